Context: an optimization exercise on an open-source flow, tuned for small area. The choices shown serve that exercise and are no tape-out recipe. Function was checked by simulation only, so behaviour that the tests miss may differ from the original. Order is by start time. A run may have started before the one above it ended, and the first run may already hold edits. Some runs may be left out. An edit can pass the tests and still lose a function that they never use. Power figures rest on the tool's default switching activity, not on a simulated workload.

==> design/flow/design.v <==
`default_nettype none
package mprs_pkg;
  localparam logic [15:0] POLL_RST  = 16'd1000;
  localparam logic [11:0] WAIT_RST  = 12'd100;
  localparam logic [3:0]  RETRY_RST = 4'd5;
  localparam logic CMD_TICK = 1'b0;
  localparam logic CMD_BYTE = 1'b1;
  localparam logic [1:0] REG_POLL  = 2'd0;
  localparam logic [1:0] REG_WAIT  = 2'd1;
  localparam logic [1:0] REG_RETRY = 2'd2;
  localparam int BUF_LO  = 6;
  localparam int BUF_HI  = 34;
  localparam int CNT_MAX = 35;
  localparam logic [2:0] PH_SCALE  = 3'd0;   
  localparam logic [2:0] PH_VALUES = 3'd1;   
  localparam logic [2:0] PH_VAL    = 3'd2;   
  localparam logic [2:0] PH_ERRS   = 3'd3;   
  localparam logic [2:0] PH_ERRV   = 3'd4;   
  localparam logic [7:0] EXP_FIXED = 8'hFE;
  typedef struct packed {
    logic       command;
    logic [7:0] rx_byte;
  } in_item_t;
  typedef struct packed {
    logic [2:0]        action;
    logic [3:0]        quantity;
    logic [15:0]       raw_value;
    logic signed [7:0] decimal_exponent;
    logic              last;
  } out_item_t;
  typedef struct packed {
    logic [15:0] poll_period;
    logic [11:0] reply_wait;
    logic [3:0]  retry_limit;
  } cfg_t;
endpackage
`default_nettype wire
`default_nettype none
import mprs_pkg::*;
module mprs_ctrl
(
  input  wire        clk,
  input  wire        rst_n,
  input  mprs_pkg::cfg_t       cfg,
  input  wire        in_valid,
  output logic       in_stall,
  input  mprs_pkg::in_item_t   in_data,
  output logic       out_valid,
  input  wire        out_stall,
  output mprs_pkg::out_item_t  out_data,
  output logic       buf_clr,
  output logic       buf_wr,
  output logic [3:0] k,
  input  wire        nonempty,
  input  wire [7:0]  lo,
  input  wire [7:0]  hi,
  input  wire [7:0]  rd_vexp,
  input  wire [7:0]  rd_cexp,
  input  wire [7:0]  rd_pexp
);
  logic [2:0]  ph_r;
  logic [3:0]  attempts_r;
  logic [11:0] timer_r;
  logic [15:0] since_r;
  logic [7:0]  vexp_r, cexp_r, pexp_r;
  logic        out_valid_r;
  logic        busy, is_val, emit_more, take, tick;
  logic [15:0] since_inc;
  logic        closed, good, tk_poll, tk_count, tk_retry, tk_fail, go_exp, go_values;
  logic [7:0]  val_exp;
  assign busy      = !ph_r[2] && !ph_r[1];
  assign is_val    = ph_r == PH_VAL;
  assign k         = attempts_r;
  assign emit_more = is_val && (attempts_r != 4'd15);
  assign in_stall  = out_valid_r && (out_stall || emit_more);
  assign take      = in_valid && !in_stall;
  assign tick      = take && (in_data.command == CMD_TICK);
  assign buf_wr    = take && (in_data.command == CMD_BYTE) && busy;
  assign since_inc = (since_r == 16'hFFFF) ? since_r : since_r + 16'd1;
  assign closed    = busy && !(timer_r < cfg.reply_wait);
  assign good      = closed && nonempty;
  assign tk_poll   = !busy && (since_inc >= cfg.poll_period);
  assign tk_count  = busy && (timer_r < cfg.reply_wait);
  assign go_exp    = good && (ph_r == PH_SCALE);
  assign go_values = good && (ph_r == PH_VALUES);
  assign tk_retry  = closed && !good && (attempts_r < cfg.retry_limit);
  assign tk_fail   = closed && !good && !(attempts_r < cfg.retry_limit);
  assign buf_clr   = tick && (tk_poll || go_exp);
  always_ff @(posedge clk) begin
    if (!rst_n) begin
      ph_r        <= PH_VAL;
      since_r     <= 16'd0;
      out_valid_r <= 1'b0;
    end else begin
      out_valid_r <= out_valid_r && (out_stall || emit_more);
      if (tick) begin
        since_r <= go_values ? 16'd0 : since_inc;
        if (tk_poll) begin
          ph_r        <= PH_SCALE;
          out_valid_r <= 1'b1;
        end else if (tk_retry) begin
          out_valid_r <= 1'b1;
        end else if (go_exp) begin
          ph_r        <= PH_VALUES;
          out_valid_r <= 1'b1;
        end else if (go_values) begin
          ph_r        <= PH_VAL;
          out_valid_r <= 1'b1;
        end else if (tk_fail) begin
          ph_r        <= (ph_r == PH_SCALE) ? PH_ERRS : PH_ERRV;
          out_valid_r <= 1'b1;
        end
      end
    end
  end
  always_ff @(posedge clk) begin
    if (tick) begin
      if (tk_poll || go_exp || go_values) begin
        attempts_r <= 4'd0;
      end else if (tk_retry) begin
        attempts_r <= attempts_r + 4'd1;
      end
      if (tk_poll || tk_retry || go_exp) begin
        timer_r <= 12'd0;
      end else if (tk_count) begin
        timer_r <= timer_r + 12'd1;
      end
    end else if (out_valid_r && !out_stall && emit_more) begin
      attempts_r <= attempts_r + 4'd1;
    end
  end
  always_ff @(posedge clk) begin
    if (tick && go_exp) begin
      vexp_r <= rd_vexp;
      cexp_r <= rd_cexp;
      pexp_r <= rd_pexp;
    end
  end
  always_comb begin
    if (k < 4'd3) begin
      val_exp = vexp_r;
    end else if (k < 4'd6) begin
      val_exp = cexp_r;
    end else if (k < 4'd12) begin
      val_exp = pexp_r;
    end else begin
      val_exp = EXP_FIXED;
    end
  end
  assign out_valid                 = out_valid_r;
  assign out_data.action           = ph_r;
  assign out_data.quantity         = is_val ? k : 4'd0;
  assign out_data.raw_value        = is_val ? {hi, lo} : 16'd0;
  assign out_data.decimal_exponent = is_val ? val_exp : 8'd0;
  assign out_data.last             = is_val ? (k == 4'd15) : 1'b1;
endmodule
`default_nettype wire
`default_nettype none
import mprs_pkg::*;
module mprs_datapath
(
  input  wire        clk,
  input  wire        rst_n,
  input  wire        clr,        
  input  wire        wr,         
  input  wire [7:0]  wdata,
  input  wire [3:0]  k,          
  output logic       nonempty,   
  output logic [7:0] lo,
  output logic [7:0] hi,
  output logic [7:0] vexp,       
  output logic [7:0] cexp,
  output logic [7:0] pexp
);
  logic [5:0] bcnt_r;
  logic [5:0] hwm_r;
  logic [7:0] mem [BUF_LO:BUF_HI];
  logic       wr_ok;
  assign wr_ok    = wr && (bcnt_r != 6'(CNT_MAX));
  assign nonempty = bcnt_r != 6'd0;
  always_ff @(posedge clk) begin
    if (clr) begin
      bcnt_r <= 6'd0;
    end else if (wr_ok) begin
      bcnt_r <= bcnt_r + 6'd1;
    end
  end
  always_ff @(posedge clk) begin
    if (!rst_n) begin
      hwm_r <= 6'd0;
    end else if (wr_ok && (bcnt_r == hwm_r)) begin
      hwm_r <= hwm_r + 6'd1;
    end
  end
  for (genvar p = BUF_LO; p <= BUF_HI; p++) begin : g_pos
    always_ff @(posedge clk) begin
      if (wr_ok && (bcnt_r == 6'(p))) begin
        mem[p] <= wdata;
      end
    end
  end
  function automatic logic [7:0] rd(input int p);
    rd = (hwm_r > 6'(p)) ? mem[p] : 8'h00;
  endfunction
  assign vexp = rd(7);
  assign cexp = rd(8);
  assign pexp = rd(9);
  always_comb begin
    case (k)
      4'd0:  begin lo = rd(6);  hi = rd(7);  end
      4'd1:  begin lo = rd(8);  hi = rd(9);  end
      4'd2:  begin lo = rd(10); hi = rd(11); end
      4'd3:  begin lo = rd(12); hi = rd(13); end
      4'd4:  begin lo = rd(14); hi = rd(15); end
      4'd5:  begin lo = rd(16); hi = rd(17); end
      4'd6:  begin lo = rd(18); hi = rd(19); end
      4'd7:  begin lo = rd(20); hi = rd(21); end
      4'd8:  begin lo = rd(22); hi = rd(23); end
      4'd9:  begin lo = rd(24); hi = rd(25); end
      4'd10: begin lo = rd(26); hi = rd(27); end
      4'd11: begin lo = rd(28); hi = rd(29); end
      4'd12: begin lo = rd(30); hi = 8'h00;  end
      4'd13: begin lo = rd(31); hi = 8'h00;  end
      4'd14: begin lo = rd(32); hi = 8'h00;  end
      default: begin lo = rd(33); hi = rd(34); end
    endcase
  end
endmodule
`default_nettype wire
`default_nettype none
import mprs_pkg::*;
module meter_poll_retry_sequencer_unit
(
  input  wire        clk,
  input  wire        rst_n,
  input  wire        in_valid,
  output logic       in_stall,
  input  mprs_pkg::in_item_t   in_data,
  output logic       out_valid,
  input  wire        out_stall,
  output mprs_pkg::out_item_t  out_data,
  input  wire        psel,
  input  wire        penable,
  input  wire        pwrite,
  input  wire [3:0]  paddr,
  input  wire [31:0] pwdata,
  output logic [31:0] prdata,
  output logic       pready
);
  mprs_pkg::cfg_t cfg_r;
  logic       wr_en;
  logic       buf_clr, buf_wr, nonempty;
  logic [3:0] k;
  logic [7:0] lo, hi, rd_vexp, rd_cexp, rd_pexp;
  assign pready = 1'b1;
  assign wr_en  = psel && penable && pwrite;
  always_ff @(posedge clk) begin
    if (!rst_n) begin
      cfg_r.poll_period <= POLL_RST;
      cfg_r.reply_wait  <= WAIT_RST;
      cfg_r.retry_limit <= RETRY_RST;
    end else if (wr_en) begin
      case (paddr[3:2])
        REG_POLL:  cfg_r.poll_period <= pwdata[15:0];
        REG_WAIT:  cfg_r.reply_wait  <= pwdata[11:0];
        REG_RETRY: cfg_r.retry_limit <= pwdata[3:0];
        default: begin
        end
      endcase
    end
  end
  always_comb begin
    case (paddr[3:2])
      REG_POLL:  prdata = {16'h0000, cfg_r.poll_period};
      REG_WAIT:  prdata = {20'h00000, cfg_r.reply_wait};
      REG_RETRY: prdata = {28'h0000000, cfg_r.retry_limit};
      default:   prdata = '0;
    endcase
  end
  mprs_ctrl u_ctrl (
    .clk       (clk),
    .rst_n     (rst_n),
    .cfg       (cfg_r),
    .in_valid  (in_valid),
    .in_stall  (in_stall),
    .in_data   (in_data),
    .out_valid (out_valid),
    .out_stall (out_stall),
    .out_data  (out_data),
    .buf_clr   (buf_clr),
    .buf_wr    (buf_wr),
    .k         (k),
    .nonempty  (nonempty),
    .lo        (lo),
    .hi        (hi),
    .rd_vexp   (rd_vexp),
    .rd_cexp   (rd_cexp),
    .rd_pexp   (rd_pexp)
  );
  mprs_datapath u_dp (
    .clk      (clk),
    .rst_n    (rst_n),
    .clr      (buf_clr),
    .wr       (buf_wr),
    .wdata    (in_data.rx_byte),
    .k        (k),
    .nonempty (nonempty),
    .lo       (lo),
    .hi       (hi),
    .vexp     (rd_vexp),
    .cexp     (rd_cexp),
    .pexp     (rd_pexp)
  );
endmodule
`default_nettype wire
==> design/flow/run.sh <==
#!/bin/bash
# synth_recipe.tcl (not shown) runs the flow's synth.tcl, then flattens the netlist and writes it again
# the make line also repeats each setting of config.mk as NAME=value (left out here)
make -C /OpenROAD-flow-scripts/flow DESIGN_CONFIG=/design/flow/config.mk WORK_HOME=/design/flow/orfs CLKGATE_MAP_FILE= SYNTH_SCRIPT=/design/flow/synth_recipe.tcl finish
==> design/flow/config.mk <==
export PLATFORM = sky130hd
export DESIGN_NAME = meter_poll_retry_sequencer_unit
export DESIGN_NICKNAME = meter_poll_retry_sequencer_unit
export VERILOG_FILES = /design/flow/design.v
export SDC_FILE = /design/flow/constraint.sdc
export NUM_CORES = 4
export LEC_CHECK = 0
export CAP_MARGIN = 20
export CORE_MARGIN = 2
export CORE_UTILIZATION = 40
export SLEW_MARGIN = 20
==> design/flow/constraint.sdc <==
create_clock -name core_clock -period 6.0 [get_ports {clk}]
set_input_delay 1.2000 -clock core_clock [delete_from_list [all_inputs] [get_ports {clk}]]
set_output_delay 1.2000 -clock core_clock [all_outputs]
set_load 0.01 [all_outputs]
==> results of run 1 <==
## flip-flops by register name (all words and copies together) (netlist names)
register            cells
u_ctrl.ph_r             3
u_ctrl.out_valid_r      1
u_ctrl.attempts_r       4
u_dp.mem              232
cfg_r                  32
u_ctrl.vexp_r           8
u_ctrl.timer_r         12
u_ctrl.cexp_r           8
u_ctrl.since_r         16
u_dp.bcnt_r             6
u_dp.hwm_r              6
u_ctrl.pexp_r           8
## routing by layer
layer / routed length [um] / up-vias / part of all wire
met3: 3130 / 41 / 0.080
met5: 0 / - / 0
li1: - / 4962 / -
met2: 17700 / 389 / 0.45
met4: 648 / 0 / 0.016
met1: 17900 / 5082 / 0.45
## cells in the mapped netlist, types with 20 or more instances
library cell	n
sky130_fd_sc_hd__a21boi_0	21
sky130_fd_sc_hd__a21oi_1	69
sky130_fd_sc_hd__a222oi_1	22
sky130_fd_sc_hd__a22oi_1	56
sky130_fd_sc_hd__and3_1	24
sky130_fd_sc_hd__buf_4	23
sky130_fd_sc_hd__clkbuf_1	35
sky130_fd_sc_hd__dfxtp_1	64
sky130_fd_sc_hd__edfxtp_1	272
sky130_fd_sc_hd__ha_1	43
sky130_fd_sc_hd__inv_1	51
sky130_fd_sc_hd__mux2i_1	24
sky130_fd_sc_hd__nand2_1	112
sky130_fd_sc_hd__nand3_1	37
sky130_fd_sc_hd__nand4_1	24
sky130_fd_sc_hd__nor2_1	82
sky130_fd_sc_hd__nor2b_1	34
sky130_fd_sc_hd__nor3_1	26
sky130_fd_sc_hd__xnor2_1	20
sky130_fd_sc_hd__xor2_1	23
## layout make-up
cell class / instances / area, um^2 / area share
tap: 511 / 639 / 0.0357
sequential: 336 / 9450 / 0.527
multi-input combinational: 822 / 5390 / 0.301
clock inverter: 24 / 298 / 0.0166
clock buffer: 42 / 933 / 0.0521
timing repair buffer: 112 / 1020 / 0.0571
inverter: 51 / 191 / 0.0107
## critical path, cell delays in order (launching register included)
cell                              delay [ns]
sky130_fd_sc_hd__edfxtp_1               0.67
sky130_fd_sc_hd__ha_1                   0.49
sky130_fd_sc_hd__or2_2                  0.34
sky130_fd_sc_hd__a21oi_1                0.15
sky130_fd_sc_hd__o211a_1                0.60
sky130_fd_sc_hd__and3_1                 0.51
sky130_fd_sc_hd__a221oi_1               0.16
sky130_fd_sc_hd__a31oi_1                0.25
sky130_fd_sc_hd__clkdlybuf4s50_1        0.59
## kinds of logic after synthesis
kind of cell,count (synthesis),synth area share
AOI/OAI and AO/OA,287,0.134
xor gates and xnor gates,43,0.0245
adders and majority gates,43,0.0350
buffers and inverters,128,0.0408
DFF,336,0.614
muxes,25,0.0163
other,2,0.000488
and+or+nand+nor,407,0.135
## where the power goes
part	total, uW	leakage (uW)	switching, uW	internal [uW]
Sequential	2530	0.00298	10.2	2520
Combinational	153	0.00256	98.5	54.7
Clock	2310	0.000600	928	1390
Total	4990	0.00614	1040	3960
## stage by stage
stage | area [um^2] | total power, uW | worst slack (ns)
2_1_floorplan | 15400 | 2650 | 0.705
3_3_place_gp | 16700 | 2730 | 1.13
3_5_place_dp | 16700 | 2730 | 1.06
4_1_cts | 17900 | 5040 | 0.471
5_1_grt | 17900 | 5150 | 0.248
6_report | 17900 | 4990 | 0.477
## worst paths after layout
kind,endpoint,from,slack (ns),cells after the start
hold reg to reg,cfg_r[31]$_SDFFE_PN0P_,cfg_r[31]$_SDFFE_PN0P_,0.47,2
setup reg to reg,u_ctrl.timer_r[3]$_SDFFCE_PP0P_,u_ctrl.since_r[7]$_SDFFE_PN0P_,1.70,12
hold / removal,cfg_r[31]$_SDFFE_PN0P_,cfg_r[31]$_SDFFE_PN0P_,0.47,2
setup / recovery,out_data[17],u_ctrl.attempts_r[1]$_DFFE_PP_,0.48,8
==> results.tsv, run 1 <==
metric	value	unit
run status	complete, no violations	
post-synthesis sequential area ratio	0.614	
post-synthesis cell type with the largest combined area	sky130_fd_sc_hd__edfxtp_1	
top flip-flop cell by instance count after synthesis	sky130_fd_sc_hd__edfxtp_1	
Global Route met3 Usage	0.0436	
met2 Usage GRT	0.298	
final-report setup violation count	0	
average instance area after synthesis	12.1	um^2
Post-Syn Instances	1271	
number of global-route vias before repair	10088	
Die Outline Area	40000	um^2
Core Region	37800	um^2
count of antenna-violating nets left after detailed routing	0	
data arrival time of the critical path	4.32	ns
number of placed I/O pins	119	
worst slew margin relative to its limit	0.234	
worst setup path category	reg2out	
clk buf depth	3	
layout filler cell count	3416	
post-CTS clock slew at the launch and capture registers of the worst setup and hold paths	0.06	ns
Detailed Routing Iterations Pass 1	6	
power density relative to cell area	279	nW/um^2
peak supply drop	0.000199	V
area added between synthesis and finish	16.5	%
effective utilization at floorplan	0.407	
number of gates given a new drive strength after cts	0	
CTS H-tree depth	2	
FMAX	0.181	GHz
pin count of the biggest net entering global routing	54	
portion of synthesized cell area occupied by the leading cell type	0.531	
period utilization	0.921	
post-layout net count	1454	
Max-cap violations	0	
most common cell after layout, fill and taps aside	sky130_fd_sc_hd__edfxtp_1	
total negative slack for setup checks	0	ns
maximum fanout encountered on the critical timing path	16	
number of distinct library cells after synthesis	74	
highest-count cells in the layout ignoring fill and taps	sky130_fd_sc_hd__edfxtp_1 (272), sky130_fd_sc_hd__nand2_1 (112), sky130_fd_sc_hd__nor2_1 (82)	
worst slack on hold paths	0.467	ns
die boundary width	200	um
CTS buffer count	36	
data required time of the worst path	4.80	ns
latest clock arrival within the worst-skew pair	0.56	ns
GRT busiest layer	met2	
Yosys Warn Count	4	
Max Clock Skew	0.0194	ns
Final Hold Vio Count	0	
fraction of final layout cells sized beyond drive strength 1	0.0815	
synthesized flop and latch total	336	
Post-CTS Setup Repair Bufs	0	
routability cong.	0.891	
measured slew at the worst slew-check pin	1.15	ns
clock tree from TritonCTS	done	
sum of routed wire length over all layers	39300	um
leakage power total	0.00614	uW
number of enable-type register cells in the synthesized netlist	272	
count of hold buffers inserted by post-cts repair	0	
antenna cell count	0	
setup repair after global routing missed its margin	no	
GRT Util Overall	0.194	
Port Buffers	83	
first-pass GRT wire length	60200	um
number of antenna violations at the first check in global routing	0	
half-perimeter wire length after detailed placement	27000	um
CTS root buffer	sky130_fd_sc_hd__clkbuf_16	
final global-route overflow total	0	
drt via density	5.52	
Via Count	10474	
Tmin final	5.52	ns
routing usage on met1	0.280	
worst min path class	reg2reg	
top area cells in the synthesized netlist	sky130_fd_sc_hd__edfxtp_1 (53%), sky130_fd_sc_hd__dfxtp_1 (8.3%), sky130_fd_sc_hd__ha_1 (3.5%), sky130_fd_sc_hd__a22oi_1 (2.7%), sky130_fd_sc_hd__nand2_1 (2.7%)	
final cell count without fillers	1898	
kind of end point of the critical path	output port	
kind of start point of the critical path	register	
cell area after technology mapping	15400	um^2
final number of max-transition violations	0	
DRC violation total after the first TritonRoute iteration	1041	
post-synthesis async set-or-reset flop share	0	
Util after Layout	0.475	
DRC violation count after routing	0	
Routed wire per std cell	20.7	um
count of standard-cell rows	71	
Die Ht	200	um
clock sink total	336	
total placed cells including tap cells	1832	
==> run 2, diff against run 1 <==
--- a/design/flow/config.mk
+++ b/design/flow/config.mk
@@ -8,4 +8,6 @@
 export CAP_MARGIN = 20
 export CORE_MARGIN = 2
-export CORE_UTILIZATION = 40
+export CORE_UTILIZATION = 65
+export CTS_CLUSTER_DIAMETER = 80
+export CTS_CLUSTER_SIZE = 28
 export SLEW_MARGIN = 20
==> run 2 against run 1 <==
Compared with the run above: still clean; sequential cell count unchanged; hold slack gained 0.0087 ns; power is 20% lower; clock power is 42% lower; synthesized cell count unchanged; sequential share of layout area rose by 2.9 points; cell area decreased by 5.3%; first-iteration DRC count up 6.8%; critical endpoint is now out_data[24]; largest power group unchanged.
==> results.tsv, run 2 <==
metric	value	unit	change
number of gates given a new drive strength after cts	0		unchanged
Post-Syn Instances	1271		unchanged
Final Hold Vio Count	0		unchanged
kind of start point of the critical path	register		
number of placed I/O pins	119		unchanged
biggest cell delay along the critical path	0.68	ns	about the same
kind of end point of the critical path	output port		
worst min path class	reg2reg		
final-report setup violation count	0		unchanged
run status	complete, no violations		
number of distinct library cells after synthesis	74		unchanged
biggest regs	u_dp.mem x232, cfg_r x32, u_ctrl.since_r x16		
peak supply drop	0.000244	V	+23%
total negative slack for setup checks	0	ns	unchanged
routability cong.	0.922		+3.4%
top flip-flop cell by instance count after synthesis	sky130_fd_sc_hd__edfxtp_1		
Post-CTS Setup Repair Bufs	0		unchanged
power density relative to cell area	236	nW/um^2	-15%
drt via density	6.34		+15%
maximum fanout encountered on the critical timing path	16		unchanged
Via Count	10542		+0.65%
Tmin final	5.59	ns	+0.0668 ns
startpoint of the worst-slack reg-to-reg timing path	u_ctrl.since_r[7]$_SDFFE_PN0P_		
sequential share of power	0.630		+0.124
data arrival time of the critical path	4.39	ns	+0.07 ns
Detailed Routing Iterations Pass 1	8		+2
clock tree from TritonCTS	done		
Routed wire per std cell	22.0	um	+6.3%
FMAX	0.179	GHz	-1.2%
leading cell type by number of instances after synthesis	sky130_fd_sc_hd__edfxtp_1		
clock sink total	336		unchanged
Max-cap violations	0		unchanged
sw power	855	uW	-18%
antenna cell count	0		unchanged
Max Clock Skew	0.0207	ns	+0.00125 ns
Die Outline Area	24900	um^2	-38%
cell area after technology mapping	15400	um^2	unchanged
cells along the critical path	ha_1 > or2_2 > a21oi_1 > o211a_1 > and3_1 > a221oi_1 > a31oi_1 > clkdlybuf4s50_1		
Util after Layout	0.728		+0.253
effective utilization at floorplan	0.659		+0.252
internal cell power	3150	uW	-20%
post-layout net count	1433		-1.4%
fraction of final layout cells sized beyond drive strength 1	0.0595		-0.0219
worst slew margin relative to its limit	0.246		+0.0126
cell depth of the worst min-delay path	2		unchanged
final number of max-transition violations	0		unchanged
GRT Util Overall	0.293		+0.0993
setup repair after global routing missed its margin	no		
Port Buffers	83		unchanged
DRC violation count after routing	0		unchanged
number of antenna violations at the first check in global routing	0		unchanged
launch instance of the worst min-delay path	cfg_r[31]$_SDFFE_PN0P_		
number of global-route vias before repair	9855		-2.3%
period utilization	0.932		+0.0111
synthesized flop and latch total	336		unchanged
count of standard-cell rows	56		-21%
half-perimeter wire length after detailed placement	25300	um	-6.2%
DRC violation total after the first TritonRoute iteration	1112		+6.8%
CTS buffer count	17		-53%
sum of routed wire length over all layers	36600	um	-6.8%
count of hold buffers inserted by post-cts repair	0		unchanged
portion of synthesized cell area occupied by the leading cell type	0.531		unchanged
flip-flop count of the largest register after layout	232		unchanged
Worst Setup SP	u_ctrl.attempts_r[1]$_DFFE_PP_		
portion of total power attributed to the clock network	0.333		-0.130
Core Region	23300	um^2	-38%
highest-count cells in the layout ignoring fill and taps	sky130_fd_sc_hd__edfxtp_1 (272), sky130_fd_sc_hd__nand2_1 (112), sky130_fd_sc_hd__nor2_1 (82)		
average instance area after synthesis	12.1	um^2	unchanged
Yosys Warn Count	4		unchanged
top area cells in the synthesized netlist	sky130_fd_sc_hd__edfxtp_1 (53%), sky130_fd_sc_hd__dfxtp_1 (8.3%), sky130_fd_sc_hd__ha_1 (3.5%), sky130_fd_sc_hd__a22oi_1 (2.7%), sky130_fd_sc_hd__nand2_1 (2.7%)		
worst setup path category	reg2out		
Die Ht	158	um	-21%
synth cell count leaders	sky130_fd_sc_hd__edfxtp_1 (272), sky130_fd_sc_hd__nand2_1 (112), sky130_fd_sc_hd__nor2_1 (82)		
Comb power frac	0.038		+0.007
Biggest register	u_dp.mem		
first-pass GRT wire length	55100	um	-8.5%
final global-route overflow total	0		unchanged
measured slew at the worst slew-check pin	1.12	ns	-0.0275 ns
post-synthesis sequential area ratio	0.614		unchanged
latest clock arrival within the worst-skew pair	0.53	ns	-0.03 ns
die boundary width	158	um	-21%
number of enable-type register cells in the synthesized netlist	272		unchanged
post-synthesis cell type with the largest combined area	sky130_fd_sc_hd__edfxtp_1		
leakage power total	0.00578	uW	-5.8%
CTS root buffer	sky130_fd_sc_hd__clkbuf_16		
pin count of the biggest net entering global routing	54		unchanged
CTS H-tree depth	1		-1
post-synthesis async set-or-reset flop share	0		unchanged
post-CTS clock slew at the launch and capture registers of the worst setup and hold paths	0.11	ns	+0.05 ns
switching share of power	0.213		+0.00570
count of antenna-violating nets left after detailed routing	0		unchanged
clk buf depth	3		unchanged
area added between synthesis and finish	10.4	%	
data required time of the worst path	4.80	ns	about the same
most common cell after layout, fill and taps aside	sky130_fd_sc_hd__edfxtp_1		
cell with the largest stage delay on the worst path	sky130_fd_sc_hd__edfxtp_1		
logic depth of the worst register-to-register path	11		-1
[run 2: cell counts after synthesis]
Identical to the previous run, type by type.
[run 2: power by group through the flow]
stage | registers (uW) | clock network [uW] | logic, uW
after global placement | 2580 | 0 | 147
after global routing | 2530 | 1410 | 165
final | 2520 | 1330 | 151
after CTS | 2520 | 1340 | 151
after detailed placement | 2580 | 0 | 150
after floorplan | 2570 | 0 | 81.0
[run 2: path summary, 6_finish.rpt]
path | endpoint | slack [ns]
worst max-delay path | out_data[24] | 0.41
worst min-delay path | cfg_r[31]$_SDFFE_PN0P_ | 0.48
worst max register to register | u_ctrl.timer_r[10]$_SDFFCE_PP0P_ | 1.78
worst min register to register | cfg_r[31]$_SDFFE_PN0P_ | 0.48
[run 2: logic make-up (layout without fill, tap and decap cells)]
logic type / count (synthesis) / count (layout) / synth area share
and+or+nand+nor: 407 / 407 / 0.135
DFF: 336 / 336 / 0.614
AOI/OAI and AO/OA: 287 / 287 / 0.134
buffers and inverters: 128 / 186 / 0.0408
adders and majority gates: 43 / 43 / 0.0350
xor gates and xnor gates: 43 / 43 / 0.0245
muxes: 25 / 25 / 0.0163
other: 2 / 17 / 0.000488
[run 2: layout make-up]
class,instances,area (um^2)
multi-input cells,822,5400
inverters,51,191
fillers,1631,6350
flip-flops and latches,336,9450
well taps,319,399
clock buffers,18,429
repair buffers,110,1010
clock inverters,7,104
[run 2: critical path: cells and delay by family, from the launching register on]
kind,cells,cell delay (ns)
AND/OR/NAND/NOR,2,0.88
adder cells (fa/ha/maj),1,0.47
flip-flops,1,0.68
AO/OA/AOI/OAI,4,1.22
buffers and inverters,1,0.59
[run 2: per-layer routing]
layer	vias to the layer above	track usage	wire, um
met5	-	0	0
met4	0	0.0909	1190
met3	69	0.0381	2830
met2	446	0.498	17800
met1	5147	0.398	14800
li1	4880	-	-
[run 2: stage by stage]
stage          cells  hold WS (ns)  area [um^2]  setup WS [ns]  total power [uW]
6_report        1663         0.476        17000          0.410              4010
5_1_grt         1663         0.503        17000          0.237              4100
4_1_cts         1663         0.476        17000          0.502              4020
3_5_place_dp    1638         0.462        16500           1.08              2730
3_3_place_gp    1638         0.452        16500           1.08              2720
2_1_floorplan   1286         0.443        15400          0.705              2650
==> run 3, diff against run 2 <==
--- a/design/flow/config.mk
+++ b/design/flow/config.mk
@@ -8,6 +8,7 @@
 export CAP_MARGIN = 20
 export CORE_MARGIN = 2
-export CORE_UTILIZATION = 65
-export CTS_CLUSTER_DIAMETER = 80
-export CTS_CLUSTER_SIZE = 28
+export CORE_UTILIZATION = 75
+export CTS_CLUSTER_DIAMETER = 60
+export CTS_CLUSTER_SIZE = 24
+export PLACE_DENSITY = 0.8
 export SLEW_MARGIN = 20
==> run 3 against run 2 <==
Compared with the run above: still clean; sequential share of layout area fell by 0.70 points; cell area rose by 1.3%; register-to-register slack got worse by 0.14 ns; sequential power barely moved; hold slack got worse by 0.0065 ns; sequential cell count did not move; synthesized area did not move; wire length rose by 7.6%; power rose by 9.4%; critical path depth rose by 1; critical endpoint unchanged; highest routed layer unchanged.
==> results.tsv, run 3 <==
metric	value	unit	change
clock sink total	336		unchanged
area of the multi-input gates	5390	um^2	about the same
final cell count without fillers	1632		-1.9%
number of gates given a new drive strength after cts	0		unchanged
Via Count	11168		+5.9%
number of distinct library cells after synthesis	74		unchanged
worst slew margin relative to its limit	0.240		-0.00642
cell area after technology mapping	15400	um^2	unchanged
most common cell after layout, fill and taps aside	sky130_fd_sc_hd__edfxtp_1		
leakage power total	0.00593	uW	+2.5%
proportion of synthesized area in mux cells	0.0163		unchanged
flip-flop count of the largest register after layout	232		unchanged
run status	complete, no violations		
pin count of the biggest net entering global routing	43		-20%
XOR/XNOR share of the synthesized area	0.0245		unchanged
Simple-Gate Fraction of Synth Area	0.135		unchanged
complex-gate fraction of the synthesized area	0.134		unchanged
final-report setup violation count	0		unchanged
number of placed I/O pins	119		unchanged
CTS buffer count	23		+6
Routed wire per std cell	24.1	um	+9.6%
count of standard-cell rows	52		-7.1%
period utilization	0.905		-0.0267
CP Buf/Inv Count	2		+1
Post-Syn Instances	1271		unchanged
biggest regs	u_dp.mem x232, cfg_r x32, u_ctrl.since_r x16		
highest-count cells in the layout ignoring fill and taps	sky130_fd_sc_hd__edfxtp_1 (272), sky130_fd_sc_hd__nand2_1 (112), sky130_fd_sc_hd__nor2_1 (82)		
half-perimeter wire length after detailed placement	26400	um	+4.4%
cell class contributing the biggest share of worst-path delay	compound AO/OA/AOI/OAI gates		
final number of max-transition violations	0		unchanged
combinational family with the most area after synthesis	simple AND/OR/NAND/NOR gates		
kind of start point of the critical path	register		
GRT Util Overall	0.365		+0.0713
Yosys Warn Count	4		unchanged
biggest cell delay along the critical path	0.79	ns	+0.11 ns
synthesized-area fraction occupied by adder cells	0.0350		unchanged
measured slew at the worst slew-check pin	1.14	ns	+0.0147 ns
post-CTS clock slew at the launch and capture registers of the worst setup and hold paths	0.09	ns	-0.02 ns
synth cell count leaders	sky130_fd_sc_hd__edfxtp_1 (272), sky130_fd_sc_hd__nand2_1 (112), sky130_fd_sc_hd__nor2_1 (82)		
final global-route overflow total	0		unchanged
worst min path class	reg2reg		
DRC violation total after the first TritonRoute iteration	1680		+51%
clock tree from TritonCTS	done		
post-layout net count	1440		+0.49%
Total Power	4390	uW	+9.4%
maximum fanout encountered on the critical timing path	8		-8
Port Buffers	83		unchanged
Biggest register	u_dp.mem		
total negative slack for setup checks	0	ns	unchanged
latest clock arrival within the worst-skew pair	0.55	ns	+0.02 ns
setup slack on the worst flop-to-flop path	1.64	ns	-0.14 ns
Post-CTS Setup Repair Bufs	0		unchanged
setup repair after global routing missed its margin	no		
Final Hold Vio Count	0		unchanged
kind of end point of the critical path	output port		
data required time of the worst path	4.80	ns	about the same
cell type with the highest occurrence count on the critical path	sky130_fd_sc_hd__a21oi_1		
DRC violation count after routing	0		unchanged
Tmin final	5.43	ns	-0.160 ns
post-synthesis cell type with the largest combined area	sky130_fd_sc_hd__edfxtp_1		
area added between synthesis and finish	11.8	%	
sum of routed wire length over all layers	39400	um	+7.6%
effective utilization at floorplan	0.763		+0.103
number of antenna violations at the first check in global routing	0		unchanged
worst setup path category	reg2out		
routability cong.	0.929		+0.78%
count of antenna-violating nets left after detailed routing	0		unchanged
antenna cell count	0		unchanged
footprint of the flip-flops and latches	9450	um^2	unchanged
Die Outline Area	21700	um^2	-13%
CTS root buffer	sky130_fd_sc_hd__clkbuf_16		
data arrival time of the critical path	4.23	ns	-0.16 ns
portion of synthesized cell area occupied by the leading cell type	0.531		unchanged
top flip-flop cell by instance count after synthesis	sky130_fd_sc_hd__edfxtp_1		
clk buf depth	3		unchanged
CTS H-tree depth	1		unchanged
Max Clock Skew	0.0299	ns	+0.00927 ns
first-pass GRT wire length	60500	um	+9.7%
cells along the critical path	inv_1 > ha_1 > or3b_2 > a21oi_1 > a22oi_1 > nand2_1 > a21oi_1 > a31oi_1 > clkdlybuf4s50_1		
average instance area after synthesis	12.1	um^2	unchanged
Util after Layout	0.853		+0.125
leading cell type by number of instances after synthesis	sky130_fd_sc_hd__edfxtp_1		
post-synthesis sequential area ratio	0.614		unchanged
count of hold buffers inserted by post-cts repair	0		unchanged
top area cells in the synthesized netlist	sky130_fd_sc_hd__edfxtp_1 (53%), sky130_fd_sc_hd__dfxtp_1 (8.3%), sky130_fd_sc_hd__ha_1 (3.5%), sky130_fd_sc_hd__a22oi_1 (2.7%), sky130_fd_sc_hd__nand2_1 (2.7%)		
die boundary width	147	um	-6.7%
peak supply drop	0.000398	V	+63%
cell with the largest stage delay on the worst path	sky130_fd_sc_hd__a21oi_1		
FMAX	0.184	GHz	+3.0%
power density relative to cell area	255	nW/um^2	+8.1%
post-synthesis async set-or-reset flop share	0		unchanged
Detailed Routing Iterations Pass 1	8		unchanged
synthesized flop and latch total	336		unchanged
drt via density	6.84		+8.0%
Max-cap violations	0		unchanged
number of global-route vias before repair	10832		+9.9%
total placed cells including tap cells	1590		-2.9%
Die Ht	147	um	-6.7%
Core Region	20200	um^2	-14%
number of enable-type register cells in the synthesized netlist	272		unchanged
fraction of final layout cells sized beyond drive strength 1	0.0720		+0.0124
layout filler cell count	1040		-36%
[run 3: cell count changes in the layout (fill, tap and decap cells not counted), moves of 2 or more]
cell | before | now
sky130_fd_sc_hd__inv_8 | 0 | 7
sky130_fd_sc_hd__clkbuf_16 | 17 | 23
sky130_fd_sc_hd__nor3_2 | 6 | 4
sky130_fd_sc_hd__nor3_1 | 22 | 24
sky130_fd_sc_hd__clkinvlp_4 | 1 | 3
sky130_fd_sc_hd__clkinv_8 | 2 | 0
sky130_fd_sc_hd__inv_6 | 1 | 5
[run 3: final cells by class]
| cell class | count | share of cell area |
|---|---|---|
| Clock buffer | 23 | 0.0335 |
| Multi-Input combinational cell | 822 | 0.314 |
| Sequential cell | 336 | 0.549 |
| Tap cell | 270 | 0.0196 |
| Timing Repair Buffer | 111 | 0.0594 |
| Clock inverter | 19 | 0.0134 |
| Inverter | 51 | 0.0111 |
[run 3: per-stage QoR]
step	setup slack [ns]	hold slack, ns	area [um^2]
floorplan	0.705	0.443	15400
global placement	1.40	0.453	16400
detailed placement	1.31	0.460	16400
CTS	0.672	0.471	17200
global route	0.390	0.504	17200
finish	0.570	0.469	17200
[run 3: layer usage]
layer | up-vias | track usage | routed length [um]
met2 | 755 | 0.600 | 19200
met1 | 5379 | 0.503 | 14900
li1 | 4916 | - | -
met5 | - | 0 | 0
met4 | 0 | 0.123 | 1290
met3 | 118 | 0.0618 | 4060
[run 3: worst paths after layout]
check,start,to,cells after the start
worst max-delay path,u_ctrl.attempts_r[0]$_DFFE_PP_,out_data[24],9
worst min register to register,cfg_r[28]$_SDFFE_PN0P_,cfg_r[28]$_SDFFE_PN0P_,2
worst min-delay path,cfg_r[28]$_SDFFE_PN0P_,cfg_r[28]$_SDFFE_PN0P_,2
worst max register to register,u_ctrl.since_r[7]$_SDFFE_PN0P_,u_ctrl.timer_r[9]$_SDFFCE_PP0P_,11
[run 3: worst register-to-register path, stage by stage, from the launching register on]
cell                        delay (ns)
sky130_fd_sc_hd__dfxtp_1          0.52
sky130_fd_sc_hd__nand4_1          0.17
sky130_fd_sc_hd__nor3_1           0.57
sky130_fd_sc_hd__nand2_1          0.33
sky130_fd_sc_hd__xnor2_1          0.28
sky130_fd_sc_hd__ha_1             0.27
sky130_fd_sc_hd__nand2b_1         0.14
sky130_fd_sc_hd__a211oi_1         0.26
sky130_fd_sc_hd__o2111ai_1        0.16
sky130_fd_sc_hd__a21oi_1          0.59
sky130_fd_sc_hd__o21ai_1          0.33
sky130_fd_sc_hd__o21a_1           0.44
[run 3: kinds of logic after synthesis]
family | count (synthesis)
adder cells (fa/ha/maj) | 43
buffers and inverters | 128
AO/OA/AOI/OAI | 287
XOR/XNOR | 43
flip-flops | 336
AND/OR/NAND/NOR | 407
other | 2
multiplexers | 25
[run 3: where the power goes]
| group | internal [uW] | total [uW] | switching (uW) |
|---|---|---|---|
| Combinational | 54.0 | 150 | 96.3 |
| Clock | 841 | 1710 | 872 |
| Sequential | 2510 | 2530 | 10.9 |
==> run 4, diff against run 3 <==
--- a/design/flow/design.v
+++ b/design/flow/design.v
@@ -9,7 +9,7 @@
   localparam logic [1:0] REG_WAIT  = 2'd1;
   localparam logic [1:0] REG_RETRY = 2'd2;
-  localparam int BUF_LO  = 6;
-  localparam int BUF_HI  = 34;
-  localparam int CNT_MAX = 35;
+  localparam int RING_N = 29;
+  localparam logic [5:0] WIDX_OPEN = 6'd58;   
+  localparam logic [5:0] WIDX_FULL = 6'd29;   
   localparam logic [2:0] PH_SCALE  = 3'd0;   
   localparam logic [2:0] PH_VALUES = 3'd1;   
@@ -52,7 +52,10 @@
   output logic       buf_wr,
   output logic [3:0] k,
+  output logic       load,
   input  wire        nonempty,
-  input  wire [7:0]  lo,
-  input  wire [7:0]  hi,
+  input  wire        wr_hold,
+  input  wire        rd_align,
+  input  wire        exp_align,
+  input  wire [15:0] raw,
   input  wire [7:0]  rd_vexp,
   input  wire [7:0]  rd_cexp,
@@ -65,5 +68,5 @@
   logic [7:0]  vexp_r, cexp_r, pexp_r;
   logic        out_valid_r;
-  logic        busy, is_val, emit_more, take, tick;
+  logic        busy, is_val, is_byte, dlv, take, tick;
   logic [15:0] since_inc;
   logic        closed, good, tk_poll, tk_count, tk_retry, tk_fail, go_exp, go_values;
@@ -72,9 +75,6 @@
   assign is_val    = ph_r == PH_VAL;
   assign k         = attempts_r;
-  assign emit_more = is_val && (attempts_r != 4'd15);
-  assign in_stall  = out_valid_r && (out_stall || emit_more);
-  assign take      = in_valid && !in_stall;
-  assign tick      = take && (in_data.command == CMD_TICK);
-  assign buf_wr    = take && (in_data.command == CMD_BYTE) && busy;
+  assign is_byte   = in_data.command == CMD_BYTE;
+  assign dlv       = out_valid_r && !out_stall;
   assign since_inc = (since_r == 16'hFFFF) ? since_r : since_r + 16'd1;
   assign closed    = busy && !(timer_r < cfg.reply_wait);
@@ -86,12 +86,26 @@
   assign tk_retry  = closed && !good && (attempts_r < cfg.retry_limit);
   assign tk_fail   = closed && !good && !(attempts_r < cfg.retry_limit);
+  assign in_stall  = (out_valid_r && out_stall) || is_val ||
+                     (is_byte ? (busy && wr_hold) : (go_exp && !exp_align));
+  assign take      = in_valid && !in_stall;
+  assign tick      = take && !is_byte;
+  assign buf_wr    = take && is_byte && busy;
   assign buf_clr   = tick && (tk_poll || go_exp);
+  assign load      = is_val && !out_valid_r && rd_align;
   always_ff @(posedge clk) begin
     if (!rst_n) begin
-      ph_r        <= PH_VAL;
+      ph_r        <= PH_ERRS;
       since_r     <= 16'd0;
       out_valid_r <= 1'b0;
     end else begin
-      out_valid_r <= out_valid_r && (out_stall || emit_more);
+      if (dlv) begin
+        out_valid_r <= 1'b0;
+        if (is_val && (attempts_r == 4'd15)) begin
+          ph_r <= PH_ERRS;
+        end
+      end
+      if (load) begin
+        out_valid_r <= 1'b1;
+      end
       if (tick) begin
         since_r <= go_values ? 16'd0 : since_inc;
@@ -106,5 +120,4 @@
         end else if (go_values) begin
           ph_r        <= PH_VAL;
-          out_valid_r <= 1'b1;
         end else if (tk_fail) begin
           ph_r        <= (ph_r == PH_SCALE) ? PH_ERRS : PH_ERRV;
@@ -126,5 +139,5 @@
         timer_r <= timer_r + 12'd1;
       end
-    end else if (out_valid_r && !out_stall && emit_more) begin
+    end else if (dlv && is_val) begin
       attempts_r <= attempts_r + 4'd1;
     end
@@ -151,5 +164,5 @@
   assign out_data.action           = ph_r;
   assign out_data.quantity         = is_val ? k : 4'd0;
-  assign out_data.raw_value        = is_val ? {hi, lo} : 16'd0;
+  assign out_data.raw_value        = is_val ? raw : 16'd0;
   assign out_data.decimal_exponent = is_val ? val_exp : 8'd0;
   assign out_data.last             = is_val ? (k == 4'd15) : 1'b1;
@@ -166,64 +179,67 @@
   input  wire [7:0]  wdata,
   input  wire [3:0]  k,          
+  input  wire        load,       
   output logic       nonempty,   
-  output logic [7:0] lo,
-  output logic [7:0] hi,
+  output logic       wr_hold,    
+  output logic       rd_align,   
+  output logic       exp_align,  
+  output logic [15:0] raw,
   output logic [7:0] vexp,       
   output logic [7:0] cexp,
   output logic [7:0] pexp
 );
-  logic [5:0] bcnt_r;
-  logic [5:0] hwm_r;
-  logic [7:0] mem [BUF_LO:BUF_HI];
-  logic       wr_ok;
-  assign wr_ok    = wr && (bcnt_r != 6'(CNT_MAX));
-  assign nonempty = bcnt_r != 6'd0;
+  logic [7:0] ring [RING_N];
+  logic [4:0] ptr_r;
+  logic [5:0] widx_r;
+  logic [4:0] hv_r;
+  logic [15:0] raw_r;
+  logic       to_ring, wr_now;
+  logic [4:0] ridx;
+  logic       lo_ok, hi_ok;
+  assign to_ring   = !widx_r[5] && (widx_r != WIDX_FULL);
+  assign wr_now    = wr && to_ring;
+  assign nonempty  = widx_r != WIDX_OPEN;
+  assign wr_hold   = to_ring && (ptr_r != widx_r[4:0]);
+  always_ff @(posedge clk) begin
+    if (!rst_n) begin
+      ptr_r <= 5'd0;
+    end else begin
+      ptr_r <= (ptr_r == 5'(RING_N - 1)) ? 5'd0 : ptr_r + 5'd1;
+    end
+  end
+  always_ff @(posedge clk) begin
+    ring[0] <= wr_now ? wdata : ring[RING_N - 1];
+    for (int i = 1; i < RING_N; i++) begin
+      ring[i] <= ring[i - 1];
+    end
+  end
   always_ff @(posedge clk) begin
     if (clr) begin
-      bcnt_r <= 6'd0;
-    end else if (wr_ok) begin
-      bcnt_r <= bcnt_r + 6'd1;
+      widx_r <= WIDX_OPEN;
+    end else if (wr && (widx_r != WIDX_FULL)) begin
+      widx_r <= widx_r + 6'd1;
     end
   end
   always_ff @(posedge clk) begin
     if (!rst_n) begin
-      hwm_r <= 6'd0;
-    end else if (wr_ok && (bcnt_r == hwm_r)) begin
-      hwm_r <= hwm_r + 6'd1;
+      hv_r <= 5'd0;
+    end else if (wr_now && (widx_r[4:0] == hv_r)) begin
+      hv_r <= hv_r + 5'd1;
     end
   end
-  for (genvar p = BUF_LO; p <= BUF_HI; p++) begin : g_pos
-    always_ff @(posedge clk) begin
-      if (wr_ok && (bcnt_r == 6'(p))) begin
-        mem[p] <= wdata;
-      end
+  assign ridx      = (k < 4'd12) ? {k, 1'b0} : 5'(k) + 5'd12;
+  assign rd_align  = ptr_r == ridx;
+  assign lo_ok     = ridx < hv_r;
+  assign hi_ok     = ((ridx + 5'd1) < hv_r) && !((k >= 4'd12) && (k != 4'd15));
+  always_ff @(posedge clk) begin
+    if (load) begin
+      raw_r <= {hi_ok ? ring[RING_N - 2] : 8'h00, lo_ok ? ring[RING_N - 1] : 8'h00};
     end
   end
-  function automatic logic [7:0] rd(input int p);
-    rd = (hwm_r > 6'(p)) ? mem[p] : 8'h00;
-  endfunction
-  assign vexp = rd(7);
-  assign cexp = rd(8);
-  assign pexp = rd(9);
-  always_comb begin
-    case (k)
-      4'd0:  begin lo = rd(6);  hi = rd(7);  end
-      4'd1:  begin lo = rd(8);  hi = rd(9);  end
-      4'd2:  begin lo = rd(10); hi = rd(11); end
-      4'd3:  begin lo = rd(12); hi = rd(13); end
-      4'd4:  begin lo = rd(14); hi = rd(15); end
-      4'd5:  begin lo = rd(16); hi = rd(17); end
-      4'd6:  begin lo = rd(18); hi = rd(19); end
-      4'd7:  begin lo = rd(20); hi = rd(21); end
-      4'd8:  begin lo = rd(22); hi = rd(23); end
-      4'd9:  begin lo = rd(24); hi = rd(25); end
-      4'd10: begin lo = rd(26); hi = rd(27); end
-      4'd11: begin lo = rd(28); hi = rd(29); end
-      4'd12: begin lo = rd(30); hi = 8'h00;  end
-      4'd13: begin lo = rd(31); hi = 8'h00;  end
-      4'd14: begin lo = rd(32); hi = 8'h00;  end
-      default: begin lo = rd(33); hi = rd(34); end
-    endcase
-  end
+  assign raw = raw_r;
+  assign exp_align = ptr_r == 5'd1;
+  assign vexp = (hv_r > 5'd1) ? ring[RING_N - 1] : 8'h00;
+  assign cexp = (hv_r > 5'd2) ? ring[RING_N - 2] : 8'h00;
+  assign pexp = (hv_r > 5'd3) ? ring[RING_N - 3] : 8'h00;
 endmodule
 `default_nettype wire
@@ -250,7 +266,8 @@
   mprs_pkg::cfg_t cfg_r;
   logic       wr_en;
-  logic       buf_clr, buf_wr, nonempty;
+  logic       buf_clr, buf_wr, nonempty, load, wr_hold, rd_align, exp_align;
   logic [3:0] k;
-  logic [7:0] lo, hi, rd_vexp, rd_cexp, rd_pexp;
+  logic [15:0] raw;
+  logic [7:0] rd_vexp, rd_cexp, rd_pexp;
   assign pready = 1'b1;
   assign wr_en  = psel && penable && pwrite;
@@ -291,7 +308,10 @@
     .buf_wr    (buf_wr),
     .k         (k),
+    .load      (load),
     .nonempty  (nonempty),
-    .lo        (lo),
-    .hi        (hi),
+    .wr_hold   (wr_hold),
+    .rd_align  (rd_align),
+    .exp_align (exp_align),
+    .raw       (raw),
     .rd_vexp   (rd_vexp),
     .rd_cexp   (rd_cexp),
@@ -299,16 +319,19 @@
   );
   mprs_datapath u_dp (
-    .clk      (clk),
-    .rst_n    (rst_n),
-    .clr      (buf_clr),
-    .wr       (buf_wr),
-    .wdata    (in_data.rx_byte),
-    .k        (k),
-    .nonempty (nonempty),
-    .lo       (lo),
-    .hi       (hi),
-    .vexp     (rd_vexp),
-    .cexp     (rd_cexp),
-    .pexp     (rd_pexp)
+    .clk       (clk),
+    .rst_n     (rst_n),
+    .clr       (buf_clr),
+    .wr        (buf_wr),
+    .wdata     (in_data.rx_byte),
+    .k         (k),
+    .load      (load),
+    .nonempty  (nonempty),
+    .wr_hold   (wr_hold),
+    .rd_align  (rd_align),
+    .exp_align (exp_align),
+    .raw       (raw),
+    .vexp      (rd_vexp),
+    .cexp      (rd_cexp),
+    .pexp      (rd_pexp)
   );
 endmodule
--- a/design/flow/config.mk
+++ b/design/flow/config.mk
@@ -8,7 +8,6 @@
 export CAP_MARGIN = 20
 export CORE_MARGIN = 2
-export CORE_UTILIZATION = 75
-export CTS_CLUSTER_DIAMETER = 60
-export CTS_CLUSTER_SIZE = 24
-export PLACE_DENSITY = 0.8
+export CORE_UTILIZATION = 65
+export CTS_CLUSTER_DIAMETER = 80
+export CTS_CLUSTER_SIZE = 28
 export SLEW_MARGIN = 20
==> run 4 against run 3 <==
Compared with the run above: hold slack worse by 0.15 ns; worst setup slack better by 0.83 ns; combinational power down 26%; synthesized area down 19%; critical path depth down 4; critical endpoint is now prdata[1]; via count down 32%.
==> results.tsv, run 4 <==
metric	value	unit	change
startpoint of the worst-slack reg-to-reg timing path	u_ctrl.since_r[0]$_SDFFE_PN0P_		
post-synthesis cell type with the largest combined area	sky130_fd_sc_hd__dfxtp_1		
pin count of the biggest net entering global routing	73		+70%
top area cells in the synthesized netlist	sky130_fd_sc_hd__dfxtp_1 (48%), sky130_fd_sc_hd__edfxtp_1 (13%), sky130_fd_sc_hd__ha_1 (5.0%), sky130_fd_sc_hd__and2_1 (3.3%), sky130_fd_sc_hd__nand2_1 (2.4%)		
Port Buffers	83		unchanged
portion of synthesized cell area occupied by the leading cell type	0.482		-0.0488
period utilization	0.766		-0.139
worst setup path category	in2out		
latest clock arrival within the worst-skew pair	0.51	ns	-0.04 ns
cell area after technology mapping	12500	um^2	-19%
cell type with the highest occurrence count on the critical path	sky130_fd_sc_hd__clkdlybuf4s50_1		
Post-CTS Setup Repair Bufs	0		unchanged
final global-route overflow total	0		unchanged
clk buf depth	3		unchanged
sequential share of power	0.640		+0.065
count of standard-cell rows	50		-3.8%
Die Outline Area	20300	um^2	-6.4%
fraction of final layout cells sized beyond drive strength 1	0.0590		-0.0130
launch instance of the worst min-delay path	u_dp.ring[19][4]$_DFF_P_		
portion of total power attributed to the clock network	0.331		-0.059
FMAX	0.218	GHz	+18%
sw power	785	uW	-20%
sum of routed wire length over all layers	23200	um	-41%
peak supply drop	0.000330	V	-17%
highest-count cells in the layout ignoring fill and taps	sky130_fd_sc_hd__dfxtp_1 (300), sky130_fd_sc_hd__clkdlybuf4s50_1 (82), sky130_fd_sc_hd__nand2_1 (79)		
cell depth of the worst min-delay path	0		-2
Max Clock Skew	0.0264	ns	-0.00348 ns
top flip-flop cell by instance count after synthesis	sky130_fd_sc_hd__dfxtp_1		
data arrival time of the critical path	3.40	ns	-0.83 ns
drt via density	5.45		-20%
number of antenna violations at the first check in global routing	0		unchanged
worst min path class	reg2reg		
CTS H-tree depth	1		unchanged
count of antenna-violating nets left after detailed routing	0		unchanged
measured slew at the worst slew-check pin	1.04	ns	-0.0924 ns
leakage power total	0.00539	uW	-9.0%
Tmin final	4.60	ns	-0.834 ns
GRT Util Overall	0.229		-0.135
number of placed I/O pins	119		unchanged
power density relative to cell area	274	nW/um^2	+7.5%
post-layout net count	1247		-13%
Die Ht	142	um	-3.2%
most common cell after layout, fill and taps aside	sky130_fd_sc_hd__dfxtp_1		
layout filler cell count	1362		+31%
Worst Setup SP	paddr[2]		
area added between synthesis and finish	11.4	%	
effective utilization at floorplan	0.664		-0.0990
cells along the critical path	clkdlybuf4s50_1 > nor2b_1 > nand2_1 > o21ai_0 > clkdlybuf4s50_1		
switching share of power	0.206		-0.0167
Via Count	7558		-32%
worst slew margin relative to its limit	0.296		+0.0566
kind of start point of the critical path	input pin		
kind of end point of the critical path	output port		
CTS buffer count	17		-26%
number of gates given a new drive strength after cts	0		unchanged
Max-cap violations	0		unchanged
number of distinct library cells after synthesis	76		+2.7%
setup repair after global routing missed its margin	no		
synth cell count leaders	sky130_fd_sc_hd__dfxtp_1 (300), sky130_fd_sc_hd__nand2_1 (79), sky130_fd_sc_hd__and2_1 (66)		
Biggest register	u_dp.ring		
Routed wire per std cell	16.7	um	-31%
number of global-route vias before repair	7094		-35%
setup slack on the worst flop-to-flop path	2.06	ns	+0.42 ns
clock tree from TritonCTS	done		
total negative slack for setup checks	0	ns	unchanged
post-CTS clock slew at the launch and capture registers of the worst setup and hold paths	0.10	ns	about the same
Yosys Warn Count	4		unchanged
routability cong.	0.834		-10%
count of hold buffers inserted by post-cts repair	0		unchanged
post-synthesis sequential area ratio	0.617		+0.00288
die boundary width	142	um	-3.2%
synthesized flop and latch total	356		+6.0%
logic depth of the worst register-to-register path	13		+2
hold endpoint	u_dp.ring[20][4]$_DFF_P_		
flip-flop count of the largest register after layout	232		unchanged
first-pass GRT wire length	36800	um	-39%
final number of max-transition violations	0		unchanged
run status	complete, no violations		
final-report setup violation count	0		unchanged
cell with the largest stage delay on the worst path	sky130_fd_sc_hd__clkdlybuf4s50_1		
post-synthesis async set-or-reset flop share	0		unchanged
number of enable-type register cells in the synthesized netlist	56		-79%
half-perimeter wire length after detailed placement	15500	um	-41%
Detailed Routing Iterations Pass 1	7		-1
biggest regs	u_dp.ring x232, cfg_r x32		
antenna cell count	0		unchanged
clock sink total	356		+6.0%
DRC violation count after routing	0		unchanged
Comb power frac	0.029		-0.005
CTS root buffer	sky130_fd_sc_hd__clkbuf_16		
Core Region	18800	um^2	-6.9%
data required time of the worst path	4.80	ns	about the same
Post-Syn Instances	1078		-15%
average instance area after synthesis	11.6	um^2	-4.5%
Total Power	3810	uW	-13%
biggest cell delay along the critical path	0.94	ns	+0.15 ns
internal cell power	3020	uW	-11%
leading cell type by number of instances after synthesis	sky130_fd_sc_hd__dfxtp_1		
maximum fanout encountered on the critical timing path	21		+13
Final Hold Vio Count	0		unchanged
end of the worst register-to-register path	u_ctrl.timer_r[9]$_SDFFCE_PP0P_		
DRC violation total after the first TritonRoute iteration	458		-73%
Util after Layout	0.740		-0.113
-- run 4: layer usage --
layer | share of wire | track usage | wire, um
met5 | 0 | 0 | 0
met4 | 0.021 | 0.0620 | 493
met3 | 0.050 | 0.0296 | 1150
met2 | 0.47 | 0.376 | 10800
met1 | 0.46 | 0.325 | 10700
-- run 4: power by group through the flow --
stage | clock network [uW] | logic (uW) | registers, uW
2_1_floorplan | 0 | 76.9 | 2480
3_3_place_gp | 0 | 109 | 2490
3_5_place_dp | 0 | 111 | 2490
4_1_cts | 1300 | 111 | 2430
5_1_grt | 1380 | 123 | 2440
6_report | 1260 | 111 | 2430
-- run 4: cells by family after synthesis --
| kind of cell | count (synthesis) | share of synthesized area |
|---|---|---|
| DFF | 356 | 0.617 |
| and+or+nand+nor | 336 | 0.148 |
| xor gates and xnor gates | 48 | 0.0344 |
| AOI/OAI and AO/OA | 137 | 0.0732 |
| adders and majority gates | 50 | 0.0502 |
| muxes | 37 | 0.0332 |
| other | 2 | 0.000603 |
| buffers and inverters | 112 | 0.0429 |
-- run 4: final cells by class --
type | instances | area, um^2 | area share
clock buffer | 23 | 448 | 0.0323
timing repair buffer | 93 | 906 | 0.0653
inverter | 52 | 195 | 0.0141
multi-input combinational | 625 | 4300 | 0.310
sequential | 356 | 7690 | 0.554
tap | 234 | 293 | 0.0211
clock inverter | 4 | 48.8 | 0.00352
-- run 4: through the flow --
| stage | instances | hold WS (ns) | instance area (um^2) | setup slack (ns) |
|---|---|---|---|---|
| after floorplan | 1093 | 0.310 | 12500 | 2.40 |
| after global placement | 1358 | 0.310 | 13400 | 1.41 |
| after detailed placement | 1358 | 0.312 | 13400 | 1.41 |
| after CTS | 1385 | 0.319 | 13900 | 1.41 |
| after global routing | 1387 | 0.331 | 13900 | 1.22 |
| final | 1387 | 0.321 | 13900 | 1.40 |
-- run 4: critical path, delay by kind of cell --
kind	cells	cell delay [ns]
AOI/OAI and AO/OA	1	0.11
and+or+nand+nor	2	0.55
buffers and inverters	2	1.53
-- run 4: how the worst max path moves through the flow --
stage	to	slack, ns	depth (start not counted)
3_5_place_dp	prdata[1]	1.41	5
2_1_floorplan	u_ctrl.timer_r[0]$_SDFFCE_PP0P_	2.40	13
6_report	prdata[1]	1.40	5
3_3_place_gp	prdata[3]	1.41	5
5_1_grt	prdata[2]	1.22	5
4_1_cts	prdata[1]	1.41	5
==> run 5, diff against run 4 <==
--- a/design/flow/design.v
+++ b/design/flow/design.v
@@ -72,4 +72,5 @@
   logic        closed, good, tk_poll, tk_count, tk_retry, tk_fail, go_exp, go_values;
   logic [7:0]  val_exp;
+  logic        pf;
   assign busy      = !ph_r[2] && !ph_r[1];
   assign is_val    = ph_r == PH_VAL;
@@ -150,4 +151,5 @@
     end
   end
+  assign pf = (k >= 4'd12) && (k != 4'd15);
   always_comb begin
     if (k < 4'd3) begin
@@ -164,5 +166,5 @@
   assign out_data.action           = ph_r;
   assign out_data.quantity         = is_val ? k : 4'd0;
-  assign out_data.raw_value        = is_val ? raw : 16'd0;
+  assign out_data.raw_value        = {(is_val && !pf) ? raw[15:8] : 8'd0, is_val ? raw[7:0] : 8'd0};
   assign out_data.decimal_exponent = is_val ? val_exp : 8'd0;
   assign out_data.last             = is_val ? (k == 4'd15) : 1'b1;
@@ -192,9 +194,8 @@
   logic [4:0] ptr_r;
   logic [5:0] widx_r;
-  logic [4:0] hv_r;
+  logic       clr_turn_r;
   logic [15:0] raw_r;
   logic       to_ring, wr_now;
   logic [4:0] ridx;
-  logic       lo_ok, hi_ok;
   assign to_ring   = !widx_r[5] && (widx_r != WIDX_FULL);
   assign wr_now    = wr && to_ring;
@@ -203,11 +204,15 @@
   always_ff @(posedge clk) begin
     if (!rst_n) begin
-      ptr_r <= 5'd0;
+      ptr_r      <= 5'd0;
+      clr_turn_r <= 1'b1;
     end else begin
       ptr_r <= (ptr_r == 5'(RING_N - 1)) ? 5'd0 : ptr_r + 5'd1;
+      if (ptr_r == 5'(RING_N - 1)) begin
+        clr_turn_r <= 1'b0;
+      end
     end
   end
   always_ff @(posedge clk) begin
-    ring[0] <= wr_now ? wdata : ring[RING_N - 1];
+    ring[0] <= wr_now ? wdata : (clr_turn_r ? 8'h00 : ring[RING_N - 1]);
     for (int i = 1; i < RING_N; i++) begin
       ring[i] <= ring[i - 1];
@@ -221,25 +226,16 @@
     end
   end
-  always_ff @(posedge clk) begin
-    if (!rst_n) begin
-      hv_r <= 5'd0;
-    end else if (wr_now && (widx_r[4:0] == hv_r)) begin
-      hv_r <= hv_r + 5'd1;
-    end
-  end
   assign ridx      = (k < 4'd12) ? {k, 1'b0} : 5'(k) + 5'd12;
-  assign rd_align  = ptr_r == ridx;
-  assign lo_ok     = ridx < hv_r;
-  assign hi_ok     = ((ridx + 5'd1) < hv_r) && !((k >= 4'd12) && (k != 4'd15));
+  assign rd_align  = !clr_turn_r && (ptr_r == ridx);
   always_ff @(posedge clk) begin
     if (load) begin
-      raw_r <= {hi_ok ? ring[RING_N - 2] : 8'h00, lo_ok ? ring[RING_N - 1] : 8'h00};
+      raw_r <= {ring[RING_N - 2], ring[RING_N - 1]};
     end
   end
   assign raw = raw_r;
-  assign exp_align = ptr_r == 5'd1;
-  assign vexp = (hv_r > 5'd1) ? ring[RING_N - 1] : 8'h00;
-  assign cexp = (hv_r > 5'd2) ? ring[RING_N - 2] : 8'h00;
-  assign pexp = (hv_r > 5'd3) ? ring[RING_N - 3] : 8'h00;
+  assign exp_align = !clr_turn_r && (ptr_r == 5'd1);
+  assign vexp = ring[RING_N - 1];
+  assign cexp = ring[RING_N - 2];
+  assign pexp = ring[RING_N - 3];
 endmodule
 `default_nettype wire
==> run 5 against run 4 <==
Compared with the run above: wire length fell by 3.9%; utilization grew 0.22 points; critical path type unchanged; cell area decreased by 4.0%; sequential share of layout area increased by 1.7 points; clock power barely moved; via count shrank 4.0%; clock skew down 0.0055 ns; non-clock buffer count shrank 3; hold slack about the same; power fell by 0.73%; global-route usage is 0.11 points lower.
==> results.tsv, run 5 <==
metric	value	unit	change
data arrival time of the critical path	3.51	ns	+0.11 ns
latest clock arrival within the worst-skew pair	0.50	ns	about the same
half-perimeter wire length after detailed placement	14800	um	-4.7%
number of global-route vias before repair	6925		-2.4%
Total Power	3780	uW	-0.73%
effective utilization at floorplan	0.663		-0.000990
clock tree from TritonCTS	done		
highest-count cells in the layout ignoring fill and taps	sky130_fd_sc_hd__dfxtp_1 (296), sky130_fd_sc_hd__clkdlybuf4s50_1 (82), sky130_fd_sc_hd__nand2_1 (74)		
routability cong.	0.896		+7.4%
cells along the critical path	clkdlybuf4s50_1 > a21oi_1 > nand3b_1 > a211oi_4 > buf_4 > or2_2 > clkdlybuf4s50_1		
number of distinct library cells after synthesis	74		-2.6%
peak supply drop	0.000367	V	+11%
synthesized flop and latch total	352		-1.1%
antenna cell count	0		unchanged
worst slew margin relative to its limit	0.248		-0.0490
final global-route overflow total	0		unchanged
data required time of the worst path	4.80	ns	about the same
total negative slack for setup checks	0	ns	unchanged
worst min path class	reg2reg		
internal cell power	3000	uW	-0.60%
final number of max-transition violations	0		unchanged
count of standard-cell rows	49		-2.0%
combinational family with the most area after synthesis	simple AND/OR/NAND/NOR gates		
top area cells in the synthesized netlist	sky130_fd_sc_hd__dfxtp_1 (50%), sky130_fd_sc_hd__edfxtp_1 (14%), sky130_fd_sc_hd__ha_1 (4.1%), sky130_fd_sc_hd__mux2i_1 (2.7%), sky130_fd_sc_hd__nand2_1 (2.3%)		
kind of start point of the critical path	input pin		
DRC violation count after routing	0		unchanged
power density relative to cell area	284	nW/um^2	+3.4%
final-report setup violation count	0		unchanged
startpoint of the worst-slack reg-to-reg timing path	u_ctrl.since_r[1]$_SDFFE_PN0P_		
run status	complete, no violations		
CP Buf/Inv Count	3		+1
CTS H-tree depth	1		unchanged
Max Clock Skew	0.0209	ns	-0.00550 ns
measured slew at the worst slew-check pin	1.13	ns	+0.0843 ns
Die Outline Area	19400	um^2	-4.3%
CTS buffer count	17		unchanged
CTS root buffer	sky130_fd_sc_hd__clkbuf_16		
sw power	776	uW	-1.2%
Post-CTS Setup Repair Bufs	0		unchanged
average instance area after synthesis	11.6	um^2	+0.51%
cell class contributing the biggest share of worst-path delay	buffers and inverters		
Via Count	7255		-4.0%
Biggest register	u_dp.ring		
hold endpoint	u_dp.ring[23][0]$_DFF_P_		
cell with the largest stage delay on the worst path	sky130_fd_sc_hd__clkdlybuf4s50_1		
Routed wire per std cell	16.8	um	+0.71%
FMAX	0.212	GHz	-2.5%
launch instance of the worst min-delay path	u_dp.ring[22][0]$_DFF_P_		
leading cell type by number of instances after synthesis	sky130_fd_sc_hd__dfxtp_1		
setup repair after global routing missed its margin	no		
setup slack on the worst flop-to-flop path	1.50	ns	-0.56 ns
number of antenna violations at the first check in global routing	0		unchanged
XOR/XNOR share of the synthesized area	0.0243		-0.0101
clock sink total	352		-1.1%
portion of synthesized cell area occupied by the leading cell type	0.498		+0.0156
sequential share of power	0.639		about the same
DRC violation total after the first TritonRoute iteration	412		-10%
Core Region	18000	um^2	-4.3%
post-layout net count	1177		-5.6%
end of the worst register-to-register path	u_ctrl.timer_r[5]$_SDFFCE_PP0P_		
Tmin final	4.71	ns	+0.116 ns
post-CTS clock slew at the launch and capture registers of the worst setup and hold paths	0.10	ns	about the same
die boundary width	139	um	-2.2%
logic depth of the worst register-to-register path	13		unchanged
drt via density	5.48		+0.56%
proportion of synthesized area in mux cells	0.0392		+0.00595
Detailed Routing Iterations Pass 1	5		-2
count of antenna-violating nets left after detailed routing	0		unchanged
Max-cap violations	0		unchanged
biggest regs	u_dp.ring x232, cfg_r x32		
Yosys Warn Count	4		unchanged
sum of routed wire length over all layers	22300	um	-3.9%
GRT Util Overall	0.228		-0.00113
count of hold buffers inserted by post-cts repair	0		unchanged
maximum fanout encountered on the critical timing path	17		-19%
first-pass GRT wire length	35900	um	-2.4%
complex-gate fraction of the synthesized area	0.0830		+0.00980
portion of total power attributed to the clock network	0.329		-0.002
kind of end point of the critical path	output port		
biggest cell delay along the critical path	0.53	ns	-0.41 ns
cell depth of the worst min-delay path	0		unchanged
cell area after technology mapping	11900	um^2	-4.4%
most common cell after layout, fill and taps aside	sky130_fd_sc_hd__dfxtp_1		
number of enable-type register cells in the synthesized netlist	56		unchanged
leakage power total	0.00517	uW	-4.1%
top flip-flop cell by instance count after synthesis	sky130_fd_sc_hd__dfxtp_1		
Port Buffers	83		unchanged
post-synthesis async set-or-reset flop share	0		unchanged
cell type with the highest occurrence count on the critical path	sky130_fd_sc_hd__clkdlybuf4s50_1		
number of gates given a new drive strength after cts	0		unchanged
synth cell count leaders	sky130_fd_sc_hd__dfxtp_1 (296), sky130_fd_sc_hd__nand2_1 (74), sky130_fd_sc_hd__nor2_1 (73)		
Comb power frac	0.032		+0.003
post-synthesis cell type with the largest combined area	sky130_fd_sc_hd__dfxtp_1		
Final Hold Vio Count	0		unchanged
number of placed I/O pins	119		unchanged
Simple-Gate Fraction of Synth Area	0.132		-0.0161
Die Ht	139	um	-2.2%
Post-Syn Instances	1025		-4.9%
Crit. path cell count	7		+2
post-synthesis sequential area ratio	0.639		+0.0219
period utilization	0.785		+0.0194
flip-flop count of the largest register after layout	232		unchanged
worst setup path category	in2out		
synthesized-area fraction occupied by adder cells	0.0410		-0.00923
fraction of final layout cells sized beyond drive strength 1	0.0575		-0.00144
pin count of the biggest net entering global routing	57		-22%
area added between synthesis and finish	11.9	%	
clk buf depth	3		unchanged
switching share of power	0.205		-0.000991
## run 5: cell families after synthesis
family / count (synthesis)
simple gates: 307
mux: 45
other cells: 2
buf+inv: 107
xor+xnor: 33
fa+ha+maj: 39
flops: 352
compound gates: 140
## run 5: power by group through the flow
stage	Sequential, uW	Combinational (uW)	Clock (uW)
floorplan	2460	87.4	0
global placement	2470	118	0
detailed placement	2470	120	0
finish	2410	121	1240
global route	2420	135	1360
CTS	2410	121	1280
## run 5: cell type report
cell class | instances | area [um^2]
Sequential cell | 352 | 7610
Fill cell | 1236 | 4640
Multi-Input combinational cell | 581 | 3890
Timing Repair Buffer | 90 | 878
Clock buffer | 24 | 452
Tap cell | 229 | 287
Inverter | 44 | 165
Clock inverter | 4 | 50.0
## run 5: how the worst max path moves through the flow
stage	startpoint	endpoint
floorplan	out_stall	u_ctrl.cexp_r[0]$_DFFE_PP_
global placement	in_data[8]	in_stall
detailed placement	in_data[8]	in_stall
CTS	in_data[8]	in_stall
global route	in_data[8]	in_stall
finish	in_data[8]	in_stall
## run 5: metal layers
metal	global-route usage	vias to the layer above	share of wire
met3	0.0303	39	0.040
li1	-	3616	-
met2	0.372	149	0.47
met5	0	-	0
met1	0.327	3451	0.47
met4	0.0579	0	0.024
## run 5: per-stage QoR
| stage | cells | util | area, um^2 | hold WS [ns] | setup slack (ns) |
|---|---|---|---|---|---|
| 2_1_floorplan | 1040 | - | 12000 | 0.310 | 0.922 |
| 3_3_place_gp | 1296 | 0.714 | 12800 | 0.311 | 1.34 |
| 4_1_cts | 1324 | 0.742 | 13300 | 0.321 | 1.30 |
| 3_5_place_dp | 1296 | 0.714 | 12800 | 0.312 | 1.32 |
| 5_1_grt | 1324 | 0.742 | 13300 | 0.328 | 1.18 |
| 6_report | 1324 | 0.742 | 13300 | 0.321 | 1.29 |
==> run 6, diff against run 5 <==
==> design/flow/flow/run.sh (new file) <==
#!/bin/bash
# Layout flow: the standard ORFS flow, with small buffers on the ports and a clock
# tree without dummy loads. Everything else (synthesis, floorplan, power grid, tap cells,
# placement, routing) is the standard flow unchanged.
set -euo pipefail
export BUFFER_PORTS_ARGS="-buffer_cell sky130_fd_sc_hd__buf_1"
export CTS_ARGS="-sink_clustering_enable -repair_clock_nets -sink_clustering_size 28 -sink_clustering_max_diameter 80 -dont_use_dummy_load"
bash standard.sh > standard_flow.log 2>&1
==> design/flow/standard.sh (new file) <==
#!/bin/bash
# synth_recipe.tcl (not shown) runs the flow's synth.tcl, then flattens the netlist and writes it again
# the make line also repeats each setting of config.mk as NAME=value (left out here)
make -C /OpenROAD-flow-scripts/flow DESIGN_CONFIG=/design/flow/config.mk WORK_HOME=/design/flow/orfs CLKGATE_MAP_FILE= SYNTH_SCRIPT=/design/flow/synth_recipe.tcl "${@:-finish}"
removed: design/flow/run.sh
==> run 6 against run 5 <==
Compared with the run above: clock power is 6% lower; largest power group unchanged; maximum frequency grew 6.6%; final cell count decreased by 0.68%; critical path depth up 6; synthesized cell count did not move; sequential cell count unchanged; highest routed layer unchanged; synthesized area did not move; global-route usage decreased by 0.37 points; via count is 0.36% lower; non-clock buffer count up 1; utilization decreased by 3.2 points.
==> results.tsv, run 6 <==
metric	value	unit	change
leakage power total	0.00494	uW	-4.4%
post-synthesis sequential area ratio	0.639		unchanged
cell class contributing the biggest share of worst-path delay	compound AO/OA/AOI/OAI gates		
sum of routed wire length over all layers	21700	um	-2.6%
Tmin final	4.42	ns	-0.291 ns
final number of max-transition violations	0		unchanged
CP Buf/Inv Count	0		-3
latest clock arrival within the worst-skew pair	0.51	ns	about the same
logic depth of the worst register-to-register path	13		unchanged
Via Count	7229		-0.36%
routability cong.	0.853		-4.7%
end of the worst register-to-register path	u_ctrl.timer_r[6]$_SDFFCE_PP0P_		
post-synthesis async set-or-reset flop share	0		unchanged
Post-Place Cell Area	12300	um^2	-3.9%
power density relative to cell area	289	nW/um^2	+1.9%
Biggest register	u_dp.ring		
top area cells in the synthesized netlist	sky130_fd_sc_hd__dfxtp_1 (50%), sky130_fd_sc_hd__edfxtp_1 (14%), sky130_fd_sc_hd__ha_1 (4.1%), sky130_fd_sc_hd__mux2i_1 (2.7%), sky130_fd_sc_hd__nand2_1 (2.3%)		
Util after Layout	0.710		-0.0322
data arrival time of the critical path	4.60	ns	+1.09 ns
biggest regs	u_dp.ring x232, cfg_r x32		
Yosys Warn Count	4		unchanged
clk buf depth	3		unchanged
final-report setup violation count	0		unchanged
flip-flop count of the largest register after layout	232		unchanged
biggest cell delay along the critical path	0.50	ns	-0.03 ns
maximum fanout encountered on the critical timing path	14		-3
period utilization	0.737		-0.0485
first-pass GRT wire length	35500	um	-1.1%
pin count of the biggest net entering global routing	57		unchanged
GRT Util Overall	0.225		-0.00371
number of enable-type register cells in the synthesized netlist	56		unchanged
portion of total power attributed to the clock network	0.317		-0.012
hold endpoint	u_dp.ring[21][2]$_DFF_P_		
most common cell after layout, fill and taps aside	sky130_fd_sc_hd__dfxtp_1		
Final Hold Vio Count	0		unchanged
post-CTS clock slew at the launch and capture registers of the worst setup and hold paths	0.10	ns	about the same
post-route cell area	12700	um^2	-4.3%
count of antenna-violating nets left after detailed routing	0		unchanged
Detailed Routing Iterations Pass 1	5		unchanged
Max-cap violations	0		unchanged
internal cell power	2950	uW	-1.9%
FMAX	0.226	GHz	+6.6%
CTS root buffer	sky130_fd_sc_hd__clkbuf_16		
final global-route overflow total	0		unchanged
number of global-route vias before repair	6994		+1.0%
Max Clock Skew	0.0616	ns	+0.0407 ns
worst slack on hold paths	0.309	ns	-0.0112 ns
number of antenna violations at the first check in global routing	0		unchanged
average instance area after synthesis	11.6	um^2	unchanged
number of gates given a new drive strength after cts	0		unchanged
worst setup path category	reg2reg		
switching share of power	0.200		-0.00501
Port Buffers	83		unchanged
leading cell type by number of instances after synthesis	sky130_fd_sc_hd__dfxtp_1		
kind of end point of the critical path	register		
effective utilization at floorplan	0.663		unchanged
cell area after technology mapping	11900	um^2	unchanged
count of standard-cell rows	49		unchanged
cells along the critical path	ha_1 > nand3_1 > or3_1 > or2_1 > nand2_1 > o21a_1 > ha_1 > a2111oi_0 > o21ai_0 > a221o_1 > a22o_1 > a21o_1 > o21a_1		
Die Outline Area	19400	um^2	unchanged
setup repair after global routing missed its margin	no		
total negative slack for setup checks	0	ns	unchanged
synth cell count leaders	sky130_fd_sc_hd__dfxtp_1 (296), sky130_fd_sc_hd__nand2_1 (74), sky130_fd_sc_hd__nor2_1 (73)		
CTS buffer count	17		unchanged
kind of start point of the critical path	register		
Post-CTS Setup Repair Bufs	0		unchanged
portion of synthesized cell area occupied by the leading cell type	0.498		unchanged
synthesized flop and latch total	352		unchanged
DRC violation count after routing	0		unchanged
post-synthesis cell type with the largest combined area	sky130_fd_sc_hd__dfxtp_1		
Core Region	18000	um^2	unchanged
clock tree from TritonCTS	done		
setup slack on the worst flop-to-flop path	1.58	ns	+0.08 ns
sw power	738	uW	-4.9%
Routed wire per std cell	16.5	um	-1.9%
cell depth of the worst min-delay path	0		unchanged
die boundary width	139	um	unchanged
number of distinct library cells after synthesis	74		unchanged
startpoint of the worst-slack reg-to-reg timing path	u_ctrl.since_r[1]$_SDFFE_PN0P_		
sequential share of power	0.655		+0.016
area added between synthesis and finish	7.07	%	
number of placed I/O pins	119		unchanged
highest-count cells in the layout ignoring fill and taps	sky130_fd_sc_hd__dfxtp_1 (296), sky130_fd_sc_hd__buf_1 (82), sky130_fd_sc_hd__nand2_1 (74)		
CTS H-tree depth	1		unchanged
data required time of the worst path	6.18	ns	+1.38 ns
Die Ht	139	um	unchanged
top flip-flop cell by instance count after synthesis	sky130_fd_sc_hd__dfxtp_1		
count of hold buffers inserted by post-cts repair	0		unchanged
drt via density	5.50		+0.32%
clock sink total	352		unchanged
half-perimeter wire length after detailed placement	14400	um	-3.1%
Comb power frac	0.028		-0.004
run status	complete, no violations		
worst slew margin relative to its limit	0.298		+0.0509
peak supply drop	0.000335	V	-8.6%
DRC violation total after the first TritonRoute iteration	368		-11%
launch instance of the worst min-delay path	u_dp.ring[20][2]$_DFF_P_		
fraction of final layout cells sized beyond drive strength 1	0.0553		-0.00223
cell with the largest stage delay on the worst path	sky130_fd_sc_hd__or3_1		
measured slew at the worst slew-check pin	1.05	ns	-0.0763 ns
worst min path class	reg2reg		
Post-Syn Instances	1025		unchanged
post-layout net count	1178		+0.085%
run 6: cell families (layout without fill, tap and decap cells):
group,after synthesis,in the layout,synth area share
AO/OA/AOI/OAI,140,140,0.0830
flip-flops,352,352,0.639
adder cells (fa/ha/maj),39,39,0.0410
other,2,18,0.000631
AND/OR/NAND/NOR,307,307,0.132
buffers and inverters,107,152,0.0407
multiplexers,45,45,0.0392
XOR/XNOR,33,33,0.0243
run 6: metrics by stage:
step	power [uW]	setup slack, ns	instances
global route	3800	1.33	1314
global placement	2570	1.58	1297
detailed placement	2570	1.55	1297
finish	3680	1.58	1315
floorplan	2550	0.922	1040
CTS	3710	1.59	1314
run 6: layout make-up:
cell class / count / area, um^2
Antenna cell: 1 / 2.50
Clock buffer: 17 / 425
Fill cell: 1331 / 5220
Inverter: 44 / 165
Multi-Input combinational cell: 581 / 3890
Sequential cell: 352 / 7610
Tap cell: 229 / 287
Timing Repair Buffer: 91 / 373
run 6: worst reg2reg max path, stage by stage, from the launching register on:
cell and delay (ns):
sky130_fd_sc_hd__dfxtp_1 0.39, sky130_fd_sc_hd__ha_1 0.24, sky130_fd_sc_hd__nand3_1 0.22, sky130_fd_sc_hd__or3_1 0.50
sky130_fd_sc_hd__or2_1 0.36, sky130_fd_sc_hd__nand2_1 0.12, sky130_fd_sc_hd__o21a_1 0.13, sky130_fd_sc_hd__ha_1 0.23
sky130_fd_sc_hd__a2111oi_0 0.36, sky130_fd_sc_hd__o21ai_0 0.15, sky130_fd_sc_hd__a221o_1 0.37, sky130_fd_sc_hd__a22o_1 0.27
sky130_fd_sc_hd__a21o_1 0.35, sky130_fd_sc_hd__o21a_1 0.45
run 6: worst max path at each step:
| stage | start | to | slack, ns | cells past startpoint |
|---|---|---|---|---|
| after floorplan | out_stall | u_ctrl.cexp_r[0]$_DFFE_PP_ | 0.92 | 5 |
| after global placement | u_ctrl.since_r[1]$_SDFFE_PN0P_ | u_ctrl.timer_r[1]$_SDFFCE_PP0P_ | 1.58 | 13 |
| after detailed placement | u_ctrl.since_r[1]$_SDFFE_PN0P_ | u_ctrl.timer_r[6]$_SDFFCE_PP0P_ | 1.55 | 13 |
| after CTS | u_ctrl.since_r[1]$_SDFFE_PN0P_ | u_ctrl.timer_r[6]$_SDFFCE_PP0P_ | 1.59 | 13 |
| after global routing | u_ctrl.since_r[1]$_SDFFE_PN0P_ | u_ctrl.timer_r[6]$_SDFFCE_PP0P_ | 1.33 | 13 |
| final | u_ctrl.since_r[1]$_SDFFE_PN0P_ | u_ctrl.timer_r[6]$_SDFFCE_PP0P_ | 1.58 | 13 |
run 6: power groups by stage:
| stage | Clock, uW | Combinational [uW] | Sequential, uW |
|---|---|---|---|
| 2_1_floorplan | 0 | 87.4 | 2460 |
| 3_3_place_gp | 0 | 100 | 2470 |
| 3_5_place_dp | 0 | 102 | 2470 |
| 4_1_cts | 1190 | 103 | 2410 |
| 5_1_grt | 1270 | 116 | 2420 |
| 6_report | 1170 | 103 | 2410 |
run 6: metal layers:
layer	wire length [um]	global-route usage	up-vias
met5	0	0	-
met4	486	0.0590	0
met3	654	0.0231	31
met2	10100	0.369	132
met1	10500	0.322	3450
li1	-	-	3616
==> run 7, diff against run 6 <==
--- a/design/flow/design.v
+++ b/design/flow/design.v
@@ -81,5 +81,5 @@
   assign closed    = busy && !(timer_r < cfg.reply_wait);
   assign good      = closed && nonempty;
-  assign tk_poll   = !busy && (since_inc >= cfg.poll_period);
+  assign tk_poll   = !busy && (since_r >= cfg.poll_period);
   assign tk_count  = busy && (timer_r < cfg.reply_wait);
   assign go_exp    = good && (ph_r == PH_SCALE);
@@ -97,5 +97,5 @@
     if (!rst_n) begin
       ph_r        <= PH_ERRS;
-      since_r     <= 16'd0;
+      since_r     <= 16'd1;
       out_valid_r <= 1'b0;
     end else begin
@@ -110,5 +110,5 @@
       end
       if (tick) begin
-        since_r <= go_values ? 16'd0 : since_inc;
+        since_r <= go_values ? 16'd1 : since_inc;
         if (tk_poll) begin
           ph_r        <= PH_SCALE;
==> run 7 against run 6 <==
Compared with the run above: sequential cell count unchanged; still clean on timing, DRC and antenna; largest power group unchanged; count of clock-buffer cells in the layout unchanged; register-to-register slack improved by 0.91 ns; clock skew decreased by 0.021 ns; sequential power about the same; critical path type is now reg2out; maximum frequency increased by 9.2%; synthesized area decreased by 3.6%.
==> results.tsv, run 7 <==
metric	value	unit	change
maximum fanout encountered on the critical timing path	11		-3
portion of synthesized cell area occupied by the leading cell type	0.516		+0.0187
routability cong.	0.861		+0.86%
area added between synthesis and finish	7.49	%	
latest clock arrival within the worst-skew pair	0.51	ns	about the same
number of distinct library cells after synthesis	67		-9.5%
total negative slack for setup checks	0	ns	unchanged
cell with the largest stage delay on the worst path	sky130_fd_sc_hd__a22oi_2		
post-synthesis async set-or-reset flop share	0		unchanged
sequential share of power	0.660		+0.005
Tmin final	4.05	ns	-0.371 ns
Total Power	3650	uW	-1.1%
CTS buffer count	17		unchanged
clk buf depth	3		unchanged
synth cell count leaders	sky130_fd_sc_hd__dfxtp_1 (296), sky130_fd_sc_hd__nor2_1 (76), sky130_fd_sc_hd__nand2_1 (72)		
kind of end point of the critical path	output port		
drt via density	5.39		-1.9%
total placed cells including tap cells	1248		-3.8%
Die Outline Area	18700	um^2	-3.5%
data arrival time of the critical path	2.85	ns	-1.75 ns
power density relative to cell area	296	nW/um^2	+2.3%
FMAX	0.247	GHz	+9.2%
post-CTS clock slew at the launch and capture registers of the worst setup and hold paths	0.10	ns	about the same
layout filler cell count	1276		-4.1%
period utilization	0.675		-0.0619
leakage power total	0.00466	uW	-5.7%
Yosys Warn Count	4		unchanged
DRC violation total after the first TritonRoute iteration	341		-7.3%
setup repair after global routing missed its margin	no		
Max Clock Skew	0.0409	ns	-0.0208 ns
CTS H-tree depth	1		unchanged
post-layout net count	1133		-3.8%
Biggest register	u_dp.ring		
internal cell power	2930	uW	-0.48%
Util after Layout	0.713		+0.00349
number of antenna violations at the first check in global routing	0		unchanged
first-pass GRT wire length	32000	um	-10%
effective utilization at floorplan	0.663		+0.000669
worst setup path category	reg2out		
count of antenna-violating nets left after detailed routing	0		unchanged
number of placed I/O pins	119		unchanged
DRC violation count after routing	0		unchanged
Max-cap violations	0		unchanged
cell class contributing the biggest share of worst-path delay	compound AO/OA/AOI/OAI gates		
final-report setup violation count	0		unchanged
clock tree from TritonCTS	done		
sum of routed wire length over all layers	20600	um	-5.2%
half-perimeter wire length after detailed placement	14200	um	-1.1%
data required time of the worst path	4.80	ns	-1.38 ns
Post-Syn Instances	975		-4.9%
switching share of power	0.196		-0.00460
measured slew at the worst slew-check pin	0.981	ns	-0.0716 ns
portion of total power attributed to the clock network	0.318		about the same
number of gates given a new drive strength after cts	0		unchanged
final cell count without fillers	1265		-3.8%
biggest regs	u_dp.ring x232, cfg_r x32		
top flip-flop cell by instance count after synthesis	sky130_fd_sc_hd__dfxtp_1		
GRT Util Overall	0.219		-0.00533
Port Buffers	83		unchanged
cell area after technology mapping	11500	um^2	-3.6%
run status	complete, no violations		
Detailed Routing Iterations Pass 1	5		unchanged
Comb power frac	0.022		-0.006
biggest cell delay along the critical path	0.49	ns	about the same
final global-route overflow total	0		unchanged
clock sink total	352		unchanged
pin count of the biggest net entering global routing	29		-49%
average instance area after synthesis	11.8	um^2	+1.3%
Post-CTS Setup Repair Bufs	0		unchanged
Routed wire per std cell	16.3	um	-1.5%
CTS root buffer	sky130_fd_sc_hd__clkbuf_16		
antenna cell count	0		-1
number of global-route vias before repair	6312		-9.8%
Final Hold Vio Count	0		unchanged
count of hold buffers inserted by post-cts repair	0		unchanged
peak supply drop	0.000273	V	-19%
highest-count cells in the layout ignoring fill and taps	sky130_fd_sc_hd__dfxtp_1 (296), sky130_fd_sc_hd__buf_1 (83), sky130_fd_sc_hd__nor2_1 (76)		
final number of max-transition violations	0		unchanged
worst min path class	reg2reg		
Via Count	6821		-5.6%
most common cell after layout, fill and taps aside	sky130_fd_sc_hd__dfxtp_1		
synthesized flop and latch total	352		unchanged
flip-flop count of the largest register after layout	232		unchanged
cells along the critical path	ha_1 > nand4_1 > nor2_1 > a211o_1 > a22oi_2 > o311ai_0 > buf_1		
sw power	714	uW	-3.3%
top area cells in the synthesized netlist	sky130_fd_sc_hd__dfxtp_1 (52%), sky130_fd_sc_hd__edfxtp_1 (15%), sky130_fd_sc_hd__ha_1 (4.3%), sky130_fd_sc_hd__mux2i_1 (2.7%), sky130_fd_sc_hd__nor2_1 (2.5%)		
count of standard-cell rows	48		-2.0%
CP Buf/Inv Count	1		+1
kind of start point of the critical path	register		
post-synthesis sequential area ratio	0.663		+0.0240
die boundary width	137	um	-1.8%
number of enable-type register cells in the synthesized netlist	56		unchanged
worst slew margin relative to its limit	0.346		+0.0473
Die Ht	137	um	-1.8%
leading cell type by number of instances after synthesis	sky130_fd_sc_hd__dfxtp_1		
fraction of final layout cells sized beyond drive strength 1	0.0413		-0.0140
post-synthesis cell type with the largest combined area	sky130_fd_sc_hd__dfxtp_1		
Core Region	17300	um^2	-3.7%
[run 7: cell types whose count changed after synthesis, sizes merged, moves of 9 or more]
cell	change
a21oi	+17
mux2	-11
nand2b	+9
nand3	-13
nor2b	-18
o211ai	-10
o21ai	+12
[run 7: cells by family (layout without fill, tap and decap cells)]
group | Yosys count | in the layout | synth area share
mux | 33 | 33 | 0.0290
buf+inv | 100 | 150 | 0.0390
other cells | 2 | 17 | 0.000654
simple gates | 277 | 277 | 0.120
flops | 352 | 352 | 0.663
fa+ha+maj | 39 | 39 | 0.0425
xor+xnor | 29 | 29 | 0.0221
compound gates | 143 | 143 | 0.0840
[run 7: through the flow]
| stage | cell area [um^2] | hold slack, ns | worst slack (ns) |
|---|---|---|---|
| finish | 12300 | 0.316 | 1.95 |
| floorplan | 11500 | 0.310 | 2.52 |
| global route | 12300 | 0.320 | 1.82 |
| global placement | 11900 | 0.310 | 2.32 |
| CTS | 12300 | 0.314 | 1.93 |
| detailed placement | 11900 | 0.312 | 2.25 |
[run 7: worst paths after layout]
kind | startpoint | cells after the start | slack, ns | endpoint
setup / recovery | u_ctrl.timer_r[10]$_SDFFCE_PN0P_ | 7 | 1.95 | in_stall
hold / removal | u_dp.ring[2][7]$_DFF_P_ | 0 | 0.32 | u_dp.ring[3][7]$_DFF_P_
setup reg to reg | u_ctrl.attempts_r[1]$_DFFE_PP_ | 7 | 2.49 | u_ctrl.timer_r[11]$_SDFFCE_PN0P_
hold reg to reg | u_dp.ring[2][7]$_DFF_P_ | 0 | 0.32 | u_dp.ring[3][7]$_DFF_P_
[run 7: layer usage]
layer | wire [um] | track usage
met5 | 0 | 0
met4 | 566 | 0.0670
met3 | 910 | 0.0330
met2 | 9390 | 0.357
met1 | 9700 | 0.306
[run 7: layout make-up]
| type | instances | area (um^2) | area share |
|---|---|---|---|
| clock buffer | 17 | 425 | 0.0345 |
| inverter | 44 | 165 | 0.0134 |
| multi-input combinational | 538 | 3500 | 0.284 |
| sequential | 352 | 7610 | 0.617 |
| timing repair buffer | 89 | 357 | 0.0289 |
| tap | 225 | 282 | 0.0228 |
[run 7: power groups by stage]
stage | logic, uW | registers [uW] | clock network (uW)
5_1_grt | 90.4 | 2410 | 1270
2_1_floorplan | 66.3 | 2450 | 0
6_report | 80.5 | 2400 | 1160
4_1_cts | 80.6 | 2400 | 1190
3_5_place_dp | 80.1 | 2460 | 0
3_3_place_gp | 78.9 | 2460 | 0
==> run 8, diff against run 7 <==
--- a/design/flow/design.v
+++ b/design/flow/design.v
@@ -43,4 +43,5 @@
   input  wire        rst_n,
   input  mprs_pkg::cfg_t       cfg,
+  input  wire        cfg_wr,
   input  wire        in_valid,
   output logic       in_stall,
@@ -56,5 +57,5 @@
   input  wire        wr_hold,
   input  wire        rd_align,
-  input  wire        exp_align,
+  input  wire [4:0]  ptr,
   input  wire [15:0] raw,
   input  wire [7:0]  rd_vexp,
@@ -62,15 +63,76 @@
   input  wire [7:0]  rd_pexp
 );
+  localparam logic [1:0] UPD_NONE  = 2'd0;
+  localparam logic [1:0] UPD_COUNT = 2'd1;   
+  localparam logic [1:0] UPD_OPEN  = 2'd2;   
+  localparam logic [1:0] UPD_GOOD  = 2'd3;   
   logic [2:0]  ph_r;
   logic [3:0]  attempts_r;
-  logic [11:0] timer_r;
-  logic [15:0] since_r;
   logic [7:0]  vexp_r, cexp_r, pexp_r;
   logic        out_valid_r;
+  logic        cring [RING_N];
+  logic [1:0]  upd_r;
+  logic        carry_r, ge_r, ones_r, lt_r, dirty_r;
+  logic        at_since, at_timer, turn_end;
+  logic        obit, nbit, cbit, cin;
+  logic [27:0] cfg_bits;
   logic        busy, is_val, is_byte, dlv, take, tick;
-  logic [15:0] since_inc;
   logic        closed, good, tk_poll, tk_count, tk_retry, tk_fail, go_exp, go_values;
-  logic [7:0]  val_exp;
   logic        pf;
+  logic [7:0]  val_exp;
+  assign at_since = !ptr[4];
+  assign at_timer = ptr[4] && (ptr[3:2] != 2'b11);
+  assign turn_end = ptr == 5'(RING_N - 1);
+  assign cfg_bits = {cfg.reply_wait, cfg.poll_period};
+  assign cbit     = cfg_bits[ptr];
+  assign obit     = cring[RING_N - 1];
+  assign cin      = (ptr == 5'd0) ? !ones_r : (ptr == 5'd16) ? 1'b1 : carry_r;
+  always_comb begin
+    nbit = obit;
+    if (at_since) begin
+      if (upd_r == UPD_GOOD) begin
+        nbit = ptr == 5'd0;
+      end else if (upd_r != UPD_NONE) begin
+        nbit = obit ^ cin;
+      end
+    end else if (at_timer) begin
+      if ((upd_r == UPD_OPEN) || (upd_r == UPD_GOOD)) begin
+        nbit = 1'b0;
+      end else if (upd_r == UPD_COUNT) begin
+        nbit = obit ^ cin;
+      end
+    end
+  end
+  always_ff @(posedge clk) begin
+    cring[0] <= nbit;
+    for (int i = 1; i < RING_N; i++) begin
+      cring[i] <= cring[i - 1];
+    end
+    carry_r <= obit && cin;
+    if (at_since) begin
+      ge_r   <= (nbit && !cbit) || ((nbit == cbit) && ((ptr == 5'd0) || ge_r));
+      ones_r <= nbit && ((ptr == 5'd0) || ones_r);
+    end
+    if (at_timer) begin
+      lt_r <= (!nbit && cbit) || ((nbit == cbit) && (ptr != 5'd16) && lt_r);
+    end
+  end
+  always_ff @(posedge clk) begin
+    if (!rst_n) begin
+      upd_r   <= UPD_GOOD;
+      dirty_r <= 1'b0;
+    end else begin
+      if (turn_end) begin
+        dirty_r <= 1'b0;
+        if (tick) begin
+          upd_r <= go_values ? UPD_GOOD : (tk_poll || tk_retry || go_exp) ? UPD_OPEN : UPD_COUNT;
+        end else begin
+          upd_r <= UPD_NONE;
+        end
+      end else if (cfg_wr) begin
+        dirty_r <= 1'b1;
+      end
+    end
+  end
   assign busy      = !ph_r[2] && !ph_r[1];
   assign is_val    = ph_r == PH_VAL;
@@ -78,9 +140,8 @@
   assign is_byte   = in_data.command == CMD_BYTE;
   assign dlv       = out_valid_r && !out_stall;
-  assign since_inc = (since_r == 16'hFFFF) ? since_r : since_r + 16'd1;
-  assign closed    = busy && !(timer_r < cfg.reply_wait);
+  assign closed    = busy && !lt_r;
   assign good      = closed && nonempty;
-  assign tk_poll   = !busy && (since_r >= cfg.poll_period);
-  assign tk_count  = busy && (timer_r < cfg.reply_wait);
+  assign tk_poll   = !busy && ge_r;
+  assign tk_count  = busy && lt_r;
   assign go_exp    = good && (ph_r == PH_SCALE);
   assign go_values = good && (ph_r == PH_VALUES);
@@ -88,5 +149,5 @@
   assign tk_fail   = closed && !good && !(attempts_r < cfg.retry_limit);
   assign in_stall  = (out_valid_r && out_stall) || is_val ||
-                     (is_byte ? (busy && wr_hold) : (go_exp && !exp_align));
+                     (is_byte ? (busy && wr_hold) : !(turn_end && !dirty_r));
   assign take      = in_valid && !in_stall;
   assign tick      = take && !is_byte;
@@ -97,5 +158,4 @@
     if (!rst_n) begin
       ph_r        <= PH_ERRS;
-      since_r     <= 16'd1;
       out_valid_r <= 1'b0;
     end else begin
@@ -110,5 +170,4 @@
       end
       if (tick) begin
-        since_r <= go_values ? 16'd1 : since_inc;
         if (tk_poll) begin
           ph_r        <= PH_SCALE;
@@ -135,9 +194,4 @@
         attempts_r <= attempts_r + 4'd1;
       end
-      if (tk_poll || tk_retry || go_exp) begin
-        timer_r <= 12'd0;
-      end else if (tk_count) begin
-        timer_r <= timer_r + 12'd1;
-      end
     end else if (dlv && is_val) begin
       attempts_r <= attempts_r + 4'd1;
@@ -185,5 +239,5 @@
   output logic       wr_hold,    
   output logic       rd_align,   
-  output logic       exp_align,  
+  output logic [4:0] ptr,        
   output logic [15:0] raw,
   output logic [7:0] vexp,       
@@ -227,5 +281,6 @@
   end
   assign ridx      = (k < 4'd12) ? {k, 1'b0} : 5'(k) + 5'd12;
-  assign rd_align  = !clr_turn_r && (ptr_r == ridx);
+  assign rd_align  = ptr_r == ridx;
+  assign ptr       = ptr_r;
   always_ff @(posedge clk) begin
     if (load) begin
@@ -234,8 +289,7 @@
   end
   assign raw = raw_r;
-  assign exp_align = !clr_turn_r && (ptr_r == 5'd1);
-  assign vexp = ring[RING_N - 1];
-  assign cexp = ring[RING_N - 2];
-  assign pexp = ring[RING_N - 3];
+  assign vexp = ring[RING_N - 3];
+  assign cexp = ring[RING_N - 4];
+  assign pexp = ring[RING_N - 5];
 endmodule
 `default_nettype wire
@@ -262,5 +316,6 @@
   mprs_pkg::cfg_t cfg_r;
   logic       wr_en;
-  logic       buf_clr, buf_wr, nonempty, load, wr_hold, rd_align, exp_align;
+  logic       buf_clr, buf_wr, nonempty, load, wr_hold, rd_align;
+  logic [4:0] ptr;
   logic [3:0] k;
   logic [15:0] raw;
@@ -295,4 +350,5 @@
     .rst_n     (rst_n),
     .cfg       (cfg_r),
+    .cfg_wr    (wr_en),
     .in_valid  (in_valid),
     .in_stall  (in_stall),
@@ -308,5 +364,5 @@
     .wr_hold   (wr_hold),
     .rd_align  (rd_align),
-    .exp_align (exp_align),
+    .ptr       (ptr),
     .raw       (raw),
     .rd_vexp   (rd_vexp),
@@ -325,5 +381,5 @@
     .wr_hold   (wr_hold),
     .rd_align  (rd_align),
-    .exp_align (exp_align),
+    .ptr       (ptr),
     .raw       (raw),
     .vexp      (rd_vexp),
==> run 8 against run 7 <==
Compared with the run above: utilization rose by 0.55 points; highest routed layer unchanged; sequential share of layout area increased by 5.6 points; count of clock-buffer cells in the layout unchanged; first-iteration DRC count grew 19%; clock power about the same; power grew 3.9%; non-clock buffer count shrank 2; largest cell class unchanged; synthesized cell count down 15%; via count decreased by 14%; final cell count fell by 12%.
==> results.tsv, run 8 <==
metric	value	unit	change
kind of start point of the critical path	register		
number of gates given a new drive strength after cts	0		unchanged
CTS root buffer	sky130_fd_sc_hd__clkbuf_16		
DRC violation count after routing	0		unchanged
average instance area after synthesis	12.8	um^2	+8.4%
Yosys Warn Count	5		+1
cell area after technology mapping	10600	um^2	-7.9%
Max Clock Skew	0.0383	ns	-0.00256 ns
half-perimeter wire length after detailed placement	12200	um	-14%
Biggest register	u_dp.ring		
Core Region	15900	um^2	-8.2%
complex-gate fraction of the synthesized area	0.0559		-0.0281
Simple-Gate Fraction of Synth Area	0.112		-0.00801
run status	complete, no violations		
leading cell type by number of instances after synthesis	sky130_fd_sc_hd__dfxtp_1		
biggest cell delay along the critical path	0.84	ns	+0.35 ns
total negative slack for setup checks	0	ns	unchanged
count of antenna-violating nets left after detailed routing	0		unchanged
clk buf depth	3		unchanged
post-CTS clock slew at the launch and capture registers of the worst setup and hold paths	0.10	ns	about the same
most common cell after layout, fill and taps aside	sky130_fd_sc_hd__dfxtp_1		
number of placed I/O pins	119		unchanged
combinational family with the most area after synthesis	simple AND/OR/NAND/NOR gates		
synthesized-area fraction occupied by adder cells	0.0142		-0.0283
maximum fanout encountered on the critical timing path	16		+5
post-synthesis sequential area ratio	0.726		+0.0632
leakage power total	0.00443	uW	-4.9%
data required time of the worst path	4.80	ns	about the same
Max-cap violations	0		unchanged
post-synthesis cell type with the largest combined area	sky130_fd_sc_hd__dfxtp_1		
die boundary width	132	um	-3.9%
final number of max-transition violations	0		unchanged
DRC violation total after the first TritonRoute iteration	407		+19%
drt via density	5.27		-2.2%
count of standard-cell rows	46		-4.2%
post-layout net count	966		-15%
fraction of final layout cells sized beyond drive strength 1	0.0533		+0.0120
CTS H-tree depth	1		unchanged
Util after Layout	0.719		+0.00554
Port Buffers	83		unchanged
FMAX	0.251	GHz	+1.6%
kind of end point of the critical path	output port		
worst setup path category	reg2out		
XOR/XNOR share of the synthesized area	0.00994		-0.0122
Routed wire per std cell	16.7	um	+2.4%
area added between synthesis and finish	7.98	%	
flip-flop count of the largest register after layout	232		unchanged
cell type with the highest occurrence count on the critical path	sky130_fd_sc_hd__nor2_1		
pin count of the biggest net entering global routing	29		unchanged
top flip-flop cell by instance count after synthesis	sky130_fd_sc_hd__dfxtp_1		
total placed cells including tap cells	1099		-12%
number of antenna violations at the first check in global routing	0		unchanged
biggest regs	u_dp.ring x232, cfg_r x32, u_ctrl.cring x29		
portion of synthesized cell area occupied by the leading cell type	0.593		+0.0763
final global-route overflow total	0		unchanged
Total Power	3790	uW	+3.9%
latest clock arrival within the worst-skew pair	0.50	ns	about the same
Detailed Routing Iterations Pass 1	4		-1
synth cell count leaders	sky130_fd_sc_hd__dfxtp_1 (313), sky130_fd_sc_hd__nand2_1 (78), sky130_fd_sc_hd__nor2_1 (60)		
clock sink total	360		+2.3%
sum of routed wire length over all layers	18600	um	-9.6%
setup repair after global routing missed its margin	no		
Final Hold Vio Count	0		unchanged
proportion of synthesized area in mux cells	0.0502		+0.0212
count of hold buffers inserted by post-cts repair	0		unchanged
number of distinct library cells after synthesis	57		-15%
data arrival time of the critical path	2.79	ns	-0.06 ns
worst min path class	reg2reg		
Post-CTS Setup Repair Bufs	0		unchanged
cells along the critical path	ha_1 > nor2_1 > nor2_1 > and2_1 > buf_1		
routability cong.	0.844		-1.9%
worst slack on hold paths	0.292	ns	-0.0243 ns
number of enable-type register cells in the synthesized netlist	47		-16%
effective utilization at floorplan	0.666		+0.00215
highest-count cells in the layout ignoring fill and taps	sky130_fd_sc_hd__dfxtp_1 (313), sky130_fd_sc_hd__buf_1 (83), sky130_fd_sc_hd__nand2_1 (78)		
Die Ht	132	um	-3.9%
power density relative to cell area	332	nW/um^2	+12%
cell with the largest stage delay on the worst path	sky130_fd_sc_hd__edfxtp_1		
Tmin final	3.99	ns	-0.0634 ns
GRT Util Overall	0.213		-0.00658
top area cells in the synthesized netlist	sky130_fd_sc_hd__dfxtp_1 (59%), sky130_fd_sc_hd__edfxtp_1 (13%), sky130_fd_sc_hd__nand2_1 (2.8%), sky130_fd_sc_hd__mux2i_1 (2.5%), sky130_fd_sc_hd__nor2_1 (2.1%)		
first-pass GRT wire length	29500	um	-7.6%
worst slew margin relative to its limit	0.293		-0.0522
antenna cell count	0		unchanged
CTS buffer count	17		unchanged
final-report setup violation count	0		unchanged
number of global-route vias before repair	5806		-8.0%
Via Count	5884		-14%
final cell count without fillers	1116		-12%
measured slew at the worst slew-check pin	1.06	ns	+0.0791 ns
Post-Syn Instances	829		-15%
peak supply drop	0.000260	V	-4.8%
period utilization	0.664		-0.0106
post-synthesis async set-or-reset flop share	0		unchanged
clock tree from TritonCTS	done		
synthesized flop and latch total	360		+2.3%
Die Outline Area	17300	um^2	-7.6%
run 8: power by group:
group          internal, uW  switching, uW
Sequential             2470           24.9
Clock                   511            668
Combinational          45.6           62.8
Total                  3030            756
run 8: cell type report:
type | count | area, um^2
clock buffers | 17 | 425
fillers | 1128 | 4470
flip-flops and latches | 360 | 7680
repair buffers | 87 | 342
multi-input cells | 418 | 2630
well taps | 216 | 270
inverters | 18 | 67.6
run 8: routing by layer:
layer	share of wire	routed length, um	track usage	up-vias
li1	-	-	-	2877
met1	0.47	8650	0.291	2804
met2	0.46	8610	0.353	172
met3	0.048	891	0.0316	31
met4	0.023	431	0.0676	0
met5	0	0	0	-
run 8: through the flow:
| stage | worst slack, ns | area (um^2) |
|---|---|---|
| global route | 1.79 | 11400 |
| global placement | 2.18 | 11000 |
| detailed placement | 2.16 | 11000 |
| finish | 2.01 | 11400 |
| floorplan | 2.67 | 10600 |
| CTS | 1.94 | 11400 |
run 8: worst max-delay path: cells and delay by family (launching register included):
kind	cells	cell delay (ns)
adder cells (fa/ha/maj)	1	0.36
AND/OR/NAND/NOR	3	0.94
flip-flops	1	0.84
buffers and inverters	1	0.16
run 8: final timing paths:
path	slack, ns	to	start	depth (start not counted)
max	2.01	out_data[18]	u_ctrl.attempts_r[1]$_DFFE_PP_	5
min	0.29	u_dp.ring[19][4]$_DFF_P_	u_dp.ring[18][4]$_DFF_P_	0
max reg2reg	2.62	u_ctrl.lt_r$_DFFE_PP_	u_dp.ptr_r[0]$_SDFF_PP0_	10
min reg2reg	0.29	u_dp.ring[19][4]$_DFF_P_	u_dp.ring[18][4]$_DFF_P_	0
run 8: cells by family after synthesis:
logic type	count (synthesis)
flops	360
simple gates	243
other cells	2
buf+inv	66
fa+ha+maj	12
xor+xnor	12
mux	43
compound gates	91
==> run 9, diff against run 8 <==
--- a/design/flow/flow/run.sh
+++ b/design/flow/flow/run.sh
@@ -5,4 +5,4 @@
 set -euo pipefail
 export BUFFER_PORTS_ARGS="-buffer_cell sky130_fd_sc_hd__buf_1"
-export CTS_ARGS="-sink_clustering_enable -repair_clock_nets -sink_clustering_size 28 -sink_clustering_max_diameter 80 -dont_use_dummy_load"
+export CTS_ARGS="-sink_clustering_enable -repair_clock_nets -sink_clustering_size 18 -sink_clustering_max_diameter 60 -buf_list \"sky130_fd_sc_hd__clkbuf_8 sky130_fd_sc_hd__clkbuf_4\" -dont_use_dummy_load"
 bash standard.sh > standard_flow.log 2>&1
==> run 9 against run 8 <==
Compared with the run above: via count increased by 0.41%; critical endpoint unchanged; clock skew increased by 0.0084 ns; utilization decreased by 0.60 points; non-clock buffer count unchanged; power decreased by 4.4%; largest cell class unchanged; sequential share of layout area increased by 0.56 points; critical path depth unchanged.
==> results.tsv, run 9 <==
metric	value	unit	change
period utilization	0.673		+0.00821
Via Count	5908		+0.41%
fraction of final layout cells sized beyond drive strength 1	0.0606		+0.00731
Core Region	15900	um^2	unchanged
number of gates given a new drive strength after cts	0		unchanged
highest-count cells in the layout ignoring fill and taps	sky130_fd_sc_hd__dfxtp_1 (313), sky130_fd_sc_hd__buf_1 (83), sky130_fd_sc_hd__nand2_1 (78)		
portion of synthesized cell area occupied by the leading cell type	0.593		unchanged
number of enable-type register cells in the synthesized netlist	47		unchanged
number of global-route vias before repair	5813		+0.12%
worst slack on hold paths	0.302	ns	+0.00956 ns
latest clock arrival within the worst-skew pair	0.56	ns	+0.06 ns
die boundary width	132	um	unchanged
cell area after technology mapping	10600	um^2	unchanged
Util after Layout	0.713		-0.00599
final-report setup violation count	0		unchanged
pin count of the biggest net entering global routing	26		-10%
worst slew margin relative to its limit	0.289		-0.00445
count of antenna-violating nets left after detailed routing	0		unchanged
maximum fanout encountered on the critical timing path	16		unchanged
Tmin final	4.04	ns	+0.0492 ns
average instance area after synthesis	12.8	um^2	unchanged
clk buf depth	3		unchanged
clock sink total	360		unchanged
effective utilization at floorplan	0.666		unchanged
DRC violation count after routing	0		unchanged
Die Ht	132	um	unchanged
final number of max-transition violations	0		unchanged
post-CTS clock slew at the launch and capture registers of the worst setup and hold paths	0.12	ns	+0.02 ns
Detailed Routing Iterations Pass 1	4		unchanged
most common cell after layout, fill and taps aside	sky130_fd_sc_hd__dfxtp_1		
kind of start point of the critical path	register		
top area cells in the synthesized netlist	sky130_fd_sc_hd__dfxtp_1 (59%), sky130_fd_sc_hd__edfxtp_1 (13%), sky130_fd_sc_hd__nand2_1 (2.8%), sky130_fd_sc_hd__mux2i_1 (2.5%), sky130_fd_sc_hd__nor2_1 (2.1%)		
leading cell type by number of instances after synthesis	sky130_fd_sc_hd__dfxtp_1		
biggest regs	u_dp.ring x232, cfg_r x32, u_ctrl.cring x29		
post-synthesis sequential area ratio	0.726		unchanged
Die Outline Area	17300	um^2	unchanged
CTS root buffer	sky130_fd_sc_hd__clkbuf_8		
kind of end point of the critical path	output port		
CTS buffer count	24		+7
Post-Syn Instances	829		unchanged
setup repair after global routing missed its margin	no		
final global-route overflow total	0		unchanged
run status	complete, no violations		
Port Buffers	83		unchanged
worst min path class	reg2reg		
DRC violation total after the first TritonRoute iteration	401		-1.5%
Yosys Warn Count	5		unchanged
Max-cap violations	0		unchanged
leakage power total	0.00439	uW	-0.83%
flip-flop count of the largest register after layout	232		unchanged
first-pass GRT wire length	29400	um	-0.59%
GRT Util Overall	0.211		-0.00201
data required time of the worst path	4.80	ns	about the same
Post-CTS Setup Repair Bufs	0		unchanged
area of the multi-input gates	2630	um^2	unchanged
measured slew at the worst slew-check pin	1.07	ns	+0.00667 ns
synth cell count leaders	sky130_fd_sc_hd__dfxtp_1 (313), sky130_fd_sc_hd__nand2_1 (78), sky130_fd_sc_hd__nor2_1 (60)		
top flip-flop cell by instance count after synthesis	sky130_fd_sc_hd__dfxtp_1		
post-synthesis cell type with the largest combined area	sky130_fd_sc_hd__dfxtp_1		
peak supply drop	0.000287	V	+10%
area added between synthesis and finish	7.08	%	
Biggest register	u_dp.ring		
layout filler cell count	1148		+1.8%
sum of routed wire length over all layers	18400	um	-1.2%
FMAX	0.248	GHz	-1.2%
footprint of the flip-flops and latches	7680	um^2	unchanged
total negative slack for setup checks	0	ns	unchanged
Routed wire per std cell	16.3	um	-1.9%
worst setup path category	reg2out		
synthesized flop and latch total	360		unchanged
count of standard-cell rows	46		unchanged
power density relative to cell area	320	nW/um^2	-3.6%
data arrival time of the critical path	2.84	ns	+0.05 ns
post-synthesis async set-or-reset flop share	0		unchanged
antenna cell count	0		unchanged
number of antenna violations at the first check in global routing	0		unchanged
number of placed I/O pins	119		unchanged
Max Clock Skew	0.0467	ns	+0.00838 ns
drt via density	5.26		-0.22%
clock tree from TritonCTS	done		
number of distinct library cells after synthesis	57		unchanged
count of hold buffers inserted by post-cts repair	0		unchanged
post-layout net count	973		+0.72%
Final Hold Vio Count	0		unchanged
routability cong.	0.844		unchanged
CTS H-tree depth	1		unchanged
half-perimeter wire length after detailed placement	12200	um	unchanged
-- run 9: path summary, 6_finish.rpt --
kind                            cells past startpoint                 endpoint                            from  slack, ns
worst max register to register                     10    u_ctrl.lt_r$_DFFE_PP_        u_dp.ptr_r[0]$_SDFF_PP0_       2.67
worst max-delay path                                5             out_data[18]  u_ctrl.attempts_r[1]$_DFFE_PP_       1.96
worst min-delay path                                0  u_ctrl.cring[2]$_DFF_P_         u_ctrl.cring[1]$_DFF_P_       0.30
worst min register to register                      0  u_ctrl.cring[2]$_DFF_P_         u_ctrl.cring[1]$_DFF_P_       0.30
-- run 9: final cells by class --
class,instances,share of cell area
Clock buffer,24,0.0292
Inverter,18,0.00597
Multi-Input combinational cell,418,0.233
Sequential cell,360,0.678
Tap cell,216,0.0239
Timing Repair Buffer,87,0.0302
-- run 9: per-layer routing --
metal | up-vias | global-route usage | wire length [um]
met5 | - | 0 | 0
met4 | 0 | 0.0622 | 392
met3 | 34 | 0.0340 | 879
met2 | 158 | 0.347 | 8560
met1 | 2829 | 0.290 | 8530
li1 | 2887 | - | -
-- run 9: through the flow --
step                      std cells  instance area (um^2)  setup WS (ns)  total power [uW]
after global routing           1123                 11300           1.75              3750
after detailed placement       1099                 11000           2.16              2660
final                          1123                 11300           1.96              3620
after global placement         1099                 11000           2.18              2660
after CTS                      1123                 11300           1.89              3650
after floorplan                 844                 10600           2.67              2630
-- run 9: report_power, final --
part           leakage (uW)  internal [uW]  switching (uW)  total (uW)
clock network      0.000173            361             651        1010
registers           0.00298           2470            24.7        2500
logic               0.00124           45.6            62.9         109
-- run 9: critical path, stage by stage, from the launching register on --
cell                       delay, ns
sky130_fd_sc_hd__edfxtp_1       0.84
sky130_fd_sc_hd__ha_1           0.36
sky130_fd_sc_hd__nor2_1         0.07
sky130_fd_sc_hd__nor2_1         0.61
sky130_fd_sc_hd__and2_1         0.27
sky130_fd_sc_hd__buf_1          0.16
-- run 9: kinds of logic (layout without fill, tap and decap cells) --
logic type | count (synthesis) | in the layout | share of synthesized area
buffers and inverters | 66 | 129 | 0.0312
other | 2 | 17 | 0.000710
muxes | 43 | 43 | 0.0502
adders and majority gates | 12 | 12 | 0.0142
AOI/OAI and AO/OA | 91 | 91 | 0.0559
DFF | 360 | 360 | 0.726
xor gates and xnor gates | 12 | 12 | 0.00994
and+or+nand+nor | 243 | 243 | 0.112
==> run 10, diff against run 9 <==
==> design/flow/flow/run.sh (replaced) <==
#!/bin/bash
# Layout flow: the standard ORFS flow, with small buffers on the ports and a clock
# tree without dummy loads. Everything else (synthesis, floorplan, power grid, tap cells,
# placement, routing) is the standard flow unchanged.
set -euo pipefail
export BUFFER_PORTS_ARGS="-buffer_cell sky130_fd_sc_hd__buf_1"
export CTS_ARGS="-sink_clustering_enable -repair_clock_nets -sink_clustering_size 10 -sink_clustering_max_diameter 40 -buf_list sky130_fd_sc_hd__clkbuf_4 -dont_use_dummy_load"
bash standard.sh > standard_flow.log 2>&1
==> run 10 against run 9 <==
Compared with the run above: critical path depth is the same; combinational power is essentially flat; largest cell class unchanged; highest routed layer unchanged; non-clock buffer count is the same; first-iteration DRC count shrank 3.0%; worst setup slack lost 0.089 ns.
==> results.tsv, run 10 <==
metric	value	unit	change
footprint of the flip-flops and latches	7680	um^2	unchanged
post-synthesis sequential area ratio	0.726		unchanged
kind of end point of the critical path	output port		
Via Count	6027		+2.0%
Core Region	15900	um^2	unchanged
synthesized flop and latch total	360		unchanged
data arrival time of the critical path	2.92	ns	+0.08 ns
number of placed I/O pins	119		unchanged
fraction of final layout cells sized beyond drive strength 1	0.0809		+0.0203
latest clock arrival within the worst-skew pair	0.65	ns	+0.09 ns
clk buf depth	3		unchanged
CTS buffer count	44		+83%
clock sink total	360		unchanged
Detailed Routing Iterations Pass 1	5		+1
worst slew margin relative to its limit	0.282		-0.00717
Post-Syn Instances	829		unchanged
period utilization	0.687		+0.0148
number of gates given a new drive strength after cts	0		unchanged
leakage power total	0.00442	uW	+0.68%
Total Power	3610	uW	-0.18%
area added between synthesis and finish	7.10	%	about the same
Tmin final	4.12	ns	+0.0885 ns
Die Outline Area	17300	um^2	unchanged
post-layout net count	993		+2.1%
Max Clock Skew	0.0992	ns	+0.0525 ns
total placed cells including tap cells	1099		unchanged
count of hold buffers inserted by post-cts repair	0		unchanged
DRC violation total after the first TritonRoute iteration	389		-3.0%
Routed wire per std cell	16.2	um	-0.88%
post-route cell area	11300	um^2	about the same
setup repair after global routing missed its margin	no		
number of global-route vias before repair	6063		+4.3%
count of antenna-violating nets left after detailed routing	0		unchanged
first-pass GRT wire length	29900	um	+1.9%
number of enable-type register cells in the synthesized netlist	47		unchanged
CTS root buffer	sky130_fd_sc_hd__clkbuf_4		
CTS H-tree depth	2		+1
synth cell count leaders	sky130_fd_sc_hd__dfxtp_1 (313), sky130_fd_sc_hd__nand2_1 (78), sky130_fd_sc_hd__nor2_1 (60)		
post-synthesis cell type with the largest combined area	sky130_fd_sc_hd__dfxtp_1		
routability cong.	0.844		unchanged
number of distinct library cells after synthesis	57		unchanged
final global-route overflow total	0		unchanged
portion of synthesized cell area occupied by the leading cell type	0.593		unchanged
average instance area after synthesis	12.8	um^2	unchanged
GRT Util Overall	0.216		+0.00531
worst min path class	reg2reg		
drt via density	5.27		+0.14%
number of antenna violations at the first check in global routing	1		+1
total negative slack for setup checks	0	ns	unchanged
top flip-flop cell by instance count after synthesis	sky130_fd_sc_hd__dfxtp_1		
most common cell after layout, fill and taps aside	sky130_fd_sc_hd__dfxtp_1		
highest-count cells in the layout ignoring fill and taps	sky130_fd_sc_hd__dfxtp_1 (313), sky130_fd_sc_hd__buf_1 (83), sky130_fd_sc_hd__nand2_1 (78)		
leading cell type by number of instances after synthesis	sky130_fd_sc_hd__dfxtp_1		
final number of max-transition violations	0		unchanged
run status	complete, no violations		
Post-CTS Setup Repair Bufs	0		unchanged
cell area after technology mapping	10600	um^2	unchanged
Util after Layout	0.713		about the same
final-report setup violation count	0		unchanged
Biggest register	u_dp.ring		
Yosys Warn Count	5		unchanged
clock tree from TritonCTS	done		
DRC violation count after routing	0		unchanged
Max-cap violations	0		unchanged
effective utilization at floorplan	0.666		unchanged
measured slew at the worst slew-check pin	1.08	ns	+0.0108 ns
Post-Place Cell Area	11000	um^2	unchanged
layout filler cell count	1158		+0.87%
data required time of the worst path	4.80	ns	about the same
count of standard-cell rows	46		unchanged
Die Ht	132	um	unchanged
Port Buffers	83		unchanged
post-synthesis async set-or-reset flop share	0		unchanged
sum of routed wire length over all layers	18500	um	+0.98%
final cell count without fillers	1144		+1.9%
post-CTS clock slew at the launch and capture registers of the worst setup and hold paths	0.09	ns	-0.03 ns
half-perimeter wire length after detailed placement	12200	um	unchanged
peak supply drop	0.000249	V	-13%
power density relative to cell area	319	nW/um^2	-0.20%
kind of start point of the critical path	register		
maximum fanout encountered on the critical timing path	16		unchanged
biggest regs	u_dp.ring x232, cfg_r x32, u_ctrl.cring x29		
top area cells in the synthesized netlist	sky130_fd_sc_hd__dfxtp_1 (59%), sky130_fd_sc_hd__edfxtp_1 (13%), sky130_fd_sc_hd__nand2_1 (2.8%), sky130_fd_sc_hd__mux2i_1 (2.5%), sky130_fd_sc_hd__nor2_1 (2.1%)		
flip-flop count of the largest register after layout	232		unchanged
Final Hold Vio Count	0		unchanged
FMAX	0.243	GHz	-2.1%
worst setup path category	reg2out		
die boundary width	132	um	unchanged
pin count of the biggest net entering global routing	26		unchanged
area of the multi-input gates	2630	um^2	unchanged
-- run 10: cell counts after synthesis --
No cell type changed its count.
-- run 10: report_power, final --
group / internal [uW] / switching (uW) / leakage, uW
Clock: 339 / 666 / 0.000202
Sequential: 2470 / 25.0 / 0.00298
Combinational: 45.6 / 62.8 / 0.00124
Total: 2860 / 754 / 0.00442
-- run 10: per-layer routing --
metal	share of wire	routed length [um]	GRT usage
met1	0.45	8420	0.282
met2	0.48	8800	0.357
met3	0.052	955	0.0448
met4	0.019	353	0.0821
met5	0	0	0
-- run 10: final cells by class --
type,instances,share of cell area
well taps,216,0.0239
multi-input cells,418,0.233
clock buffers,44,0.0292
inverters,18,0.00597
flip-flops and latches,360,0.678
repair buffers,87,0.0302
diodes,1,0.000221
-- run 10: path summary, 6_finish.rpt --
check / slack (ns) / cells after the start / to / start
hold reg to reg: 0.30 / 0 / u_dp.ring[19][1]$_DFF_P_ / u_dp.ring[18][1]$_DFF_P_
setup / recovery: 1.88 / 5 / out_data[18] / u_ctrl.attempts_r[1]$_DFFE_PP_
setup reg to reg: 2.65 / 10 / u_ctrl.lt_r$_DFFE_PP_ / u_dp.ptr_r[0]$_SDFF_PP0_
hold / removal: 0.30 / 0 / u_dp.ring[19][1]$_DFF_P_ / u_dp.ring[18][1]$_DFF_P_
-- run 10: worst max-delay path, cell delays in order, from the launching register on --
cell                       delay (ns)
sky130_fd_sc_hd__edfxtp_1        0.84
sky130_fd_sc_hd__ha_1            0.36
sky130_fd_sc_hd__nor2_1          0.07
sky130_fd_sc_hd__nor2_1          0.62
sky130_fd_sc_hd__and2_1          0.27
sky130_fd_sc_hd__buf_1           0.16
-- run 10: logic make-up (layout without fill, tap and decap cells) --
kind of cell / after synthesis / in the layout / share of synthesized area
other: 2 / 18 / 0.000710
adders and majority gates: 12 / 12 / 0.0142
xor gates and xnor gates: 12 / 12 / 0.00994
DFF: 360 / 360 / 0.726
muxes: 43 / 43 / 0.0502
AOI/OAI and AO/OA: 91 / 91 / 0.0559
buffers and inverters: 66 / 149 / 0.0312
and+or+nand+nor: 243 / 243 / 0.112
-- run 10: metrics by stage --
stage          hold slack, ns  worst slack, ns
6_report                0.297             1.88
5_1_grt                 0.280             1.63
4_1_cts                 0.293             1.78
3_5_place_dp            0.312             2.16
3_3_place_gp            0.310             2.18
2_1_floorplan           0.310             2.67
==> run 11, diff against run 10 <==
==> design/flow/flow/run.sh (replaced) <==
#!/bin/bash
# Layout flow: the standard ORFS flow, with small buffers on the ports and a clock
# tree without dummy loads. Everything else (synthesis, floorplan, power grid, tap cells,
# placement, routing) is the standard flow unchanged.
set -euo pipefail
export BUFFER_PORTS_ARGS="-buffer_cell sky130_fd_sc_hd__buf_1"
export CTS_ARGS="-sink_clustering_enable -repair_clock_nets -sink_clustering_size 20 -sink_clustering_max_diameter 60 -buf_list sky130_fd_sc_hd__clkbuf_8 -dont_use_dummy_load"
bash standard.sh > standard_flow.log 2>&1
--- a/design/flow/config.mk
+++ b/design/flow/config.mk
@@ -6,8 +6,8 @@
 export NUM_CORES = 4
 export LEC_CHECK = 0
-export CAP_MARGIN = 20
+export CAP_MARGIN = 0
 export CORE_MARGIN = 2
 export CORE_UTILIZATION = 65
 export CTS_CLUSTER_DIAMETER = 80
 export CTS_CLUSTER_SIZE = 28
-export SLEW_MARGIN = 20
+export SLEW_MARGIN = 0
==> run 11 against run 10 <==
Compared with the run above: worst setup slack gained 0.10 ns; sequential share of layout area grew 0.21 points; sequential power is essentially flat; still clean on timing, DRC and antenna; utilization shrank 0.22 points; clock power shrank 4%; critical path type unchanged; highest routed layer unchanged.
==> results.tsv, run 11 <==
metric	value	unit	change
run status	complete, no violations		
first-pass GRT wire length	29400	um	-1.8%
number of antenna violations at the first check in global routing	0		-1
total placed cells including tap cells	1099		unchanged
setup slack on the worst flop-to-flop path	2.67	ns	+0.02 ns
cell area after technology mapping	10600	um^2	unchanged
half-perimeter wire length after detailed placement	12200	um	unchanged
number of distinct library cells after synthesis	57		unchanged
post-CTS clock slew at the launch and capture registers of the worst setup and hold paths	0.12	ns	+0.03 ns
pin count of the biggest net entering global routing	26		unchanged
CP Buf/Inv Count	1		unchanged
synth cell count leaders	sky130_fd_sc_hd__dfxtp_1 (313), sky130_fd_sc_hd__nand2_1 (78), sky130_fd_sc_hd__nor2_1 (60)		
effective utilization at floorplan	0.666		unchanged
FMAX	0.249	GHz	+2.5%
biggest cell delay along the critical path	0.84	ns	about the same
CTS root buffer	sky130_fd_sc_hd__clkbuf_8		
fraction of final layout cells sized beyond drive strength 1	0.0586		-0.0223
Worst Setup SP	u_ctrl.attempts_r[1]$_DFFE_PP_		
clock tree from TritonCTS	done		
routability cong.	0.844		unchanged
cell class contributing the biggest share of worst-path delay	simple AND/OR/NAND/NOR gates		
Crit. path cell count	5		unchanged
final number of max-transition violations	0		unchanged
complex-gate fraction of the synthesized area	0.0559		unchanged
post-synthesis async set-or-reset flop share	0		unchanged
highest-count cells in the layout ignoring fill and taps	sky130_fd_sc_hd__dfxtp_1 (313), sky130_fd_sc_hd__buf_1 (83), sky130_fd_sc_hd__nand2_1 (78)		
portion of synthesized cell area occupied by the leading cell type	0.593		unchanged
peak supply drop	0.000270	V	+8.5%
area added between synthesis and finish	6.77	%	
number of global-route vias before repair	5811		-4.2%
XOR/XNOR share of the synthesized area	0.00994		unchanged
top area cells in the synthesized netlist	sky130_fd_sc_hd__dfxtp_1 (59%), sky130_fd_sc_hd__edfxtp_1 (13%), sky130_fd_sc_hd__nand2_1 (2.8%), sky130_fd_sc_hd__mux2i_1 (2.5%), sky130_fd_sc_hd__nor2_1 (2.1%)		
GRT Util Overall	0.210		-0.00570
final global-route overflow total	0		unchanged
Detailed Routing Iterations Pass 1	4		-1
count of antenna-violating nets left after detailed routing	0		unchanged
post-layout net count	971		-2.2%
synthesized-area fraction occupied by adder cells	0.0142		unchanged
Total Power	3580	uW	-0.94%
worst min path class	reg2reg		
worst slew margin relative to its limit	0.219		-0.0627
cells along the critical path	ha_1 > nor2_1 > nor2_1 > and2_1 > buf_1		
kind of end point of the critical path	output port		
end of the worst register-to-register path	u_ctrl.lt_r$_DFFE_PP_		
latest clock arrival within the worst-skew pair	0.55	ns	-0.10 ns
Simple-Gate Fraction of Synth Area	0.112		unchanged
proportion of synthesized area in mux cells	0.0502		unchanged
final-report setup violation count	0		unchanged
logic depth of the worst register-to-register path	10		unchanged
setup repair after global routing missed its margin	no		
drt via density	5.25		-0.40%
Routed wire per std cell	16.3	um	+0.84%
synthesized flop and latch total	360		unchanged
Via Count	5882		-2.4%
startpoint of the worst-slack reg-to-reg timing path	u_dp.ptr_r[0]$_SDFF_PP0_		
measured slew at the worst slew-check pin	1.17	ns	+0.0928 ns
number of gates given a new drive strength after cts	0		unchanged
pre-CTS setup slack	2.16	ns	unchanged
average instance area after synthesis	12.8	um^2	unchanged
data required time of the worst path	4.80	ns	about the same
cell with the largest stage delay on the worst path	sky130_fd_sc_hd__edfxtp_1		
Die Ht	132	um	unchanged
Die Outline Area	17300	um^2	unchanged
leading cell type by number of instances after synthesis	sky130_fd_sc_hd__dfxtp_1		
CTS H-tree depth	1		-1
flip-flop count of the largest register after layout	232		unchanged
cell type with the highest occurrence count on the critical path	sky130_fd_sc_hd__nor2_1		
die boundary width	132	um	unchanged
clock sink total	360		unchanged
period utilization	0.671		-0.0168
Biggest register	u_dp.ring		
top flip-flop cell by instance count after synthesis	sky130_fd_sc_hd__dfxtp_1		
antenna cell count	0		-1
Post-CTS Setup Repair Bufs	0		unchanged
total negative slack for setup checks	0	ns	unchanged
leakage power total	0.00438	uW	-1.0%
Final Hold Vio Count	0		unchanged
sum of routed wire length over all layers	18300	um	-1.2%
number of placed I/O pins	119		unchanged
Post-Syn Instances	829		unchanged
capture point of the worst path	out_data[18]		
Port Buffers	83		unchanged
Tmin final	4.02	ns	-0.101 ns
number of enable-type register cells in the synthesized netlist	47		unchanged
post-synthesis sequential area ratio	0.726		unchanged
Core Region	15900	um^2	unchanged
count of standard-cell rows	46		unchanged
post-synthesis cell type with the largest combined area	sky130_fd_sc_hd__dfxtp_1		
power density relative to cell area	317	nW/um^2	-0.63%
clk buf depth	3		unchanged
Max Clock Skew	0.0485	ns	-0.0507 ns
combinational family with the most area after synthesis	simple AND/OR/NAND/NOR gates		
maximum fanout encountered on the critical timing path	16		unchanged
worst slack on hold paths	0.306	ns	+0.00958 ns
final critical-path setup slack	1.98	ns	+0.101 ns
data arrival time of the critical path	2.82	ns	-0.10 ns
Yosys Warn Count	5		unchanged
DRC violation total after the first TritonRoute iteration	422		+8.5%
kind of start point of the critical path	register		
final cell count without fillers	1121		-2.0%
DRC violation count after routing	0		unchanged
count of hold buffers inserted by post-cts repair	0		unchanged
Max-cap violations	0		unchanged
biggest regs	u_dp.ring x232, cfg_r x32, u_ctrl.cring x29		
most common cell after layout, fill and taps aside	sky130_fd_sc_hd__dfxtp_1		
worst setup path category	reg2out		
CTS buffer count	22		-50%
## run 11: stage by stage
stage / cell area [um^2] / util
4_1_cts: 11300 / 0.711
5_1_grt: 11300 / 0.711
2_1_floorplan: 10600 / -
3_3_place_gp: 11000 / 0.692
3_5_place_dp: 11000 / 0.692
6_report: 11300 / 0.711
## run 11: how the worst min path moves through the flow
stage               cells past startpoint                       end  slack, ns                startpoint
finish                                  0  u_ctrl.cring[21]$_DFF_P_       0.31  u_ctrl.cring[20]$_DFF_P_
global route                            0  u_ctrl.cring[18]$_DFF_P_       0.30  u_ctrl.cring[17]$_DFF_P_
detailed placement                      0  u_dp.ring[18][3]$_DFF_P_       0.31  u_dp.ring[17][3]$_DFF_P_
CTS                                     0  u_ctrl.cring[21]$_DFF_P_       0.30  u_ctrl.cring[20]$_DFF_P_
floorplan                               0  u_ctrl.cring[10]$_DFF_P_       0.31   u_ctrl.cring[9]$_DFF_P_
global placement                        0   u_dp.ring[5][3]$_DFF_P_       0.31   u_dp.ring[4][3]$_DFF_P_
## run 11: final cells by class
type,instances,area [um^2]
sequential,360,7680
multi-input combinational,418,2630
clock buffer,22,303
inverter,18,67.6
timing repair buffer,87,342
fill,1144,4600
tap,216,270
## run 11: cell families (layout without fill, tap and decap cells)
family | count (synthesis) | after routing
DFF | 360 | 360
and+or+nand+nor | 243 | 243
AOI/OAI and AO/OA | 91 | 91
buffers and inverters | 66 | 127
muxes | 43 | 43
adders and majority gates | 12 | 12
xor gates and xnor gates | 12 | 12
other | 2 | 17
## run 11: where the power goes
group	switching [uW]	internal, uW	total [uW]
combinational	62.7	45.6	108
clock	639	332	971
sequential	24.6	2470	2500
total	727	2850	3580
## run 11: per-layer routing
metal | vias to the layer above | GRT usage | share of wire
met3 | 22 | 0.0316 | 0.044
met2 | 151 | 0.349 | 0.47
met5 | - | 0 | 0
met1 | 2827 | 0.289 | 0.47
met4 | 0 | 0.0622 | 0.020
li1 | 2882 | - | -
==> run 12, diff against run 11 <==
--- a/design/flow/config.mk
+++ b/design/flow/config.mk
@@ -6,8 +6,8 @@
 export NUM_CORES = 4
 export LEC_CHECK = 0
-export CAP_MARGIN = 0
+export CAP_MARGIN = 20
 export CORE_MARGIN = 2
-export CORE_UTILIZATION = 65
+export CORE_UTILIZATION = 50
 export CTS_CLUSTER_DIAMETER = 80
 export CTS_CLUSTER_SIZE = 28
-export SLEW_MARGIN = 0
+export SLEW_MARGIN = 20
==> run 12 against run 11 <==
Compared with the run above: final cell count grew 5.5%; largest cell class unchanged; maximum frequency shrank 0.19%; clock skew grew 0.0024 ns; first-iteration DRC count shrank 24%; synthesized cell count is the same; critical path type unchanged.
==> results.tsv, run 12 <==
metric	value	unit	change
post-synthesis async set-or-reset flop share	0		unchanged
synth cell count leaders	sky130_fd_sc_hd__dfxtp_1 (313), sky130_fd_sc_hd__nand2_1 (78), sky130_fd_sc_hd__nor2_1 (60)		
CTS H-tree depth	1		unchanged
post-synthesis sequential area ratio	0.726		unchanged
kind of start point of the critical path	register		
latest clock arrival within the worst-skew pair	0.56	ns	about the same
power density relative to cell area	319	nW/um^2	+0.65%
first-pass GRT wire length	29500	um	+0.42%
footprint of the flip-flops and latches	7680	um^2	unchanged
Port Buffers	83		unchanged
highest-count cells in the layout ignoring fill and taps	sky130_fd_sc_hd__dfxtp_1 (313), sky130_fd_sc_hd__buf_1 (83), sky130_fd_sc_hd__nand2_1 (78)		
setup repair after global routing missed its margin	no		
Max Clock Skew	0.0508	ns	+0.00235 ns
final global-route overflow total	0		unchanged
DRC violation total after the first TritonRoute iteration	320		-24%
number of global-route vias before repair	5865		+0.93%
count of hold buffers inserted by post-cts repair	0		unchanged
measured slew at the worst slew-check pin	1.05	ns	-0.120 ns
Comb power frac	0.030		about the same
number of gates given a new drive strength after cts	0		unchanged
number of distinct library cells after synthesis	57		unchanged
Post-Syn Instances	829		unchanged
die boundary width	149	um	+14%
post-synthesis cell type with the largest combined area	sky130_fd_sc_hd__dfxtp_1		
flip-flop count of the largest register after layout	232		unchanged
Max-cap violations	0		unchanged
top area cells in the synthesized netlist	sky130_fd_sc_hd__dfxtp_1 (59%), sky130_fd_sc_hd__edfxtp_1 (13%), sky130_fd_sc_hd__nand2_1 (2.8%), sky130_fd_sc_hd__mux2i_1 (2.5%), sky130_fd_sc_hd__nor2_1 (2.1%)		
Tmin final	4.03	ns	+0.00786 ns
count of antenna-violating nets left after detailed routing	0		unchanged
sw power	746	uW	+2.7%
portion of total power attributed to the clock network	0.284		+0.013
FMAX	0.248	GHz	-0.19%
Detailed Routing Iterations Pass 1	5		+1
number of placed I/O pins	119		unchanged
period utilization	0.672		+0.00131
area added between synthesis and finish	7.90	%	
capture point of the worst path	out_data[17]		
GRT Util Overall	0.167		-0.0434
final number of max-transition violations	0		unchanged
switching share of power	0.205		+0.00197
worst slew margin relative to its limit	0.300		+0.0805
Core Region	20900	um^2	+31%
number of enable-type register cells in the synthesized netlist	47		unchanged
data required time of the worst path	4.80	ns	about the same
DRC violation count after routing	0		unchanged
clock sink total	360		unchanged
Die Outline Area	22300	um^2	+29%
Yosys Warn Count	5		unchanged
synthesized flop and latch total	360		unchanged
post-layout net count	974		+0.31%
clock tree from TritonCTS	done		
run status	complete, no violations		
peak supply drop	0.000185	V	-32%
top flip-flop cell by instance count after synthesis	sky130_fd_sc_hd__dfxtp_1		
worst min path class	reg2reg		
leading cell type by number of instances after synthesis	sky130_fd_sc_hd__dfxtp_1		
logic depth of the worst register-to-register path	11		+1
worst setup path category	reg2out		
pin count of the biggest net entering global routing	26		unchanged
Worst Setup SP	u_ctrl.attempts_r[1]$_DFFE_PP_		
data arrival time of the critical path	2.83	ns	about the same
Die Ht	149	um	+14%
sequential share of power	0.687		-0.011
drt via density	4.95		-5.6%
leakage power total	0.00440	uW	+0.50%
clk buf depth	3		unchanged
count of standard-cell rows	53		+15%
cell area after technology mapping	10600	um^2	unchanged
layout filler cell count	1786		+56%
number of antenna violations at the first check in global routing	0		unchanged
startpoint of the worst-slack reg-to-reg timing path	u_dp.ptr_r[0]$_SDFF_PP0_		
Routed wire per std cell	15.8	um	-3.4%
Post-CTS Setup Repair Bufs	0		unchanged
biggest regs	u_dp.ring x232, cfg_r x32, u_ctrl.cring x29		
antenna cell count	0		unchanged
post-CTS clock slew at the launch and capture registers of the worst setup and hold paths	0.11	ns	about the same
CTS buffer count	25		+14%
fraction of final layout cells sized beyond drive strength 1	0.0617		+0.00311
CTS root buffer	sky130_fd_sc_hd__clkbuf_8		
Util after Layout	0.546		-0.164
portion of synthesized cell area occupied by the leading cell type	0.593		unchanged
setup slack on the worst flop-to-flop path	2.59	ns	-0.08 ns
Final Hold Vio Count	0		unchanged
average instance area after synthesis	12.8	um^2	unchanged
Via Count	5858		-0.41%
area of the multi-input gates	2630	um^2	+0.19%
routability cong.	0.814		-3.5%
total negative slack for setup checks	0	ns	unchanged
most common cell after layout, fill and taps aside	sky130_fd_sc_hd__dfxtp_1		
end of the worst register-to-register path	u_ctrl.lt_r$_DFFE_PP_		
final-report setup violation count	0		unchanged
cell depth of the worst min-delay path	0		unchanged
Biggest register	u_dp.ring		
maximum fanout encountered on the critical timing path	16		unchanged
effective utilization at floorplan	0.506		-0.159
kind of end point of the critical path	output port		
internal cell power	2890	uW	+1.5%
half-perimeter wire length after detailed placement	12200	um	-0.26%
sum of routed wire length over all layers	18700	um	+1.9%
-- run 12: changes by cell type in the layout (fill, tap and decap cells not counted), sizes merged --
cell,before,now
clkbuf,22,25
-- run 12: stage by stage --
| step | area [um^2] | hold WS [ns] | instances | total power (uW) | setup slack [ns] |
|---|---|---|---|---|---|
| 6_report | 11400 | 0.306 | 1183 | 3640 | 1.97 |
| 5_1_grt | 11400 | 0.304 | 1183 | 3790 | 1.78 |
| 4_1_cts | 11400 | 0.302 | 1183 | 3690 | 1.87 |
| 3_5_place_dp | 11100 | 0.312 | 1158 | 2660 | 2.14 |
| 3_3_place_gp | 11100 | 0.311 | 1158 | 2660 | 2.16 |
| 2_1_floorplan | 10600 | 0.310 | 844 | 2630 | 2.67 |
-- run 12: final cells by class --
type	instances	area share
flip-flops and latches	360	0.673
repair buffers	87	0.0299
multi-input cells	418	0.231
inverters	18	0.00592
clock buffers	25	0.0302
well taps	275	0.0302
-- run 12: worst max-delay path, cell delays in order (launching register included) --
cell and delay, ns:
sky130_fd_sc_hd__edfxtp_1 0.82, sky130_fd_sc_hd__ha_1 0.35, sky130_fd_sc_hd__nor2_1 0.07, sky130_fd_sc_hd__nor2_1 0.65
sky130_fd_sc_hd__and2_1 0.23, sky130_fd_sc_hd__buf_1 0.17
-- run 12: worst min path at each step --
| stage | startpoint | to | slack (ns) |
|---|---|---|---|
| after floorplan | u_ctrl.cring[9]$_DFF_P_ | u_ctrl.cring[10]$_DFF_P_ | 0.31 |
| after global placement | u_dp.ring[2][1]$_DFF_P_ | u_dp.ring[3][1]$_DFF_P_ | 0.31 |
| after detailed placement | u_ctrl.cring[27]$_DFF_P_ | u_ctrl.cring[28]$_DFF_P_ | 0.31 |
| after CTS | u_ctrl.cring[1]$_DFF_P_ | u_ctrl.cring[2]$_DFF_P_ | 0.30 |
| after global routing | u_ctrl.cring[1]$_DFF_P_ | u_ctrl.cring[2]$_DFF_P_ | 0.30 |
| final | u_dp.ring[23][5]$_DFF_P_ | u_dp.ring[24][5]$_DFF_P_ | 0.31 |
-- run 12: power groups by stage --
stage               sequential [uW]  combinational (uW)  clock [uW]
floorplan                      2540                92.0           0
global placement               2550                 104           0
detailed placement             2560                 108           0
CTS                            2500                 109        1080
global route                   2510                 121        1160
finish                         2500                 108        1030
-- run 12: kinds of logic (layout without fill, tap and decap cells) --
group | count (synthesis) | after routing | synth area share
DFF | 360 | 360 | 0.726
and+or+nand+nor | 243 | 243 | 0.112
AOI/OAI and AO/OA | 91 | 91 | 0.0559
buffers and inverters | 66 | 130 | 0.0312
muxes | 43 | 43 | 0.0502
adders and majority gates | 12 | 12 | 0.0142
xor gates and xnor gates | 12 | 12 | 0.00994
other | 2 | 17 | 0.000710
-- run 12: metal layers --
layer | track usage | part of all wire
met5 | 0 | 0
met4 | 0.0476 | 0.019
met3 | 0.0338 | 0.052
met2 | 0.286 | 0.47
met1 | 0.215 | 0.46
==> run 13, diff against run 12 <==
--- a/design/flow/config.mk
+++ b/design/flow/config.mk
@@ -8,5 +8,5 @@
 export CAP_MARGIN = 20
 export CORE_MARGIN = 2
-export CORE_UTILIZATION = 50
+export CORE_UTILIZATION = 65
 export CTS_CLUSTER_DIAMETER = 80
 export CTS_CLUSTER_SIZE = 28
==> run 13 against run 12 <==
Compared with the run above: maximum frequency rose by 0.30%; via count rose by 0.53%; sequential power barely moved; sequential share of layout area rose by 0.69 points; clock skew fell by 0.0040 ns; critical path depth did not move; first-iteration DRC count rose by 21%; non-clock buffer count did not move; die area fell by 23%; worst setup slack improved by 0.012 ns; power fell by 1.7%; highest routed layer unchanged.
==> results.tsv, run 13 <==
metric	value	unit	change
Final Hold Vio Count	0		unchanged
Yosys Warn Count	5		unchanged
period utilization	0.670		-0.00203
Routed wire per std cell	16.3	um	+3.3%
final critical-path setup slack	1.98	ns	+0.0122 ns
count of antenna-violating nets left after detailed routing	0		unchanged
number of enable-type register cells in the synthesized netlist	47		unchanged
flip-flop count of the largest register after layout	232		unchanged
worst setup path category	reg2out		
maximum fanout encountered on the critical timing path	16		unchanged
Comb power frac	0.030		about the same
most common cell after layout, fill and taps aside	sky130_fd_sc_hd__dfxtp_1		
number of distinct library cells after synthesis	57		unchanged
startpoint of the worst-slack reg-to-reg timing path	u_dp.ptr_r[0]$_SDFF_PP0_		
Simple-Gate Fraction of Synth Area	0.112		unchanged
Detailed Routing Iterations Pass 1	4		-1
Core Region	15900	um^2	-24%
capture point of the worst path	out_data[18]		
Util after Layout	0.711		+0.165
drt via density	5.25		+6.1%
complex-gate fraction of the synthesized area	0.0559		unchanged
combinational family with the most area after synthesis	simple AND/OR/NAND/NOR gates		
number of antenna violations at the first check in global routing	0		unchanged
Post-Place Cell Area	11000	um^2	-0.67%
proportion of synthesized area in mux cells	0.0502		unchanged
final global-route overflow total	0		unchanged
kind of end point of the critical path	output port		
clock tree from TritonCTS	done		
measured slew at the worst slew-check pin	1.06	ns	+0.0135 ns
number of global-route vias before repair	5811		-0.92%
DRC violation count after routing	0		unchanged
kind of start point of the critical path	register		
clk buf depth	3		unchanged
post-synthesis async set-or-reset flop share	0		unchanged
count of hold buffers inserted by post-cts repair	0		unchanged
sum of routed wire length over all layers	18300	um	-2.1%
launch instance of the worst min-delay path	u_ctrl.cring[20]$_DFF_P_		
logic depth of the worst register-to-register path	10		-1
leading cell type by number of instances after synthesis	sky130_fd_sc_hd__dfxtp_1		
synthesized-area fraction occupied by adder cells	0.0142		unchanged
switching share of power	0.203		-0.00219
leakage power total	0.00438	uW	-0.49%
Post-CTS Setup Repair Bufs	0		unchanged
Die Ht	132	um	-12%
antenna cell count	0		unchanged
first-pass GRT wire length	29400	um	-0.42%
total negative slack for setup checks	0	ns	unchanged
clock sink total	360		unchanged
Max Clock Skew	0.0469	ns	-0.00397 ns
portion of total power attributed to the clock network	0.271		-0.013
highest-count cells in the layout ignoring fill and taps	sky130_fd_sc_hd__dfxtp_1 (313), sky130_fd_sc_hd__buf_1 (83), sky130_fd_sc_hd__nand2_1 (78)		
sequential share of power	0.699		+0.012
DRC violation total after the first TritonRoute iteration	387		+21%
GRT Util Overall	0.210		+0.0434
worst slack on hold paths	0.307	ns	+0.000909 ns
latest clock arrival within the worst-skew pair	0.55	ns	about the same
Via Count	5889		+0.53%
CTS H-tree depth	1		unchanged
worst min path class	reg2reg		
synthesized flop and latch total	360		unchanged
sw power	726	uW	-2.8%
CTS buffer count	22		-12%
die boundary width	132	um	-12%
layout filler cell count	1144		-36%
effective utilization at floorplan	0.666		+0.159
Tmin final	4.02	ns	-0.0122 ns
Worst Setup SP	u_ctrl.attempts_r[1]$_DFFE_PP_		
XOR/XNOR share of the synthesized area	0.00994		unchanged
fraction of final layout cells sized beyond drive strength 1	0.0586		-0.00311
final number of max-transition violations	0		unchanged
synth cell count leaders	sky130_fd_sc_hd__dfxtp_1 (313), sky130_fd_sc_hd__nand2_1 (78), sky130_fd_sc_hd__nor2_1 (60)		
area added between synthesis and finish	6.82	%	
FMAX	0.249	GHz	+0.30%
pin count of the biggest net entering global routing	26		unchanged
cell area after technology mapping	10600	um^2	unchanged
final-report setup violation count	0		unchanged
data arrival time of the critical path	2.82	ns	about the same
run status	complete, no violations		
footprint of the flip-flops and latches	7680	um^2	unchanged
Port Buffers	83		unchanged
post-CTS clock slew at the launch and capture registers of the worst setup and hold paths	0.12	ns	about the same
Post-Syn Instances	829		unchanged
number of gates given a new drive strength after cts	0		unchanged
number of placed I/O pins	119		unchanged
portion of synthesized cell area occupied by the leading cell type	0.593		unchanged
end of the worst register-to-register path	u_ctrl.lt_r$_DFFE_PP_		
top area cells in the synthesized netlist	sky130_fd_sc_hd__dfxtp_1 (59%), sky130_fd_sc_hd__edfxtp_1 (13%), sky130_fd_sc_hd__nand2_1 (2.8%), sky130_fd_sc_hd__mux2i_1 (2.5%), sky130_fd_sc_hd__nor2_1 (2.1%)		
post-layout net count	971		-0.31%
post-route cell area	11300	um^2	-1.0%
post-synthesis sequential area ratio	0.726		unchanged
top flip-flop cell by instance count after synthesis	sky130_fd_sc_hd__dfxtp_1		
post-synthesis cell type with the largest combined area	sky130_fd_sc_hd__dfxtp_1		
Max-cap violations	0		unchanged
count of standard-cell rows	46		-13%
setup slack on the worst flop-to-flop path	2.67	ns	+0.08 ns
half-perimeter wire length after detailed placement	12200	um	+0.26%
worst slew margin relative to its limit	0.291		-0.00897
setup repair after global routing missed its margin	no		
routability cong.	0.844		+3.7%
Die Outline Area	17300	um^2	-23%
average instance area after synthesis	12.8	um^2	unchanged
area of the multi-input gates	2630	um^2	unchanged
data required time of the worst path	4.80	ns	about the same
pre-CTS setup slack	2.16	ns	+0.0213 ns
power density relative to cell area	317	nW/um^2	-0.71%
CTS root buffer	sky130_fd_sc_hd__clkbuf_8		
biggest regs	u_dp.ring x232, cfg_r x32, u_ctrl.cring x29		
Biggest register	u_dp.ring		
internal cell power	2850	uW	-1.4%
peak supply drop	0.000270	V	+46%
[run 13: cell counts after synthesis]
No cell type changed its count.
[run 13: cell type report]
type	count	area share
Clock buffer	22	0.0268
Inverter	18	0.00598
Multi-Input combinational cell	418	0.233
Sequential cell	360	0.680
Tap cell	216	0.0239
Timing Repair Buffer	87	0.0302
[run 13: stage by stage]
stage / power, uW / std cells
4_1_cts: 3610 / 1121
3_3_place_gp: 2660 / 1099
6_report: 3580 / 1121
5_1_grt: 3710 / 1121
3_5_place_dp: 2660 / 1099
2_1_floorplan: 2630 / 844
[run 13: critical path, cell delays in order, from the launching register on]
cell	delay, ns
sky130_fd_sc_hd__edfxtp_1	0.83
sky130_fd_sc_hd__ha_1	0.36
sky130_fd_sc_hd__nor2_1	0.07
sky130_fd_sc_hd__nor2_1	0.60
sky130_fd_sc_hd__and2_1	0.26
sky130_fd_sc_hd__buf_1	0.16
[run 13: power by group through the flow]
stage,Clock (uW),Combinational (uW),Sequential (uW)
6_report,970,108,2500
5_1_grt,1090,121,2510
4_1_cts,1000,108,2500
3_5_place_dp,0,107,2560
3_3_place_gp,0,104,2550
2_1_floorplan,0,92.0,2540
[run 13: how the worst min path moves through the flow]
stage          slack (ns)                  endpoint  cells past startpoint
6_report             0.31  u_ctrl.cring[21]$_DFF_P_                      0
5_1_grt              0.30  u_ctrl.cring[18]$_DFF_P_                      0
4_1_cts              0.30  u_ctrl.cring[21]$_DFF_P_                      0
3_5_place_dp         0.31  u_dp.ring[18][3]$_DFF_P_                      0
3_3_place_gp         0.31   u_dp.ring[5][3]$_DFF_P_                      0
2_1_floorplan        0.31  u_ctrl.cring[10]$_DFF_P_                      0
[run 13: cell families (layout without fill, tap and decap cells)]
logic type,after synthesis,in the layout
AOI/OAI and AO/OA,91,91
xor gates and xnor gates,12,12
adders and majority gates,12,12
buffers and inverters,66,127
DFF,360,360
muxes,43,43
other,2,17
and+or+nand+nor,243,243
[run 13: layer usage]
metal	wire length, um	share of wire	track usage	vias up
met3	775	0.042	0.0316	22
met4	371	0.020	0.0622	0
met5	0	0	0	-
met2	8600	0.47	0.349	153
li1	-	-	-	2882
met1	8530	0.47	0.289	2832

re-timing with driven ports:
How much do the figures lean on ideal ports? The routed layouts below were timed once more, with nothing changed but the port constraints. Step 1 (the two cells are an assumption about what drives the block):
set clk [get_ports {clk}]
set_driving_cell -lib_cell sky130_fd_sc_hd__clkbuf_16 $clk
set_driving_cell -lib_cell sky130_fd_sc_hd__buf_2 [delete_from_list [all_inputs] $clk]
Step 2 times the ports against the registers' clock, not the clock port: input delays grow and output delays shrink by t, the midpoint of the rising clock arrivals with the driver on. Slacks: ideal / step 1 / step 2; pairs: ideal / step 1.
run | t (ns) | setup WS [ns] | worst data-port slew with drivers (ns)
run 1 | 0.598 | 0.477 / 0.426 / 1.024 | 0.05
run 2 | 0.571 | 0.410 / 0.362 / 0.933 | 0.06
run 3 | 0.589 | 0.570 / 0.520 / 1.110 | 0.06
run 4 | 0.540 | 1.405 / 1.378 / 1.378 | 0.05
run 5 | 0.528 | 1.288 / 1.239 / 1.239 | 0.07
run 6 | 0.521 | 1.579 / 1.579 / 1.579 | 0.07
run 7 | 0.529 | 1.951 / 1.906 / 2.243 | 0.05
run 8 | 0.529 | 2.014 / 1.970 / 2.122 | 0.06
run 9 | 0.570 | 1.965 / 1.928 / 2.109 | 0.05
run 10 | 0.637 | 1.876 / 1.842 / 2.107 | 0.06
run 11 | 0.564 | 1.977 / 1.937 / 2.106 | 0.06
run 12 | 0.576 | 1.969 / 1.927 / 2.109 | 0.05
run 13 | 0.565 | 1.981 / 1.941 / 2.095 | 0.06
After both steps setup and hold are still met in every run listed. For run 5, which loses most, drivers alone change the setup slack by -0.049 ns; drivers and shift together by -0.049 ns.
